This design comes from an exercise in tuning for small area, a short achievable clock period and few clock cycles per item on the open sky130 flow, not from production work. At most, simulation tests tie the RTL to the original design; equivalence was not proved. The runs stand in the order in which they began. Some may have run side by side, so a run need not build on the results above it, and the first need not be the original design. Not every run is shown, and edits may drop behaviour that the tests do not exercise. Only the layout flow was run in runs 2, 4 to 7, 13, 15, 18 and 19; the RTL was not checked for function there.

**flow/design.v**
```verilog
package cdd_pkg;
  localparam int DayW   = 5;
  localparam int MonW   = 4;
  localparam int YearW  = 14;
  localparam int QuoW   = 8;                 
  localparam int PartW  = 12;                
  localparam int MaddW  = 9;                 
  localparam int OrdW   = 23;                
  localparam int CountW = 22;                
  localparam int Div100Mul   = 5243;
  localparam int Div100Shift = 19;
  localparam int ProdW       = YearW + 13;
  localparam logic [YearW-1:0]  YearDefault  = YearW'(2000);
  localparam logic [MonW-1:0]   MonJan       = MonW'(1);
  localparam logic [MonW-1:0]   MonFeb       = MonW'(2);
  localparam logic [MonW-1:0]   MonDec       = MonW'(12);
  localparam logic [CountW-1:0] DayCountMax  = {CountW{1'b1}};
  typedef logic [OrdW-1:0]   ord_t;
  typedef logic [YearW-1:0]  year_t;
  typedef logic [QuoW-1:0]   quo_t;
endpackage
import cdd_pkg::*;
module calendar_day_difference
(
  input  logic              clk,
  input  logic              rst_n,
  input  logic              start,
  output logic              busy,
  input  logic [DayW-1:0]   in_first_day,
  input  logic [MonW-1:0]   in_first_month,
  input  logic [YearW-1:0]  in_first_year,
  input  logic [DayW-1:0]   in_second_day,
  input  logic [MonW-1:0]   in_second_month,
  input  logic [YearW-1:0]  in_second_year,
  output logic              out_valid,
  output logic [CountW-1:0] out_day_count
);
  function automatic logic [MaddW-1:0] month_start(input logic [MonW-1:0] m);
    logic [MaddW-1:0] r;
    unique case (m)
      4'd1:    r = 9'd0;
      4'd2:    r = 9'd31;
      4'd3:    r = 9'd59;
      4'd4:    r = 9'd90;
      4'd5:    r = 9'd120;
      4'd6:    r = 9'd151;
      4'd7:    r = 9'd181;
      4'd8:    r = 9'd212;
      4'd9:    r = 9'd243;
      4'd10:   r = 9'd273;
      4'd11:   r = 9'd304;
      4'd12:   r = 9'd334;
      default: r = 9'd0;
    endcase
    month_start = r;
  endfunction
  function automatic logic [DayW-1:0] month_len(input logic [MonW-1:0] m,
                                                input logic leap);
    logic [DayW-1:0] r;
    unique case (m)
      4'd2:    r = leap ? 5'd29 : 5'd28;
      4'd4,
      4'd6,
      4'd9,
      4'd11:   r = 5'd30;
      default: r = 5'd31;
    endcase
    month_len = r;
  endfunction
  logic              accept;
  logic [DayW-1:0]   in_day  [2];
  logic [MonW-1:0]   in_mon  [2];
  logic [YearW-1:0] in_year [2];
  assign busy   = 1'b0;
  assign accept = start & ~busy;
  assign in_day[0]  = in_first_day;
  assign in_mon[0]  = in_first_month;
  assign in_year[0] = in_first_year;
  assign in_day[1]  = in_second_day;
  assign in_mon[1]  = in_second_month;
  assign in_year[1] = in_second_year;
  logic              s1_vld_r, s1_vld_nxt;
  logic [DayW-1:0]   s1_day_r  [2], s1_day_nxt  [2];
  logic [MonW-1:0]   s1_mon_r  [2], s1_mon_nxt  [2];
  logic [YearW-1:0] s1_year_r [2];
  logic [YearW-1:0] s1_year_nxt [2];
  logic [YearW-1:0] s1_prev_r [2];
  logic [YearW-1:0] s1_prev_nxt [2];
  logic [QuoW-1:0] s1_qy_r [2];    
  logic [QuoW-1:0] s1_qy_nxt [2];
  logic [QuoW-1:0] s1_qp_r [2];    
  logic [QuoW-1:0] s1_qp_nxt [2];
  logic [QuoW-1:0] s1_qp4_r [2];    
  logic [QuoW-1:0] s1_qp4_nxt [2];
  always_comb begin
    logic [ProdW-1:0] prod_y, prod_p, prod_p4;
    logic [YearW-1:0] yr, pv;
    s1_vld_nxt = accept;
    for (int i = 0; i < 2; i++) begin
      s1_mon_nxt[i] = (in_mon[i] == '0 || in_mon[i] > MonDec) ? MonJan : in_mon[i];
      yr            = (in_year[i] == '0) ? YearDefault : in_year[i];
      pv            = yr - YearW'(1);
      prod_y        = ProdW'(yr) * ProdW'(Div100Mul);
      prod_p        = ProdW'(pv) * ProdW'(Div100Mul);
      prod_p4       = ProdW'(pv[YearW-1:2]) * ProdW'(Div100Mul);
      s1_day_nxt[i]  = in_day[i];
      s1_year_nxt[i] = yr;
      s1_prev_nxt[i] = pv;
      s1_qy_nxt[i]   = prod_y[Div100Shift +: QuoW];
      s1_qp_nxt[i]   = prod_p[Div100Shift +: QuoW];
      s1_qp4_nxt[i]  = prod_p4[Div100Shift +: QuoW];
    end
  end
  logic              s2_vld_r, s2_vld_nxt;
  logic [OrdW-1:0] s2_p365_r [2];
  logic [OrdW-1:0] s2_p365_nxt [2];
  logic [PartW-1:0]  s2_part_r [2], s2_part_nxt [2];
  logic [MaddW-1:0]  s2_madd_r [2], s2_madd_nxt [2];
  logic [DayW-1:0]   s2_day_r  [2], s2_day_nxt  [2];
  always_comb begin
    logic            leap, cent;
    logic [YearW-1:0] hund;
    logic [DayW-1:0] len;
    s2_vld_nxt = s1_vld_r;
    for (int i = 0; i < 2; i++) begin
      hund = YearW'(s1_qy_r[i]) * YearW'(100);
      cent = (hund == s1_year_r[i]);
      leap = (s1_year_r[i][1:0] == 2'b00 && !cent) ||
             (cent && s1_qy_r[i][1:0] == 2'b00);
      len  = month_len(s1_mon_r[i], leap);
      s2_day_nxt[i]  = (s1_day_r[i] > len) ? DayW'(1) : s1_day_r[i];
      s2_p365_nxt[i] = OrdW'(s1_prev_r[i]) * OrdW'(365);
      s2_part_nxt[i] = PartW'(s1_prev_r[i][YearW-1:2]) - PartW'(s1_qp_r[i])
                       + PartW'(s1_qp4_r[i]);
      s2_madd_nxt[i] = month_start(s1_mon_r[i])
                       + MaddW'(leap && s1_mon_r[i] > MonFeb);
    end
  end
  logic s3_vld_r, s3_vld_nxt;
  logic [OrdW-1:0] s3_ord_r [2];
  logic [OrdW-1:0] s3_ord_nxt [2];
  always_comb begin
    s3_vld_nxt = s2_vld_r;
    for (int i = 0; i < 2; i++) begin
      s3_ord_nxt[i] = s2_p365_r[i] + OrdW'(s2_part_r[i]) + OrdW'(s2_madd_r[i])
                      + OrdW'(s2_day_r[i]);
    end
  end
  logic              s4_vld_r, s4_vld_nxt;
  logic [CountW-1:0] s4_cnt_r, s4_cnt_nxt;
  always_comb begin
    logic [OrdW-1:0] diff;
    s4_vld_nxt = s3_vld_r;
    diff = (s3_ord_r[0] > s3_ord_r[1]) ? (s3_ord_r[0] - s3_ord_r[1])
                                       : (s3_ord_r[1] - s3_ord_r[0]);
    s4_cnt_nxt = diff[OrdW-1] ? DayCountMax : diff[CountW-1:0];
  end
  always_ff @(posedge clk) begin
    for (int i = 0; i < 2; i++) begin
      s1_day_r[i]  <= s1_day_nxt[i];
      s1_mon_r[i]  <= s1_mon_nxt[i];
      s1_year_r[i] <= s1_year_nxt[i];
      s1_prev_r[i] <= s1_prev_nxt[i];
      s1_qy_r[i]   <= s1_qy_nxt[i];
      s1_qp_r[i]   <= s1_qp_nxt[i];
      s1_qp4_r[i]  <= s1_qp4_nxt[i];
      s2_p365_r[i] <= s2_p365_nxt[i];
      s2_part_r[i] <= s2_part_nxt[i];
      s2_madd_r[i] <= s2_madd_nxt[i];
      s2_day_r[i]  <= s2_day_nxt[i];
      s3_ord_r[i]  <= s3_ord_nxt[i];
    end
    s4_cnt_r <= s4_cnt_nxt;
  end
  always_ff @(posedge clk) begin
    if (!rst_n) begin
      s1_vld_r <= 1'b0;
      s2_vld_r <= 1'b0;
      s3_vld_r <= 1'b0;
      s4_vld_r <= 1'b0;
    end else begin
      s1_vld_r <= s1_vld_nxt;
      s2_vld_r <= s2_vld_nxt;
      s3_vld_r <= s3_vld_nxt;
      s4_vld_r <= s4_vld_nxt;
    end
  end
  assign out_valid     = s4_vld_r;
  assign out_day_count = s4_cnt_r;
endmodule
```
**flow/config.mk**
```make
export PLATFORM = sky130hd
export DESIGN_NAME = calendar_day_difference
export DESIGN_NICKNAME = calendar_day_difference
export VERILOG_FILES = /design/flow/design.v
export SDC_FILE = /design/flow/constraint.sdc
export NUM_CORES = 4
export LEC_CHECK = 0
export CAP_MARGIN = 20
export CORE_MARGIN = 2
export CORE_UTILIZATION = 40
export SLEW_MARGIN = 20
```
**flow/constraint.sdc**
```tcl
create_clock -name core_clock -period 9.5 [get_ports {clk}]
set_input_delay 1.9000 -clock core_clock [delete_from_list [all_inputs] [get_ports {clk}]]
set_output_delay 1.9000 -clock core_clock [all_outputs]
set_load 0.01 [all_outputs]
```
**flow/run.sh**
```bash
#!/bin/bash
# synth_recipe.tcl (not shown) runs the flow's synth.tcl, then flattens the netlist and writes it again
# the make line also repeats each setting of config.mk as NAME=value (left out here)
make -C /OpenROAD-flow-scripts/flow DESIGN_CONFIG=/design/flow/config.mk WORK_HOME=/design/flow/orfs CLKGATE_MAP_FILE= SYNTH_SCRIPT=/design/flow/synth_recipe.tcl finish
```
==> results of run 1 <==
==> cells in the final DEF (no fill, tap or decap), types with 8 or more instances in the layout <==
master	netlist	routed
or2_2	12	12
nor2_1	156	155
a21oi_1	145	145
o31ai_1	10	9
o211ai_1	13	13
mux2i_1	21	21
nand2b_1	20	20
o21ai_0	92	91
a21boi_0	20	20
o21a_1	21	21
ha_1	853	853
nor2b_1	25	25
nand2_1	155	155
nand3_1	59	59
and3_1	18	18
clkdlybuf4s50_1	0	71
o21bai_1	22	22
a221oi_1	12	12
nand4_1	37	37
clkbuf_16	0	41
fa_1	457	457
dfxtp_1	306	306
xor2_1	37	37
nor3_1	52	52
a211oi_1	17	17
a31oi_1	19	19
nor4_1	12	12
xnor2_1	161	160
or3_1	8	8
and2_1	25	25
buf_4	2	85
a21o_1	57	57
inv_1	1005	1005
==> worst max-delay path by stage <==
stage                            start             end  slack (ns)  cells past startpoint
floorplan             in_first_year[0]  s1_qp4_r[0][5]        0.28                     33
global placement    in_second_year[10]   s1_qp_r[1][7]       -0.32                     27
detailed placement  in_second_year[10]   s1_qp_r[1][7]       -0.44                     27
CTS                 in_second_year[10]   s1_qp_r[1][7]        0.13                     27
global route          in_first_year[1]  s1_qp4_r[0][5]        0.03                     32
finish              in_second_year[11]   s1_qp_r[1][7]        0.48                     27
==> layer usage <==
| layer | part of all wire | vias up | track usage | routed length, um |
|---|---|---|---|---|
| li1 | - | 13240 | - | - |
| met3 | 0.031 | 89 | 0.01920 | 2566 |
| met5 | 0.00024 | - | 0 | 20 |
| met2 | 0.46 | 330 | 0.2961 | 38530 |
| met4 | 0.016 | 4 | 0.03349 | 1356 |
| met1 | 0.49 | 12560 | 0.2445 | 40790 |
==> final cells by class <==
cell class	instances	area share
Clock inverter	20	0.006654
Multi-Input combinational cell	2660	0.6652
Sequential cell	306	0.1442
Clock buffer	50	0.02612
Tap cell	1265	0.03725
Inverter	1006	0.08886
Timing Repair Buffer	156	0.03174
==> logic make-up after synthesis <==
group           after synthesis  share of synthesized area
fa+ha+maj                  1310                     0.5173
buf+inv                    1044                     0.1031
simple gates                620                    0.07990
compound gates              505                    0.08712
flops                       306                     0.1599
xor+xnor                    199                    0.04598
mux                          25                   0.006661
other cells                   1                 0.00009787
==> worst max-delay path, cell delays in order <==
cell             delay [ns]
clkdlybuf4s50_1        0.44
or4_4                  0.59
or4_4                  0.48
nand2_1                0.14
ha_1                   0.20
a31oi_4                0.12
o311ai_4               0.31
a21boi_4               0.12
xnor2_2                0.44
inv_1                  0.32
fa_1                   0.49
ha_1                   0.34
fa_1                   0.50
fa_1                   0.50
inv_1                  0.06
fa_1                   0.48
inv_1                  0.05
ha_1                   0.28
a21o_1                 0.16
a21oi_1                0.12
o21ai_0                0.13
a311oi_1               0.41
o31ai_2                0.18
a41oi_1                0.27
a21oi_1                0.15
a21oi_1                0.21
xnor2_1                0.13
==> registers in the layout, summed over array words and instances, names as in the netlist, 10 cells and up, named ones only <==
name	cells
s2_p365_r	46
s3_ord_r	46
s1_prev_r	28
s1_year_r	28
s2_part_r	24
s4_cnt_r	22
s2_madd_r	18
s1_qp_r	16
s1_qy_r	16
s1_qp4_r	12
s1_day_r	10
s2_day_r	10
==> stage by stage <==
step                      cells  hold slack [ns]
after floorplan            4010           0.3756
after global placement     5393           0.4188
after detailed placement   5393           0.4179
after CTS                  5463           0.4310
after global routing       5463           0.4391
final                      5463           0.4278
==> summary.txt, run 1 <==
Floorplanning
  • Row count: around 110
  • Ports: 73
  • Die W: 313.5 um
  • Core ar.: between 0.09 and 0.1 mm2
  • Full die area: a little under 0.1 mm2
  • Die height: 313.5 um
  • Initial Util: 0.4033

Route
  • Routed Antenna Nets: 0
  • DRT iter0 DRCs: approximately 1000
  • 1st-pass router iterations: 5
  • DR WL/cell: ~15 um
  • Remaining DRCs: 0
  • Final wirelength: about 83000 um
  • Via count: 26230
  • Vias per std cell: 4.801

Clocking
  • CTS Hold Buffers Added: 0
  • Clock root cell: clkbuf_16
  • H-tree depth: 2
  • Postcts setup bufs: 0
  • PostCTS Resize Cnt: 0
  • Clock transition at the registers of the reported paths: 0.06 ns
  • Worst-case clock buffer depth: 3
  • Worst-Skew Late Latency: about 0.58 ns
  • TritonCTS clock tree: done
  • Clock Sinks: slightly above 300
  • CTS Buf Count: 40

Timing
  • Worst slew pin tran: about 1.0 ns
  • Tcrit/Tclk final: 0.9499
  • RSZ-0062 raised after global routing: false
  • Final setup fails: 0
  • TNS Setup: 0 ns
  • Slew HR: 0.3275
  • Setup ws final: ~0.48 ns
  • Final Max Tran Viols: 0
  • Setup Skew: 0.03670 ns
  • FMAX: roughly 110 MHz
  • Final Hold Fails: 0
  • Minimum clock period: between 9 and 10 ns

Global routing
  • Largest net degree at the start of global routing: 16
  • GRT Residual Overflow: 0
  • Antenna violations before repair: 3
  • GRT Util Overall: 0.1756
  • Global-route wire length before repair: around 140000 um
  • Vias in the first global route: approximately 27000

Setup path
  • Crit Path Max Fanout: 7
  • CP Capture Type: flop
  • Worst setup path class: in -> reg
  • R2R Path Start: s1_prev_r[0][0]
  • Worst EP required: 9.99 ns
  • WP data arrival: 9.52 ns
  • R2r setup slk: approximately 4.5 ns
  • Startpoint Class: input port
  • Number of cells on the worst reg-to-reg path: 18
  • RR Endpoint: s2_p365_r[0][22]

Finish
  • Area of the multi-input gates: 0.02827 mm2
  • Ant. Diodes: 0
  • Share of cells above drive strength 1: 0.04693
  • Fill count: ~9100
  • Register area: between 0.006 and 0.007 mm2
  • Final net count: approximately 5500
  • Core Util, Final: 0.4473
  • P&R area growth vs syn: 10.90%
  • Finished Cell Area: 0.04250 mm2

Placement
  • Port Buffers: 71
  • Placer Congestion: just over 0.9
  • Post-Place Setup Slack: -0.4420 ns
  • Detail Placement HPWL: about 73000 um
  • Placed cell area: ~0.041 mm2

Yosys
  • YS warnings: 28
  • #FFs+latches synth: 306
  • Most common cell in the netlist: inv_1
  • EDFF count, synth: 0
  • Post-Syn Area: about 0.038 mm2
  • Cell count after synthesis: 4010
  • Sequential share of the synthesized area: 0.1599
  • Yosys cell types: 88
  • Main area contributors after synthesis: ha_1 28%, fa_1 24%, dfxtp_1 16%
  • Cell taking the most area after synthesis: ha_1
  • Main flop type after synthesis: dfxtp_1
  • Mean Syn Cell Area: about 9.6 um2
  • Post-synth ARST share: 0
  • Top post-synthesis cells by count: 1005 x inv_1, 853 x ha_1, 457 x fa_1
  • Post-synth top area share: 0.2785

Run status
  • Status: timing/DRC/antenna clean

Hold path
  • Hold Crit Class: reg -> reg
  • Hold EP: s4_vld_r
  • Worst min-delay path startpoint: s3_vld_r
  • Worst hold stages: 1

Job
  • Max_cap viols: 0
Testbench counts, summed over its fixed seeds: cycles 16,040, items 16,000.
Power of run 1 is not shown: the default activity estimate is doubtful for this run.
==> inputs of run 2 (changes only) <==
==> flow/design.v (replaced) <==
package cdd_pkg;
  localparam int DayW   = 5;
  localparam int MonW   = 4;
  localparam int YearW  = 14;
  localparam int CountW = 22;
endpackage
import cdd_pkg::*;
module calendar_day_difference
(
  input  logic              clk,
  input  logic              rst_n,
  input  logic              start,
  output logic              busy,
  input  logic [DayW-1:0]   in_first_day,
  input  logic [MonW-1:0]   in_first_month,
  input  logic [YearW-1:0]  in_first_year,
  input  logic [DayW-1:0]   in_second_day,
  input  logic [MonW-1:0]   in_second_month,
  input  logic [YearW-1:0]  in_second_year,
  output logic              out_valid,
  output logic [CountW-1:0] out_day_count
);
  localparam int SumW   = 24;              
  localparam int Y0Days = 730485;          
  assign busy = 1'b0;
  logic [DayW-1:0]  s0_day_r  [2];
  logic [MonW-1:0]  s0_mon_r  [2];
  logic [YearW-1:0] s0_year_r [2];
  always_ff @(posedge clk) begin
    s0_day_r[0]  <= in_first_day;
    s0_mon_r[0]  <= in_first_month;
    s0_year_r[0] <= in_first_year;
    s0_day_r[1]  <= in_second_day;
    s0_mon_r[1]  <= in_second_month;
    s0_year_r[1] <= in_second_year;
  end
  logic [7:0]  qc   [2];    
  logic [8:0]  mst  [2];    
  logic [4:0]  dd   [2];    
  logic        c1   [2];    
  logic        c28  [2];    
  logic        yz   [2];    
  for (genvar i = 0; i < 2; i++) begin : g_date
    logic [25:0] prod;      
    logic [11:0] qx;
    logic        mod100, leap, early, clamp;
    always_comb begin
      yz[i]  = (s0_year_r[i] == '0);
      qx     = s0_year_r[i][YearW-1:2];
      prod   = (26'(qx) << 10) + (26'(qx) << 8) + (26'(qx) << 5) - 26'(qx);
      qc[i]  = prod[22:15];
      mod100 = (prod[14:8] < 7'd5);
      leap   = (s0_year_r[i][1:0] == 2'b00) & (~mod100 | (qc[i][1:0] == 2'b00));
      unique case (s0_mon_r[i])
        4'd2:    mst[i] = 9'd31;
        4'd3:    mst[i] = 9'd59;
        4'd4:    mst[i] = 9'd90;
        4'd5:    mst[i] = 9'd120;
        4'd6:    mst[i] = 9'd151;
        4'd7:    mst[i] = 9'd181;
        4'd8:    mst[i] = 9'd212;
        4'd9:    mst[i] = 9'd243;
        4'd10:   mst[i] = 9'd273;
        4'd11:   mst[i] = 9'd304;
        4'd12:   mst[i] = 9'd334;
        default: mst[i] = 9'd0;
      endcase
      early = (s0_mon_r[i] <= 4'd2) | (s0_mon_r[i] >= 4'd13);
      unique case (s0_mon_r[i])
        4'd2:               clamp = (s0_day_r[i] > 5'd29);
        4'd4, 4'd6, 4'd9,
        4'd11:              clamp = (s0_day_r[i] == 5'd31);
        default:            clamp = 1'b0;
      endcase
      dd[i]  = clamp ? DayW'(1) : s0_day_r[i];
      c1[i]  = early & leap;
      c28[i] = (s0_mon_r[i] == 4'd2) & (s0_day_r[i] == 5'd29) & ~leap;
    end
  end
  logic [17:0] s1_y5_nxt;      
  logic [13:0] s1_small_nxt;   
  always_comb begin
    s1_y5_nxt    = 18'(s0_year_r[0]) + (18'(s0_year_r[0]) << 2)
                   - 18'(s0_year_r[1]) - (18'(s0_year_r[1]) << 2);
    s1_small_nxt = 14'(s0_year_r[0][YearW-1:2]) - 14'(s0_year_r[1][YearW-1:2])
                   + 14'(mst[0]) + 14'(dd[0]) - 14'(mst[1]) - 14'(dd[1]);
  end
  logic [17:0] s1_y5_r;
  logic [13:0] s1_small_r;
  logic [7:0]  s1_qc_r [2];
  logic [1:0]  s1_c1_r, s1_c28_r, s1_yz_r;
  always_ff @(posedge clk) begin
    s1_y5_r    <= s1_y5_nxt;
    s1_small_r <= s1_small_nxt;
    s1_qc_r[0] <= qc[0];
    s1_qc_r[1] <= qc[1];
    s1_c1_r    <= {c1[1], c1[0]};
    s1_c28_r   <= {c28[1], c28[0]};
    s1_yz_r    <= {yz[1], yz[0]};
  end
  localparam int KBase = -73 * (1 << 17) - (1 << 13) - 255 - 63 - 31 - 1;
  logic [SumW-1:0] s2_ysum_nxt;
  logic [9:0]      s2_lsum_nxt;
  always_comb begin
    logic [17:0] y5u;
    logic [13:0] smu;
    logic [7:0]  nq0;
    logic [5:0]  nq1;
    logic [4:0]  cpos, cneg;
    int          k;
    y5u  = s1_y5_r ^ 18'h20000;
    smu  = s1_small_r ^ 14'h2000;
    k    = KBase;
    if (s1_yz_r[0]) k = k + Y0Days;
    if (s1_yz_r[1]) k = k - Y0Days;
    s2_ysum_nxt = (SumW'(y5u) << 6) + (SumW'(y5u) << 3) + SumW'(y5u)
                  + SumW'(smu) + SumW'(k);
    nq0  = ~s1_qc_r[0];
    nq1  = ~s1_qc_r[1][7:2];
    cpos = {s1_c28_r[1], s1_c28_r[1], s1_c28_r[1], 1'b0, s1_c1_r[1]};
    cneg = ~{s1_c28_r[0], s1_c28_r[0], s1_c28_r[0], 1'b0, s1_c1_r[0]};
    s2_lsum_nxt = 10'(nq0) + 10'(s1_qc_r[0][7:2]) + 10'(s1_qc_r[1]) + 10'(nq1)
                  + 10'(cpos) + 10'(cneg);
  end
  logic [SumW-1:0] s2_ysum_r;
  logic [9:0]      s2_lsum_r;
  always_ff @(posedge clk) begin
    s2_ysum_r <= s2_ysum_nxt;
    s2_lsum_r <= s2_lsum_nxt;
  end
  logic [CountW-1:0] s3_cnt_nxt;
  always_comb begin
    logic [SumW:0] pos, neg;
    logic [SumW-1:0] lsx;
    lsx = SumW'(s2_lsum_r);
    pos = {s2_ysum_r, 1'b1} + {lsx, 1'b1};
    neg = {~s2_ysum_r, 1'b1} + {~lsx, 1'b1};
    if (pos[SumW])
      s3_cnt_nxt = neg[CountW+1] ? {CountW{1'b1}} : neg[CountW:1];
    else
      s3_cnt_nxt = pos[CountW+1] ? {CountW{1'b1}} : pos[CountW:1];
  end
  logic [CountW-1:0] s3_cnt_r;
  always_ff @(posedge clk) begin
    s3_cnt_r <= s3_cnt_nxt;
  end
  logic s0_vld_r, s1_vld_r, s2_vld_r, s3_vld_r;
  always_ff @(posedge clk) begin
    if (!rst_n) begin
      s0_vld_r <= 1'b0;
      s1_vld_r <= 1'b0;
      s2_vld_r <= 1'b0;
      s3_vld_r <= 1'b0;
    end else begin
      s0_vld_r <= start;
      s1_vld_r <= s0_vld_r;
      s2_vld_r <= s1_vld_r;
      s3_vld_r <= s2_vld_r;
    end
  end
  assign out_valid     = s3_vld_r;
  assign out_day_count = s3_cnt_r;
endmodule
--- a/flow/config.mk
+++ b/flow/config.mk
@@ -9,3 +9,4 @@
 export CORE_MARGIN = 2
 export CORE_UTILIZATION = 40
+export SETUP_SLACK_MARGIN = 5
 export SLEW_MARGIN = 20
==> run 2 against run 1 <==
Effect of this change: maximum frequency rose by 72%; die area fell by 62%; count of clock-buffer cells in the layout fell by 31; hold slack improved by 0.0071 ns; flip-flop and latch count fell by 128; register-to-register slack got worse by 0.22 ns; highest routed layer is now met4; critical path depth fell by 3; final cell count fell by 62%; still clean; sequential share of layout area rose by 7.1 points; critical path type is now reg -> reg.
==> summary.txt, run 2 <==
Run status
  • Status: timing/DRC/antenna clean

Yosys
  • Main flop type after synthesis: dfxtp_1
  • Cell taking the most area after synthesis: dfxtp_1
  • Post-Syn Area: 0.01442 mm2
  • Post-synth top area share: 0.2472
  • Post-synth ARST share: 0
  • Cell count after synthesis: approximately 1500
  • Yosys cell types: 74
  • Most common cell in the netlist: inv_1
  • YS warnings: 11
  • Main area contributors after synthesis: dfxtp_1 25%, ha_1 20%, fa_1 19%
  • Top post-synthesis cells by count: 253 x inv_1, 233 x ha_1, 178 x dfxtp_1
  • EDFF count, synth: 0
  • Mean Syn Cell Area: roughly 10 um2
  • #FFs+latches synth: between 150 and 200
  • Sequential share of the synthesized area: 0.2472

Finish
  • Final net count: between 1500 and 2000
  • P&R area growth vs syn: 15.33%
  • Register with the most flip-flops: s0_year_r
  • Largest registers: s0_year_r (28), s2_ysum_r (24), s3_cnt_r (22)
  • Finished Cell Area: 0.01663 mm2
  • Ant. Diodes: 0
  • Commonest cells after routing, fill and taps aside: 246 x inv_1, 229 x ha_1, 173 x dfxtp_1
  • Fill count: roughly 3300
  • Most common cell after layout, fill and taps aside: inv_1
  • Core Util, Final: 0.4674
  • Share of cells above drive strength 1: 0.08208
  • Post-Layout Cell Count: between 2000 and 2500
  • Max FFs per register: 28

Route
  • Vias per std cell: between 4 and 5
  • Routed Antenna Nets: 0
  • Final wirelength: ~31000 um
  • DRT iter0 DRCs: 418
  • Via count: 10220
  • Remaining DRCs: 0
  • DR WL/cell: around 15 um
  • 1st-pass router iterations: 5

Clocking
  • TritonCTS clock tree: done
  • H-tree depth: 4
  • Worst-case clock buffer depth: 2
  • CTS Buf Count: 17
  • Clock root cell: clkbuf_16
  • CTS Hold Buffers Added: 0
  • Clock Sinks: roughly 180
  • Worst-Skew Late Latency: roughly 0.45 ns
  • Clock transition at the registers of the reported paths: around 0.07 ns

Setup path
  • WP data arrival: between 5 and 6 ns
  • Number of cells on the worst reg-to-reg path: 24
  • Worst EP required: between 9 and 10 ns
  • CP Capture Type: flop
  • Crit Path Max Fanout: 3
  • Startpoint Class: flop
  • R2r setup slk: ~4.3 ns
  • Worst setup path class: reg -> reg
  • RR Endpoint: s1_small_r[12]
  • R2R Path Start: s0_day_r[1][0]

Placement
  • Port Buffers: 71
  • Placed cell area: 0.01564 mm2
  • Placer Congestion: about 0.86
  • Detail Placement HPWL: approximately 25000 um
  • Number of cells after detailed placement: approximately 2000

Floorplanning
  • Initial Util: 0.4053
  • Core ar.: approximately 0.036 mm2
  • Row count: between 60 and 70
  • Die W: slightly below 200 um
  • Full die area: around 0.038 mm2
  • Ports: 73
  • Die height: around 190 um

Job
  • Max_cap viols: 0

Timing
  • RSZ-0062 raised after global routing: true
  • TNS Setup: 0 ns
  • Final setup fails: 0
  • Slew HR: 0.3335
  • Final Max Tran Viols: 0
  • Worst slew pin tran: ~1 ns
  • FMAX: about 190 MHz
  • Tcrit/Tclk final: 0.5521
  • Minimum clock period: around 5.2 ns
  • Final Hold Fails: 0
  • Setup Skew: approximately 0.010 ns

Hold path
  • Worst min-delay path startpoint: s2_vld_r
  • Hold EP: s3_vld_r
  • Worst hold stages: 1
  • Hold Crit Class: reg -> reg

Global routing
  • Vias in the first global route: about 10000
  • Antenna violations before repair: 0
  • Global-route wire length before repair: about 51000 um
  • GRT Residual Overflow: 0
  • Largest net degree at the start of global routing: 20
  • GRT Util Overall: 0.1686
## run 2: worst max-delay path by stage
stage | startpoint | to | slack, ns
2_1_floorplan | s0_day_r[1][0] | s1_small_r[12] | 4.59
3_3_place_gp | s0_day_r[1][3] | s1_small_r[12] | 4.40
3_5_place_dp | s0_day_r[1][3] | s1_small_r[12] | 4.29
4_1_cts | s0_day_r[1][0] | s1_small_r[12] | 4.38
5_1_grt | s0_day_r[1][0] | s1_small_r[12] | 4.03
6_report | s0_day_r[1][0] | s1_small_r[12] | 4.25
## run 2: kinds of logic after synthesis
family,share of synthesized area
buffers and inverters,0.07195
AND/OR/NAND/NOR,0.09399
multiplexers,0.01258
other,0.0002601
AO/OA/AOI/OAI,0.1390
XOR/XNOR,0.04678
adder cells (fa/ha/maj),0.3883
flip-flops,0.2472
## run 2: final cells by class
class	instances	area (um2)	area share
Multi-Input combinational cell	1029	9991	0.6009
Sequential cell	178	3570	0.2147
Tap cell	461	576.8	0.03469
Timing Repair Buffer	104	977.2	0.05877
Inverter	253	949.7	0.05712
Clock buffer	19	442.9	0.02664
Clock inverter	13	118.9	0.007149
## run 2: stage by stage
| stage | hold WS, ns | setup WS (ns) |
|---|---|---|
| after floorplan | 0.4118 | 4.595 |
| after global placement | 0.4167 | 4.399 |
| after detailed placement | 0.4245 | 4.293 |
| after CTS | 0.4417 | 4.385 |
| after global routing | 0.4605 | 4.026 |
| final | 0.4349 | 4.255 |
## run 2: layer usage
layer  global-route usage  vias up  wire [um]
met4              0.04349        0        427
li1                     -     5189          -
met2               0.2836      183      14760
met1               0.2273     4817      14810
met5                    0        -          0
met3              0.02540       28        951
## run 2: timing repair
item | CTS | global route
setup buffers | 25 | 8
pin swaps | 18 | 23
gates cloned | 0 | 0
endpoints found under the setup margin | 7 | 16
gates resized for setup | 18 | 37
## run 2: critical path, stage by stage, from the launching register on
cell	delay [ns]
dfxtp_2	0.32
or3b_4	0.23
nand2_2	0.05
nor2_2	0.08
a31oi_1	0.04
or3_1	0.34
a21oi_2	0.17
o21a_1	0.19
nor2b_1	0.07
fa_1	0.49
inv_2	0.04
fa_1	0.54
inv_2	0.04
fa_1	0.53
inv_1	0.05
ha_1	0.28
a21o_1	0.19
a21oi_2	0.15
nand2b_4	0.15
a21boi_4	0.06
o311a_1	0.31
o21a_1	0.19
o21a_1	0.20
o41ai_2	0.32
xnor2_1	0.15
Power of run 2 is left out: the tool's default activity adds up to more than one toggle a clock period on the data nets, which glitch-free logic cannot reach.
==> inputs of run 3 (changes only) <==
--- a/flow/design.v
+++ b/flow/design.v
@@ -37,12 +37,10 @@
   logic [7:0]  qc   [2];    
   logic [8:0]  mst  [2];    
-  logic [4:0]  dd   [2];    
-  logic        c1   [2];    
-  logic        c28  [2];    
+  logic [2:0]  cv   [2];    
   logic        yz   [2];    
   for (genvar i = 0; i < 2; i++) begin : g_date
     logic [25:0] prod;      
     logic [11:0] qx;
-    logic        mod100, leap, early, clamp;
+    logic        mod100, leap, early, c1, c28, c29, c30;
     always_comb begin
       yz[i]  = (s0_year_r[i] == '0);
@@ -67,13 +65,13 @@
       endcase
       early = (s0_mon_r[i] <= 4'd2) | (s0_mon_r[i] >= 4'd13);
+      c1  = early & leap;
+      c28 = (s0_mon_r[i] == 4'd2) & (s0_day_r[i] == 5'd29) & ~leap;
+      c29 = (s0_mon_r[i] == 4'd2) & (s0_day_r[i] == 5'd30);
       unique case (s0_mon_r[i])
-        4'd2:               clamp = (s0_day_r[i] > 5'd29);
-        4'd4, 4'd6, 4'd9,
-        4'd11:              clamp = (s0_day_r[i] == 5'd31);
-        default:            clamp = 1'b0;
+        4'd2, 4'd4, 4'd6, 4'd9,
+        4'd11:   c30 = (s0_day_r[i] == 5'd31);
+        default: c30 = 1'b0;
       endcase
-      dd[i]  = clamp ? DayW'(1) : s0_day_r[i];
-      c1[i]  = early & leap;
-      c28[i] = (s0_mon_r[i] == 4'd2) & (s0_day_r[i] == 5'd29) & ~leap;
+      cv[i] = {c28 | c29 | c30, c30 | (c29 & c1), c1 ^ c29};
     end
   end
@@ -84,10 +82,11 @@
                    - 18'(s0_year_r[1]) - (18'(s0_year_r[1]) << 2);
     s1_small_nxt = 14'(s0_year_r[0][YearW-1:2]) - 14'(s0_year_r[1][YearW-1:2])
-                   + 14'(mst[0]) + 14'(dd[0]) - 14'(mst[1]) - 14'(dd[1]);
+                   + 14'(mst[0]) + 14'(s0_day_r[0]) - 14'(mst[1]) - 14'(s0_day_r[1]);
   end
   logic [17:0] s1_y5_r;
   logic [13:0] s1_small_r;
   logic [7:0]  s1_qc_r [2];
-  logic [1:0]  s1_c1_r, s1_c28_r, s1_yz_r;
+  logic [2:0]  s1_cv_r [2];
+  logic [1:0]  s1_yz_r;
   always_ff @(posedge clk) begin
     s1_y5_r    <= s1_y5_nxt;
@@ -95,6 +94,6 @@
     s1_qc_r[0] <= qc[0];
     s1_qc_r[1] <= qc[1];
-    s1_c1_r    <= {c1[1], c1[0]};
-    s1_c28_r   <= {c28[1], c28[0]};
+    s1_cv_r[0] <= cv[0];
+    s1_cv_r[1] <= cv[1];
     s1_yz_r    <= {yz[1], yz[0]};
   end
@@ -118,6 +117,6 @@
     nq0  = ~s1_qc_r[0];
     nq1  = ~s1_qc_r[1][7:2];
-    cpos = {s1_c28_r[1], s1_c28_r[1], s1_c28_r[1], 1'b0, s1_c1_r[1]};
-    cneg = ~{s1_c28_r[0], s1_c28_r[0], s1_c28_r[0], 1'b0, s1_c1_r[0]};
+    cpos = {s1_cv_r[1][2], s1_cv_r[1][2], s1_cv_r[1][2], s1_cv_r[1][1], s1_cv_r[1][0]};
+    cneg = ~{s1_cv_r[0][2], s1_cv_r[0][2], s1_cv_r[0][2], s1_cv_r[0][1], s1_cv_r[0][0]};
     s2_lsum_nxt = 10'(nq0) + 10'(s1_qc_r[0][7:2]) + 10'(s1_qc_r[1]) + 10'(nq1)
                   + 10'(cpos) + 10'(cneg);
==> run 3 against run 2 <==
Effect of this change: still clean; setup slack better by 0.97 ns; critical path depth is 7 lower; flip-flop and latch count is 2 higher; utilization is 1.7 points lower; count of clock-buffer cells in the layout is 1 lower; via count is 0.87% lower; global-route usage is 0.46 points higher; synthesized cell count is 0.74% higher; routed wire length is 2.0% higher; sequential share of layout area is 0.55 points higher; non-clock buffer count is 32 lower.
==> summary.txt, run 3 <==
Hold path
  • Hold Crit Class: reg -> reg
  • Worst hold stages: 1

Yosys
  • #FFs+latches synth: 180
  • YS warnings: 10
  • Most common cell in the netlist: inv_1
  • Post-synth top area share: 0.2463
  • Mean Syn Cell Area: roughly 10 um2
  • Cell count after synthesis: roughly 1500
  • EDFF count, synth: 0
  • Post-Syn Area: roughly 0.015 mm2
  • Cell taking the most area after synthesis: dfxtp_1
  • Main area contributors after synthesis: dfxtp_1 25%, ha_1 20%, fa_1 19%
  • Post-synth ARST share: 0
  • Yosys cell types: 84
  • Sequential share of the synthesized area: 0.2463
  • Top post-synthesis cells by count: 245 x inv_1, 233 x ha_1, 180 x dfxtp_1
  • Main flop type after synthesis: dfxtp_1

Route
  • DRT iter0 DRCs: ~400
  • Routed Antenna Nets: 0
  • 1st-pass router iterations: 5
  • Final wirelength: 31560 um
  • DR WL/cell: around 16 um
  • Vias per std cell: around 5
  • Remaining DRCs: 0
  • Via count: a little over 10000

Global routing
  • Vias in the first global route: approximately 10000
  • Largest net degree at the start of global routing: 27
  • GRT Residual Overflow: 0
  • Antenna violations before repair: 2
  • Global-route wire length before repair: roughly 52000 um
  • GRT Util Overall: 0.1732

Setup path
  • Instance count on the critical path: 17
  • CP max stage cell: fa_1
  • CP Capture Type: flop
  • Startpoint Class: flop
  • Number of cells on the worst reg-to-reg path: 17
  • Worst EP required: roughly 9.9 ns
  • Crit Path Max Fanout: 4
  • Setup crit end: s2_ysum_r[23]
  • RR Endpoint: s2_ysum_r[23]
  • R2R Path Start: s1_yz_r[0]
  • R2r setup slk: 5.23 ns
  • Worst setup path class: reg -> reg
  • Critical path's largest stage delay: approximately 0.45 ns
  • CP delay by family, top: adder cells
  • Buffer and inverter count on the worst path: 2
  • Crit-path cells: inv_1 -> ha_2 -> inv_1 -> fa_1 -> fa_1 -> ha_1 -> ha_1 -> fa_2 -> a21oi_2 -> o21ai_0 -> a41oi_2 -> a31oi_1 -> nand4_1 -> a31oi_1 -> a21o_1 -> a21oi_1 -> xnor2_1
  • Worst Setup SP: s1_yz_r[0]
  • WP data arrival: roughly 4.7 ns

Finish
  • Share of cells above drive strength 1: 0.05233
  • Register with the most flip-flops: s0_year_r
  • Ant. Diodes: 0
  • Commonest cells after routing, fill and taps aside: 244 x inv_1, 230 x ha_1, 176 x dfxtp_1
  • Largest registers: s0_year_r (28), s2_ysum_r (24), s3_cnt_r (22)
  • Max FFs per register: 28
  • Finished Cell Area: between 0.015 and 0.02 mm2
  • P&R area growth vs syn: 12.00%
  • Final net count: a little under 2000
  • Most common cell after layout, fill and taps aside: inv_1

Floorplanning
  • Core ar.: roughly 0.036 mm2
  • Initial Util: 0.4025
  • Die height: ~200 um
  • Full die area: around 0.038 mm2
  • Ports: 73
  • Row count: 70
  • Die W: 195.2 um

Clocking
  • CTS Hold Buffers Added: 0
  • Clock root cell: clkbuf_16
  • CTS Buf Count: 17
  • Worst-case clock buffer depth: 2
  • Clock Sinks: 180
  • TritonCTS clock tree: done
  • Clock transition at the registers of the reported paths: about 0.070 ns
  • Worst-Skew Late Latency: approximately 0.45 ns
  • H-tree depth: 4

Timing
  • FMAX: about 230 MHz
  • Final Hold Fails: 0
  • Worst slew pin tran: ~1.0 ns
  • Final Max Tran Viols: 0
  • Minimum clock period: around 4.3 ns
  • Tcrit/Tclk final: 0.4496
  • Final hold slack: approximately 0.44 ns
  • Slew HR: 0.3082
  • RSZ-0062 raised after global routing: false
  • TNS Setup: 0 ns
  • Setup Skew: ~0.011 ns
  • Final setup fails: 0

Job
  • Max_cap viols: 0

Placement
  • Placed cell area: 0.01578 mm2
  • Port Buffers: 71
  • Detail Placement HPWL: 26700 um
  • Placer Congestion: approximately 0.9

Run status
  • Status: timing/DRC/antenna clean
run 3: final cells by class:
| class | count | area [um2] |
|---|---|---|
| clock buffer | 18 | 439.2 |
| clock inverter | 14 | 113.9 |
| fill | 3435 | 19960 |
| inverter | 245 | 919.6 |
| multi-input combinational | 1038 | 10000 |
| sequential | 180 | 3608 |
| tap | 468 | 585.6 |
| timing repair buffer | 72 | 718.2 |
run 3: per-stage QoR:
stage,setup slack [ns],instances,utilization
2_1_floorplan,5.329,1488,-
3_3_place_gp,5.058,2002,0.4338
3_5_place_dp,4.982,2002,0.4340
4_1_cts,5.014,2034,0.4494
5_1_grt,5.006,2035,0.4508
6_report,5.228,2035,0.4508
run 3: kinds of logic (layout without fill, tap and decap cells):
kind of cell / after synthesis / in the layout / synth area share
XOR/XNOR: 82 / 82 / 0.04961
adder cells (fa/ha/maj): 369 / 369 / 0.3854
flip-flops: 180 / 180 / 0.2463
multiplexers: 15 / 15 / 0.01249
AO/OA/AOI/OAI: 281 / 281 / 0.1312
AND/OR/NAND/NOR: 290 / 290 / 0.1012
buffers and inverters: 270 / 349 / 0.07355
other: 1 / 1 / 0.0002563
run 3: worst reg2reg max path, cell delays in order (launching register included):
cell and delay, ns:
dfxtp_1 0.34, inv_1 0.05, ha_2 0.38, inv_1 0.14, fa_1 0.43, fa_1 0.45, ha_1 0.31, ha_1 0.23
fa_2 0.38, a21oi_2 0.17, o21ai_0 0.15, a41oi_2 0.28, a31oi_1 0.13, nand4_1 0.15, a31oi_1 0.12, a21o_1 0.19
a21oi_1 0.17, xnor2_1 0.13
run 3: what timing repair did:
item	4_1_cts	5_1_grt
gates cloned	0	0
endpoints found under the setup margin	2	5
resized for setup	2	16
hold endpoints to repair	0	0
pin swaps	1	2
setup buffers	0	1
run 3: how the worst min path moves through the flow:
| stage | from | to | slack, ns |
|---|---|---|---|
| 2_1_floorplan | s0_vld_r | s1_vld_r | 0.41 |
| 3_3_place_gp | s2_vld_r | s3_vld_r | 0.42 |
| 3_5_place_dp | s2_vld_r | s3_vld_r | 0.43 |
| 4_1_cts | s1_vld_r | s2_vld_r | 0.44 |
| 5_1_grt | s1_vld_r | s2_vld_r | 0.46 |
| 6_report | s2_vld_r | s3_vld_r | 0.44 |
run 3: layer usage:
metal,global-route usage,share of wire
met5,0,0
met4,0.05541,0.020
met3,0.02953,0.040
met2,0.2960,0.48
met1,0.2233,0.46
Testbench counts for the RTL of run 3, summed over its fixed seeds: cycles 16,040, items 16,000.
Power of run 3 is left out for the same reason.
==> inputs of run 4 (changes only) <==
--- a/flow/design.v
+++ b/flow/design.v
@@ -22,5 +22,4 @@
 );
   localparam int SumW   = 24;              
-  localparam int Y0Days = 730485;          
   assign busy = 1'b0;
   logic [DayW-1:0]  s0_day_r  [2];
@@ -30,13 +29,12 @@
     s0_day_r[0]  <= in_first_day;
     s0_mon_r[0]  <= in_first_month;
-    s0_year_r[0] <= in_first_year;
+    s0_year_r[0] <= (in_first_year == '0) ? YearW'(2000) : in_first_year;
     s0_day_r[1]  <= in_second_day;
     s0_mon_r[1]  <= in_second_month;
-    s0_year_r[1] <= in_second_year;
+    s0_year_r[1] <= (in_second_year == '0) ? YearW'(2000) : in_second_year;
   end
   logic [7:0]  qc   [2];    
   logic [8:0]  mst  [2];    
   logic [2:0]  cv   [2];    
-  logic        yz   [2];    
   for (genvar i = 0; i < 2; i++) begin : g_date
     logic [25:0] prod;      
@@ -44,5 +42,4 @@
     logic        mod100, leap, early, c1, c28, c29, c30;
     always_comb begin
-      yz[i]  = (s0_year_r[i] == '0);
       qx     = s0_year_r[i][YearW-1:2];
       prod   = (26'(qx) << 10) + (26'(qx) << 8) + (26'(qx) << 5) - 26'(qx);
@@ -88,5 +85,4 @@
   logic [7:0]  s1_qc_r [2];
   logic [2:0]  s1_cv_r [2];
-  logic [1:0]  s1_yz_r;
   always_ff @(posedge clk) begin
     s1_y5_r    <= s1_y5_nxt;
@@ -96,5 +92,4 @@
     s1_cv_r[0] <= cv[0];
     s1_cv_r[1] <= cv[1];
-    s1_yz_r    <= {yz[1], yz[0]};
   end
   localparam int KBase = -73 * (1 << 17) - (1 << 13) - 255 - 63 - 31 - 1;
@@ -107,12 +102,8 @@
     logic [5:0]  nq1;
     logic [4:0]  cpos, cneg;
-    int          k;
     y5u  = s1_y5_r ^ 18'h20000;
     smu  = s1_small_r ^ 14'h2000;
-    k    = KBase;
-    if (s1_yz_r[0]) k = k + Y0Days;
-    if (s1_yz_r[1]) k = k - Y0Days;
     s2_ysum_nxt = (SumW'(y5u) << 6) + (SumW'(y5u) << 3) + SumW'(y5u)
-                  + SumW'(smu) + SumW'(k);
+                  + SumW'(smu) + SumW'(KBase);
     nq0  = ~s1_qc_r[0];
     nq1  = ~s1_qc_r[1][7:2];
==> run 4 against run 3 <==
Effect of this change: utilization rose by 0.47 points; register-to-register slack barely moved; global-route usage fell by 0.20 points; flip-flop and latch count fell by 2; hold slack improved by 0.0045 ns; largest cell class unchanged; final cell count fell by 0.15%; non-clock buffer count rose by 1; maximum frequency fell by 0.29%.
==> summary.txt, run 4 <==
Run status
  • Status: timing/DRC/antenna clean

Finish
  • Fill count: 3394
  • Commonest cells after routing, fill and taps aside: 251 x ha_1, 249 x inv_1, 175 x dfxtp_1
  • Most common cell after layout, fill and taps aside: ha_1
  • P&R area growth vs syn: 11.75%
  • Ant. Diodes: 0
  • Register with the most flip-flops: s0_year_r
  • Largest registers: s0_year_r (28), s2_ysum_r (24), s3_cnt_r (22)
  • Share of cells above drive strength 1: 0.04201
  • Final net count: approximately 2000
  • Max FFs per register: 28

Route
  • Vias per std cell: about 5.1
  • Via count: about 10000
  • Remaining DRCs: 0
  • DRT iter0 DRCs: 456
  • 1st-pass router iterations: 5
  • DR WL/cell: 15.43 um
  • Final wirelength: between 30000 and 40000 um
  • Routed Antenna Nets: 0

Floorplanning
  • Ports: 73
  • Full die area: 0.03787 mm2
  • Die W: ~190 um
  • Row count: between 60 and 70
  • Core ar.: about 0.036 mm2
  • Initial Util: 0.4076
  • Die height: 194.6 um

Hold path
  • Worst min-delay path startpoint: s1_vld_r
  • Hold Crit Class: reg -> reg

Global routing
  • Antenna violations before repair: 1
  • GRT Residual Overflow: 0
  • GRT Util Overall: 0.1712
  • Largest net degree at the start of global routing: 27
  • Global-route wire length before repair: roughly 52000 um
  • Vias in the first global route: around 10000

Clocking
  • TritonCTS clock tree: done
  • Worst-Skew Late Latency: around 0.45 ns
  • Clock root cell: clkbuf_16
  • H-tree depth: 4
  • Clock Sinks: between 150 and 200
  • Worst-case clock buffer depth: 2
  • Clock transition at the registers of the reported paths: about 0.070 ns
  • CTS Buf Count: 17

Yosys
  • Main flop type after synthesis: dfxtp_1
  • Cell count after synthesis: approximately 1500
  • Post-synth top area share: 0.2452
  • YS warnings: 9
  • Sequential share of the synthesized area: 0.2452
  • Post-synth ARST share: 0
  • Yosys cell types: 80
  • #FFs+latches synth: around 180
  • Top post-synthesis cells by count: 251 x ha_1, 249 x inv_1, 178 x dfxtp_1
  • EDFF count, synth: 0
  • Cell taking the most area after synthesis: dfxtp_1
  • Post-Syn Area: around 0.015 mm2
  • Mean Syn Cell Area: slightly below 10 um2
  • Main area contributors after synthesis: dfxtp_1 25%, ha_1 22%, fa_1 16%
  • Most common cell in the netlist: ha_1

Timing
  • Slew HR: 0.4099
  • Minimum clock period: ~4.3 ns
  • RSZ-0062 raised after global routing: false
  • Worst slew pin tran: 0.8852 ns
  • TNS Setup: 0 ns
  • Setup Skew: approximately 0.017 ns
  • Final Max Tran Viols: 0
  • FMAX: ~230 MHz
  • Tcrit/Tclk final: 0.4510
  • Final setup fails: 0
  • Final Hold Fails: 0

Setup path
  • Worst Setup SP: s0_year_r[1][13]
  • Worst EP required: between 9 and 10 ns
  • Startpoint Class: flop
  • Worst setup path class: reg -> reg
  • Crit Path Max Fanout: 6
  • CP Capture Type: flop
  • R2R Path Start: s0_year_r[1][13]
  • WP data arrival: roughly 4.6 ns

Placement
  • Detail Placement HPWL: 26410 um
  • Port Buffers: 71
  • Placer Congestion: 0.8824

Job
  • Max_cap viols: 0
==> run 4: cell types whose count changed after synthesis, sizes merged, moves of 7 or more <==
cell and change:
nand2 -14, a211oi +7, fa -20, o21ai +9, ha +18, clkbuf +13, o21a +14, o211ai +11
==> run 4: final cells by class <==
class | instances | area (um2) | area share
clock buffers | 19 | 442.9 | 0.02727
clock inverters | 13 | 145.1 | 0.008937
inverters | 249 | 934.6 | 0.05755
multi-input cells | 1039 | 9848 | 0.6064
flip-flops and latches | 178 | 3567 | 0.2196
well taps | 461 | 576.8 | 0.03552
repair buffers | 73 | 725.7 | 0.04468
==> run 4: final timing paths <==
| check | end | slack, ns | cells past startpoint |
|---|---|---|---|
| max | s1_cv_r[1][1] | 5.22 | 15 |
| min | s2_vld_r | 0.44 | 1 |
| max reg2reg | s1_cv_r[1][1] | 5.22 | 15 |
| min reg2reg | s2_vld_r | 0.44 | 1 |
==> run 4: critical path, stage by stage (launching register included) <==
cell,delay (ns)
dfxtp_1,0.41
inv_1,0.19
fa_1,0.52
inv_1,0.05
fa_1,0.49
inv_1,0.04
ha_1,0.33
nand2_1,0.10
o31ai_2,0.38
a21oi_2,0.12
o21bai_1,0.30
o311ai_1,0.14
a311oi_1,0.60
a2111oi_1,0.15
ha_1,0.22
nand2b_1,0.13
==> run 4: cell families (layout without fill, tap and decap cells) <==
family / count (synthesis) / in the layout / synth area share
compound gates: 306 / 306 / 0.1450
simple gates: 272 / 272 / 0.09669
fa+ha+maj: 367 / 367 / 0.3759
other cells: 1 / 1 / 0.0002580
xor+xnor: 82 / 82 / 0.04942
flops: 178 / 178 / 0.2452
buf+inv: 287 / 354 / 0.07783
mux: 11 / 11 / 0.009728
==> run 4: layer usage <==
| layer | wire (um) | track usage | vias up |
|---|---|---|---|
| met5 | 8 | 0 | - |
| met4 | 395 | 0.04302 | 2 |
| met3 | 1229 | 0.02933 | 27 |
| met2 | 15060 | 0.2940 | 180 |
| li1 | - | - | 5203 |
| met1 | 14650 | 0.2233 | 4854 |
==> run 4: what timing repair did <==
item                                    4_1_cts  5_1_grt
gates resized for setup                       0        5
endpoints found under the setup margin        0        4
setup buffers                                 0        0
hold buffers                                  0        0
==> run 4: through the flow <==
step           setup WS (ns)  instance area [um2]  instances  utilization  hold slack [ns]
2_1_floorplan          5.596                14530       1504            -           0.4118
3_3_place_gp           5.244                15650       2000       0.4388           0.4228
3_5_place_dp           5.147                15650       2000       0.4388           0.4328
4_1_cts                5.139                16230       2032       0.4553           0.4520
5_1_grt                5.009                16240       2032       0.4555           0.4649
6_report               5.216                16240       2032       0.4555           0.4428
Power of run 4 is left out for the same reason.
==> inputs of run 5 (changes only) <==
--- a/flow/design.v
+++ b/flow/design.v
@@ -47,27 +47,23 @@
       mod100 = (prod[14:8] < 7'd5);
       leap   = (s0_year_r[i][1:0] == 2'b00) & (~mod100 | (qc[i][1:0] == 2'b00));
-      unique case (s0_mon_r[i])
-        4'd2:    mst[i] = 9'd31;
-        4'd3:    mst[i] = 9'd59;
-        4'd4:    mst[i] = 9'd90;
-        4'd5:    mst[i] = 9'd120;
-        4'd6:    mst[i] = 9'd151;
-        4'd7:    mst[i] = 9'd181;
-        4'd8:    mst[i] = 9'd212;
-        4'd9:    mst[i] = 9'd243;
-        4'd10:   mst[i] = 9'd273;
-        4'd11:   mst[i] = 9'd304;
-        4'd12:   mst[i] = 9'd334;
-        default: mst[i] = 9'd0;
-      endcase
+      mst[i] =
+        (s0_mon_r[i] == 4'd2) ? 9'd31 :
+        (s0_mon_r[i] == 4'd3) ? 9'd59 :
+        (s0_mon_r[i] == 4'd4) ? 9'd90 :
+        (s0_mon_r[i] == 4'd5) ? 9'd120 :
+        (s0_mon_r[i] == 4'd6) ? 9'd151 :
+        (s0_mon_r[i] == 4'd7) ? 9'd181 :
+        (s0_mon_r[i] == 4'd8) ? 9'd212 :
+        (s0_mon_r[i] == 4'd9) ? 9'd243 :
+        (s0_mon_r[i] == 4'd10) ? 9'd273 :
+        (s0_mon_r[i] == 4'd11) ? 9'd304 :
+        (s0_mon_r[i] == 4'd12) ? 9'd334 : 9'd0;
       early = (s0_mon_r[i] <= 4'd2) | (s0_mon_r[i] >= 4'd13);
       c1  = early & leap;
       c28 = (s0_mon_r[i] == 4'd2) & (s0_day_r[i] == 5'd29) & ~leap;
       c29 = (s0_mon_r[i] == 4'd2) & (s0_day_r[i] == 5'd30);
-      unique case (s0_mon_r[i])
-        4'd2, 4'd4, 4'd6, 4'd9,
-        4'd11:   c30 = (s0_day_r[i] == 5'd31);
-        default: c30 = 1'b0;
-      endcase
+      c30 = (s0_day_r[i] == 5'd31) &
+            ((s0_mon_r[i] == 4'd2) | (s0_mon_r[i] == 4'd4) | (s0_mon_r[i] == 4'd6) |
+             (s0_mon_r[i] == 4'd9) | (s0_mon_r[i] == 4'd11));
       cv[i] = {c28 | c29 | c30, c30 | (c29 & c1), c1 ^ c29};
     end
==> run 5 against run 4 <==
Effect of this change: still clean; hold slack got worse by 0.0044 ns; non-clock buffer count unchanged; setup slack better by 0.040 ns; register-to-register slack improved by 0.04 ns; highest routed layer is now met4.
==> summary.txt, run 5 <==
Run status
  • Status: timing/DRC/antenna clean

Clocking
  • Worst-case clock buffer depth: 2
  • CTS Buf Count: 17
  • CTS Hold Buffers Added: 0
  • TritonCTS clock tree: done
  • Clock Sinks: 160
  • Worst-Skew Late Latency: roughly 0.45 ns
  • Clock root cell: clkbuf_16
  • H-tree depth: 4
  • Clock transition at the registers of the reported paths: approximately 0.070 ns

Setup path
  • Worst Setup SP: s0_mon_r[1][1]
  • Crit path top cell by count: fa_1
  • Startpoint Class: flop
  • CP Capture Type: flop
  • Crit Path Max Fanout: 13
  • Critical path's largest stage delay: 0.46 ns
  • Worst setup path class: reg -> reg
  • Crit-path cells: nand2b_1 -> nor2_1 -> a21oi_1 -> o21ai_1 -> fa_1 -> fa_1 -> fa_1 -> inv_1 -> ha_1 -> inv_1 -> fa_1 -> nor2b_1 -> o21ai_1 -> a21boi_1 -> o21ai_1 -> a21oi_1 -> a41o_1 -> o41ai_2 -> xor2_1
  • Setup crit end: s1_small_r[13]
  • R2R Path Start: s0_mon_r[1][1]
  • Worst EP required: 9.82 ns
  • Number of cells on the worst reg-to-reg path: 19
  • Instance count on the critical path: 19
  • CP max stage cell: fa_1
  • R2r setup slk: around 5.3 ns
  • Buffer and inverter count on the worst path: 2
  • RR Endpoint: s1_small_r[13]
  • WP data arrival: approximately 4.6 ns
  • CP delay by family, top: adder cells

Yosys
  • Sequential share of the synthesized area: 0.2255
  • Cell count after synthesis: between 1500 and 2000
  • #FFs+latches synth: 160
  • Post-Syn Area: roughly 0.014 mm2
  • YS warnings: 9
  • Post-synth ARST share: 0
  • Main flop type after synthesis: dfxtp_1
  • Most common cell in the netlist: inv_1
  • Yosys cell types: 84
  • Top post-synthesis cells by count: 256 x inv_1, 235 x ha_1, 160 x dfxtp_1
  • EDFF count, synth: 0
  • Cell taking the most area after synthesis: dfxtp_1
  • Mean Syn Cell Area: just over 9 um2
  • Main area contributors after synthesis: dfxtp_1 23%, ha_1 21%, fa_1 16%
  • Post-synth top area share: 0.2255

Timing
  • Final Max Tran Viols: 0
  • Worst slew pin tran: approximately 1.1 ns
  • TNS Setup: 0 ns
  • Minimum clock period: between 4 and 5 ns
  • Final setup fails: 0
  • Slew HR: 0.2809
  • FMAX: 235.6 MHz
  • Tcrit/Tclk final: 0.4467
  • Setup Skew: between 0.015 and 0.02 ns
  • RSZ-0062 raised after global routing: false
  • Final Hold Fails: 0

Global routing
  • Met1 usage: 0.2355
  • Largest net degree at the start of global routing: 22
  • Met3 Track Usage GR: 0.03310
  • Grt met2 use: 0.2952
  • Antenna violations before repair: 0
  • Vias in the first global route: roughly 10000
  • GRT Residual Overflow: 0
  • Global-route wire length before repair: ~51000 um
  • Gr busiest metal: met2
  • GRT Util Overall: 0.1769

Floorplanning
  • Ports: 73
  • Die W: around 190 um
  • Initial Util: 0.4024
  • Core ar.: approximately 0.035 mm2
  • Row count: 69
  • Die height: slightly below 200 um
  • Full die area: between 0.03 and 0.04 mm2

Finish
  • Ant. Diodes: 0
  • Fill count: approximately 3400
  • P&R area growth vs syn: 12.37%
  • Final net count: a little under 2000
  • Register area: between 0.003 and 0.004 mm2
  • Commonest cells after routing, fill and taps aside: 254 x inv_1, 235 x ha_1, 155 x dfxtp_1
  • Core Util, Final: 0.4521
  • Area of the multi-input gates: between 0.009 and 0.01 mm2
  • Share of cells above drive strength 1: 0.04953
  • Finished Cell Area: approximately 0.016 mm2
  • Register with the most flip-flops: s0_year_r
  • Most common cell after layout, fill and taps aside: inv_1
  • Largest registers: s0_year_r (28), s2_ysum_r (24), s3_cnt_r (22)
  • Max FFs per register: 28

Route
  • Remaining DRCs: 0
  • Final wirelength: 31010 um
  • DR WL/cell: between 15 and 20 um
  • 1st-pass router iterations: 6
  • Routed Antenna Nets: 0
  • Via count: between 10000 and 15000
  • DRT iter0 DRCs: approximately 480
  • Vias per std cell: a little over 5

Placement
  • Placed cell area: ~0.015 mm2
  • Detail Placement HPWL: roughly 26000 um
  • Placer Congestion: roughly 0.95
  • Port Buffers: 71

Job
  • Max_cap viols: 0

Hold path
  • Hold Crit Class: reg -> reg
  • Worst hold stages: 1
run 5: cell types whose count changed in the layout (fill, tap and decap cells not counted), moves of 10 or more:
cell | before | now
xor2_1 | 25 | 15
o21a_1 | 20 | 10
dfxtp_1 | 175 | 155
o21ai_0 | 40 | 56
nor3_1 | 24 | 34
ha_1 | 251 | 235
nor2_1 | 63 | 87
run 5: cell families (layout without fill, tap and decap cells):
family          Yosys count  after routing  synth area share
mux                      12             12          0.008983
other cells               1              1         0.0002639
fa+ha+maj               351            351            0.3704
simple gates            330            330            0.1214
buf+inv                 296            360           0.08040
xor+xnor                 79             79           0.04870
compound gates          302            302            0.1444
flops                   160            160            0.2255
run 5: worst min path at each step:
stage               startpoint  endpoint  slack [ns]
detailed placement    s1_vld_r  s2_vld_r        0.43
global placement      s2_vld_r  s3_vld_r        0.42
global route          s1_vld_r  s2_vld_r        0.47
CTS                   s1_vld_r  s2_vld_r        0.44
finish                s1_vld_r  s2_vld_r        0.44
floorplan             s0_vld_r  s1_vld_r        0.41
run 5: cell type report:
cell class,instances,share of cell area
clock buffer,18,0.02751
multi-input combinational,1075,0.6193
tap,461,0.03613
inverter,256,0.06042
timing repair buffer,73,0.04545
clock inverter,13,0.009718
sequential,160,0.2015
run 5: timing repair:
item | 4_1_cts | 5_1_grt
gates resized for setup | 4 | 15
setup endpoints to repair | 2 | 8
pin swaps | 0 | 1
setup buffers | 0 | 2
run 5: metal layers:
metal  share of wire  up-vias
met3           0.046       25
met5               0        -
met4           0.013        0
met1            0.47     4842
met2            0.47      209
li1                -     5292
run 5: stage by stage:
stage               hold WS, ns  setup slack (ns)  std cells
floorplan                0.4118             5.217       1531
detailed placement       0.4314             4.875       2023
global placement         0.4208             4.983       2023
CTS                      0.4430             5.015       2054
global route             0.4675             5.017       2056
finish                   0.4384             5.256       2056
Power of run 5 is left out for the same reason.
==> inputs of run 6 (changes only) <==
--- a/flow/config.mk
+++ b/flow/config.mk
@@ -6,4 +6,5 @@
 export NUM_CORES = 4
 export LEC_CHECK = 0
+export ABC_AREA = 1
 export CAP_MARGIN = 20
 export CORE_MARGIN = 2
==> run 6 against run 5 <==
Effect of this change: flip-flop and latch count did not move; die area rose by 6.5%; sequential share of layout area fell by 1.2 points; non-clock buffer count fell by 2; global-route usage rose by 2.1 points; critical path depth fell by 2; maximum frequency rose by 4.1%; routed wire length rose by 19%; synthesized area rose by 6.7%; via count rose by 17%; clock skew fell by 0.0033 ns.
==> summary.txt, run 6 <==
Finish
  • Ant. Diodes: 0
  • Final net count: about 2400
  • Register with the most flip-flops: s0_year_r
  • Most common cell after layout, fill and taps aside: nand2_1
  • Share of cells above drive strength 1: 0.02431
  • Commonest cells after routing, fill and taps aside: 391 x nand2_1, 386 x inv_1, 235 x ha_1
  • Largest registers: s0_year_r (28), s2_ysum_r (24), s3_cnt_r (22)
  • Max FFs per register: 28
  • P&R area growth vs syn: 11.59%

Timing
  • TNS Setup: 0 ns
  • Minimum clock period: roughly 4 ns
  • Worst slew pin tran: slightly above 0.6 ns
  • RSZ-0062 raised after global routing: false
  • Final setup fails: 0
  • Tcrit/Tclk final: 0.4291
  • FMAX: about 250 MHz
  • Slew HR: 0.5882
  • Final Max Tran Viols: 0
  • Setup Skew: between 0.01 and 0.015 ns
  • Final hold slack: around 0.41 ns
  • Setup ws final: approximately 5.4 ns
  • Final Hold Fails: 0

Clocking
  • Worst-Skew Late Latency: around 0.45 ns
  • Clock root cell: clkbuf_16
  • CTS Buf Count: 17
  • Clock Sinks: 160
  • H-tree depth: 4
  • Clock transition at the registers of the reported paths: approximately 0.07 ns
  • TritonCTS clock tree: done
  • CTS Hold Buffers Added: 0
  • Worst-case clock buffer depth: 2

Yosys
  • Mean Syn Cell Area: around 8 um2
  • Post-synth top area share: 0.2113
  • Post-Syn Area: roughly 0.015 mm2
  • Most common cell in the netlist: nand2_1
  • EDFF count, synth: 0
  • Post-synth ARST share: 0
  • Mux cell area share after synthesis: 0
  • Xor/xnor share of the synthesized area: 0.06415
  • Sequential share of the synthesized area: 0.2113
  • Top post-synthesis cells by count: 391 x nand2_1, 386 x inv_1, 235 x ha_1
  • Main flop type after synthesis: dfxtp_1
  • Simple-gate share of the synthesized area: 0.1809
  • YS warnings: 9
  • Post-synthesis adder-cell area fraction: 0.3472
  • Cell taking the most area after synthesis: dfxtp_1
  • Cell count after synthesis: between 1500 and 2000
  • Yosys cell types: 41
  • #FFs+latches synth: 160
  • Largest family of logic cells by synthesized area: adder cells
  • Post-synthesis compound-gate area fraction: 0.08784
  • Main area contributors after synthesis: dfxtp_1 21%, ha_1 19%, fa_1 15%

Hold path
  • Hold Crit Class: reg -> reg

Route
  • DRT iter0 DRCs: around 600
  • DR WL/cell: ~15 um
  • Via count: about 12000
  • Routed Antenna Nets: 0
  • 1st-pass router iterations: 5
  • Final wirelength: about 37000 um
  • Remaining DRCs: 0
  • Vias per std cell: between 4 and 5

Placement
  • Post-Place Setup Slack: around 5.3 ns
  • Detail Placement HPWL: roughly 32000 um
  • Port Buffers: between 70 and 80
  • Placer Congestion: about 0.95

Floorplanning
  • Die height: between 150 and 200 um
  • Initial Util: 0.4043
  • Ports: 73
  • Row count: 71
  • Full die area: 0.03946 mm2
  • Core ar.: 0.03749 mm2
  • Die W: between 150 and 200 um

Setup path
  • Crit Path Max Fanout: 7
  • Startpoint Class: flop
  • Worst EP required: between 9 and 10 ns
  • WP data arrival: around 4.4 ns
  • CP Capture Type: flop
  • Worst setup path class: reg -> reg

Run status
  • Status: timing/DRC/antenna clean

Job
  • Max_cap viols: 0

Global routing
  • Global-route wire length before repair: 61080 um
  • Antenna violations before repair: 0
  • Vias in the first global route: 12510
  • Largest net degree at the start of global routing: 24
  • GRT Util Overall: 0.1977
  • GRT Residual Overflow: 0
[run 6: cells by family (layout without fill, tap and decap cells)]
| logic type | count (synthesis) | count (layout) |
|---|---|---|
| AO/OA/AOI/OAI | 242 | 242 |
| XOR/XNOR | 111 | 111 |
| adder cells (fa/ha/maj) | 351 | 351 |
| buffers and inverters | 421 | 492 |
| flip-flops | 160 | 160 |
| other | 1 | 1 |
| AND/OR/NAND/NOR | 659 | 659 |
[run 6: per-layer routing]
layer	up-vias	global-route usage	share of wire
met1	5584	0.2413	0.45
met2	243	0.3560	0.49
li1	6233	-	-
met5	-	0	0
met3	55	0.02984	0.037
met4	0	0.06302	0.024
[run 6: final cells by class]
cell class	count	area (um2)
fillers	3762	20580
flip-flops and latches	160	3203
inverters	389	1460
multi-input cells	1364	10310
well taps	511	639.4
clock buffers	19	442.9
repair buffers	71	710.7
clock inverters	13	145.1
[run 6: through the flow]
stage               instances  area, um2  utilization
finish                   2527      16910       0.4511
detailed placement       2495      16320       0.4355
floorplan                1945      15160            -
CTS                      2527      16910       0.4511
global placement         2495      16320       0.4355
global route             2527      16910       0.4511
[run 6: final timing paths]
path	from	endpoint	slack (ns)	cells past startpoint
setup / recovery	s0_mon_r[1][2]	s1_small_r[11]	5.42	17
hold / removal	s2_vld_r	s3_vld_r	0.41	2
setup reg to reg	s0_mon_r[1][2]	s1_small_r[11]	5.42	17
hold reg to reg	s2_vld_r	s3_vld_r	0.41	2
[run 6: timing repair]
action	in CTS	in global routing
endpoints found under the setup margin	0	1
setup buffers	0	0
resized for setup	0	1
[run 6: critical path: stages (launching register included)]
cell	delay, ns
dfxtp_1	0.37
nor2_1	0.21
inv_1	0.10
nor2_1	0.10
inv_1	0.05
nand2_1	0.08
fa_1	0.44
fa_1	0.54
inv_1	0.05
fa_1	0.53
inv_1	0.04
ha_1	0.36
nand2_1	0.07
o21ai_1	0.23
a21boi_0	0.19
o21ai_0	0.29
a31oi_1	0.15
xor2_1	0.16
Power of run 6 is left out for the same reason.
==> inputs of run 7 (changes only) <==
==> flow/design.v (replaced) <==
package cdd_pkg;
  localparam int DayW   = 5;
  localparam int MonW   = 4;
  localparam int YearW  = 14;
  localparam int CountW = 22;
endpackage
import cdd_pkg::*;
module calendar_day_difference
(
  input  logic              clk,
  input  logic              rst_n,
  input  logic              start,
  output logic              busy,
  input  logic [DayW-1:0]   in_first_day,
  input  logic [MonW-1:0]   in_first_month,
  input  logic [YearW-1:0]  in_first_year,
  input  logic [DayW-1:0]   in_second_day,
  input  logic [MonW-1:0]   in_second_month,
  input  logic [YearW-1:0]  in_second_year,
  output logic              out_valid,
  output logic [CountW-1:0] out_day_count
);
  localparam int SumW  = 24;                     
  localparam int SmOff = 4095 + 511 + 31;        
  localparam int LsOff = 255 + 63 + 31;          
  localparam int KBase = -73 * (1 << 17) - SmOff - LsOff - 1;
  assign busy = 1'b0;
  logic [DayW-1:0]  in_day  [2];
  logic [MonW-1:0]  in_mon  [2];
  logic [YearW-1:0] in_year [2];
  assign in_day[0]  = in_first_day;
  assign in_mon[0]  = in_first_month;
  assign in_year[0] = in_first_year;
  assign in_day[1]  = in_second_day;
  assign in_mon[1]  = in_second_month;
  assign in_year[1] = in_second_year;
  logic [YearW-1:0] s0_year_r [2];
  logic [8:0]       s0_mst_r  [2];    
  logic [DayW-1:0]  s0_day_r  [2];
  logic [3:0]       s0_fl_r   [2];    
  for (genvar i = 0; i < 2; i++) begin : g_in
    logic [8:0] mst;
    logic       early, f29, c29, c30;
    always_comb begin
      mst =
        (in_mon[i] == 4'd2) ? 9'd31 :
        (in_mon[i] == 4'd3) ? 9'd59 :
        (in_mon[i] == 4'd4) ? 9'd90 :
        (in_mon[i] == 4'd5) ? 9'd120 :
        (in_mon[i] == 4'd6) ? 9'd151 :
        (in_mon[i] == 4'd7) ? 9'd181 :
        (in_mon[i] == 4'd8) ? 9'd212 :
        (in_mon[i] == 4'd9) ? 9'd243 :
        (in_mon[i] == 4'd10) ? 9'd273 :
        (in_mon[i] == 4'd11) ? 9'd304 :
        (in_mon[i] == 4'd12) ? 9'd334 : 9'd0;
      early = (in_mon[i] <= 4'd2) | (in_mon[i] >= 4'd13);
      f29   = (in_mon[i] == 4'd2) & (in_day[i] == 5'd29);
      c29   = (in_mon[i] == 4'd2) & (in_day[i] == 5'd30);
      c30   = (in_day[i] == 5'd31) &
              ((in_mon[i] == 4'd2) | (in_mon[i] == 4'd4) | (in_mon[i] == 4'd6) |
               (in_mon[i] == 4'd9) | (in_mon[i] == 4'd11));
    end
    always_ff @(posedge clk) begin
      s0_year_r[i] <= (in_year[i] == '0) ? YearW'(2000) : in_year[i];
      s0_mst_r[i]  <= mst;
      s0_day_r[i]  <= in_day[i];
      s0_fl_r[i]   <= {c30, c29, f29, early};
    end
  end
  logic [7:0] qc  [2];    
  logic [1:0] lpt [2];    
  for (genvar i = 0; i < 2; i++) begin : g_date
    logic [25:0] prod;      
    logic [11:0] qx;
    always_comb begin
      qx     = s0_year_r[i][YearW-1:2];
      prod   = (26'(qx) << 10) + (26'(qx) << 8) + (26'(qx) << 5) - 26'(qx);
      qc[i]  = prod[22:15];
      lpt[i] = {prod[14:8] < 7'd5, s0_year_r[i][1:0] == 2'b00};
    end
  end
  logic [17:0] s1_y5_nxt;      
  logic [13:0] s1_small_nxt;   
  always_comb begin
    logic [11:0] nx1;
    logic [8:0]  nm1;
    logic [4:0]  nd1;
    logic [13:0] m1, m2, m3, m4, m5, m6, ms1, mc1, ms2, mc2, ms3, mc3, ms4, mc4;
    s1_y5_nxt = 18'(s0_year_r[0]) + (18'(s0_year_r[0]) << 2)
                - 18'(s0_year_r[1]) - (18'(s0_year_r[1]) << 2);
    nx1 = ~s0_year_r[1][YearW-1:2];
    nm1 = ~s0_mst_r[1];
    nd1 = ~s0_day_r[1];
    m1  = 14'(s0_year_r[0][YearW-1:2]);
    m2  = 14'(nx1);
    m3  = 14'(s0_mst_r[0]);
    m4  = 14'(nm1);
    m5  = 14'(s0_day_r[0]);
    m6  = 14'(nd1);
    ms1 = m1 ^ m2 ^ m3;
    mc1 = ((m1 & m2) | (m1 & m3) | (m2 & m3)) << 1;
    ms2 = m4 ^ m5 ^ m6;
    mc2 = ((m4 & m5) | (m4 & m6) | (m5 & m6)) << 1;
    ms3 = ms1 ^ mc1 ^ ms2;
    mc3 = ((ms1 & mc1) | (ms1 & ms2) | (mc1 & ms2)) << 1;
    ms4 = ms3 ^ mc3 ^ mc2;
    mc4 = ((ms3 & mc3) | (ms3 & mc2) | (mc3 & mc2)) << 1;
    s1_small_nxt = ms4 + mc4;
  end
  logic [17:0] s1_y5_r;
  logic [13:0] s1_small_r;
  logic [7:0]  s1_qc_r  [2];
  logic [1:0]  s1_lpt_r [2];
  logic [3:0]  s1_fl_r  [2];
  always_ff @(posedge clk) begin
    s1_y5_r    <= s1_y5_nxt;
    s1_small_r <= s1_small_nxt;
    for (int i = 0; i < 2; i++) begin
      s1_qc_r[i]  <= qc[i];
      s1_lpt_r[i] <= lpt[i];
      s1_fl_r[i]  <= s0_fl_r[i];
    end
  end
  logic [2:0] cv [2];     
  for (genvar i = 0; i < 2; i++) begin : g_corr
    logic leap, c1, c28, c29, c30;
    always_comb begin
      leap = s1_lpt_r[i][0] & (~s1_lpt_r[i][1] | (s1_qc_r[i][1:0] == 2'b00));
      c1    = s1_fl_r[i][0] & leap;
      c28   = s1_fl_r[i][1] & ~leap;
      c29   = s1_fl_r[i][2];
      c30   = s1_fl_r[i][3];
      cv[i] = {c28 | c29 | c30, c30 | (c29 & c1), c1 ^ c29};
    end
  end
  logic [SumW-1:0] s2_ysum_nxt;
  logic [13:0]     s2_lsum_nxt;
  always_comb begin
    logic [17:0]     y5u;
    logic [SumW-1:0] r1, r2, r3, kk, ts1, tc1, ts2, tc2;
    logic [7:0]      nq0;
    logic [5:0]      nq1;
    logic [4:0]      cpos, cneg;
    logic [13:0]     l1, l2, l3, l4, l5, l6, l7;
    logic [13:0]     ls1, lc1, ls2, lc2, ls3, lc3, ls4, lc4, ls5, lc5;
    y5u = s1_y5_r ^ 18'h20000;
    r1  = SumW'(y5u);
    r2  = SumW'(y5u) << 3;
    r3  = SumW'(y5u) << 6;
    kk  = SumW'(KBase);
    ts1 = r1 ^ r2 ^ r3;
    tc1 = ((r1 & r2) | (r1 & r3) | (r2 & r3)) << 1;
    ts2 = ts1 ^ tc1 ^ kk;
    tc2 = ((ts1 & tc1) | (ts1 & kk) | (tc1 & kk)) << 1;
    s2_ysum_nxt = ts2 + tc2;
    nq0  = ~s1_qc_r[0];
    nq1  = ~s1_qc_r[1][7:2];
    cpos = {cv[1][2], cv[1][2], cv[1][2], cv[1][1:0]};
    cneg = ~{cv[0][2], cv[0][2], cv[0][2], cv[0][1:0]};
    l1  = s1_small_r;
    l2  = 14'(nq0);
    l3  = 14'(s1_qc_r[0][7:2]);
    l4  = 14'(s1_qc_r[1]);
    l5  = 14'(nq1);
    l6  = 14'(cpos);
    l7  = 14'(cneg);
    ls1 = l1 ^ l2 ^ l3;
    lc1 = ((l1 & l2) | (l1 & l3) | (l2 & l3)) << 1;
    ls2 = l4 ^ l5 ^ l6;
    lc2 = ((l4 & l5) | (l4 & l6) | (l5 & l6)) << 1;
    ls3 = ls1 ^ lc1 ^ ls2;
    lc3 = ((ls1 & lc1) | (ls1 & ls2) | (lc1 & ls2)) << 1;
    ls4 = lc2 ^ l7 ^ ls3;
    lc4 = ((lc2 & l7) | (lc2 & ls3) | (l7 & ls3)) << 1;
    ls5 = ls4 ^ lc4 ^ lc3;
    lc5 = ((ls4 & lc4) | (ls4 & lc3) | (lc4 & lc3)) << 1;
    s2_lsum_nxt = ls5 + lc5;
  end
  logic [SumW-1:0] s2_ysum_r;
  logic [13:0]     s2_lsum_r;
  always_ff @(posedge clk) begin
    s2_ysum_r <= s2_ysum_nxt;
    s2_lsum_r <= s2_lsum_nxt;
  end
  logic [CountW:0] s3_mag_nxt;
  always_comb begin
    logic [SumW:0]   pos, neg;
    logic [SumW-1:0] lsx;
    lsx = SumW'(s2_lsum_r);
    pos = {s2_ysum_r, 1'b1} + {lsx, 1'b1};
    neg = {~s2_ysum_r, 1'b1} + {~lsx, 1'b1};
    s3_mag_nxt = pos[SumW] ? neg[CountW+1:1] : pos[CountW+1:1];
  end
  logic [CountW:0] s3_mag_r;
  always_ff @(posedge clk) begin
    s3_mag_r <= s3_mag_nxt;
  end
  logic s0_vld_r, s1_vld_r, s2_vld_r, s3_vld_r;
  always_ff @(posedge clk) begin
    if (!rst_n) begin
      s0_vld_r <= 1'b0;
      s1_vld_r <= 1'b0;
      s2_vld_r <= 1'b0;
      s3_vld_r <= 1'b0;
    end else begin
      s0_vld_r <= start;
      s1_vld_r <= s0_vld_r;
      s2_vld_r <= s1_vld_r;
      s3_vld_r <= s2_vld_r;
    end
  end
  assign out_valid     = s3_vld_r;
  assign out_day_count = s3_mag_r[CountW] ? {CountW{1'b1}} : s3_mag_r[CountW-1:0];
endmodule
--- a/flow/config.mk
+++ b/flow/config.mk
@@ -6,5 +6,4 @@
 export NUM_CORES = 4
 export LEC_CHECK = 0
-export ABC_AREA = 1
 export CAP_MARGIN = 20
 export CORE_MARGIN = 2
==> run 7 against run 6 <==
Effect of this change: routed wire length fell by 20%; critical endpoint is now s2_lsum_r[10]; setup slack got worse by 0.25 ns; largest cell class unchanged; non-clock buffer count grew 5; final cell count fell by 18%; clock skew decreased by 0.0062 ns; hold slack got worse by 0.081 ns; critical path depth rose by 2; synthesized cell count decreased by 21%; first-iteration DRC count decreased by 50%; die area is 4.5% lower; maximum frequency fell by 5.7%.
==> summary.txt, run 7 <==
Finish
  • Area of the multi-input gates: between 0.009 and 0.01 mm2
  • Final net count: 1979
  • Commonest cells after routing, fill and taps aside: 285 x inv_1, 221 x ha_1, 188 x dfxtp_1
  • Share of cells above drive strength 1: 0.05299
  • Register with the most flip-flops: s0_year_r
  • Max FFs per register: 28
  • Register area: approximately 0.0038 mm2
  • P&R area growth vs syn: 12.60%
  • Fill count: between 3000 and 4000
  • Most common cell after layout, fill and taps aside: inv_1
  • Largest registers: s0_year_r (28), s2_ysum_r (24), s3_mag_r (23)
  • Ant. Diodes: 0

Clocking
  • CTS Hold Buffers Added: 0
  • Worst-case clock buffer depth: 2
  • Clock Sinks: 189
  • Clock transition at the registers of the reported paths: 0.08 ns
  • TritonCTS clock tree: done
  • Clock root cell: clkbuf_16
  • H-tree depth: 4
  • Worst-Skew Late Latency: about 0.45 ns
  • CTS Buf Count: 17

Timing
  • RSZ-0062 raised after global routing: true
  • Final Max Tran Viols: 0
  • Tcrit/Tclk final: 0.4551
  • Worst slew pin tran: between 1 and 1.5 ns
  • Minimum clock period: 4.323 ns
  • Final setup fails: 0
  • FMAX: roughly 230 MHz
  • TNS Setup: 0 ns
  • Setup Skew: 0.007071 ns
  • Slew HR: 0.2678
  • Final Hold Fails: 0

Floorplanning
  • Initial Util: 0.4067
  • Ports: 73
  • Die W: 194.2 um
  • Die height: a little under 200 um
  • Core ar.: about 0.036 mm2
  • Row count: 69
  • Full die area: ~0.038 mm2

Yosys
  • Post-synth ARST share: 0
  • Mean Syn Cell Area: ~9.4 um2
  • Main area contributors after synthesis: dfxtp_1 26%, ha_1 19%, fa_1 16%
  • Yosys cell types: between 60 and 70
  • Post-synth top area share: 0.2616
  • EDFF count, synth: 0
  • Cell taking the most area after synthesis: dfxtp_1
  • Cell count after synthesis: approximately 1500
  • Most common cell in the netlist: inv_1
  • Top post-synthesis cells by count: 286 x inv_1, 222 x ha_1, 189 x dfxtp_1
  • #FFs+latches synth: approximately 190
  • Post-Syn Area: 0.01447 mm2
  • Sequential share of the synthesized area: 0.2616
  • Main flop type after synthesis: dfxtp_1
  • YS warnings: 14

Hold path
  • Hold Crit Class: reg -> reg
  • Hold EP: s1_fl_r[1][1]
  • Worst min-delay path startpoint: s0_fl_r[1][1]
  • Worst hold stages: 0

Route
  • Final wirelength: roughly 29000 um
  • Remaining DRCs: 0
  • 1st-pass router iterations: 7
  • Vias per std cell: 4.786
  • DR WL/cell: around 14 um
  • DRT iter0 DRCs: between 300 and 400
  • Routed Antenna Nets: 0
  • Via count: approximately 9900

Setup path
  • Worst setup path class: reg -> reg
  • R2r setup slk: 5.18 ns
  • CP Capture Type: flop
  • Crit-path cells: o21ai_2 -> and3_1 -> ha_1 -> nor2_2 -> fa_1 -> inv_1 -> fa_1 -> fa_2 -> fa_1 -> ha_2 -> fa_2 -> a21o_1 -> a21oi_2 -> o21bai_1 -> a21oi_2 -> nor2b_1 -> o21a_1 -> nor2_2 -> xnor2_1
  • RR Endpoint: s2_lsum_r[10]
  • Worst EP required: slightly below 10 ns
  • Number of cells on the worst reg-to-reg path: 19
  • R2R Path Start: s1_qc_r[1][1]
  • WP data arrival: 4.69 ns
  • Crit Path Max Fanout: 2
  • Crit path top cell by count: fa_1
  • CP max stage cell: fa_1
  • Critical path's largest stage delay: 0.47 ns
  • Startpoint Class: flop

Run status
  • Status: timing/DRC/antenna clean

Placement
  • Port Buffers: between 70 and 80
  • Detail Placement HPWL: 24840 um
  • Placer Congestion: roughly 0.85

Global routing
  • GRT Util Overall: 0.1586
  • Largest net degree at the start of global routing: 23
  • Global-route wire length before repair: roughly 48000 um
  • Antenna violations before repair: 0
  • GRT Residual Overflow: 0
  • Vias in the first global route: 9775

Job
  • Max_cap viols: 0
==> run 7: changes by cell type after synthesis, sizes merged, moves of 21 or more <==
| cell | change |
|---|---|
| xor2 | -45 |
| nor2 | -37 |
| dfxtp | +29 |
| or2 | +25 |
| a21oi | -22 |
| mux2i | +24 |
| xnor2 | +26 |
| nand2 | -337 |
| nand3 | -75 |
| nand2b | +21 |
| inv | -103 |
| o21ai | -49 |
==> run 7: cell type report <==
type                       instances  share of cell area
multi-input combinational       1021              0.5820
clock buffer                      17             0.02612
clock inverter                    15             0.01221
timing repair buffer              76             0.04594
sequential                       189              0.2324
tap                              461             0.03541
inverter                         286             0.06591
==> run 7: timing repair <==
| item | 4_1_cts | 5_1_grt |
|---|---|---|
| pin swaps | 0 | 6 |
| gates cloned | 0 | 0 |
| endpoints found under the setup margin | 4 | 5 |
| resized for setup | 7 | 12 |
| setup buffers | 0 | 5 |
| hold endpoints to repair | 0 | 0 |
==> run 7: worst max-delay path: cells and delay by family (launching register included) <==
kind | cells | cell delay [ns]
fa+ha+maj | 7 | 2.47
compound gates | 6 | 0.90
simple gates | 4 | 0.38
flops | 1 | 0.33
xor+xnor | 1 | 0.14
buf+inv | 1 | 0.05
==> run 7: through the flow <==
step           hold WS, ns  area, um2    util  cells  worst slack (ns)
5_1_grt             0.3397      16290  0.4579   2065             4.951
3_5_place_dp        0.3186      15580  0.4381   2028             4.721
4_1_cts             0.3377      16230  0.4562   2060             4.983
3_3_place_gp        0.3177      15580  0.4381   2028             4.819
6_report            0.3334      16290  0.4579   2065             5.177
2_1_floorplan       0.3096      14470       -   1534             5.069
==> run 7: metal layers <==
metal	share of wire	global-route usage
met5	0	0
met4	0.022	0.05387
met3	0.028	0.02922
met2	0.48	0.2761
met1	0.47	0.1970
==> run 7: logic make-up after synthesis <==
family          Yosys count  synth area share
other cells               1         0.0002592
xor+xnor                 92           0.05830
mux                      29           0.02050
buf+inv                 324           0.08632
compound gates          245            0.1084
fa+ha+maj               339            0.3539
flops                   189            0.2616
simple gates            315            0.1107
==> run 7: worst max-delay path by stage <==
stage	start	endpoint	slack [ns]	cells after the start
after CTS	s1_qc_r[1][0]	s2_lsum_r[12]	4.98	19
after detailed placement	s1_qc_r[1][0]	s2_lsum_r[12]	4.72	19
after global placement	s1_qc_r[1][0]	s2_lsum_r[12]	4.82	19
after global routing	s1_qc_r[1][1]	s2_lsum_r[12]	4.95	21
final	s1_qc_r[1][1]	s2_lsum_r[10]	5.18	19
after floorplan	s1_qc_r[1][0]	s2_lsum_r[12]	5.07	19
Power of run 7 is left out for the same reason.
==> inputs of run 8 (changes only) <==
==> flow/design.v (replaced) <==
package cdd_pkg;
  localparam int DayW   = 5;
  localparam int MonW   = 4;
  localparam int YearW  = 14;
  localparam int CountW = 22;
endpackage
import cdd_pkg::*;
module calendar_day_difference
(
  input  logic              clk,
  input  logic              rst_n,
  input  logic              start,
  output logic              busy,
  input  logic [DayW-1:0]   in_first_day,
  input  logic [MonW-1:0]   in_first_month,
  input  logic [YearW-1:0]  in_first_year,
  input  logic [DayW-1:0]   in_second_day,
  input  logic [MonW-1:0]   in_second_month,
  input  logic [YearW-1:0]  in_second_year,
  output logic              out_valid,
  output logic [CountW-1:0] out_day_count
);
  localparam int SumW   = 24;              
  assign busy = 1'b0;
  logic [DayW-1:0]  in_day  [2];
  logic [MonW-1:0]  in_mon  [2];
  logic [YearW-1:0] in_year [2];
  assign in_day[0]  = in_first_day;
  assign in_mon[0]  = in_first_month;
  assign in_year[0] = in_first_year;
  assign in_day[1]  = in_second_day;
  assign in_mon[1]  = in_second_month;
  assign in_year[1] = in_second_year;
  logic [YearW-1:0] s0_year_r [2];
  logic [9:0]       s0_md_r   [2];    
  logic [3:0]       s0_fl_r   [2];    
  for (genvar i = 0; i < 2; i++) begin : g_in
    logic [8:0] mst;                    
    logic       early, f29, c29, c30;
    always_comb begin
      mst =
        (in_mon[i] == 4'd2) ? 9'd31 :
        (in_mon[i] == 4'd3) ? 9'd59 :
        (in_mon[i] == 4'd4) ? 9'd90 :
        (in_mon[i] == 4'd5) ? 9'd120 :
        (in_mon[i] == 4'd6) ? 9'd151 :
        (in_mon[i] == 4'd7) ? 9'd181 :
        (in_mon[i] == 4'd8) ? 9'd212 :
        (in_mon[i] == 4'd9) ? 9'd243 :
        (in_mon[i] == 4'd10) ? 9'd273 :
        (in_mon[i] == 4'd11) ? 9'd304 :
        (in_mon[i] == 4'd12) ? 9'd334 : 9'd0;
      early = (in_mon[i] <= 4'd2) | (in_mon[i] >= 4'd13);
      f29   = (in_mon[i] == 4'd2) & (in_day[i] == 5'd29);
      c29   = (in_mon[i] == 4'd2) & (in_day[i] == 5'd30);
      c30   = (in_day[i] == 5'd31) &
              ((in_mon[i] == 4'd2) | (in_mon[i] == 4'd4) | (in_mon[i] == 4'd6) |
               (in_mon[i] == 4'd9) | (in_mon[i] == 4'd11));
    end
    always_ff @(posedge clk) begin
      s0_year_r[i] <= (in_year[i] == '0) ? YearW'(2000) : in_year[i];
      s0_md_r[i]   <= 10'(mst) + 10'(in_day[i]);
      s0_fl_r[i]   <= {c30, c29, f29, early};
    end
  end
  logic [7:0]  qc   [2];    
  logic [2:0]  cv   [2];    
  for (genvar i = 0; i < 2; i++) begin : g_date
    logic [25:0] prod;      
    logic [11:0] qx;
    logic        mod100, leap, c1, c28, c29, c30;
    always_comb begin
      qx     = s0_year_r[i][YearW-1:2];
      prod   = (26'(qx) << 10) + (26'(qx) << 8) + (26'(qx) << 5) - 26'(qx);
      qc[i]  = prod[22:15];
      mod100 = (prod[14:8] < 7'd5);
      leap   = (s0_year_r[i][1:0] == 2'b00) & (~mod100 | (qc[i][1:0] == 2'b00));
      c1  = s0_fl_r[i][0] & leap;
      c28 = s0_fl_r[i][1] & ~leap;
      c29 = s0_fl_r[i][2];
      c30 = s0_fl_r[i][3];
      cv[i] = {c28 | c29 | c30, c30 | (c29 & c1), c1 ^ c29};
    end
  end
  logic [17:0] s1_y5_nxt;      
  logic [13:0] s1_small_nxt;   
  always_comb begin
    logic [11:0] nx1;
    logic [9:0]  nmd1;
    logic [13:0] sa, sb, sc, sd, ss1, sc1, ss2, sc2;
    nx1  = ~s0_year_r[1][YearW-1:2];
    nmd1 = ~s0_md_r[1];
    s1_y5_nxt    = 18'(s0_year_r[0]) + (18'(s0_year_r[0]) << 2)
                   - 18'(s0_year_r[1]) - (18'(s0_year_r[1]) << 2);
    sa = 14'(s0_year_r[0][YearW-1:2]);
    sb = 14'(nx1);
    sc = 14'(s0_md_r[0]);
    sd = 14'(nmd1);
    ss1 = sa ^ sb ^ sc;
    sc1 = ((sa & sb) | (sa & sc) | (sb & sc)) << 1;
    ss2 = ss1 ^ sc1 ^ sd;
    sc2 = ((ss1 & sc1) | (ss1 & sd) | (sc1 & sd)) << 1;
    s1_small_nxt = ss2 + sc2;
  end
  logic [17:0] s1_y5_r;
  logic [13:0] s1_small_r;
  logic [7:0]  s1_qc_r [2];
  logic [2:0]  s1_cv_r [2];
  always_ff @(posedge clk) begin
    s1_y5_r    <= s1_y5_nxt;
    s1_small_r <= s1_small_nxt;
    s1_qc_r[0] <= qc[0];
    s1_qc_r[1] <= qc[1];
    s1_cv_r[0] <= cv[0];
    s1_cv_r[1] <= cv[1];
  end
  localparam int SmOff = 4095 + 1023;
  localparam int KBase = -73 * (1 << 17) - SmOff - 255 - 63 - 31 - 1;
  logic [SumW-1:0] s2_ysum_nxt;
  logic [9:0]      s2_lsum_nxt;
  always_comb begin
    logic [17:0] y5u;
    logic [13:0] smu;
    logic [7:0]  nq0;
    logic [5:0]  nq1;
    logic [4:0]  cpos, cneg;
    logic [SumW-1:0] r1, r2, r3, r4, kk, ts1, tc1, ts2, tc2, ts3, tc3;
    y5u  = s1_y5_r ^ 18'h20000;
    smu  = s1_small_r;
    r1 = SumW'(y5u);
    r2 = SumW'(y5u) << 3;
    r3 = SumW'(y5u) << 6;
    r4 = SumW'(smu);
    kk = SumW'(KBase);
    ts1 = r1 ^ r2 ^ r3;
    tc1 = ((r1 & r2) | (r1 & r3) | (r2 & r3)) << 1;
    ts2 = ts1 ^ tc1 ^ r4;
    tc2 = ((ts1 & tc1) | (ts1 & r4) | (tc1 & r4)) << 1;
    ts3 = ts2 ^ tc2 ^ kk;
    tc3 = ((ts2 & tc2) | (ts2 & kk) | (tc2 & kk)) << 1;
    s2_ysum_nxt = ts3 + tc3;
    nq0  = ~s1_qc_r[0];
    nq1  = ~s1_qc_r[1][7:2];
    cpos = {s1_cv_r[1][2], s1_cv_r[1][2], s1_cv_r[1][2], s1_cv_r[1][1], s1_cv_r[1][0]};
    cneg = ~{s1_cv_r[0][2], s1_cv_r[0][2], s1_cv_r[0][2], s1_cv_r[0][1], s1_cv_r[0][0]};
    s2_lsum_nxt = 10'(nq0) + 10'(s1_qc_r[0][7:2]) + 10'(s1_qc_r[1]) + 10'(nq1)
                  + 10'(cpos) + 10'(cneg);
  end
  logic [SumW-1:0] s2_ysum_r;
  logic [9:0]      s2_lsum_r;
  always_ff @(posedge clk) begin
    s2_ysum_r <= s2_ysum_nxt;
    s2_lsum_r <= s2_lsum_nxt;
  end
  logic [CountW-1:0] s3_cnt_nxt;
  always_comb begin
    logic [SumW:0] pos, neg;
    logic [SumW-1:0] lsx;
    lsx = SumW'(s2_lsum_r);
    pos = {s2_ysum_r, 1'b1} + {lsx, 1'b1};
    neg = {~s2_ysum_r, 1'b1} + {~lsx, 1'b1};
    if (pos[SumW])
      s3_cnt_nxt = neg[CountW+1] ? {CountW{1'b1}} : neg[CountW:1];
    else
      s3_cnt_nxt = pos[CountW+1] ? {CountW{1'b1}} : pos[CountW:1];
  end
  logic [CountW-1:0] s3_cnt_r;
  always_ff @(posedge clk) begin
    s3_cnt_r <= s3_cnt_nxt;
  end
  logic s0_vld_r, s1_vld_r, s2_vld_r, s3_vld_r;
  always_ff @(posedge clk) begin
    if (!rst_n) begin
      s0_vld_r <= 1'b0;
      s1_vld_r <= 1'b0;
      s2_vld_r <= 1'b0;
      s3_vld_r <= 1'b0;
    end else begin
      s0_vld_r <= start;
      s1_vld_r <= s0_vld_r;
      s2_vld_r <= s1_vld_r;
      s3_vld_r <= s2_vld_r;
    end
  end
  assign out_valid     = s3_vld_r;
  assign out_day_count = s3_cnt_r;
endmodule
==> run 8 against run 7 <==
Effect of this change: non-clock buffer count is 4 lower; first-iteration DRC count is 12% higher; sequential share of layout area is 1.6 points lower; critical path type unchanged; clock skew is 0.0028 ns higher; via count is 0.25% lower; global-route usage is 1.7 points higher; critical path depth is 3 lower; synthesized cell count is 3.3% lower; hold slack better by 0.098 ns; utilization is 0.066 points lower; die area is 4.0% lower; still clean on timing, DRC and antenna.
==> summary.txt, run 8 <==
Setup path
  • Worst EP required: between 9 and 10 ns
  • Number of cells on the worst reg-to-reg path: 16
  • CP delay by family, top: adder cells
  • Buffer and inverter count on the worst path: 3
  • Crit Path Max Fanout: 5
  • Crit-path cells: inv_1 -> fa_1 -> inv_1 -> fa_1 -> inv_1 -> ha_1 -> and4_1 -> a211oi_1 -> o21ai_2 -> a221oi_2 -> xnor2_1 -> nor2_1 -> o311ai_1 -> nor2_1 -> ha_1 -> or2_2
  • Instance count on the critical path: 16
  • Startpoint Class: flop
  • Critical path's largest stage delay: a little over 0.5 ns
  • Crit path top cell by count: inv_1
  • CP max stage cell: fa_1
  • Worst setup path class: reg -> reg
  • CP Capture Type: flop
  • R2r setup slk: ~5.2 ns
  • WP data arrival: about 4.6 ns

Timing
  • Slew HR: 0.3840
  • Worst slew pin tran: 0.9206 ns
  • Tcrit/Tclk final: 0.4507
  • Setup Skew: between 0.009 and 0.01 ns
  • RSZ-0062 raised after global routing: true
  • FMAX: about 230 MHz
  • Final Hold Fails: 0
  • TNS Setup: 0 ns
  • Minimum clock period: around 4.3 ns
  • Final Max Tran Viols: 0
  • Final setup fails: 0

Route
  • Final wirelength: just over 30000 um
  • DR WL/cell: around 15 um
  • Routed Antenna Nets: 0
  • Via count: 9858
  • 1st-pass router iterations: 4
  • Remaining DRCs: 0
  • DRT iter0 DRCs: between 300 and 400
  • Vias per std cell: between 4 and 5

Placement
  • Port Buffers: slightly above 70
  • Placer Congestion: roughly 0.92
  • Detail Placement HPWL: ~25000 um

Yosys
  • Sequential share of the synthesized area: 0.2453
  • Post-Syn Area: between 0.01 and 0.015 mm2
  • Main area contributors after synthesis: dfxtp_1 25%, ha_1 20%, fa_1 17%
  • Most common cell in the netlist: inv_1
  • Top post-synthesis cells by count: 282 x inv_1, 224 x ha_1, 170 x dfxtp_1
  • EDFF count, synth: 0
  • Post-synth top area share: 0.2453
  • #FFs+latches synth: between 150 and 200
  • Cell count after synthesis: between 1000 and 1500
  • Main flop type after synthesis: dfxtp_1
  • YS warnings: 11
  • Yosys cell types: between 70 and 80
  • Cell taking the most area after synthesis: dfxtp_1
  • Post-synth ARST share: 0
  • Mean Syn Cell Area: between 9 and 10 um2

Job
  • Max_cap viols: 0

Global routing
  • GRT Util Overall: 0.1761
  • Vias in the first global route: just over 10000
  • Antenna violations before repair: 1
  • Global-route wire length before repair: between 50000 and 60000 um
  • GRT Residual Overflow: 0
  • Largest net degree at the start of global routing: 24

Floorplanning
  • Ports: 73
  • Row count: 68
  • Die W: roughly 190 um
  • Initial Util: 0.4037
  • Full die area: approximately 0.036 mm2
  • Core ar.: 0.03437 mm2
  • Die height: 190.3 um

Finish
  • Largest registers: s0_year_r (28), s2_ysum_r (24), s3_cnt_r (22)
  • Most common cell after layout, fill and taps aside: inv_1
  • Fill count: ~3300
  • Core Util, Final: 0.4573
  • Commonest cells after routing, fill and taps aside: 282 x inv_1, 224 x ha_1, 169 x dfxtp_1
  • Register with the most flip-flops: s0_year_r
  • Max FFs per register: 28
  • Share of cells above drive strength 1: 0.03226
  • Final net count: ~1900
  • P&R area growth vs syn: 13.27%

Hold path
  • Worst hold stages: 1
  • Hold Crit Class: reg -> reg

Clocking
  • Worst-case clock buffer depth: 2
  • CTS Buf Count: 17
  • Clock root cell: clkbuf_16
  • Worst-Skew Late Latency: roughly 0.44 ns
  • Clock Sinks: 170
  • CTS Hold Buffers Added: 0
  • TritonCTS clock tree: done
  • H-tree depth: 4
  • Clock transition at the registers of the reported paths: ~0.070 ns

Run status
  • Status: timing/DRC/antenna clean
run 8: layout make-up:
class / count / area (um2) / share of cell area
antenna: 1 / 2.502 / 0.0001592
clock inverter: 13 / 216.5 / 0.01377
inverter: 282 / 1059 / 0.06735
timing repair buffer: 72 / 738.2 / 0.04697
clock buffer: 18 / 439.2 / 0.02794
sequential: 170 / 3405 / 0.2166
tap: 455 / 569.3 / 0.03622
multi-input combinational: 995 / 9289 / 0.5910
run 8: timing repair:
item / in CTS / in global routing
setup buffers: 0 / 1
resized for setup: 2 / 14
pin swaps: 0 / 1
endpoints found under the setup margin: 1 / 6
run 8: worst register-to-register path: cells and delay by family, from the launching register on:
family / cells / cell delay, ns
flops: 1 / 0.44
fa+ha+maj: 4 / 1.53
xor+xnor: 1 / 0.17
simple gates: 4 / 0.64
compound gates: 4 / 1.08
buf+inv: 3 / 0.28
run 8: final timing paths:
path / startpoint / endpoint
worst max register to register: s0_year_r[0][13] / s1_cv_r[0][1]
worst max-delay path: s0_year_r[0][13] / s1_cv_r[0][1]
worst min-delay path: s2_vld_r / s3_vld_r
worst min register to register: s2_vld_r / s3_vld_r
run 8: logic make-up after synthesis:
| family | share of synthesized area |
|---|---|
| simple gates | 0.1026 |
| xor+xnor | 0.04545 |
| buf+inv | 0.08792 |
| flops | 0.2453 |
| other cells | 0.0002703 |
| mux | 0.009829 |
| compound gates | 0.1364 |
| fa+ha+maj | 0.3722 |
run 8: metal layers:
| layer | GRT usage | wire length, um | part of all wire |
|---|---|---|---|
| met1 | 0.2239 | 14010 | 0.46 |
| met2 | 0.3014 | 14420 | 0.48 |
| met3 | 0.03165 | 1042 | 0.034 |
| met4 | 0.05963 | 742 | 0.025 |
| met5 | 0 | 0 | 0 |
run 8: through the flow:
stage                     hold WS, ns  cell area (um2)  setup slack (ns)  instances
after detailed placement       0.4190            15000             4.563       1973
after global routing           0.4593            15720             4.964       2005
after global placement         0.4113            15000             4.618       1973
after floorplan                0.4053            13880             5.295       1485
after CTS                      0.4350            15660             5.002       2004
final                          0.4312            15720             5.219       2006
Testbench counts for the RTL of run 8, summed over its fixed seeds: cycles 16,040, items 16,000.
Power of run 8 is left out for the same reason.
==> inputs of run 9 (changes only) <==
--- a/flow/config.mk
+++ b/flow/config.mk
@@ -8,5 +8,5 @@
 export CAP_MARGIN = 20
 export CORE_MARGIN = 2
-export CORE_UTILIZATION = 40
+export CORE_UTILIZATION = 65
 export SETUP_SLACK_MARGIN = 5
 export SLEW_MARGIN = 20
==> run 9 against run 8 <==
Effect of this change: synthesized area unchanged; global-route usage is 11 points higher; still clean on timing, DRC and antenna; count of clock-buffer cells in the layout unchanged; critical path type unchanged; critical path depth increased by 1; maximum frequency is 1.7% lower; via count up 2.8%; setup slack worse by 0.074 ns.
==> summary.txt, run 9 <==
Run status
  • Status: timing/DRC/antenna clean

Yosys
  • EDFF count, synth: 0
  • Cell count after synthesis: roughly 1500
  • #FFs+latches synth: 170
  • Main area contributors after synthesis: dfxtp_1 25%, ha_1 20%, fa_1 17%
  • Most common cell in the netlist: inv_1
  • Yosys cell types: 73
  • Main flop type after synthesis: dfxtp_1
  • Post-synth ARST share: 0
  • Top post-synthesis cells by count: 282 x inv_1, 224 x ha_1, 170 x dfxtp_1
  • Sequential share of the synthesized area: 0.2453
  • Mean Syn Cell Area: a little over 9 um2
  • Cell taking the most area after synthesis: dfxtp_1
  • Post-synth top area share: 0.2453
  • YS warnings: 11
  • Post-Syn Area: 0.01388 mm2

Finish
  • Max FFs per register: 28
  • Commonest cells after routing, fill and taps aside: 282 x inv_1, 224 x ha_1, 170 x dfxtp_1
  • P&R area growth vs syn: 10.69%
  • Fill count: ~1600
  • Most common cell after layout, fill and taps aside: inv_1
  • Register area: about 0.0034 mm2
  • Register with the most flip-flops: s0_year_r
  • Area of the multi-input gates: just over 0.009 mm2
  • Ant. Diodes: 0
  • Largest registers: s0_year_r (28), s2_ysum_r (24), s3_cnt_r (22)
  • Finished Cell Area: ~0.015 mm2
  • Post-Layout Cell Count: approximately 1800
  • Share of cells above drive strength 1: 0.02968
  • Final net count: 1928

Timing
  • TNS Setup: 0 ns
  • FMAX: approximately 230 MHz
  • Tcrit/Tclk final: 0.4585
  • Worst slew pin tran: ~0.96 ns
  • Final setup fails: 0
  • Setup ws final: ~5 ns
  • RSZ-0062 raised after global routing: true
  • Setup Skew: around 0.013 ns
  • Minimum clock period: 4.356 ns
  • Slew HR: 0.3600
  • Final Hold Fails: 0
  • Final Max Tran Viols: 0

Setup path
  • Worst setup path class: reg -> reg
  • Worst EP required: slightly below 10 ns
  • CP Capture Type: flop
  • Startpoint Class: flop
  • RR Endpoint: s1_cv_r[0][1]
  • Number of cells on the worst reg-to-reg path: 17
  • Worst Setup SP: s0_year_r[0][13]
  • Crit Path Max Fanout: 5
  • R2r setup slk: 5.14 ns
  • R2R Path Start: s0_year_r[0][13]
  • WP data arrival: between 4 and 5 ns

Route
  • Final wirelength: between 20000 and 30000 um
  • Via count: between 10000 and 15000
  • 1st-pass router iterations: 5
  • DR WL/cell: 16.40 um
  • DRT iter0 DRCs: between 400 and 500
  • Vias per std cell: approximately 5.6
  • Routed Antenna Nets: 0
  • Remaining DRCs: 0

Clocking
  • Clock transition at the registers of the reported paths: roughly 0.070 ns
  • CTS Buf Count: 17
  • Worst-case clock buffer depth: 2
  • Clock Sinks: 170
  • TritonCTS clock tree: done
  • Worst-Skew Late Latency: roughly 0.44 ns
  • Postcts setup bufs: 0
  • Clock root cell: clkbuf_16
  • H-tree depth: 4

Floorplanning
  • Core ar.: between 0.02 and 0.025 mm2
  • Ports: 73
  • Full die area: 0.02253 mm2
  • Die height: approximately 150 um
  • Die W: 150.1 um
  • Initial Util: 0.6622
  • Row count: 53

Hold path
  • Worst min-delay path startpoint: s2_vld_r
  • Worst hold stages: 1
  • Hold Crit Class: reg -> reg
  • Hold EP: s3_vld_r

Global routing
  • Largest net degree at the start of global routing: 24
  • GRT Residual Overflow: 0
  • Global-route wire length before repair: about 49000 um
  • Antenna violations before repair: 0
  • Vias in the first global route: between 10000 and 15000
  • GRT Util Overall: 0.2819

Placement
  • Number of cells after detailed placement: between 1500 and 2000
  • Post-Place Setup Slack: around 4.6 ns
  • Detail Placement HPWL: ~25000 um
  • Port Buffers: 71
  • Placed cell area: about 0.015 mm2
  • Placer Congestion: approximately 0.91

Job
  • Max_cap viols: 0
## run 9: cell type report
| cell class | instances | area share |
|---|---|---|
| tap | 275 | 0.02240 |
| timing repair buffer | 71 | 0.04741 |
| clock inverter | 14 | 0.007251 |
| multi-input combinational | 995 | 0.6038 |
| inverter | 282 | 0.06892 |
| sequential | 170 | 0.2216 |
| clock buffer | 18 | 0.02859 |
## run 9: stage by stage
step / hold WS, ns / util
2_1_floorplan: 0.4053 / -
3_3_place_gp: 0.4071 / 0.7052
3_5_place_dp: 0.4163 / 0.7052
4_1_cts: 0.4336 / 0.7317
5_1_grt: 0.4471 / 0.7329
6_report: 0.4298 / 0.7329
## run 9: logic make-up (layout without fill, tap and decap cells)
kind of cell | count (synthesis) | after routing | synth area share
adders and majority gates | 342 | 342 | 0.3722
buffers and inverters | 320 | 385 | 0.08792
AOI/OAI and AO/OA | 284 | 284 | 0.1364
and+or+nand+nor | 281 | 281 | 0.1026
DFF | 170 | 170 | 0.2453
xor gates and xnor gates | 72 | 72 | 0.04545
muxes | 13 | 13 | 0.009829
other | 1 | 3 | 0.0002703
## run 9: worst max-delay path: stages, from the launching register on
cell	delay (ns)
dfxtp_1	0.44
inv_1	0.19
fa_1	0.52
inv_1	0.07
fa_1	0.50
inv_1	0.04
ha_1	0.33
and4_1	0.20
a211oi_1	0.21
o21ai_1	0.21
a21oi_1	0.29
nand2_1	0.08
mux2i_1	0.14
a22oi_1	0.12
o311ai_1	0.35
nor2_1	0.08
ha_1	0.18
or2_2	0.28
## run 9: worst max-delay path by stage
stage | cells past startpoint | slack [ns] | end
after floorplan | 12 | 5.30 | s0_md_r[1][7]
after detailed placement | 12 | 4.59 | s0_md_r[0][7]
after global placement | 12 | 4.68 | s0_md_r[0][7]
after global routing | 17 | 4.93 | s1_cv_r[0][1]
final | 17 | 5.14 | s1_cv_r[0][1]
after CTS | 16 | 5.06 | s1_cv_r[0][1]
## run 9: what timing repair did
action                     in CTS  in global routing
hold buffers                    0                  0
resized for setup               2                  9
setup endpoints to repair       1                  4
## run 9: routing by layer
| metal | global-route usage | part of all wire |
|---|---|---|
| met5 | 0 | 0 |
| met4 | 0.1175 | 0.040 |
| met3 | 0.03909 | 0.036 |
| met2 | 0.5062 | 0.50 |
| met1 | 0.3392 | 0.43 |
Power of run 9 is left out for the same reason.
==> inputs of run 10 (changes only) <==
--- a/flow/config.mk
+++ b/flow/config.mk
@@ -8,5 +8,6 @@
 export CAP_MARGIN = 20
 export CORE_MARGIN = 2
-export CORE_UTILIZATION = 65
+export CORE_UTILIZATION = 40
+export CTS_BUF_LIST = sky130_fd_sc_hd__clkbuf_4 sky130_fd_sc_hd__clkbuf_8
 export SETUP_SLACK_MARGIN = 5
 export SLEW_MARGIN = 20
==> run 10 against run 9 <==
Effect of this change: global-route usage decreased by 11 points; hold slack better by 0.0077 ns; cell area increased by 1.1%; sequential share of layout area is 0.22 points lower; critical path depth fell by 5; die area is 61% higher; synthesized cell count unchanged; first-iteration DRC count fell by 13%; routed wire length up 0.50%; final cell count is 9.9% higher.
==> summary.txt, run 10 <==
Run status
  • Status: timing/DRC/antenna clean

Finish
  • Largest registers: s0_year_r (28), s2_ysum_r (24), s3_cnt_r (22)
  • Most common cell after layout, fill and taps aside: inv_1
  • Final net count: slightly below 2000
  • Register with the most flip-flops: s0_year_r
  • Max FFs per register: 28
  • Commonest cells after routing, fill and taps aside: 282 x inv_1, 224 x ha_1, 169 x dfxtp_1
  • Share of cells above drive strength 1: 0.03226
  • Ant. Diodes: 0
  • P&R area growth vs syn: 11.86%
  • Post-Layout Cell Count: roughly 2000

Job
  • Max_cap viols: 0

Yosys
  • Most common cell in the netlist: inv_1
  • Yosys cell types: 73
  • Mean Syn Cell Area: 9.357 um2
  • Cell taking the most area after synthesis: dfxtp_1
  • #FFs+latches synth: 170
  • Post-Syn Area: between 0.01 and 0.015 mm2
  • Cell count after synthesis: 1483
  • Sequential share of the synthesized area: 0.2453
  • EDFF count, synth: 0
  • Top post-synthesis cells by count: 282 x inv_1, 224 x ha_1, 170 x dfxtp_1
  • YS warnings: 11
  • Main area contributors after synthesis: dfxtp_1 25%, ha_1 20%, fa_1 17%
  • Post-synth top area share: 0.2453
  • Post-synth ARST share: 0
  • Main flop type after synthesis: dfxtp_1

Setup path
  • Worst EP required: between 9 and 10 ns
  • CP max stage cell: clkdlybuf4s50_1
  • CP delay by family, top: compound AO/OA/AOI/OAI gates
  • Worst setup path class: in -> reg
  • Critical path's largest stage delay: 0.68 ns
  • Startpoint Class: input port
  • Buffer and inverter count on the worst path: 1
  • Crit-path cells: clkdlybuf4s50_1 -> mux2i_1 -> mux2_2 -> a21oi_1 -> ha_1 -> a21o_1 -> a21oi_1 -> nor2b_1 -> o21ai_0 -> nand2b_1 -> a21oi_1 -> mux2_2
  • WP data arrival: between 4 and 5 ns
  • CP Capture Type: flop
  • Crit path top cell by count: a21oi_1
  • Crit Path Max Fanout: 11

Clocking
  • Clock transition at the registers of the reported paths: about 0.09 ns
  • Worst-Skew Late Latency: approximately 0.48 ns
  • TritonCTS clock tree: done
  • CTS Buf Count: 17
  • Clock root cell: clkbuf_8
  • H-tree depth: 4
  • Clock Sinks: between 150 and 200
  • Worst-case clock buffer depth: 2

Timing
  • Tcrit/Tclk final: 0.4563
  • Final setup fails: 0
  • Minimum clock period: 4.335 ns
  • RSZ-0062 raised after global routing: true
  • Setup ws final: around 5.2 ns
  • Final Max Tran Viols: 0
  • Worst slew pin tran: roughly 0.93 ns
  • TNS Setup: 0 ns
  • Slew HR: 0.3777
  • FMAX: between 200 and 250 MHz
  • Setup Skew: ~0.015 ns
  • Final Hold Fails: 0

Global routing
  • GRT Util Overall: 0.1748
  • Largest net degree at the start of global routing: 24
  • GRT Residual Overflow: 0
  • Vias in the first global route: roughly 10000
  • Global-route wire length before repair: between 40000 and 50000 um
  • Antenna violations before repair: 0

Route
  • Via count: about 10000
  • 1st-pass router iterations: 5
  • DRT iter0 DRCs: 355
  • Vias per std cell: 4.922
  • Final wirelength: ~30000 um
  • Remaining DRCs: 0
  • DR WL/cell: between 15 and 20 um
  • Routed Antenna Nets: 0

Floorplanning
  • Die W: between 150 and 200 um
  • Row count: about 70
  • Initial Util: 0.4037
  • Die height: roughly 190 um
  • Core ar.: approximately 0.034 mm2
  • Full die area: approximately 0.036 mm2
  • Ports: 73

Placement
  • Post-Place Setup Slack: roughly 4.6 ns
  • Number of cells after detailed placement: between 1500 and 2000
  • Port Buffers: just over 70
  • Placer Congestion: ~0.92
  • Detail Placement HPWL: roughly 25000 um

Hold path
  • Hold Crit Class: reg -> reg
[run 10: cell counts after synthesis]
Identical to the previous run, type by type.
[run 10: worst reg2reg max path: stages, from the launching register on]
cell and delay, ns:
dfxtp_1 0.45, inv_1 0.20, fa_1 0.51, inv_1 0.05
fa_1 0.50, inv_1 0.04, ha_1 0.34, and4_1 0.19
a211oi_1 0.26, o21ai_2 0.17, a221oi_2 0.31, xnor2_1 0.17
nor2_1 0.08, o311ai_1 0.35, nor2_1 0.09, ha_1 0.18
or2_2 0.29
[run 10: cell families after synthesis]
logic type      share of synthesized area
xor+xnor                          0.04545
flops                              0.2453
other cells                     0.0002703
simple gates                       0.1026
compound gates                     0.1364
fa+ha+maj                          0.3722
mux                              0.009829
buf+inv                           0.08792
[run 10: layout make-up]
cell class,instances,area [um2]
multi-input cells,995,9289
well taps,455,569.3
repair buffers,72,735.7
inverters,282,1059
clock inverters,13,216.5
flip-flops and latches,170,3405
clock buffers,18,247.7
fillers,3305,18850
[run 10: what timing repair did]
action,CTS,global route
hold buffers,0,0
resized for setup,2,13
cloned,0,0
setup endpoints to repair,1,7
setup buffers,0,1
pin swaps,0,1
[run 10: per-stage QoR]
| step | hold WS [ns] | utilization | instance area (um2) |
|---|---|---|---|
| 2_1_floorplan | 0.4053 | - | 13880 |
| 3_3_place_gp | 0.4113 | 0.4364 | 15000 |
| 3_5_place_dp | 0.4190 | 0.4364 | 15000 |
| 4_1_cts | 0.4421 | 0.4501 | 15470 |
| 5_1_grt | 0.4671 | 0.4516 | 15520 |
| 6_report | 0.4375 | 0.4516 | 15520 |
[run 10: worst paths after layout]
check / start / end / slack (ns) / cells past startpoint
setup / recovery: in_second_month[2] / s0_md_r[1][7] / 5.17 / 12
hold / removal: s2_vld_r / s3_vld_r / 0.44 / 1
setup reg to reg: s0_year_r[0][13] / s1_cv_r[0][1] / 5.21 / 16
hold reg to reg: s2_vld_r / s3_vld_r / 0.44 / 1
[run 10: metal layers]
layer	vias to the layer above	track usage	routed length [um]
li1	5021	-	-
met1	4636	0.2246	13910
met5	-	0	0
met4	0	0.05725	652
met3	27	0.02981	1121
met2	184	0.2984	14400
Power of run 10 is left out for the same reason.
==> inputs of run 11 (changes only) <==
==> flow/flow/run.sh (new file) <==
#!/bin/bash
# Standard layout; keeps a copy of the scripts it was given.
cp standard.sh standard_sh.log
cp config.mk config_mk.log
bash standard.sh > standard.log 2>&1
==> flow/standard.sh (new file) <==
#!/bin/bash
# synth_recipe.tcl (not shown) runs the flow's synth.tcl, then flattens the netlist and writes it again
# the make line also repeats each setting of config.mk as NAME=value (left out here)
make -C /OpenROAD-flow-scripts/flow DESIGN_CONFIG=/design/flow/config.mk WORK_HOME=/design/flow/orfs CLKGATE_MAP_FILE= SYNTH_SCRIPT=/design/flow/synth_recipe.tcl "${@:-finish}"
--- a/flow/config.mk
+++ b/flow/config.mk
@@ -9,5 +9,4 @@
 export CORE_MARGIN = 2
 export CORE_UTILIZATION = 40
-export CTS_BUF_LIST = sky130_fd_sc_hd__clkbuf_4 sky130_fd_sc_hd__clkbuf_8
 export SETUP_SLACK_MARGIN = 5
 export SLEW_MARGIN = 20
removed: flow/run.sh
==> run 11 against run 10 <==
Effect of this change: maximum frequency increased by 1.2%; utilization increased by 0.57 points; non-clock buffer count unchanged; first-iteration DRC count decreased by 5.1%; still clean.
==> summary.txt, run 11 <==
Route
  • Remaining DRCs: 0
  • DR WL/cell: about 15 um
  • Vias per std cell: 4.914
  • Via count: roughly 10000
  • 1st-pass router iterations: 4
  • Final wirelength: approximately 30000 um
  • DRT iter0 DRCs: between 300 and 400
  • Routed Antenna Nets: 0

Global routing
  • GRT Util Overall: 0.1761
  • GRT Residual Overflow: 0
  • Vias in the first global route: ~10000
  • Largest net degree at the start of global routing: 24
  • Global-route wire length before repair: 50240 um
  • Antenna violations before repair: 1

Floorplanning
  • Ports: 73
  • Full die area: roughly 0.036 mm2
  • Die height: approximately 190 um
  • Die W: roughly 190 um
  • Initial Util: 0.4037
  • Row count: 68
  • Core ar.: ~0.034 mm2

Setup path
  • Number of cells on the worst reg-to-reg path: 16
  • Crit-path cells: inv_1 -> fa_1 -> inv_1 -> fa_1 -> inv_1 -> ha_1 -> and4_1 -> a211oi_1 -> o21ai_2 -> a221oi_2 -> xnor2_1 -> nor2_1 -> o311ai_1 -> nor2_1 -> ha_1 -> or2_2
  • Startpoint Class: flop
  • CP max stage cell: fa_1
  • Worst setup path class: reg -> reg
  • Crit path top cell by count: inv_1
  • WP data arrival: 4.60 ns
  • CP Capture Type: flop
  • Worst EP required: about 10 ns
  • Critical path's largest stage delay: between 0.5 and 0.6 ns
  • Crit Path Max Fanout: 5

Finish
  • Core Util, Final: 0.4573
  • P&R area growth vs syn: 13.27%
  • Post-Layout Cell Count: about 2000
  • Final net count: ~1900
  • Finished Cell Area: 0.01572 mm2
  • Largest registers: s0_year_r (28), s2_ysum_r (24), s3_cnt_r (22)
  • Fill count: 3289
  • Commonest cells after routing, fill and taps aside: 282 x inv_1, 224 x ha_1, 169 x dfxtp_1
  • Most common cell after layout, fill and taps aside: inv_1
  • Max FFs per register: 28
  • Share of cells above drive strength 1: 0.03226
  • Register with the most flip-flops: s0_year_r

Yosys
  • #FFs+latches synth: 170
  • Cell count after synthesis: 1483
  • Top post-synthesis cells by count: 282 x inv_1, 224 x ha_1, 170 x dfxtp_1
  • Sequential share of the synthesized area: 0.2453
  • Main area contributors after synthesis: dfxtp_1 25%, ha_1 20%, fa_1 17%
  • Post-synth top area share: 0.2453
  • Post-Syn Area: between 0.01 and 0.015 mm2
  • Yosys cell types: 73
  • Main flop type after synthesis: dfxtp_1
  • Most common cell in the netlist: inv_1
  • Mean Syn Cell Area: approximately 9.4 um2
  • EDFF count, synth: 0
  • Cell taking the most area after synthesis: dfxtp_1
  • Post-synth ARST share: 0
  • YS warnings: 11

Clocking
  • CTS Hold Buffers Added: 0
  • Worst-case clock buffer depth: 2
  • TritonCTS clock tree: done
  • Clock root cell: clkbuf_16
  • Worst-Skew Late Latency: roughly 0.44 ns
  • Clock Sinks: 170
  • H-tree depth: 4
  • Clock transition at the registers of the reported paths: around 0.070 ns
  • CTS Buf Count: 17

Timing
  • FMAX: between 200 and 250 MHz
  • Tcrit/Tclk final: 0.4507
  • Final setup fails: 0
  • Final Max Tran Viols: 0
  • Setup Skew: approximately 0.0098 ns
  • Minimum clock period: around 4.3 ns
  • TNS Setup: 0 ns
  • RSZ-0062 raised after global routing: true
  • Worst slew pin tran: between 0.9 and 1 ns
  • Final Hold Fails: 0
  • Slew HR: 0.3840

Hold path
  • Hold Crit Class: reg -> reg
  • Worst hold stages: 1

Job
  • Max_cap viols: 0

Placement
  • Placed cell area: ~0.015 mm2
  • Number of cells after detailed placement: about 2000
  • Port Buffers: 71
  • Placer Congestion: 0.9159
  • Detail Placement HPWL: 25470 um

Run status
  • Status: timing/DRC/antenna clean
[run 11: cell types whose count changed in the layout (fill, tap and decap cells not counted), sizes merged]
cell	previous run	this run
dlymetal6s2s	7	8
clkdlybuf4s50	64	63
diode	0	1
[run 11: metrics by stage]
stage / setup WS (ns) / hold slack (ns)
2_1_floorplan: 5.295 / 0.4053
3_3_place_gp: 4.618 / 0.4113
3_5_place_dp: 4.563 / 0.4190
4_1_cts: 5.002 / 0.4350
5_1_grt: 4.964 / 0.4593
6_report: 5.219 / 0.4312
[run 11: cells by family after synthesis]
logic type | after synthesis | share of synthesized area
flip-flops | 170 | 0.2453
AO/OA/AOI/OAI | 284 | 0.1364
other | 1 | 0.0002703
multiplexers | 13 | 0.009829
XOR/XNOR | 72 | 0.04545
adder cells (fa/ha/maj) | 342 | 0.3722
AND/OR/NAND/NOR | 281 | 0.1026
buffers and inverters | 320 | 0.08792
[run 11: final cells by class]
cell class / instances / area, um2 / share of cell area
multi-input cells: 995 / 9289 / 0.5910
inverters: 282 / 1059 / 0.06735
diodes: 1 / 2.502 / 0.0001592
clock inverters: 13 / 216.5 / 0.01377
repair buffers: 72 / 738.2 / 0.04697
clock buffers: 18 / 439.2 / 0.02794
well taps: 455 / 569.3 / 0.03622
flip-flops and latches: 170 / 3405 / 0.2166
[run 11: layer usage]
metal | vias up | track usage | wire length (um)
met5 | - | 0 | 0
met4 | 0 | 0.05963 | 742
met3 | 30 | 0.03165 | 1042
met2 | 173 | 0.3014 | 14420
met1 | 4628 | 0.2239 | 14010
li1 | 5027 | - | -
[run 11: worst paths after layout]
kind	slack [ns]	end	start
worst max-delay path	5.22	s1_cv_r[0][1]	s0_year_r[0][13]
worst min register to register	0.43	s3_vld_r	s2_vld_r
worst min-delay path	0.43	s3_vld_r	s2_vld_r
worst max register to register	5.22	s1_cv_r[0][1]	s0_year_r[0][13]
[run 11: what timing repair did]
action | CTS | global route
gates cloned | 0 | 0
gates resized for setup | 2 | 14
setup endpoints to repair | 1 | 6
setup buffers | 0 | 1
pin swaps | 0 | 1
[run 11: critical path, delay by kind of cell, from the launching register on]
family                     cells  cell delay [ns]
DFF                            1             0.44
AOI/OAI and AO/OA              4             1.08
adders and majority gates      4             1.53
and+or+nand+nor                4             0.64
xor gates and xnor gates       1             0.17
buffers and inverters          3             0.28
Power of run 11 is left out for the same reason.
==> inputs of run 12 (changes only) <==
==> flow/flow/run.sh (replaced) <==
#!/bin/bash
# The standard layout (standard.sh, unchanged otherwise), with repair_timing
# aiming 6.5 ns below the clock period instead of 5 ns. The clock period and
# the constraints are the design's.
set -euo pipefail
sed 's/SETUP_SLACK_MARGIN=5 /SETUP_SLACK_MARGIN=6.5 /' standard.sh > standard_m.sh
grep -q 'SETUP_SLACK_MARGIN=6.5 ' standard_m.sh
bash standard_m.sh > standard.log 2>&1
==> run 12 against run 11 <==
Effect of this change: still clean on timing, DRC and antenna; register-to-register slack better by 0.51 ns; utilization up 8.1 points; via count up 9.2%; setup slack better by 0.51 ns; final cell count up 7.2%; hold slack better by 0.0027 ns; synthesized cell count unchanged; die area unchanged.
==> summary.txt, run 12 <==
Clocking
  • Worst-case clock buffer depth: 2
  • Worst-Skew Late Latency: between 0.4 and 0.5 ns
  • Clock Sinks: between 150 and 200
  • H-tree depth: 4
  • TritonCTS clock tree: done
  • CTS Hold Buffers Added: 0
  • CTS Buf Count: 17
  • Clock transition at the registers of the reported paths: 0.07 ns
  • Clock root cell: clkbuf_16

Setup path
  • CP Capture Type: flop
  • Crit-path cells: inv_6 -> fa_1 -> inv_2 -> fa_1 -> inv_2 -> ha_4 -> and4_1 -> a211oi_2 -> o21ai_2 -> buf_4 -> a21oi_4 -> nand2_1 -> mux2i_1 -> a22oi_1 -> o311ai_2 -> nor2_1 -> ha_2 -> or2_4
  • WP data arrival: roughly 4.1 ns
  • Worst EP required: a little under 10 ns
  • Critical path's largest stage delay: 0.52 ns
  • CP max stage cell: fa_1
  • RR Endpoint: s1_cv_r[0][1]
  • Worst setup path class: reg -> reg
  • Number of cells on the worst reg-to-reg path: 18
  • Crit Path Max Fanout: 4
  • R2r setup slk: 5.73 ns
  • R2R Path Start: s0_year_r[0][13]
  • Startpoint Class: flop

Global routing
  • GRT Util Overall: 0.1890
  • Vias in the first global route: between 10000 and 15000
  • Antenna violations before repair: 0
  • GRT Residual Overflow: 0
  • Largest net degree at the start of global routing: 17
  • Global-route wire length before repair: 54210 um

Route
  • Via count: between 10000 and 15000
  • Final wirelength: about 34000 um
  • Vias per std cell: roughly 5.0
  • DRT iter0 DRCs: between 300 and 400
  • Routed Antenna Nets: 0
  • 1st-pass router iterations: 7
  • DR WL/cell: about 16 um
  • Remaining DRCs: 0

Hold path
  • Worst min-delay path startpoint: s2_vld_r
  • Hold Crit Class: reg -> reg
  • Hold EP: s3_vld_r
  • Worst hold stages: 1

Timing
  • Final Max Tran Viols: 0
  • Setup Skew: ~0.011 ns
  • FMAX: between 200 and 300 MHz
  • Minimum clock period: ~3.8 ns
  • Final Hold Fails: 0
  • Tcrit/Tclk final: 0.3965
  • TNS Setup: 0 ns
  • Final setup fails: 0
  • RSZ-0062 raised after global routing: true

Yosys
  • Post-Syn Area: 0.01388 mm2
  • Sequential share of the synthesized area: 0.2453
  • Main area contributors after synthesis: dfxtp_1 25%, ha_1 20%, fa_1 17%
  • Top post-synthesis cells by count: 282 x inv_1, 224 x ha_1, 170 x dfxtp_1
  • Main flop type after synthesis: dfxtp_1
  • Yosys cell types: 73
  • Simple-gate share of the synthesized area: 0.1026
  • Post-synthesis adder-cell area fraction: 0.3722
  • Xor/xnor share of the synthesized area: 0.04545
  • Mean Syn Cell Area: 9.357 um2
  • Post-synthesis compound-gate area fraction: 0.1364
  • #FFs+latches synth: 170
  • Most common cell in the netlist: inv_1
  • YS warnings: 11
  • Post-synth ARST share: 0
  • Mux cell area share after synthesis: 0.009829
  • Cell count after synthesis: ~1500
  • Cell taking the most area after synthesis: dfxtp_1
  • EDFF count, synth: 0
  • Largest family of logic cells by synthesized area: adder cells
  • Post-synth top area share: 0.2453

Floorplanning
  • Core ar.: 0.03437 mm2
  • Row count: a little under 70
  • Full die area: 0.03620 mm2
  • Die W: 190.3 um
  • Initial Util: 0.4037
  • Ports: 73
  • Die height: around 190 um

Finish
  • Ant. Diodes: 0
  • Register with the most flip-flops: s0_year_r
  • Area of the multi-input gates: approximately 0.011 mm2
  • Share of cells above drive strength 1: 0.2926
  • P&R area growth vs syn: 33.31%
  • Largest registers: s0_year_r (28), s2_ysum_r (24), s3_cnt_r (22)
  • Commonest cells after routing, fill and taps aside: 238 x inv_1, 179 x ha_1, 115 x dfxtp_1
  • Register area: roughly 0.0035 mm2
  • Fill count: 3036
  • Max FFs per register: 28
  • Most common cell after layout, fill and taps aside: inv_1
  • Final net count: 2073

Placement
  • Detail Placement HPWL: between 20000 and 30000 um
  • Placer Congestion: slightly below 0.9
  • Port Buffers: 71

Job
  • Max_cap viols: 0

Run status
  • Status: timing/DRC/antenna clean
run 12: timing repair:
action,in CTS,in global routing
cloned,5,0
setup buffers,94,46
pin swaps,131,111
gates resized for setup,271,150
setup endpoints to repair,116,86
run 12: logic make-up after synthesis:
family	Yosys count
xor+xnor	72
buf+inv	320
compound gates	284
flops	170
simple gates	281
mux	13
fa+ha+maj	342
other cells	1
run 12: worst max path at each step:
stage,startpoint,to,slack [ns],depth (start not counted)
after CTS,s0_year_r[0][13],s1_cv_r[0][1],5.79,16
after detailed placement,in_first_month[0],s0_md_r[0][7],4.75,12
after floorplan,in_second_month[2],s0_md_r[1][7],5.64,12
final,s0_year_r[0][13],s1_cv_r[0][1],5.73,18
after global routing,s0_year_r[0][13],s1_cv_r[0][1],5.56,18
after global placement,in_second_month[0],s0_md_r[1][7],4.80,12
run 12: metrics by stage:
stage               worst slack, ns    util  std cells  hold WS (ns)  area [um2]
finish                        5.733  0.5381       2150        0.4339       18500
global placement              4.802  0.4494       1973        0.4153       15450
CTS                           5.789  0.5096       2104        0.4428       17520
detailed placement            4.753  0.4494       1973        0.4265       15450
floorplan                     5.642       -       1485        0.4057       14430
global route                  5.564  0.5381       2150        0.4614       18500
run 12: final cells by class:
class	count	area share
clock buffer	19	0.02340
clock inverter	13	0.006291
inverter	282	0.06094
multi-input combinational	999	0.5815
sequential	170	0.1916
tap	455	0.03078
timing repair buffer	212	0.1055
run 12: metal layers:
layer,global-route usage,wire [um],vias up,part of all wire
li1,-,-,5330,-
met1,0.2289,14800,5168,0.44
met2,0.3425,17020,207,0.50
met3,0.02889,997,57,0.030
met4,0.06142,945,0,0.028
met5,0,0,-,0
run 12: critical path, delay by kind of cell, from the launching register on:
| family | cells | cell delay (ns) |
|---|---|---|
| adders and majority gates | 4 | 1.46 |
| AOI/OAI and AO/OA | 5 | 0.85 |
| and+or+nand+nor | 4 | 0.53 |
| DFF | 1 | 0.38 |
| buffers and inverters | 4 | 0.30 |
| muxes | 1 | 0.13 |
Power of run 12 is left out for the same reason.
==> inputs of run 13 (changes only) <==
--- a/flow/design.v
+++ b/flow/design.v
@@ -155,13 +155,14 @@
   logic [CountW-1:0] s3_cnt_nxt;
   always_comb begin
-    logic [SumW:0] pos, neg;
-    logic [SumW-1:0] lsx;
+    logic [SumW-1:0] lsx, mag;
+    logic [10:0]     low;
+    logic [SumW:0]   sum;
+    logic            sgn;
     lsx = SumW'(s2_lsum_r);
-    pos = {s2_ysum_r, 1'b1} + {lsx, 1'b1};
-    neg = {~s2_ysum_r, 1'b1} + {~lsx, 1'b1};
-    if (pos[SumW])
-      s3_cnt_nxt = neg[CountW+1] ? {CountW{1'b1}} : neg[CountW:1];
-    else
-      s3_cnt_nxt = pos[CountW+1] ? {CountW{1'b1}} : pos[CountW:1];
+    low = {1'b0, s2_ysum_r[9:0]} + {1'b0, s2_lsum_r} + 11'd1;
+    sgn = s2_ysum_r[SumW-1] & ~((&s2_ysum_r[SumW-1:10]) & low[10]);
+    sum = {s2_ysum_r, ~sgn} + {lsx, ~sgn};
+    mag = sum[SumW:1] ^ {SumW{sgn}};
+    s3_cnt_nxt = mag[CountW] ? {CountW{1'b1}} : mag[CountW-1:0];
   end
   logic [CountW-1:0] s3_cnt_r;
==> flow/run.sh (new file) <==
#!/bin/bash
# synth_recipe.tcl (not shown) runs the flow's synth.tcl, then flattens the netlist and writes it again
# the make line also repeats each setting of config.mk as NAME=value (left out here)
make -C /OpenROAD-flow-scripts/flow DESIGN_CONFIG=/design/flow/config.mk WORK_HOME=/design/flow/orfs CLKGATE_MAP_FILE= SYNTH_SCRIPT=/design/flow/synth_recipe.tcl finish
removed: flow/flow/run.sh
removed: flow/standard.sh
==> run 13 against run 12 <==
Effect of this change: clock skew is 0.0057 ns higher; routed wire length is 14% lower; flip-flop and latch count stayed put; synthesized cell count is 2.6% lower; register-to-register slack worse by 0.53 ns; critical endpoint is now s0_md_r[1][8].
==> summary.txt, run 13 <==
Placement
  • Detail Placement HPWL: ~25000 um
  • Port Buffers: ~70
  • Placer Congestion: slightly above 0.9

Global routing
  • Antenna violations before repair: 0
  • Largest net degree at the start of global routing: 23
  • Global-route wire length before repair: roughly 48000 um
  • GRT Residual Overflow: 0
  • Vias in the first global route: approximately 9400
  • GRT Util Overall: 0.1697

Timing
  • RSZ-0062 raised after global routing: true
  • Final setup fails: 0
  • Setup Skew: around 0.016 ns
  • Slew HR: 0.3008
  • Worst slew pin tran: roughly 1.0 ns
  • TNS Setup: 0 ns
  • Tcrit/Tclk final: 0.4549
  • Final Max Tran Viols: 0
  • Minimum clock period: roughly 4.3 ns
  • FMAX: ~230 MHz
  • Final Hold Fails: 0

Hold path
  • Worst hold stages: 1
  • Hold Crit Class: reg -> reg

Setup path
  • WP data arrival: around 4.7 ns
  • Worst setup path class: in -> reg
  • Worst Setup SP: in_second_month[1]
  • RR Endpoint: s1_cv_r[1][1]
  • Worst EP required: between 9 and 10 ns
  • CP Capture Type: flop
  • Setup crit end: s0_md_r[1][8]
  • Number of cells on the worst reg-to-reg path: 16
  • R2R Path Start: s0_year_r[1][13]
  • Startpoint Class: input port
  • Crit Path Max Fanout: 10
  • R2r setup slk: approximately 5.2 ns

Yosys
  • Post-Syn Area: 0.01373 mm2
  • Cell taking the most area after synthesis: dfxtp_1
  • Main flop type after synthesis: dfxtp_1
  • Post-synthesis compound-gate area fraction: 0.1126
  • Most common cell in the netlist: inv_1
  • Post-synth top area share: 0.2479
  • Top post-synthesis cells by count: 268 x inv_1, 220 x ha_1, 170 x dfxtp_1
  • Sequential share of the synthesized area: 0.2479
  • Xor/xnor share of the synthesized area: 0.07008
  • Post-synth ARST share: 0
  • Mean Syn Cell Area: between 9 and 10 um2
  • Main area contributors after synthesis: dfxtp_1 25%, ha_1 20%, fa_1 17%
  • #FFs+latches synth: 170
  • Mux cell area share after synthesis: 0.003007
  • EDFF count, synth: 0
  • Yosys cell types: 80
  • Post-synthesis adder-cell area fraction: 0.3696
  • Largest family of logic cells by synthesized area: adder cells
  • YS warnings: 11
  • Cell count after synthesis: ~1400
  • Simple-gate share of the synthesized area: 0.1134

Finish
  • P&R area growth vs syn: 13.35%
  • Most common cell after layout, fill and taps aside: inv_1
  • Fill count: around 3200
  • Max FFs per register: 28
  • Ant. Diodes: 0
  • Final net count: 1894
  • Share of cells above drive strength 1: 0.05191
  • Largest registers: s0_year_r (28), s2_ysum_r (24), s3_cnt_r (22)
  • Register with the most flip-flops: s0_year_r
  • Commonest cells after routing, fill and taps aside: 264 x inv_1, 216 x ha_1, 169 x dfxtp_1

Floorplanning
  • Full die area: between 0.03 and 0.04 mm2
  • Initial Util: 0.4074
  • Row count: 67
  • Core ar.: between 0.03 and 0.04 mm2
  • Die W: 189.3 um
  • Die height: 189.3 um
  • Ports: 73

Route
  • DRT iter0 DRCs: 371
  • Via count: roughly 9400
  • Final wirelength: between 20000 and 30000 um
  • Routed Antenna Nets: 0
  • Vias per std cell: 4.763
  • 1st-pass router iterations: 5
  • DR WL/cell: around 15 um
  • Remaining DRCs: 0

Clocking
  • Worst-Skew Late Latency: around 0.45 ns
  • Clock Sinks: between 150 and 200
  • TritonCTS clock tree: done
  • Clock transition at the registers of the reported paths: 0.07 ns
  • Worst-case clock buffer depth: 2
  • Clock root cell: clkbuf_16
  • CTS Buf Count: 17
  • H-tree depth: 4

Run status
  • Status: timing/DRC/antenna clean

Job
  • Max_cap viols: 0
run 13: cell count changes after synthesis, sizes merged, moves of 7 or more:
cell    change
inv        -14
a221oi      -8
o21ai      -23
xor2       +20
xnor2      +17
or3         +7
nand2      +30
nor2       -17
nor2b      -15
nand3      +15
a21oi      -18
run 13: critical path: stages:
cell	delay, ns
clkdlybuf4s50_1	0.67
inv_1	0.15
and3_1	0.20
a21oi_1	0.11
o22ai_1	0.10
ha_1	0.24
fa_1	0.41
a21o_1	0.21
a21o_1	0.19
a21oi_1	0.16
nor2_1	0.07
o21ai_0	0.13
a21boi_0	0.10
run 13: worst min path at each step:
stage                     slack (ns)            end          start
after global placement          0.41       s3_vld_r       s2_vld_r
after CTS                       0.44       s3_vld_r       s2_vld_r
final                           0.43       s3_vld_r       s2_vld_r
after global routing            0.46       s3_vld_r       s2_vld_r
after floorplan                 0.41  s1_cv_r[1][2]  s0_fl_r[1][3]
after detailed placement        0.42       s3_vld_r       s2_vld_r
run 13: logic make-up (layout without fill, tap and decap cells):
kind of cell / after synthesis / count (layout)
adders and majority gates: 336 / 336
and+or+nand+nor: 303 / 303
buffers and inverters: 301 / 377
AOI/OAI and AO/OA: 220 / 220
DFF: 170 / 170
xor gates and xnor gates: 109 / 109
muxes: 4 / 4
other: 1 / 3
run 13: metrics by stage:
stage | instance area [um2] | setup slack [ns] | utilization | instances | hold slack, ns
global route | 15560 | 5.002 | 0.4618 | 1970 | 0.4604
global placement | 14880 | 4.616 | 0.4416 | 1933 | 0.4115
finish | 15560 | 5.178 | 0.4618 | 1970 | 0.4300
floorplan | 13740 | 5.311 | - | 1446 | 0.4053
CTS | 15470 | 5.027 | 0.4589 | 1965 | 0.4358
detailed placement | 14880 | 4.554 | 0.4416 | 1933 | 0.4169
run 13: timing repair:
action / in CTS / in global routing
hold buffers: 0 / 0
gates resized for setup: 0 / 18
setup endpoints to repair: 0 / 5
setup buffers: 0 / 5
hold endpoints to repair: 0 / 0
run 13: metal layers:
metal  track usage  wire length, um
met5             0                0
met4       0.04621              491
met3       0.02780             1016
met2        0.2921            13790
met1        0.2204            13840
run 13: cell type report:
class / instances / area (um2) / share of cell area
Clock inverter: 14 / 146.4 / 0.009407
Multi-Input combinational cell: 975 / 9238 / 0.5936
Sequential cell: 170 / 3405 / 0.2188
Tap cell: 448 / 560.5 / 0.03602
Clock buffer: 18 / 439.2 / 0.02822
Inverter: 268 / 1013 / 0.06512
Timing Repair Buffer: 77 / 760.7 / 0.04888
Power of run 13 is left out for the same reason.
==> inputs of run 14 (changes only) <==
==> flow/design.v (replaced) <==
package cdd_pkg;
  localparam int DayW   = 5;
  localparam int MonW   = 4;
  localparam int YearW  = 14;
  localparam int CountW = 22;
endpackage
import cdd_pkg::*;
module calendar_day_difference
(
  input  logic              clk,
  input  logic              rst_n,
  input  logic              start,
  output logic              busy,
  input  logic [DayW-1:0]   in_first_day,
  input  logic [MonW-1:0]   in_first_month,
  input  logic [YearW-1:0]  in_first_year,
  input  logic [DayW-1:0]   in_second_day,
  input  logic [MonW-1:0]   in_second_month,
  input  logic [YearW-1:0]  in_second_year,
  output logic              out_valid,
  output logic [CountW-1:0] out_day_count
);
  localparam int SumW  = 24;                     
  localparam int SmOff = 4095 + 511 + 31;        
  localparam int LsOff = 255 + 63 + 31;          
  localparam int Y5Off = 5 * 16383;              
  localparam int KBase = -73 * Y5Off - SmOff - LsOff - 1;
  assign busy = 1'b0;
  logic [DayW-1:0]  in_day  [2];
  logic [MonW-1:0]  in_mon  [2];
  logic [YearW-1:0] in_year [2];
  assign in_day[0]  = in_first_day;
  assign in_mon[0]  = in_first_month;
  assign in_year[0] = in_first_year;
  assign in_day[1]  = in_second_day;
  assign in_mon[1]  = in_second_month;
  assign in_year[1] = in_second_year;
  logic [YearW-1:0] s0_year_r [2];
  logic [8:0]       s0_mst_r  [2];    
  logic [DayW-1:0]  s0_day_r  [2];
  logic [3:0]       s0_fl_r   [2];    
  for (genvar i = 0; i < 2; i++) begin : g_in
    logic [8:0] mst;
    logic       early, f29, c29, c30;
    always_comb begin
      mst =
        (in_mon[i] == 4'd2) ? 9'd31 :
        (in_mon[i] == 4'd3) ? 9'd59 :
        (in_mon[i] == 4'd4) ? 9'd90 :
        (in_mon[i] == 4'd5) ? 9'd120 :
        (in_mon[i] == 4'd6) ? 9'd151 :
        (in_mon[i] == 4'd7) ? 9'd181 :
        (in_mon[i] == 4'd8) ? 9'd212 :
        (in_mon[i] == 4'd9) ? 9'd243 :
        (in_mon[i] == 4'd10) ? 9'd273 :
        (in_mon[i] == 4'd11) ? 9'd304 :
        (in_mon[i] == 4'd12) ? 9'd334 : 9'd0;
      early = (in_mon[i] <= 4'd2) | (in_mon[i] >= 4'd13);
      f29   = (in_mon[i] == 4'd2) & (in_day[i] == 5'd29);
      c29   = (in_mon[i] == 4'd2) & (in_day[i] == 5'd30);
      c30   = (in_day[i] == 5'd31) &
              ((in_mon[i] == 4'd2) | (in_mon[i] == 4'd4) | (in_mon[i] == 4'd6) |
               (in_mon[i] == 4'd9) | (in_mon[i] == 4'd11));
    end
    always_ff @(posedge clk) begin
      s0_year_r[i] <= (in_year[i] == '0) ? YearW'(2000) : in_year[i];
      s0_mst_r[i]  <= mst;
      s0_day_r[i]  <= in_day[i];
      s0_fl_r[i]   <= {c30, c29, f29, early};
    end
  end
  logic [7:0] qc  [2];    
  logic [1:0] lpt [2];    
  for (genvar i = 0; i < 2; i++) begin : g_date
    logic [25:0] prod;      
    logic [11:0] qx;
    always_comb begin
      qx     = s0_year_r[i][YearW-1:2];
      prod   = (26'(qx) << 10) + (26'(qx) << 8) + (26'(qx) << 5) - 26'(qx);
      qc[i]  = prod[22:15];
      lpt[i] = {prod[14:8] < 7'd5, s0_year_r[i][1:0] == 2'b00};
    end
  end
  logic [17:0] s1_y5_nxt;      
  logic [13:0] s1_small_nxt;   
  always_comb begin
    logic [11:0] nx1;
    logic [YearW-1:0] ny1;
    logic [17:0] ya1, ya2, yb1, yb2, ys1, yc1, ys2, yc2;
    logic [8:0]  nm1;
    logic [4:0]  nd1;
    logic [13:0] m1, m2, m3, m4, m5, m6, ms1, mc1, ms2, mc2, ms3, mc3, ms4, mc4;
    ny1 = ~s0_year_r[1];
    ya1 = 18'(s0_year_r[0]);
    ya2 = 18'(s0_year_r[0]) << 2;
    yb1 = 18'(ny1);
    yb2 = 18'(ny1) << 2;
    ys1 = ya1 ^ ya2 ^ yb1;
    yc1 = ((ya1 & ya2) | (ya1 & yb1) | (ya2 & yb1)) << 1;
    ys2 = ys1 ^ yc1 ^ yb2;
    yc2 = ((ys1 & yc1) | (ys1 & yb2) | (yc1 & yb2)) << 1;
    s1_y5_nxt = ys2 + yc2;
    nx1 = ~s0_year_r[1][YearW-1:2];
    nm1 = ~s0_mst_r[1];
    nd1 = ~s0_day_r[1];
    m1  = 14'(s0_year_r[0][YearW-1:2]);
    m2  = 14'(nx1);
    m3  = 14'(s0_mst_r[0]);
    m4  = 14'(nm1);
    m5  = 14'(s0_day_r[0]);
    m6  = 14'(nd1);
    ms1 = m1 ^ m2 ^ m3;
    mc1 = ((m1 & m2) | (m1 & m3) | (m2 & m3)) << 1;
    ms2 = m4 ^ m5 ^ m6;
    mc2 = ((m4 & m5) | (m4 & m6) | (m5 & m6)) << 1;
    ms3 = ms1 ^ mc1 ^ ms2;
    mc3 = ((ms1 & mc1) | (ms1 & ms2) | (mc1 & ms2)) << 1;
    ms4 = ms3 ^ mc3 ^ mc2;
    mc4 = ((ms3 & mc3) | (ms3 & mc2) | (mc3 & mc2)) << 1;
    s1_small_nxt = ms4 + mc4;
  end
  logic [17:0] s1_y5_r;
  logic [13:0] s1_small_r;
  logic [7:0]  s1_qc_r  [2];
  logic [1:0]  s1_lpt_r [2];
  logic [3:0]  s1_fl_r  [2];
  always_ff @(posedge clk) begin
    s1_y5_r    <= s1_y5_nxt;
    s1_small_r <= s1_small_nxt;
    for (int i = 0; i < 2; i++) begin
      s1_qc_r[i]  <= qc[i];
      s1_lpt_r[i] <= lpt[i];
      s1_fl_r[i]  <= s0_fl_r[i];
    end
  end
  logic [2:0] cv [2];     
  for (genvar i = 0; i < 2; i++) begin : g_corr
    logic leap, c1, c28, c29, c30;
    always_comb begin
      leap = s1_lpt_r[i][0] & (~s1_lpt_r[i][1] | (s1_qc_r[i][1:0] == 2'b00));
      c1    = s1_fl_r[i][0] & leap;
      c28   = s1_fl_r[i][1] & ~leap;
      c29   = s1_fl_r[i][2];
      c30   = s1_fl_r[i][3];
      cv[i] = {c28 | c29 | c30, c30 | (c29 & c1), c1 ^ c29};
    end
  end
  logic [SumW-1:0] s2_ysum_nxt;
  logic [9:0]      s2_lsum_nxt;
  always_comb begin
    logic [SumW-1:0] r1, r2, r3, r4, kk, ts1, tc1, ts2, tc2, ts3, tc3;
    logic [7:0]      nq0;
    logic [5:0]      nq1;
    logic [4:0]      cpos, cneg;
    logic [9:0]      l1, l2, l3, l4, l5, l6, ls1, lc1, ls2, lc2, ls3, lc3, ls4, lc4;
    r1  = SumW'(s1_y5_r);
    r2  = SumW'(s1_y5_r) << 3;
    r3  = SumW'(s1_y5_r) << 6;
    r4  = SumW'(s1_small_r);
    kk  = SumW'(KBase);
    ts1 = r1 ^ r2 ^ r3;
    tc1 = ((r1 & r2) | (r1 & r3) | (r2 & r3)) << 1;
    ts2 = ts1 ^ tc1 ^ r4;
    tc2 = ((ts1 & tc1) | (ts1 & r4) | (tc1 & r4)) << 1;
    ts3 = ts2 ^ tc2 ^ kk;
    tc3 = ((ts2 & tc2) | (ts2 & kk) | (tc2 & kk)) << 1;
    s2_ysum_nxt = ts3 + tc3;
    nq0  = ~s1_qc_r[0];
    nq1  = ~s1_qc_r[1][7:2];
    cpos = {cv[1][2], cv[1][2], cv[1][2], cv[1][1:0]};
    cneg = ~{cv[0][2], cv[0][2], cv[0][2], cv[0][1:0]};
    l1  = 10'(nq0);
    l2  = 10'(s1_qc_r[0][7:2]);
    l3  = 10'(s1_qc_r[1]);
    l4  = 10'(nq1);
    l5  = 10'(cpos);
    l6  = 10'(cneg);
    ls1 = l1 ^ l2 ^ l3;
    lc1 = ((l1 & l2) | (l1 & l3) | (l2 & l3)) << 1;
    ls2 = l4 ^ l5 ^ l6;
    lc2 = ((l4 & l5) | (l4 & l6) | (l5 & l6)) << 1;
    ls3 = ls1 ^ lc1 ^ ls2;
    lc3 = ((ls1 & lc1) | (ls1 & ls2) | (lc1 & ls2)) << 1;
    ls4 = ls3 ^ lc3 ^ lc2;
    lc4 = ((ls3 & lc3) | (ls3 & lc2) | (lc3 & lc2)) << 1;
    s2_lsum_nxt = ls4 + lc4;
  end
  logic [SumW-1:0] s2_ysum_r;
  logic [9:0]      s2_lsum_r;
  always_ff @(posedge clk) begin
    s2_ysum_r <= s2_ysum_nxt;
    s2_lsum_r <= s2_lsum_nxt;
  end
  logic [CountW:0] s3_mag_nxt;
  always_comb begin
    logic [SumW-1:0] lsx, mag;
    logic [10:0]     low;
    logic [SumW:0]   sum;
    logic            sgn;
    lsx = SumW'(s2_lsum_r);
    low = {1'b0, s2_ysum_r[9:0]} + {1'b0, s2_lsum_r} + 11'd1;
    sgn = s2_ysum_r[SumW-1] & ~((&s2_ysum_r[SumW-1:10]) & low[10]);
    sum = {s2_ysum_r, ~sgn} + {lsx, ~sgn};
    mag = sum[SumW:1] ^ {SumW{sgn}};
    s3_mag_nxt = mag[CountW:0];
  end
  logic [CountW:0] s3_mag_r;
  always_ff @(posedge clk) begin
    s3_mag_r <= s3_mag_nxt;
  end
  logic s0_vld_r, s1_vld_r, s2_vld_r, s3_vld_r;
  always_ff @(posedge clk) begin
    if (!rst_n) begin
      s0_vld_r <= 1'b0;
      s1_vld_r <= 1'b0;
      s2_vld_r <= 1'b0;
      s3_vld_r <= 1'b0;
    end else begin
      s0_vld_r <= start;
      s1_vld_r <= s0_vld_r;
      s2_vld_r <= s1_vld_r;
      s3_vld_r <= s2_vld_r;
    end
  end
  assign out_valid     = s3_vld_r;
  assign out_day_count = s3_mag_r[CountW] ? {CountW{1'b1}} : s3_mag_r[CountW-1:0];
endmodule
==> run 14 against run 13 <==
Effect of this change: synthesized area down 0.27%; maximum frequency is 5.8% higher; via count fell by 2.6%; largest cell class unchanged; utilization down 0.32 points; sequential share of layout area increased by 2.1 points; die area down 0.27%; critical path depth is 4 higher.
==> summary.txt, run 14 <==
Floorplanning
  • Ports: 73
  • Die W: between 150 and 200 um
  • Die height: approximately 190 um
  • Initial Util: 0.4073
  • Row count: 67
  • Full die area: 0.03572 mm2
  • Core ar.: ~0.034 mm2

Setup path
  • WP data arrival: ~4.4 ns
  • CP max stage cell: fa_1
  • R2r setup slk: around 5.4 ns
  • Startpoint Class: flop
  • CP delay by family, top: adder cells
  • Critical path's largest stage delay: 0.54 ns
  • CP Capture Type: flop
  • Worst EP required: 9.79 ns
  • Worst setup path class: reg -> reg
  • Buffer and inverter count on the worst path: 4
  • Crit Path Max Fanout: 5
  • Crit-path cells: inv_1 -> fa_1 -> inv_1 -> fa_1 -> inv_1 -> fa_1 -> ha_1 -> inv_1 -> fa_1 -> nor2b_1 -> o21ai_1 -> a21boi_1 -> o21ai_1 -> a21boi_1 -> o21ai_1 -> nand2_1 -> o311ai_1

Yosys
  • Post-Syn Area: 0.01369 mm2
  • Top post-synthesis cells by count: 281 x inv_1, 201 x ha_1, 185 x dfxtp_1
  • Post-synth top area share: 0.2705
  • Sequential share of the synthesized area: 0.2705
  • Yosys cell types: 66
  • #FFs+latches synth: 185
  • Cell count after synthesis: roughly 1400
  • Post-synth ARST share: 0
  • YS warnings: 14
  • Main flop type after synthesis: dfxtp_1
  • Mean Syn Cell Area: between 9 and 10 um2
  • Main area contributors after synthesis: dfxtp_1 27%, ha_1 18%, fa_1 18%
  • Cell taking the most area after synthesis: dfxtp_1
  • Most common cell in the netlist: inv_1
  • EDFF count, synth: 0

Clocking
  • H-tree depth: 4
  • Clock transition at the registers of the reported paths: 0.06 ns
  • Clock root cell: clkbuf_16
  • TritonCTS clock tree: done
  • Postcts setup bufs: 0
  • Clock Sinks: ~190
  • Worst-case clock buffer depth: 2
  • CTS Buf Count: 17
  • Worst-Skew Late Latency: about 0.44 ns
  • CTS Hold Buffers Added: 0

Hold path
  • Hold Crit Class: reg -> reg

Timing
  • Slew HR: 0.3200
  • Final setup fails: 0
  • Setup Skew: around 0.017 ns
  • Tcrit/Tclk final: 0.4301
  • Final Hold Fails: 0
  • Final Max Tran Viols: 0
  • Minimum clock period: 4.086 ns
  • RSZ-0062 raised after global routing: false
  • FMAX: roughly 240 MHz
  • TNS Setup: 0 ns
  • Worst slew pin tran: between 1 and 1.5 ns

Finish
  • Ant. Diodes: 0
  • Max FFs per register: 28
  • Share of cells above drive strength 1: 0.04275
  • Final net count: 1857
  • Most common cell after layout, fill and taps aside: inv_1
  • P&R area growth vs syn: 12.59%
  • Area of the multi-input gates: a little under 0.009 mm2
  • Largest registers: s0_year_r (28), s2_ysum_r (24), s3_mag_r (23)
  • Register area: 0.003704 mm2
  • Fill count: ~3200
  • Register with the most flip-flops: s0_year_r
  • Commonest cells after routing, fill and taps aside: 281 x inv_1, 201 x ha_1, 185 x dfxtp_1

Global routing
  • Antenna violations before repair: 0
  • GRT Util Overall: 0.1598
  • Largest net degree at the start of global routing: 23
  • Vias in the first global route: a little over 9000
  • GRT Residual Overflow: 0
  • Global-route wire length before repair: ~45000 um

Placement
  • Port Buffers: 71
  • Detail Placement HPWL: 23390 um
  • Placer Congestion: between 0.8 and 0.9

Route
  • Routed Antenna Nets: 0
  • DRT iter0 DRCs: between 400 and 500
  • Vias per std cell: around 4.7
  • Remaining DRCs: 0
  • DR WL/cell: about 14 um
  • Via count: about 9100
  • 1st-pass router iterations: 5
  • Final wirelength: between 20000 and 30000 um

Run status
  • Status: timing/DRC/antenna clean

Job
  • Max_cap viols: 0
[run 14: final timing paths]
path,end,from,cells after the start
min reg2reg,s1_fl_r[1][0],s0_fl_r[1][0],0
max,s1_small_r[12],s0_year_r[1][4],17
min,s1_fl_r[1][0],s0_fl_r[1][0],0
max reg2reg,s1_small_r[12],s0_year_r[1][4],17
[run 14: cells by family (layout without fill, tap and decap cells)]
| logic type | count (synthesis) | count (layout) | share of synthesized area |
|---|---|---|---|
| XOR/XNOR | 96 | 96 | 0.06141 |
| other | 1 | 1 | 0.0002739 |
| buffers and inverters | 314 | 384 | 0.08681 |
| adder cells (fa/ha/maj) | 324 | 324 | 0.3635 |
| multiplexers | 10 | 10 | 0.007676 |
| AND/OR/NAND/NOR | 296 | 296 | 0.1135 |
| AO/OA/AOI/OAI | 201 | 201 | 0.09632 |
| flip-flops | 185 | 185 | 0.2705 |
[run 14: cell type report]
cell class | instances | area share
multi-input combinational | 928 | 0.5711
timing repair buffer | 71 | 0.04610
sequential | 185 | 0.2402
inverter | 281 | 0.06842
clock buffer | 24 | 0.03060
tap | 448 | 0.03636
clock inverter | 8 | 0.007142
[run 14: timing repair]
item,in CTS,in global routing
setup endpoints to repair,0,1
resized for setup,0,1
endpoints found under the hold margin,0,0
[run 14: layer usage]
metal | part of all wire | track usage
met1 | 0.48 | 0.2100
met2 | 0.47 | 0.2750
met3 | 0.033 | 0.02762
met4 | 0.014 | 0.03486
met5 | 0 | 0
[run 14: worst reg2reg max path, delay by kind of cell, from the launching register on]
family	cells	cell delay (ns)
DFF	1	0.45
AOI/OAI and AO/OA	6	0.79
and+or+nand+nor	2	0.25
buffers and inverters	4	0.31
adders and majority gates	5	2.15
[run 14: per-stage QoR]
step	hold slack, ns	area (um2)	setup slack, ns	instances	utilization
5_1_grt	0.3409	15420	5.092	1945	0.4586
3_3_place_gp	0.3157	14830	5.326	1913	0.4411
2_1_floorplan	0.3096	13690	5.551	1427	-
4_1_cts	0.3357	15410	5.193	1945	0.4584
6_report	0.3313	15420	5.414	1945	0.4586
3_5_place_dp	0.3205	14830	5.206	1913	0.4411
Testbench counts for the RTL of run 14, summed over its fixed seeds: cycles 16,040, items 16,000.
Power of run 14 is left out for the same reason.
==> inputs of run 15 (changes only) <==
--- a/flow/design.v
+++ b/flow/design.v
@@ -178,10 +178,10 @@
     ls1 = l1 ^ l2 ^ l3;
     lc1 = ((l1 & l2) | (l1 & l3) | (l2 & l3)) << 1;
-    ls2 = l4 ^ l5 ^ l6;
-    lc2 = ((l4 & l5) | (l4 & l6) | (l5 & l6)) << 1;
-    ls3 = ls1 ^ lc1 ^ ls2;
-    lc3 = ((ls1 & lc1) | (ls1 & ls2) | (lc1 & ls2)) << 1;
-    ls4 = ls3 ^ lc3 ^ lc2;
-    lc4 = ((ls3 & lc3) | (ls3 & lc2) | (lc3 & lc2)) << 1;
+    ls2 = ls1 ^ lc1 ^ l4;
+    lc2 = ((ls1 & lc1) | (ls1 & l4) | (lc1 & l4)) << 1;
+    ls3 = ls2 ^ lc2 ^ l5;
+    lc3 = ((ls2 & lc2) | (ls2 & l5) | (lc2 & l5)) << 1;
+    ls4 = ls3 ^ lc3 ^ l6;
+    lc4 = ((ls3 & lc3) | (ls3 & l6) | (lc3 & l6)) << 1;
     s2_lsum_nxt = ls4 + lc4;
   end
==> run 15 against run 14 <==
Effect of this change: setup slack lost 0.24 ns; cell area shrank 0.21%; maximum frequency shrank 5.6%; global-route usage grew 0.088 points; critical path type unchanged; critical endpoint is now s1_small_r[13]; largest cell class unchanged; highest routed layer unchanged.
==> summary.txt, run 15 <==
Run status
  • Status: timing/DRC/antenna clean

Yosys
  • YS warnings: 14
  • Mean Syn Cell Area: roughly 9.8 um2
  • Post-synth top area share: 0.2719
  • Xor/xnor share of the synthesized area: 0.06741
  • Largest family of logic cells by synthesized area: adder cells
  • Main area contributors after synthesis: dfxtp_1 27%, ha_1 19%, fa_1 18%
  • Mux cell area share after synthesis: 0.009184
  • Post-synth ARST share: 0
  • Post-synthesis adder-cell area fraction: 0.3694
  • Cell count after synthesis: around 1400
  • #FFs+latches synth: approximately 190
  • Post-Syn Area: between 0.01 and 0.015 mm2
  • Main flop type after synthesis: dfxtp_1
  • Cell taking the most area after synthesis: dfxtp_1
  • Yosys cell types: 74
  • Simple-gate share of the synthesized area: 0.1000
  • Post-synthesis compound-gate area fraction: 0.09451
  • Most common cell in the netlist: inv_1
  • Sequential share of the synthesized area: 0.2719
  • EDFF count, synth: 0
  • Top post-synthesis cells by count: 281 x inv_1, 207 x ha_1, 185 x dfxtp_1

Timing
  • TNS Setup: 0 ns
  • Slew HR: 0.4203
  • Final Max Tran Viols: 0
  • RSZ-0062 raised after global routing: true
  • Final setup fails: 0
  • FMAX: 231.1 MHz
  • Minimum clock period: roughly 4.3 ns
  • Final Hold Fails: 0
  • Setup Skew: between 0.007 and 0.008 ns
  • Worst slew pin tran: 0.8615 ns
  • Tcrit/Tclk final: 0.4555

Route
  • Final wirelength: around 27000 um
  • DRT iter0 DRCs: between 300 and 400
  • Vias per std cell: 4.654
  • DR WL/cell: around 14 um
  • 1st-pass router iterations: 4
  • Via count: between 8000 and 9000
  • Remaining DRCs: 0
  • Routed Antenna Nets: 0

Global routing
  • Antenna violations before repair: 0
  • Global-route wire length before repair: 44950 um
  • Vias in the first global route: 9100
  • Largest net degree at the start of global routing: 23
  • GRT Util Overall: 0.1607
  • GRT Residual Overflow: 0

Setup path
  • Worst EP required: around 10 ns
  • RR Endpoint: s1_small_r[13]
  • Crit Path Max Fanout: 4
  • R2r setup slk: approximately 5.2 ns
  • R2R Path Start: s0_year_r[1][5]
  • CP Capture Type: flop
  • Worst setup path class: reg -> reg
  • Number of cells on the worst reg-to-reg path: 16
  • Startpoint Class: flop
  • WP data arrival: 4.66 ns

Placement
  • Port Buffers: roughly 70
  • Placer Congestion: between 0.8 and 0.9
  • Detail Placement HPWL: between 20000 and 25000 um

Hold path
  • Hold Crit Class: reg -> reg
  • Hold EP: s1_fl_r[1][2]
  • Worst hold stages: 0
  • Worst min-delay path startpoint: s0_fl_r[1][2]

Floorplanning
  • Ports: between 70 and 80
  • Full die area: ~0.036 mm2
  • Row count: 67
  • Core ar.: 0.03353 mm2
  • Die W: 188.5 um
  • Initial Util: 0.4063
  • Die height: between 150 and 200 um

Finish
  • Share of cells above drive strength 1: 0.06007
  • Register with the most flip-flops: s0_year_r
  • Ant. Diodes: 0
  • Commonest cells after routing, fill and taps aside: 280 x inv_1, 207 x ha_1, 181 x dfxtp_1
  • P&R area growth vs syn: 12.92%
  • Most common cell after layout, fill and taps aside: inv_1
  • Largest registers: s0_year_r (28), s2_ysum_r (24), s3_mag_r (23)
  • Max FFs per register: 28
  • Final net count: about 1800

Job
  • Max_cap viols: 0

Clocking
  • Clock Sinks: around 190
  • H-tree depth: 4
  • Postcts setup bufs: 0
  • Clock transition at the registers of the reported paths: roughly 0.070 ns
  • Worst-case clock buffer depth: 2
  • CTS Hold Buffers Added: 0
  • Clock root cell: clkbuf_16
  • Worst-Skew Late Latency: approximately 0.44 ns
  • TritonCTS clock tree: done
  • CTS Buf Count: 17
## run 15: cell count changes in the layout (fill, tap and decap cells not counted), sizes merged, moves of 7 or more
cell,delta
and2,-7
xor2,+11
nor2,-11
o21bai,+8
clkbuf,-7
nand3,-8
a211oi,-7
nand2,-7
## run 15: cell type report
type / count / area [um2]
sequential: 185 / 3711
fill: 3217 / 18150
inverter: 281 / 1055
clock inverter: 15 / 183.9
clock buffer: 17 / 425.4
multi-input combinational: 896 / 8737
timing repair buffer: 71 / 710.7
tap: 448 / 560.5
## run 15: kinds of logic after synthesis
logic type,after synthesis
other cells,1
flops,185
compound gates,195
fa+ha+maj,329
mux,12
simple gates,255
xor+xnor,104
buf+inv,310
## run 15: worst max path at each step
stage                         start        endpoint  slack, ns  depth (start not counted)
detailed placement  s0_year_r[1][5]  s1_small_r[13]       4.93                         16
finish              s0_year_r[1][5]  s1_small_r[13]       5.17                         16
CTS                 s0_year_r[1][4]  s1_small_r[13]       5.04                         16
floorplan           s0_year_r[1][5]  s1_small_r[13]       5.27                         16
global placement    s0_year_r[1][5]  s1_small_r[13]       5.03                         16
global route        s0_year_r[1][4]  s1_small_r[13]       4.99                         16
## run 15: stage by stage
| step | std cells | hold slack (ns) | setup slack (ns) | util | instance area [um2] |
|---|---|---|---|---|---|
| floorplan | 1391 | 0.3096 | 5.272 | - | 13620 |
| detailed placement | 1881 | 0.3151 | 4.934 | 0.4401 | 14760 |
| finish | 1913 | 0.3285 | 5.173 | 0.4588 | 15380 |
| global route | 1913 | 0.3344 | 4.993 | 0.4588 | 15380 |
| CTS | 1913 | 0.3317 | 5.040 | 0.4584 | 15370 |
| global placement | 1881 | 0.3165 | 5.029 | 0.4401 | 14760 |
## run 15: timing repair
| action | CTS | global route |
|---|---|---|
| pin swaps | 0 | 3 |
| resized for setup | 2 | 7 |
| setup endpoints to repair | 1 | 3 |
## run 15: critical path, stage by stage, from the launching register on
cell,delay (ns)
dfxtp_4,0.38
inv_2,0.08
fa_1,0.52
inv_1,0.06
fa_1,0.53
inv_1,0.05
fa_1,0.50
ha_1,0.30
a21o_1,0.18
a21oi_2,0.17
nor2b_1,0.06
o21a_1,0.18
o311a_1,0.31
o21a_1,0.20
o21a_1,0.19
o41a_1,0.34
xor2_1,0.16
## run 15: per-layer routing
metal  wire length [um]  GRT usage  vias to the layer above  part of all wire
met5                  0          0                        -                 0
met4                457    0.04507                        0             0.017
met3                620    0.02477                       24             0.023
met2              13170     0.2814                      122              0.49
met1              12720     0.2054                     4136              0.47
li1                   -          -                     4621                 -
Power of run 15 is left out for the same reason.
==> inputs of run 16 (changes only) <==
--- a/flow/design.v
+++ b/flow/design.v
@@ -178,10 +178,10 @@
     ls1 = l1 ^ l2 ^ l3;
     lc1 = ((l1 & l2) | (l1 & l3) | (l2 & l3)) << 1;
-    ls2 = ls1 ^ lc1 ^ l4;
-    lc2 = ((ls1 & lc1) | (ls1 & l4) | (lc1 & l4)) << 1;
-    ls3 = ls2 ^ lc2 ^ l5;
-    lc3 = ((ls2 & lc2) | (ls2 & l5) | (lc2 & l5)) << 1;
-    ls4 = ls3 ^ lc3 ^ l6;
-    lc4 = ((ls3 & lc3) | (ls3 & l6) | (lc3 & l6)) << 1;
+    ls2 = l4 ^ l5 ^ l6;
+    lc2 = ((l4 & l5) | (l4 & l6) | (l5 & l6)) << 1;
+    ls3 = ls1 ^ lc1 ^ ls2;
+    lc3 = ((ls1 & lc1) | (ls1 & ls2) | (lc1 & ls2)) << 1;
+    ls4 = ls3 ^ lc3 ^ lc2;
+    lc4 = ((ls3 & lc3) | (ls3 & lc2) | (lc3 & lc2)) << 1;
     s2_lsum_nxt = ls4 + lc4;
   end
==> flow/flow/run.sh (new file) <==
#!/bin/bash
# The standard layout (standard.sh, unchanged), except that the port
# buffers are made as sky130_fd_sc_hd__buf_1 rather than buffer_ports'
# default pick (a delay cell). make's full output goes to standard.log here;
# each ORFS step also keeps its own log under orfs/logs.
set -euo pipefail
export BUFFER_PORTS_ARGS="-buffer_cell sky130_fd_sc_hd__buf_1"
bash standard.sh > standard.log 2>&1
==> flow/standard.sh (new file) <==
#!/bin/bash
# synth_recipe.tcl (not shown) runs the flow's synth.tcl, then flattens the netlist and writes it again
# the make line also repeats each setting of config.mk as NAME=value (left out here)
make -C /OpenROAD-flow-scripts/flow DESIGN_CONFIG=/design/flow/config.mk WORK_HOME=/design/flow/orfs CLKGATE_MAP_FILE= SYNTH_SCRIPT=/design/flow/synth_recipe.tcl "${@:-finish}"
removed: flow/run.sh
==> run 16 against run 15 <==
Effect of this change: still clean; register-to-register slack gained 0.18 ns; sequential share of layout area grew 0.64 points; count of clock-buffer cells in the layout grew 4; via count grew 3.3%; flip-flop and latch count is the same; clock skew grew 0.011 ns.
==> summary.txt, run 16 <==
Finish
  • Share of cells above drive strength 1: 0.04545
  • Fill count: approximately 3200
  • Final net count: approximately 1900
  • Register with the most flip-flops: s0_year_r
  • Max FFs per register: 28
  • Area of the multi-input gates: 0.008805 mm2
  • Most common cell after layout, fill and taps aside: inv_1
  • Ant. Diodes: 0
  • Register area: around 0.0037 mm2
  • P&R area growth vs syn: 9.211%
  • Commonest cells after routing, fill and taps aside: 281 x inv_1, 201 x ha_1, 185 x dfxtp_1
  • Largest registers: s0_year_r (28), s2_ysum_r (24), s3_mag_r (23)

Floorplanning
  • Initial Util: 0.4073
  • Die W: roughly 190 um
  • Full die area: about 0.036 mm2
  • Ports: 73
  • Die height: around 190 um
  • Row count: between 60 and 70
  • Core ar.: about 0.034 mm2

Yosys
  • Top post-synthesis cells by count: 281 x inv_1, 201 x ha_1, 185 x dfxtp_1
  • Main area contributors after synthesis: dfxtp_1 27%, ha_1 18%, fa_1 18%
  • Post-Syn Area: between 0.01 and 0.015 mm2
  • Mean Syn Cell Area: 9.595 um2
  • Yosys cell types: 66
  • Largest family of logic cells by synthesized area: adder cells
  • Post-synthesis adder-cell area fraction: 0.3635
  • Post-synth top area share: 0.2705
  • Cell count after synthesis: ~1400
  • Post-synth ARST share: 0
  • YS warnings: 14
  • Post-synthesis compound-gate area fraction: 0.09632
  • Main flop type after synthesis: dfxtp_1
  • Cell taking the most area after synthesis: dfxtp_1
  • Simple-gate share of the synthesized area: 0.1135
  • Xor/xnor share of the synthesized area: 0.06141
  • EDFF count, synth: 0
  • Sequential share of the synthesized area: 0.2705
  • Mux cell area share after synthesis: 0.007676
  • #FFs+latches synth: approximately 190
  • Most common cell in the netlist: inv_1

Setup path
  • Crit Path Max Fanout: 5
  • Crit-path cells: inv_1 -> fa_1 -> inv_1 -> fa_1 -> inv_1 -> fa_1 -> ha_1 -> inv_1 -> fa_1 -> nor2b_1 -> o21ai_1 -> a21boi_1 -> o21ai_1 -> a21boi_1 -> o21ai_1 -> nand2_1 -> o311ai_1
  • Critical path's largest stage delay: 0.54 ns
  • Number of cells on the worst reg-to-reg path: 17
  • WP data arrival: between 4 and 5 ns
  • Worst setup path class: reg -> reg
  • R2r setup slk: around 5.4 ns
  • Buffer and inverter count on the worst path: 4
  • RR Endpoint: s1_small_r[12]
  • CP max stage cell: fa_1
  • CP delay by family, top: adder cells
  • R2R Path Start: s0_year_r[1][4]
  • Worst EP required: between 9 and 10 ns
  • CP Capture Type: flop
  • Startpoint Class: flop

Timing
  • Final hold slack: around 0.34 ns
  • Tcrit/Tclk final: 0.4368
  • FMAX: roughly 240 MHz
  • RSZ-0062 raised after global routing: false
  • TNS Setup: 0 ns
  • Minimum clock period: between 4 and 5 ns
  • Worst slew pin tran: roughly 1.0 ns
  • Final Max Tran Viols: 0
  • Final Hold Fails: 0
  • Slew HR: 0.3204
  • Final setup fails: 0
  • Setup Skew: between 0.015 and 0.02 ns

Hold path
  • Worst min-delay path startpoint: s0_fl_r[0][2]
  • Hold EP: s1_fl_r[0][2]
  • Worst hold stages: 0
  • Hold Crit Class: reg -> reg

Route
  • Via count: 9196
  • Routed Antenna Nets: 0
  • Final wirelength: between 20000 and 30000 um
  • Remaining DRCs: 0
  • DRT iter0 DRCs: 361
  • DR WL/cell: roughly 14 um
  • Vias per std cell: 4.730
  • 1st-pass router iterations: 5

Clocking
  • Clock transition at the registers of the reported paths: around 0.07 ns
  • CTS Hold Buffers Added: 0
  • Worst-Skew Late Latency: ~0.44 ns
  • Postcts setup bufs: 0
  • TritonCTS clock tree: done
  • CTS Buf Count: 17
  • Clock root cell: clkbuf_16
  • Worst-case clock buffer depth: 2
  • Clock Sinks: approximately 190
  • PostCTS Resize Cnt: 0
  • H-tree depth: 4

Placement
  • Placer Congestion: between 0.8 and 0.9
  • Port Buffers: 71
  • Detail Placement HPWL: roughly 23000 um

Global routing
  • Largest net degree at the start of global routing: 23
  • Antenna violations before repair: 0
  • GRT Residual Overflow: 0
  • Vias in the first global route: 9185
  • GRT Util Overall: 0.1646
  • Global-route wire length before repair: 46560 um

Run status
  • Status: timing/DRC/antenna clean

Job
  • Max_cap viols: 0
[run 16: cells by family after synthesis]
| family | Yosys count |
|---|---|
| other | 1 |
| buffers and inverters | 314 |
| AOI/OAI and AO/OA | 201 |
| and+or+nand+nor | 296 |
| DFF | 185 |
| muxes | 10 |
| adders and majority gates | 324 |
| xor gates and xnor gates | 96 |
[run 16: worst max-delay path by stage]
stage               cells after the start            start        endpoint  slack (ns)
CTS                                    15    s1_qc_r[1][1]    s2_lsum_r[9]        5.16
floorplan                              15    s1_qc_r[1][1]    s2_lsum_r[9]        5.55
global route                           15  s0_year_r[1][4]  s1_small_r[13]        5.05
global placement                       15    s1_qc_r[1][1]    s2_lsum_r[9]        5.34
finish                                 17  s0_year_r[1][4]  s1_small_r[12]        5.35
detailed placement                     15    s1_qc_r[1][1]    s2_lsum_r[9]        5.18
[run 16: layout make-up]
| class | instances | area share |
|---|---|---|
| multi-input cells | 928 | 0.5888 |
| flip-flops and latches | 185 | 0.2477 |
| clock buffers | 21 | 0.03213 |
| inverters | 281 | 0.07054 |
| clock inverters | 10 | 0.005523 |
| well taps | 448 | 0.03749 |
| repair buffers | 71 | 0.01782 |
[run 16: metrics by stage]
stage               worst slack, ns  cell area (um2)  utilization  cells
finish                        5.350            14950       0.4448   1944
floorplan                     5.551            13690            -   1427
detailed placement            5.183            14390       0.4279   1913
global route                  5.055            14950       0.4448   1944
global placement              5.341            14390       0.4279   1913
CTS                           5.163            14950       0.4447   1944
[run 16: per-layer routing]
layer	track usage	routed length, um	share of wire
met1	0.2211	13270	0.48
met3	0.02817	1101	0.040
met5	0	0	0
met4	0.03786	265	0.0096
met2	0.2767	13070	0.47
Testbench counts for the RTL of run 16, summed over its fixed seeds: cycles 16,040, items 16,000.
Power of run 16 is left out for the same reason.
==> inputs of run 17 (changes only) <==
--- a/flow/design.v
+++ b/flow/design.v
@@ -22,5 +22,5 @@
 );
   localparam int SumW  = 24;                     
-  localparam int SmOff = 4095 + 511 + 31;        
+  localparam int SmOff = 4095 + 1023;            
   localparam int LsOff = 255 + 63 + 31;          
   localparam int Y5Off = 5 * 16383;              
@@ -37,6 +37,5 @@
   assign in_year[1] = in_second_year;
   logic [YearW-1:0] s0_year_r [2];
-  logic [8:0]       s0_mst_r  [2];    
-  logic [DayW-1:0]  s0_day_r  [2];
+  logic [9:0]       s0_md_r   [2];    
   logic [3:0]       s0_fl_r   [2];    
   for (genvar i = 0; i < 2; i++) begin : g_in
@@ -65,6 +64,5 @@
     always_ff @(posedge clk) begin
       s0_year_r[i] <= (in_year[i] == '0) ? YearW'(2000) : in_year[i];
-      s0_mst_r[i]  <= mst;
-      s0_day_r[i]  <= in_day[i];
+      s0_md_r[i]   <= 10'(mst) + 10'(in_day[i]);
       s0_fl_r[i]   <= {c30, c29, f29, early};
     end
@@ -88,7 +86,6 @@
     logic [YearW-1:0] ny1;
     logic [17:0] ya1, ya2, yb1, yb2, ys1, yc1, ys2, yc2;
-    logic [8:0]  nm1;
-    logic [4:0]  nd1;
-    logic [13:0] m1, m2, m3, m4, m5, m6, ms1, mc1, ms2, mc2, ms3, mc3, ms4, mc4;
+    logic [9:0]  nmd1;
+    logic [13:0] m1, m2, m3, m4, ms1, mc1, ms2, mc2;
     ny1 = ~s0_year_r[1];
     ya1 = 18'(s0_year_r[0]);
@@ -102,21 +99,14 @@
     s1_y5_nxt = ys2 + yc2;
     nx1 = ~s0_year_r[1][YearW-1:2];
-    nm1 = ~s0_mst_r[1];
-    nd1 = ~s0_day_r[1];
+    nmd1 = ~s0_md_r[1];
     m1  = 14'(s0_year_r[0][YearW-1:2]);
     m2  = 14'(nx1);
-    m3  = 14'(s0_mst_r[0]);
-    m4  = 14'(nm1);
-    m5  = 14'(s0_day_r[0]);
-    m6  = 14'(nd1);
+    m3  = 14'(s0_md_r[0]);
+    m4  = 14'(nmd1);
     ms1 = m1 ^ m2 ^ m3;
     mc1 = ((m1 & m2) | (m1 & m3) | (m2 & m3)) << 1;
-    ms2 = m4 ^ m5 ^ m6;
-    mc2 = ((m4 & m5) | (m4 & m6) | (m5 & m6)) << 1;
-    ms3 = ms1 ^ mc1 ^ ms2;
-    mc3 = ((ms1 & mc1) | (ms1 & ms2) | (mc1 & ms2)) << 1;
-    ms4 = ms3 ^ mc3 ^ mc2;
-    mc4 = ((ms3 & mc3) | (ms3 & mc2) | (mc3 & mc2)) << 1;
-    s1_small_nxt = ms4 + mc4;
+    ms2 = ms1 ^ mc1 ^ m4;
+    mc2 = ((ms1 & mc1) | (ms1 & m4) | (mc1 & m4)) << 1;
+    s1_small_nxt = ms2 + mc2;
   end
   logic [17:0] s1_y5_r;
==> run 17 against run 16 <==
Effect of this change: critical path type unchanged; sequential share of layout area shrank 1.2 points; highest routed layer unchanged; register-to-register slack improved by 0.12 ns; hold slack worse by 0.0070 ns; via count rose by 1.9%.
==> summary.txt, run 17 <==
Clocking
  • Worst-Skew Late Latency: about 0.45 ns
  • CTS Hold Buffers Added: 0
  • H-tree depth: 4
  • Clock root cell: clkbuf_16
  • Clock transition at the registers of the reported paths: about 0.07 ns
  • CTS Buf Count: 17
  • TritonCTS clock tree: done
  • Worst-case clock buffer depth: 2
  • Clock Sinks: about 180

Timing
  • RSZ-0062 raised after global routing: false
  • Slew HR: 0.6291
  • Setup Skew: approximately 0.015 ns
  • Tcrit/Tclk final: 0.4238
  • Final setup fails: 0
  • Worst slew pin tran: roughly 0.55 ns
  • Final Max Tran Viols: 0
  • Final Hold Fails: 0
  • FMAX: between 200 and 250 MHz
  • TNS Setup: 0 ns
  • Final hold slack: approximately 0.33 ns
  • Minimum clock period: 4.026 ns

Yosys
  • Cell count after synthesis: roughly 1500
  • Post-Syn Area: approximately 0.014 mm2
  • Most common cell in the netlist: inv_1
  • Cell taking the most area after synthesis: dfxtp_1
  • Post-synth ARST share: 0
  • Mean Syn Cell Area: 9.467 um2
  • Top post-synthesis cells by count: 282 x inv_1, 204 x ha_1, 177 x dfxtp_1
  • #FFs+latches synth: about 180
  • YS warnings: 13
  • Main area contributors after synthesis: dfxtp_1 26%, ha_1 19%, fa_1 17%
  • Main flop type after synthesis: dfxtp_1
  • Post-synth top area share: 0.2578
  • Sequential share of the synthesized area: 0.2578
  • Yosys cell types: 70
  • EDFF count, synth: 0

Floorplanning
  • Die height: 189.4 um
  • Full die area: 0.03586 mm2
  • Ports: 73
  • Row count: 67
  • Core ar.: 0.03370 mm2
  • Die W: about 190 um
  • Initial Util: 0.4079

Global routing
  • Antenna violations before repair: 0
  • Vias in the first global route: between 9000 and 10000
  • Largest net degree at the start of global routing: 23
  • GRT Residual Overflow: 0
  • Global-route wire length before repair: about 46000 um
  • GRT Util Overall: 0.1624

Setup path
  • CP Capture Type: flop
  • Buffer and inverter count on the worst path: 3
  • Worst EP required: between 9 and 10 ns
  • CP delay by family, top: adder cells
  • Worst setup path class: reg -> reg
  • WP data arrival: 4.40 ns
  • Crit Path Max Fanout: 3
  • Crit-path cells: o21ai_0 -> nand2_1 -> a211o_1 -> fa_1 -> inv_1 -> fa_1 -> inv_1 -> fa_1 -> inv_1 -> ha_1 -> a21o_1 -> a21oi_1 -> o21bai_1 -> a21oi_1 -> o21bai_1 -> a21oi_1 -> xnor2_1
  • CP max stage cell: fa_1
  • Startpoint Class: flop
  • Critical path's largest stage delay: ~0.51 ns

Finish
  • Post-Layout Cell Count: 1974
  • P&R area growth vs syn: 9.367%
  • Largest registers: s0_year_r (28), s2_ysum_r (24), s3_mag_r (23)
  • Most common cell after layout, fill and taps aside: inv_1
  • Core Util, Final: 0.4461
  • Max FFs per register: 28
  • Fill count: about 3300
  • Final net count: between 1500 and 2000
  • Share of cells above drive strength 1: 0.05111
  • Commonest cells after routing, fill and taps aside: 282 x inv_1, 204 x ha_1, 177 x dfxtp_1
  • Register with the most flip-flops: s0_year_r
  • Ant. Diodes: 0

Route
  • DR WL/cell: approximately 14 um
  • DRT iter0 DRCs: ~320
  • Via count: around 9400
  • Met3 wire len: roughly 900 um
  • Routed Antenna Nets: 0
  • WL met2: about 13000 um
  • Remaining DRCs: 0
  • Final wirelength: roughly 28000 um
  • Top sig layer: met4
  • 1st-pass router iterations: 5
  • Metal1 wirelength: 13130 um
  • Vias per std cell: roughly 4.7

Placement
  • Placer Congestion: a little over 0.9
  • Number of cells after detailed placement: approximately 1900
  • Port Buffers: 71
  • Detail Placement HPWL: 23470 um

Hold path
  • Hold Crit Class: reg -> reg

Job
  • Max_cap viols: 0

Run status
  • Status: timing/DRC/antenna clean
run 17: cell count changes in the layout (fill, tap and decap cells not counted), moves of 9 or more:
cell	previous run	this run
and3_1	13	23
o21ai_1	13	3
nand2b_1	18	27
o21ai_0	19	43
run 17: cells by family after synthesis:
kind of cell             share of synthesized area
adder cells (fa/ha/maj)                     0.3561
flip-flops                                  0.2578
AO/OA/AOI/OAI                               0.1121
multiplexers                              0.001547
other                                    0.0002728
AND/OR/NAND/NOR                             0.1132
XOR/XNOR                                   0.07073
buffers and inverters                      0.08820
run 17: worst paths after layout:
path,slack [ns],startpoint,cells after the start,endpoint
worst min register to register,0.33,s0_fl_r[0][0],0,s1_fl_r[0][0]
worst max-delay path,5.47,s1_qc_r[0][0],17,s2_lsum_r[9]
worst max register to register,5.47,s1_qc_r[0][0],17,s2_lsum_r[9]
worst min-delay path,0.33,s0_fl_r[0][0],0,s1_fl_r[0][0]
run 17: layer usage:
layer	vias to the layer above	global-route usage
met1	4295	0.2116
met4	0	0.06679
met5	-	0
li1	4868	-
met3	45	0.02502
met2	165	0.2691
run 17: stage by stage:
stage	cell area (um2)	worst slack, ns
final	15030	5.474
after global routing	15030	5.112
after detailed placement	14440	5.202
after CTS	15030	5.255
after global placement	14440	5.267
after floorplan	13750	5.525
run 17: cell type report:
type                            instances  area, um2  share of cell area
Clock buffer                           17      425.4             0.02830
Multi-Input combinational cell        962       9004              0.5989
Inverter                              282       1059             0.07041
Sequential cell                       177       3543              0.2357
Timing Repair Buffer                   73      281.5             0.01873
Tap cell                              448      560.5             0.03729
Clock inverter                         15      160.2             0.01065
run 17: what timing repair did:
action | in CTS | in global routing
endpoints found under the setup margin | 0 | 2
endpoints found under the hold margin | 0 | 0
resized for setup | 0 | 1
setup buffers | 0 | 0
Testbench counts for the RTL of run 17, summed over its fixed seeds: cycles 16,040, items 16,000.
Power of run 17 is left out for the same reason.
==> inputs of run 18 (changes only) <==
--- a/flow/design.v
+++ b/flow/design.v
@@ -69,5 +69,5 @@
   end
   logic [7:0] qc  [2];    
-  logic [1:0] lpt [2];    
+  logic       leap [2];
   for (genvar i = 0; i < 2; i++) begin : g_date
     logic [25:0] prod;      
@@ -77,5 +77,6 @@
       prod   = (26'(qx) << 10) + (26'(qx) << 8) + (26'(qx) << 5) - 26'(qx);
       qc[i]  = prod[22:15];
-      lpt[i] = {prod[14:8] < 7'd5, s0_year_r[i][1:0] == 2'b00};
+      leap[i] = (s0_year_r[i][1:0] == 2'b00) &
+                ((prod[14:8] >= 7'd5) | (prod[16:15] == 2'b00));
     end
   end
@@ -113,5 +114,5 @@
   logic [13:0] s1_small_r;
   logic [7:0]  s1_qc_r  [2];
-  logic [1:0]  s1_lpt_r [2];
+  logic        s1_leap_r [2];
   logic [3:0]  s1_fl_r  [2];
   always_ff @(posedge clk) begin
@@ -120,5 +121,5 @@
     for (int i = 0; i < 2; i++) begin
       s1_qc_r[i]  <= qc[i];
-      s1_lpt_r[i] <= lpt[i];
+      s1_leap_r[i] <= leap[i];
       s1_fl_r[i]  <= s0_fl_r[i];
     end
@@ -126,9 +127,8 @@
   logic [2:0] cv [2];     
   for (genvar i = 0; i < 2; i++) begin : g_corr
-    logic leap, c1, c28, c29, c30;
+    logic c1, c28, c29, c30;
     always_comb begin
-      leap = s1_lpt_r[i][0] & (~s1_lpt_r[i][1] | (s1_qc_r[i][1:0] == 2'b00));
-      c1    = s1_fl_r[i][0] & leap;
-      c28   = s1_fl_r[i][1] & ~leap;
+      c1    = s1_fl_r[i][0] & s1_leap_r[i];
+      c28   = s1_fl_r[i][1] & ~s1_leap_r[i];
       c29   = s1_fl_r[i][2];
       c30   = s1_fl_r[i][3];
==> run 18 against run 17 <==
Effect of this change: still clean; synthesized area shrank 2.0%; global-route usage shrank 0.48 points; synthesized cell count shrank 2.6%; count of clock-buffer cells in the layout grew 1; first-iteration DRC count grew 7.5%; hold slack lost 0.0019 ns; utilization shrank 0.34 points; maximum frequency shrank 2.8%; die area shrank 2.0%.
==> summary.txt, run 18 <==
Global routing
  • Vias in the first global route: just under 9000
  • GRT Util Overall: 0.1575
  • GRT Residual Overflow: 0
  • Global-route wire length before repair: roughly 44000 um
  • Antenna violations before repair: 0
  • Largest net degree at the start of global routing: 27

Clocking
  • Clock root cell: clkbuf_16
  • Clock transition at the registers of the reported paths: around 0.070 ns
  • Postcts setup bufs: 0
  • H-tree depth: 4
  • TritonCTS clock tree: done
  • Worst-Skew Late Latency: approximately 0.44 ns
  • CTS Buf Count: 17
  • Worst-case clock buffer depth: 2
  • PostCTS Resize Cnt: 0
  • Clock Sinks: 175
  • CTS Hold Buffers Added: 0

Finish
  • Core Util, Final: 0.4427
  • Register with the most flip-flops: s0_year_r
  • Fill count: 3287
  • Largest registers: s0_year_r (28), s2_ysum_r (24), s3_mag_r (23)
  • Post-Layout Cell Count: 1937
  • P&R area growth vs syn: 9.693%
  • Final net count: between 1500 and 2000
  • Share of cells above drive strength 1: 0.04970
  • Commonest cells after routing, fill and taps aside: 281 x inv_1, 204 x ha_1, 175 x dfxtp_1
  • Most common cell after layout, fill and taps aside: inv_1
  • Max FFs per register: 28
  • Ant. Diodes: 0

Yosys
  • Post-synth top area share: 0.2602
  • Sequential share of the synthesized area: 0.2602
  • Post-Syn Area: about 0.013 mm2
  • Mean Syn Cell Area: ~9.5 um2
  • YS warnings: 13
  • Cell taking the most area after synthesis: dfxtp_1
  • Yosys cell types: 69
  • Post-synth ARST share: 0
  • Most common cell in the netlist: inv_1
  • Top post-synthesis cells by count: 281 x inv_1, 204 x ha_1, 175 x dfxtp_1
  • Main area contributors after synthesis: dfxtp_1 26%, ha_1 19%, fa_1 17%
  • Cell count after synthesis: 1414
  • EDFF count, synth: 0
  • #FFs+latches synth: 175
  • Main flop type after synthesis: dfxtp_1

Floorplanning
  • Core ar.: 0.03336 mm2
  • Row count: 67
  • Die height: roughly 190 um
  • Full die area: approximately 0.035 mm2
  • Die W: between 150 and 200 um
  • Initial Util: 0.4035
  • Ports: between 70 and 80

Setup path
  • Critical path's largest stage delay: around 0.63 ns
  • R2R Path Start: s0_year_r[0][13]
  • CP max stage cell: a311oi_1
  • Crit-path cells: inv_1 -> fa_1 -> inv_1 -> fa_1 -> inv_1 -> ha_1 -> a21o_1 -> a21oi_1 -> a311oi_1 -> o211a_1 -> o21a_1 -> o21a_1 -> nor2_1 -> xnor2_1
  • Worst EP required: 9.83 ns
  • Worst setup path class: reg -> reg
  • Crit path top cell by count: inv_1
  • Worst Setup SP: s0_year_r[0][13]
  • CP Capture Type: flop
  • Crit Path Max Fanout: 5
  • WP data arrival: about 4.5 ns
  • Startpoint Class: flop

Route
  • DR WL/cell: 13.71 um
  • Vias per std cell: between 4 and 5
  • DRT iter0 DRCs: roughly 340
  • 1st-pass router iterations: 5
  • Via count: between 8000 and 9000
  • Remaining DRCs: 0
  • Final wirelength: between 20000 and 30000 um
  • Routed Antenna Nets: 0

Timing
  • Setup Skew: ~0.020 ns
  • Final setup fails: 0
  • FMAX: ~240 MHz
  • RSZ-0062 raised after global routing: false
  • TNS Setup: 0 ns
  • Final Hold Fails: 0
  • Final Max Tran Viols: 0
  • Minimum clock period: 4.141 ns
  • Slew HR: 0.4902
  • Tcrit/Tclk final: 0.4359
  • Worst slew pin tran: roughly 0.76 ns

Placement
  • Placer Congestion: around 0.9
  • Port Buffers: 71
  • Number of cells after detailed placement: between 1500 and 2000
  • Detail Placement HPWL: 22630 um

Hold path
  • Hold Crit Class: reg -> reg
  • Worst min-delay path startpoint: s0_fl_r[1][2]

Job
  • Max_cap viols: 0

Run status
  • Status: timing/DRC/antenna clean
[run 18: cell types whose count changed in the layout (fill, tap and decap cells not counted), moves of 6 or more]
cell / change
nand2b_1: -6
inv_8: -6
xor2_1: -6
xnor2_1: +6
nor2_1: +21
a21o_1: -10
nand2_1: -7
o211ai_1: -10
a21oi_1: -12
and3_1: -12
[run 18: path summary, 6_finish.rpt]
path / to / slack [ns] / cells past startpoint
min reg2reg: s1_fl_r[1][2] / 0.33 / 0
max reg2reg: s1_qc_r[0][7] / 5.36 / 14
min: s1_fl_r[1][2] / 0.33 / 0
max: s1_qc_r[0][7] / 5.36 / 14
[run 18: cell families after synthesis]
| group | count (synthesis) | synth area share |
|---|---|---|
| adders and majority gates | 321 | 0.3635 |
| buffers and inverters | 311 | 0.08717 |
| and+or+nand+nor | 292 | 0.1111 |
| AOI/OAI and AO/OA | 202 | 0.1048 |
| DFF | 175 | 0.2602 |
| xor gates and xnor gates | 111 | 0.07221 |
| other | 1 | 0.0002785 |
| muxes | 1 | 0.0007435 |
[run 18: final cells by class]
class                      count  area, um2  share of cell area
clock buffer                  18      439.2             0.02974
inverter                     282       1059             0.07167
timing repair buffer          72      274.0             0.01855
tap                          448      560.5             0.03795
clock inverter                12      136.4            0.009234
multi-input combinational    930       8797              0.5956
sequential                   175       3503              0.2372
[run 18: worst max-delay path: cells and delay by family (launching register included)]
kind / cells / cell delay, ns
AOI/OAI and AO/OA: 6 / 1.52
xor gates and xnor gates: 1 / 0.26
adders and majority gates: 3 / 1.35
buffers and inverters: 3 / 0.34
DFF: 1 / 0.49
and+or+nand+nor: 1 / 0.05
[run 18: metal layers]
layer | GRT usage | up-vias | wire [um]
met5 | 0 | - | 0
met4 | 0.04603 | 0 | 433
met3 | 0.02664 | 21 | 828
met2 | 0.2704 | 137 | 12530
met1 | 0.2038 | 4096 | 12770
li1 | - | 4717 | -
[run 18: through the flow]
step / worst slack (ns) / instance area (um2) / hold WS, ns
after detailed placement: 5.195 / 14190 / 0.3121
after global routing: 5.040 / 14770 / 0.3370
after CTS: 5.307 / 14770 / 0.3283
after floorplan: 5.536 / 13470 / 0.3096
final: 5.359 / 14770 / 0.3264
after global placement: 5.230 / 14190 / 0.3125
Power of run 18 is left out for the same reason.
==> inputs of run 19 (changes only) <==
--- a/flow/design.v
+++ b/flow/design.v
@@ -81,4 +81,15 @@
     end
   end
+  logic [2:0] cv [2];     
+  for (genvar i = 0; i < 2; i++) begin : g_corr
+    logic c1, c28, c29, c30;
+    always_comb begin
+      c1    = s0_fl_r[i][0] & leap[i];
+      c28   = s0_fl_r[i][1] & ~leap[i];
+      c29   = s0_fl_r[i][2];
+      c30   = s0_fl_r[i][3];
+      cv[i] = {c28 | c29 | c30, c30 | (c29 & c1), c1 ^ c29};
+    end
+  end
   logic [17:0] s1_y5_nxt;      
   logic [13:0] s1_small_nxt;   
@@ -114,6 +125,5 @@
   logic [13:0] s1_small_r;
   logic [7:0]  s1_qc_r  [2];
-  logic        s1_leap_r [2];
-  logic [3:0]  s1_fl_r  [2];
+  logic [2:0]  s1_cv_r  [2];
   always_ff @(posedge clk) begin
     s1_y5_r    <= s1_y5_nxt;
@@ -121,17 +131,5 @@
     for (int i = 0; i < 2; i++) begin
       s1_qc_r[i]  <= qc[i];
-      s1_leap_r[i] <= leap[i];
-      s1_fl_r[i]  <= s0_fl_r[i];
-    end
-  end
-  logic [2:0] cv [2];     
-  for (genvar i = 0; i < 2; i++) begin : g_corr
-    logic c1, c28, c29, c30;
-    always_comb begin
-      c1    = s1_fl_r[i][0] & s1_leap_r[i];
-      c28   = s1_fl_r[i][1] & ~s1_leap_r[i];
-      c29   = s1_fl_r[i][2];
-      c30   = s1_fl_r[i][3];
-      cv[i] = {c28 | c29 | c30, c30 | (c29 & c1), c1 ^ c29};
+      s1_cv_r[i]  <= cv[i];
     end
   end
@@ -158,6 +156,6 @@
     nq0  = ~s1_qc_r[0];
     nq1  = ~s1_qc_r[1][7:2];
-    cpos = {cv[1][2], cv[1][2], cv[1][2], cv[1][1:0]};
-    cneg = ~{cv[0][2], cv[0][2], cv[0][2], cv[0][1:0]};
+    cpos = {s1_cv_r[1][2], s1_cv_r[1][2], s1_cv_r[1][2], s1_cv_r[1][1:0]};
+    cneg = ~{s1_cv_r[0][2], s1_cv_r[0][2], s1_cv_r[0][2], s1_cv_r[0][1:0]};
     l1  = 10'(nq0);
     l2  = 10'(s1_qc_r[0][7:2]);
==> run 19 against run 18 <==
Effect of this change: via count up 0.49%; synthesized area up 0.35%; die area up 0.35%; utilization up 0.060 points; routed wire length up 1.1%; clock skew down 0.0097 ns; final cell count down 0.21%; cell area up 0.14%; maximum frequency down 2.2%.
==> summary.txt, run 19 <==
Route
  • 1st-pass router iterations: 6
  • Vias per std cell: ~4.7
  • DR WL/cell: roughly 14 um
  • DRT iter0 DRCs: roughly 350
  • Final wirelength: 26870 um
  • Remaining DRCs: 0
  • Routed Antenna Nets: 0
  • Via count: about 9000

Yosys
  • Mean Syn Cell Area: between 9 and 10 um2
  • #FFs+latches synth: around 170
  • Post-synth ARST share: 0
  • YS warnings: 12
  • Most common cell in the netlist: inv_1
  • Post-Syn Area: around 0.014 mm2
  • Cell taking the most area after synthesis: dfxtp_1
  • Sequential share of the synthesized area: 0.2534
  • EDFF count, synth: 0
  • Main area contributors after synthesis: dfxtp_1 25%, ha_1 19%, fa_1 17%
  • Post-synth top area share: 0.2534
  • Main flop type after synthesis: dfxtp_1
  • Cell count after synthesis: approximately 1400
  • Top post-synthesis cells by count: 255 x inv_1, 209 x ha_1, 171 x dfxtp_1
  • Yosys cell types: ~70

Floorplanning
  • Ports: between 70 and 80
  • Row count: 67
  • Die height: approximately 190 um
  • Core ar.: between 0.03 and 0.04 mm2
  • Initial Util: 0.4050
  • Die W: about 190 um
  • Full die area: roughly 0.035 mm2

Timing
  • Slew HR: 0.5083
  • Minimum clock period: ~4.2 ns
  • Setup Skew: roughly 0.01 ns
  • Final Hold Fails: 0
  • Tcrit/Tclk final: 0.4457
  • Final Max Tran Viols: 0
  • Final setup fails: 0
  • FMAX: 236.2 MHz
  • Worst slew pin tran: 0.7375 ns
  • RSZ-0062 raised after global routing: true
  • TNS Setup: 0 ns

Setup path
  • Worst setup path class: in -> reg
  • R2R Path Start: s0_year_r[0][11]
  • Critical path's largest stage delay: between 0.4 and 0.5 ns
  • CP max stage cell: fa_1
  • WP data arrival: ~4.6 ns
  • Crit-path cells: buf_1 -> inv_1 -> ha_2 -> nor2_1 -> and2_1 -> o21ai_0 -> nand2_1 -> ha_1 -> fa_1 -> a21o_1 -> a21oi_1 -> inv_1 -> a21oi_1 -> nor2_1 -> a21oi_1 -> o22a_1 -> nor2_1
  • Worst EP required: between 9 and 10 ns
  • Crit Path Max Fanout: 10
  • Worst Setup SP: in_first_month[3]
  • Number of cells on the worst reg-to-reg path: 14
  • CP delay by family, top: compound AO/OA/AOI/OAI gates
  • Startpoint Class: input port
  • Buffer and inverter count on the worst path: 3
  • Instance count on the critical path: 17
  • R2r setup slk: roughly 5.3 ns
  • Setup crit end: s0_md_r[0][8]
  • CP Capture Type: flop
  • RR Endpoint: s1_cv_r[0][1]

Placement
  • Port Buffers: 71
  • Detail Placement HPWL: ~23000 um
  • Placer Congestion: 0.8789

Clocking
  • CTS Buf Count: 17
  • Clock root cell: clkbuf_16
  • Worst-Skew Late Latency: 0.43 ns
  • CTS Hold Buffers Added: 0
  • Clock Sinks: ~170
  • H-tree depth: 4
  • TritonCTS clock tree: done
  • Clock transition at the registers of the reported paths: roughly 0.07 ns
  • Worst-case clock buffer depth: 2

Global routing
  • GRT Util Overall: 0.1616
  • Vias in the first global route: approximately 9300
  • Antenna violations before repair: 0
  • Global-route wire length before repair: roughly 46000 um
  • Largest net degree at the start of global routing: 27
  • GRT Residual Overflow: 0

Finish
  • Max FFs per register: 28
  • Final net count: ~1800
  • Most common cell after layout, fill and taps aside: inv_1
  • Register with the most flip-flops: s0_year_r
  • Share of cells above drive strength 1: 0.05253
  • Commonest cells after routing, fill and taps aside: 255 x inv_1, 208 x ha_1, 171 x dfxtp_1
  • P&R area growth vs syn: 9.455%
  • Largest registers: s0_year_r (28), s2_ysum_r (24), s3_mag_r (23)
  • Ant. Diodes: 0

Run status
  • Status: timing/DRC/antenna clean

Hold path
  • Hold Crit Class: reg -> reg

Job
  • Max_cap viols: 0
run 19: changes by cell type after synthesis, sizes merged, moves of 6 or more:
| cell | previous run | this run |
|---|---|---|
| xor2 | 20 | 38 |
| a21oi | 48 | 82 |
| xnor2 | 91 | 76 |
| inv | 282 | 255 |
| nand2 | 42 | 60 |
| nor2 | 77 | 54 |
| nor3 | 30 | 12 |
| nand2b | 21 | 27 |
run 19: worst min path at each step:
stage                     startpoint  endpoint  slack, ns  depth (start not counted)
after floorplan             s2_vld_r  s3_vld_r       0.41                          1
after global placement      s2_vld_r  s3_vld_r       0.41                          1
after detailed placement    s2_vld_r  s3_vld_r       0.42                          1
after CTS                   s2_vld_r  s3_vld_r       0.44                          1
after global routing        s1_vld_r  s2_vld_r       0.45                          1
final                       s2_vld_r  s3_vld_r       0.43                          1
run 19: final cells by class:
class | instances | area [um2]
fill | 3303 | 18580
multi-input combinational | 956 | 9000
sequential | 171 | 3423
inverter | 255 | 957.2
tap | 448 | 560.5
clock buffer | 21 | 470.5
timing repair buffer | 71 | 267.8
clock inverter | 11 | 110.1
run 19: kinds of logic after synthesis:
kind of cell,synth area share
mux,0.004723
buf+inv,0.08130
fa+ha+maj,0.3669
simple gates,0.1094
xor+xnor,0.07390
other cells,0.0002775
flops,0.2534
compound gates,0.1102
run 19: worst register-to-register path, stage by stage, from the launching register on:
cell      delay (ns)
dfxtp_1         0.33
inv_1           0.36
fa_1            0.52
ha_1            0.31
ha_1            0.35
a21o_1          0.21
a21oi_1         0.16
o21ai_2         0.12
a31oi_1         0.31
mux2_2          0.37
a211oi_1        0.26
o32ai_1         0.17
and2_1          0.19
ha_1            0.17
or2_2           0.28
run 19: layer usage:
metal / share of wire / wire (um) / GRT usage
met1: 0.49 / 13240 / 0.2130
met2: 0.46 / 12250 / 0.2717
met3: 0.028 / 756 / 0.02695
met4: 0.023 / 615 / 0.04936
met5: 0 / 0 / 0
run 19: stage by stage:
| step | cell area (um2) | utilization | instances | hold slack, ns | setup slack (ns) |
|---|---|---|---|---|---|
| detailed placement | 14200 | 0.4257 | 1901 | 0.4209 | 4.770 |
| global placement | 14200 | 0.4257 | 1901 | 0.4134 | 4.815 |
| global route | 14790 | 0.4433 | 1933 | 0.4541 | 4.986 |
| floorplan | 13520 | - | 1414 | 0.4057 | 5.096 |
| finish | 14790 | 0.4433 | 1933 | 0.4306 | 5.266 |
| CTS | 14790 | 0.4431 | 1933 | 0.4368 | 5.215 |
run 19: what timing repair did:
| action | in CTS | in global routing |
|---|---|---|
| setup buffers | 0 | 0 |
| endpoints found under the setup margin | 0 | 3 |
| resized for setup | 0 | 3 |
Power of run 19 is left out for the same reason.

==> static timing again, ports no longer ideal <==
Ports are ideal in the flow. The routed layouts listed here were re-timed in OpenROAD. Step 1: set_driving_cell puts a clkbuf_16 on clk and a buf_2 on each other input, an assumption about the parent block. Step 2 also shifts input and output timing later by t, the mid clock arrival at the registers, as if the neighbouring blocks saw the same clock. Three values: no drivers, after step 1, after step 2; two values: the first two.
| run | t (ns) | setup slack, ns | worst hold slack (ns) |
|---|---|---|---|
| run 1 | 0.623 | 0.476 / 0.517 / -0.106 | 0.428 / 0.428 / 0.428 |
| run 2 | 0.497 | 4.255 / 4.255 / 4.255 | 0.435 / 0.435 / 0.435 |
| run 3 | 0.498 | 5.228 / 5.228 / 5.228 | 0.438 / 0.438 / 0.438 |
| run 4 | 0.495 | 5.216 / 5.216 / 5.216 | 0.443 / 0.443 / 0.443 |
| run 5 | 0.493 | 5.256 / 5.256 / 5.256 | 0.438 / 0.438 / 0.438 |
| run 6 | 0.501 | 5.424 / 5.424 / 5.424 | 0.415 / 0.415 / 0.415 |
| run 7 | 0.497 | 5.177 / 5.177 / 5.177 | 0.333 / 0.333 / 0.333 |
| run 8 | 0.486 | 5.219 / 5.219 / 4.930 | 0.431 / 0.431 / 0.431 |
| run 9 | 0.480 | 5.144 / 5.144 / 4.714 | 0.430 / 0.430 / 0.430 |
| run 10 | 0.524 | 5.165 / 5.193 / 4.670 | 0.437 / 0.437 / 0.437 |
| run 11 | 0.486 | 5.219 / 5.219 / 4.930 | 0.431 / 0.431 / 0.431 |
| run 12 | 0.478 | 5.733 / 5.733 / 5.442 | 0.434 / 0.434 / 0.434 |
| run 13 | 0.489 | 5.178 / 5.195 / 4.714 | 0.430 / 0.430 / 0.430 |
| run 14 | 0.476 | 5.414 / 5.414 / 5.414 | 0.331 / 0.331 / 0.331 |
| run 15 | 0.486 | 5.173 / 5.173 / 5.173 | 0.328 / 0.328 / 0.328 |
| run 16 | 0.482 | 5.350 / 5.350 / 5.350 | 0.335 / 0.335 / 0.335 |
| run 17 | 0.493 | 5.474 / 5.474 / 5.172 | 0.328 / 0.328 / 0.328 |
| run 18 | 0.483 | 5.359 / 5.359 / 5.151 | 0.326 / 0.326 / 0.326 |
| run 19 | 0.474 | 5.266 / 5.290 / 4.819 | 0.431 / 0.431 / 0.431 |
Met with ideal ports but missed after step 2: setup timing in run 1. For run 1, which loses most, drivers alone change the setup slack by +0.041 ns; drivers and shift together by -0.582 ns.
